Context: an optimization exercise on an open-source flow, tuned for small area, a short achievable clock period and few clock cycles. The choices shown serve that exercise and are no tape-out recipe.
At most, simulation tests tie the RTL to the original design; equivalence was not proved.
Order is by start time. A run may have started before the one above it ended, and the first run may already hold edits.
Not every run is shown, and edits may drop behaviour that the tests do not exercise.
Function not checked in runs 3 to 8, 17 and 29: the RTL went through the layout flow alone.

### design/flow/design.v
package cpu16_pkg;
	typedef logic [16-1:0]        word_t;     
	typedef logic [$clog2(16)-1:0]  reg_idx_t;  
	typedef logic [3:0]                      flags_t;    
	typedef enum logic [1:0] {
		PH_FETCH   = 2'd0,  
		PH_DECODE  = 2'd1,  
		PH_EXECUTE = 2'd2,  
		PH_COMMIT  = 2'd3   
	} phase_t;
	typedef struct packed {
		logic [1:0] group;      
		logic [2:0] alu_op;     
		logic       const_arg;  
		reg_idx_t   ra;         
		reg_idx_t   rb;         
		logic [3:0] imm;        
		logic       ld;         
		logic       st;         
		logic       ldi;        
		logic [1:0] incdec;     
		logic       jump;       
		logic       rel;        
		logic       halt;       
	} ctrl_t;
	typedef struct packed {
		logic  write;  
		word_t addr;
		word_t wdata;
	} mem_req_t;
endpackage
`timescale 1ns/100ps
module fetch_unit (
	input  logic  CLK,
	input  logic  rst_n,
	input  logic  fetch_go,    
	input  logic  pc_load,     
	input  cpu16_pkg::word_t pc_target,   
	input  logic  imem_ack,
	input  cpu16_pkg::word_t imem_data,
	output logic  imem_req,
	output cpu16_pkg::word_t imem_addr,
	output logic  fetch_done,  
	output cpu16_pkg::word_t instr,
	output cpu16_pkg::word_t pc           
);
	typedef enum logic [1:0] {
		F_IDLE,  
		F_REQ,   
		F_REL    
	} fstate_t;
	fstate_t state;
	logic    go_pend;  
	logic    start;    
	logic    got_ack;  
	assign start     = (state == F_IDLE) && (fetch_go || go_pend) && !imem_ack;
	assign got_ack   = (state == F_REQ) && imem_ack;
	assign imem_addr = pc;  
	always_ff @(posedge CLK) begin
		if (!rst_n) begin
			state      <= F_IDLE;
			go_pend    <= 1'b0;
			imem_req   <= 1'b0;
			fetch_done <= 1'b0;
			pc         <= 16'h0000;
		end else begin
			fetch_done <= got_ack;
			if (start)
				go_pend <= 1'b0;
			else if (fetch_go)
				go_pend <= 1'b1;  
			if (pc_load)
				pc <= pc_target;
			else if (got_ack)
				pc <= pc + 16'd1;  
			case (state)
				F_IDLE: if (start) begin
					imem_req <= 1'b1;
					state    <= F_REQ;
				end
				F_REQ: if (imem_ack) begin
					imem_req <= 1'b0;  
					state    <= F_REL;
				end
				F_REL: if (!imem_ack)
					state <= F_IDLE;
				default: state <= F_IDLE;
			endcase
		end
	end
	always_ff @(posedge CLK) begin
		if (got_ack)
			instr <= imem_data;
	end
endmodule
`timescale 1ns/100ps
module instruction_decode (
	input  logic   CLK,
	input  logic   rst_n,
	input  cpu16_pkg::word_t  instr,       
	input  logic   fetch_done,
	input  cpu16_pkg::flags_t flags,       
	input  logic   mem_done,
	output logic   fetch_go,    
	output logic   exec_go,     
	output cpu16_pkg::ctrl_t  ctrl,
	output logic   halted
);
	cpu16_pkg::phase_t     phase;
	logic       fetch_sent;  
	logic       is_mem;      
	logic       flag_sel;    
	cpu16_pkg::ctrl_t      dec;         
	logic [1:0] gpf;
	logic [2:0] sysf;
	logic [1:0] incf;
	logic [1:0] ldsf;
	logic [1:0] modef;
	logic [1:0] skipf;
	logic [1:0] jpf;
	logic [1:0] ccf;
	logic [3:0] aluf;
	logic [1:0] argf;
	assign gpf   = instr[15:14];
	assign sysf  = instr[13:11];
	assign incf  = instr[13:12];
	assign ldsf  = instr[11:10];
	assign modef = instr[9:8];
	assign skipf = instr[13:12];
	assign jpf   = instr[11:10];
	assign ccf   = instr[9:8];
	assign aluf  = instr[13:10];
	assign argf  = instr[9:8];
	always_comb begin
		case (ccf)
			2'b00:   flag_sel = flags[3];  
			2'b01:   flag_sel = flags[2];  
			2'b10:   flag_sel = flags[1];  
			default: flag_sel = flags[0];  
		endcase
	end
	always_comb begin
		dec       = '0;
		dec.group = gpf;
		dec.ra    = instr[7:4];
		dec.rb    = instr[3:0];
		dec.imm   = instr[3:0];
		case (gpf)
			2'b00: dec.halt = (sysf == 3'b001);  
			2'b01: begin
				dec.incdec = incf;
				dec.ldi    = (modef == 2'b01);  
				dec.st     = !dec.ldi && ldsf[0];
				dec.ld     = !dec.ldi && !ldsf[0];
			end
			2'b10: begin
				dec.jump = skipf[1] ? (skipf[0] ? flag_sel : !flag_sel) : 1'b1;
				dec.rel  = jpf[0];
			end
			default: begin
				dec.alu_op    = aluf[3] ? 3'd0 : aluf[2:0];  
				dec.const_arg = argf[0];
			end
		endcase
	end
	assign fetch_go = (phase == cpu16_pkg::PH_FETCH) && !fetch_sent && !halted;
	assign exec_go  = (phase == cpu16_pkg::PH_EXECUTE);
	assign is_mem   = ctrl.ld || ctrl.st;
	always_ff @(posedge CLK) begin
		if (!rst_n) begin
			phase      <= cpu16_pkg::PH_FETCH;
			fetch_sent <= 1'b0;
			halted     <= 1'b0;
			ctrl       <= '0;  
		end else begin
			case (phase)
				cpu16_pkg::PH_FETCH: begin
					if (fetch_go)
						fetch_sent <= 1'b1;
					if (fetch_done) begin
						fetch_sent <= 1'b0;
						phase      <= cpu16_pkg::PH_DECODE;
					end
				end
				cpu16_pkg::PH_DECODE: begin
					ctrl  <= dec;  
					phase <= cpu16_pkg::PH_EXECUTE;
				end
				cpu16_pkg::PH_EXECUTE: phase <= cpu16_pkg::PH_COMMIT;
				default: if (!is_mem || mem_done) begin
					halted <= halted || ctrl.halt;  
					phase  <= cpu16_pkg::PH_FETCH;
				end
			endcase
		end
	end
endmodule
`timescale 1ns/100ps
module exec_unit (
	input  logic     CLK,
	input  logic     rst_n,
	input  logic     exec_go,
	input  cpu16_pkg::ctrl_t    ctrl,
	input  cpu16_pkg::word_t    pc,         
	input  logic     mem_done,
	input  cpu16_pkg::word_t    mem_rdata,
	output cpu16_pkg::flags_t   flags,      
	output logic     pc_load,
	output cpu16_pkg::word_t    pc_target,
	output logic     mem_go,
	output cpu16_pkg::mem_req_t mem_cmd
);
	cpu16_pkg::word_t                 regs [16];
	cpu16_pkg::word_t                 a_val;      
	cpu16_pkg::word_t                 b_val;      
	cpu16_pkg::word_t                 imm_ext;    
	cpu16_pkg::word_t                 alu_res;
	logic [16:0] alu_wide;   
	logic [16:0] shr_wide;   
	cpu16_pkg::flags_t                alu_flags;
	assign imm_ext  = {{(16-4){1'b0}}, ctrl.imm};
	assign a_val    = regs[ctrl.ra];
	assign b_val    = ctrl.const_arg ? imm_ext : regs[ctrl.rb];
	assign shr_wide = {a_val, 1'b0} >> b_val[3:0];  
	always_comb begin
		alu_wide = {1'b0, b_val};
		case (ctrl.alu_op)
			3'd0: alu_wide = {1'b0, b_val};
			3'd1: alu_wide = {1'b0, a_val} + {1'b0, b_val};
			3'd2: alu_wide = {1'b0, a_val} - {1'b0, b_val};  
			3'd3: alu_wide = {1'b0, a_val & b_val};
			3'd4:  alu_wide = {1'b0, a_val | b_val};
			3'd5: alu_wide = {1'b0, a_val ^ b_val};
			3'd6: alu_wide = {1'b0, a_val} << b_val[3:0];
			3'd7: alu_wide = {shr_wide[0], shr_wide[16:1]};
		endcase
	end
	assign alu_res = alu_wide[16-1:0];
	assign alu_flags = {alu_wide[16], alu_res == '0, ~^alu_res,
		alu_res[16-1]};
	always_ff @(posedge CLK) begin
		if (!rst_n) begin
			for (int i = 0; i < 16; i++)
				regs[i] <= '0;
			flags   <= '0;
			pc_load <= 1'b0;
			mem_go  <= 1'b0;
		end else begin
			pc_load <= 1'b0;
			mem_go  <= 1'b0;
			if (exec_go) begin
				if (ctrl.group == 2'b11) begin
					regs[ctrl.ra] <= alu_res;
					flags         <= alu_flags;  
				end
				if (ctrl.ldi)
					regs[ctrl.ra] <= imm_ext;
				if (ctrl.ld || ctrl.st)
					mem_go <= 1'b1;  
				pc_load <= ctrl.jump;
			end
			if (mem_done) begin
				if (ctrl.ld)
					regs[ctrl.ra] <= mem_rdata;
				if (ctrl.incdec == 2'b01)
					regs[ctrl.rb] <= regs[ctrl.rb] + 16'd1;  
				else if (ctrl.incdec == 2'b10)
					regs[ctrl.rb] <= regs[ctrl.rb] - 16'd1;
			end
		end
	end
	always_ff @(posedge CLK) begin
		if (exec_go) begin
			pc_target <= ctrl.rel ? pc + regs[ctrl.rb] : regs[ctrl.rb];
			mem_cmd   <= {ctrl.st, regs[ctrl.rb], a_val};  
		end
	end
endmodule
`timescale 1ns/100ps
module mem_port (
	input  logic     CLK,
	input  logic     rst_n,
	input  logic     mem_go,      
	input  cpu16_pkg::mem_req_t mem_cmd,
	input  logic     dmem_ack,
	input  cpu16_pkg::word_t    dmem_rdata,
	output logic     mem_done,    
	output cpu16_pkg::word_t    mem_rdata,
	output logic     dmem_req,
	output cpu16_pkg::mem_req_t dmem_cmd     
);
	typedef enum logic [1:0] {
		M_IDLE,  
		M_REQ,   
		M_REL    
	} mstate_t;
	mstate_t state;
	always_ff @(posedge CLK) begin
		if (!rst_n) begin
			state    <= M_IDLE;
			dmem_req <= 1'b0;
			mem_done <= 1'b0;
		end else begin
			mem_done <= 1'b0;
			case (state)
				M_IDLE: if (mem_go) begin
					dmem_req <= 1'b1;
					state    <= M_REQ;
				end
				M_REQ: if (dmem_ack) begin
					dmem_req <= 1'b0;  
					state    <= M_REL;
				end
				M_REL: if (!dmem_ack) begin
					mem_done <= 1'b1;  
					state    <= M_IDLE;
				end
				default: state <= M_IDLE;
			endcase
		end
	end
	always_ff @(posedge CLK) begin
		if (state == M_IDLE && mem_go)
			dmem_cmd <= mem_cmd;
		if (state == M_REQ && dmem_ack)
			mem_rdata <= dmem_rdata;  
	end
endmodule
`timescale 1ns/100ps
module cpu16_top (
	input  logic     CLK,
	input  logic     rst_n,
	input  logic     imem_ack,
	input  cpu16_pkg::word_t    imem_data,
	input  logic     dmem_ack,
	input  cpu16_pkg::word_t    dmem_rdata,
	output logic     imem_req,
	output cpu16_pkg::word_t    imem_addr,
	output logic     dmem_req,
	output cpu16_pkg::mem_req_t dmem_cmd,
	output logic     halted
);
	logic     fetch_go;
	logic     fetch_done;
	cpu16_pkg::word_t    instr;
	cpu16_pkg::word_t    pc;
	logic     pc_load;
	cpu16_pkg::word_t    pc_target;
	cpu16_pkg::flags_t   flags;
	logic     exec_go;
	cpu16_pkg::ctrl_t    ctrl;
	logic     mem_go;
	cpu16_pkg::mem_req_t mem_cmd;
	logic     mem_done;
	cpu16_pkg::word_t    mem_rdata;
	fetch_unit fetch0 (
		.CLK(CLK), .rst_n(rst_n), .fetch_go(fetch_go), .pc_load(pc_load),
		.pc_target(pc_target), .imem_ack(imem_ack), .imem_data(imem_data),
		.imem_req(imem_req), .imem_addr(imem_addr), .fetch_done(fetch_done),
		.instr(instr), .pc(pc)
	);
	instruction_decode decode0 (
		.CLK(CLK), .rst_n(rst_n), .instr(instr), .fetch_done(fetch_done),
		.flags(flags), .mem_done(mem_done), .fetch_go(fetch_go),
		.exec_go(exec_go), .ctrl(ctrl), .halted(halted)
	);
	exec_unit exec0 (
		.CLK(CLK), .rst_n(rst_n), .exec_go(exec_go), .ctrl(ctrl), .pc(pc),
		.mem_done(mem_done), .mem_rdata(mem_rdata), .flags(flags),
		.pc_load(pc_load), .pc_target(pc_target), .mem_go(mem_go), .mem_cmd(mem_cmd)
	);
	mem_port mem0 (
		.CLK(CLK), .rst_n(rst_n), .mem_go(mem_go), .mem_cmd(mem_cmd),
		.dmem_ack(dmem_ack), .dmem_rdata(dmem_rdata), .mem_done(mem_done),
		.mem_rdata(mem_rdata), .dmem_req(dmem_req), .dmem_cmd(dmem_cmd)
	);
endmodule
### design/flow/run.sh
#!/bin/bash
# synth_recipe.tcl (not shown) runs the flow's synth.tcl, then flattens the netlist and writes it again
# the make line also repeats each setting of config.mk as NAME=value (left out here)
make -C /OpenROAD-flow-scripts/flow DESIGN_CONFIG=/design/flow/config.mk WORK_HOME=/design/flow/orfs CLKGATE_MAP_FILE= SYNTH_SCRIPT=/design/flow/synth_recipe.tcl finish
### design/flow/config.mk
export PLATFORM = sky130hd
export DESIGN_NAME = cpu16_top
export DESIGN_NICKNAME = cpu16_top
export VERILOG_FILES = /design/flow/design.v
export SDC_FILE = /design/flow/constraint.sdc
export NUM_CORES = 4
export LEC_CHECK = 0
export CAP_MARGIN = 20
export CORE_MARGIN = 2
export CORE_UTILIZATION = 40
export SLEW_MARGIN = 20
### design/flow/constraint.sdc
create_clock -name core_clock -period 6.5 [get_ports {CLK}]
set_input_delay 1.3000 -clock core_clock [delete_from_list [all_inputs] [get_ports {CLK}]]
set_output_delay 1.3000 -clock core_clock [all_outputs]
set_load 0.01 [all_outputs]
==> summary.txt, run 1 <==
GRT
  – Total track usage: 0.2723
  – Vias in the first global route: 20711
  – Initial antenna violation count: 1
  – Largest net degree at the start of global routing: 54
  – First-pass GRT wire length: 137.1 mm
  – Final global-route overflow total: 0

Placed design
  – Final GP Congestion: 1.002
  – Pre-CTS setup slack: 0.4939 ns
  – Placed cell count: 3092
  – Detailed Place HPWL: 65.34 mm
  – Port bufs: 87

Detailed routing
  – First-pass DRT Iterations: 8
  – Post-Route WL: 91.89 mm
  – Residual DRC: 0
  – Vias post-DR: 20887
  – DR iter-0 viols: 2899
  – DRT antenna net count: 0
  – DR WL/cell: 28.87 um
  – Vias/cell: 6.562

CTS
  – CTS tree: done
  – Clock Path Buffers: 3
  – CTS Buf Count: 48
  – Clock transition at path regs: 0.09 ns
  – Hold buffers post-CTS: 0
  – Sink Count: 435
  – Clock latency at the later pin of the worst-skew pair: 0.62 ns
  – H-tree Lvls: 2
  – Post_cts resized: 0
  – Postcts setup bufs: 0
  – CTS root buf: clkbuf_16

Setup path
  – Crit-path max FO: 33
  – Top delay family on crit path: compound AO/OA/AOI/OAI gates
  – Arrival time worst endpoint: 6.69 ns
  – Worst Setup Start Kind: register
  – Crit. End Element: register
  – Critical-path top delay cell: a21oi_1
  – FF-to-FF setup slack: 0.36 ns
  – Slowest stage delay, CP: 0.91 ns
  – CP Class: register to register
  – CP Cell Sequence: buf_4 > mux4_2 > mux2i_1 > a21oi_1 > nand2b_1 > nand2_1 > a21oi_1 > xnor2_1 > ha_1 > o21ai_0 > nand2_1 > nand3_1 > o21ai_0 > and2_1 > or3_1 > or4b_4 > nand2_1 > ha_1 > xnor2_1 > xnor2_1 > xnor2_1 > nand2_1 > a21oi_1
  – Crit path buffers/inverters: 1
  – Critical path required time: 7.05 ns

Finish
  – Layout area overhead: 13.53%
  – # fillers: 5923
  – N_diodes: 0
  – Finished Layout Cells: 3183
  – Layout Nets: 2419
  – Layout cell share with drive strength beyond 1: 0.1649

Synth
  – Yosys warns: 4
  – Syn Nets: 2361
  – Distinct cells, synth: 84
  – Post-synth top area share: 0.4266
  – Mapped cell area: 26040 um^2
  – Async S/R FF share, synth: 0
  – Register area share after synthesis: 0.4766
  – Synth top area cells: edfxtp_1 43%, mux4_2 12%, o22ai_1 5.7%
  – Syn Area/Cell: 11.68 um^2
  – Number of flops mapped to enable cells by yosys: 370
  – Synth Flop Type: edfxtp_1
  – Yosys top cell by area: edfxtp_1
  – Synth Register Bits: 435
  – Post-Synthesis Cells: 2230

Timing
  – Final Hold Viols: 0
  – Final period demand of the worst path: 6.140 ns
  – Max-slew violation count: 0
  – Setup Skew: 0.03284 ns
  – RSZ-0062 raised after global routing: false
  – Fin crit share: 0.9447
  – Slew of the pin with the lowest slew margin: 1.115 ns
  – Setup_tns: 0 ns
  – Final setup fails: 0
  – Max Clk Rate: 162.9 MHz
  – Final worst slack: 0.3595 ns
  – Worst relative slew slack: 0.2544

Floorplanning
  – Cell row count: 93
  – Die Y: 259.2 um
  – Total core area: 64460 um^2
  – Starting Density: 0.4040
  – Width of the die: 259.2 um
  – Die ar.: 67170 um^2
  – Io pins: 88

Job
  – Max-cap violations: 0

Status
  – Outcome: finished clean

Min path
  – Hold WC Path Type: register to register
  – Hold Crit Start: exec0.mem_cmd[30]
-- routing by layer --
layer / global-route usage / up-vias / wire length, um
met1: 0.3585 / 10373 / 35290
met2: 0.4369 / 1358 / 42930
met5: 0 / - / 0
li1: - / 8894 / -
met4: 0.1183 / 0 / 4257
met3: 0.05556 / 262 / 9420
-- per-stage QoR --
step | utilization | cell area, um^2 | hold WS, ns
2_1_floorplan | - | 26050 | 0.4003
3_3_place_gp | 0.4337 | 27960 | 0.4024
3_5_place_dp | 0.4344 | 28000 | 0.4056
4_1_cts | 0.4584 | 29550 | 0.4199
5_1_grt | 0.4587 | 29570 | 0.4249
6_report | 0.4587 | 29570 | 0.4177
-- state kept, by name (all words and copies together) (netlist names), 2 cells and up, named ones only --
register         count
fetch0.state         2
fetch0.pc           16
decode0.ctrl        22
mem0.mem_rdata      16
decode0.phase        2
fetch0.instr        16
exec0.regs         256
exec0.mem_cmd       33
exec0.flags          4
mem0.state           2
mem0.dmem_cmd       33
exec0.pc_target     16
-- final cells by class --
cell class                      count  area (um^2)  area share
Timing Repair Buffer              192         1719     0.05814
Clock inverter                     30        275.3    0.009309
Sequential cell                   435        12420      0.4202
Tap cell                          855         1070     0.03618
Multi-Input combinational cell   1547        12560      0.4249
Inverter                           64        240.2    0.008124
Clock buffer                       60         1276     0.04316
-- placed cells by master (no fill, tap or decap), drive strengths merged, types with 87 or more instances in the layout --
cell type / n
nand2: 138
o22ai: 249
clkdlybuf4s50: 87
nand3: 96
buf: 105
mux4: 143
ha: 92
nor2: 125
edfxtp: 370
a21oi: 110
o21ai: 100
-- kinds of logic after synthesis --
family,share of synthesized area
and+or+nand+nor,0.09690
muxes,0.1516
buffers and inverters,0.04261
xor gates and xnor gates,0.02623
DFF,0.4766
adders and majority gates,0.04727
AOI/OAI and AO/OA,0.1588
-- final timing paths --
path	to	depth (start not counted)
setup reg to reg	exec0.flags[1]	23
hold / removal	mem0.dmem_cmd[30]	0
hold reg to reg	mem0.dmem_cmd[30]	0
setup / recovery	exec0.flags[1]	23
-- worst reg2reg max path, delay by kind of cell, from the launching register on --
family | cells | cell delay [ns]
multiplexers | 2 | 0.47
AO/OA/AOI/OAI | 5 | 1.69
buffers and inverters | 1 | 0.56
flip-flops | 1 | 0.59
adder cells (fa/ha/maj) | 2 | 0.60
AND/OR/NAND/NOR | 9 | 1.53
XOR/XNOR | 4 | 0.65
-- synth_stat cells (all sizes together), types with 5 or more instances --
cell / n
mux2: 14
a32oi: 8
nor3b: 6
a31oi: 19
a21oi: 110
dfxtp: 65
a22o: 10
a21o: 18
nor3: 28
edfxtp: 370
and2: 15
nand3: 96
nand4: 19
a22oi: 12
nor2b: 31
mux4: 143
nand2b: 30
nand2: 138
xor2: 26
a211oi: 17
o22ai: 249
o21ai: 100
clkbuf: 110
buf: 74
a2111oi: 5
or3: 10
xnor2: 52
o211ai: 15
mux2i: 57
nor2: 125
a21boi: 5
a221oi: 5
inv: 63
o31ai: 6
o31a: 5
ha: 92
and3: 16
Testbench counts, summed over its fixed seeds: cycles 167,601.
Power of run 1 is not shown: the default activity estimate is doubtful for this run.
==> run 2: changes to the inputs <==
==> design/flow/design.v (replaced) <==
package cpu16_pkg;
	typedef logic [16-1:0]        word_t;     
	typedef logic [$clog2(16)-1:0]  reg_idx_t;  
	typedef logic [3:0]                      flags_t;    
	typedef enum logic [1:0] {
		PH_FETCH   = 2'd0,  
		PH_DECODE  = 2'd1,  
		PH_EXECUTE = 2'd2,  
		PH_COMMIT  = 2'd3   
	} phase_t;
	typedef struct packed {
		logic [1:0] group;      
		logic [2:0] alu_op;     
		logic       const_arg;  
		reg_idx_t   ra;         
		reg_idx_t   rb;         
		logic [3:0] imm;        
		logic       ld;         
		logic       st;         
		logic       ldi;        
		logic [1:0] incdec;     
		logic       jump;       
		logic       rel;        
		logic       halt;       
	} ctrl_t;
	typedef struct packed {
		logic  write;  
		word_t addr;
		word_t wdata;
	} mem_req_t;
endpackage
`timescale 1ns/100ps
module cpu16_top (
	input  logic        CLK,
	input  logic        rst_n,
	input  logic        imem_ack,
	input  logic [15:0] imem_data,
	input  logic        dmem_ack,
	input  logic [15:0] dmem_rdata,
	output logic        imem_req,
	output logic [15:0] imem_addr,
	output logic        dmem_req,
	output logic [32:0] dmem_cmd,
	output logic        halted
);
	logic        ph;        
	logic [15:0] ir;        
	logic [15:0] b;         
	logic [15:0] fa;        
	logic [3:0]  flags;     
	logic        dm_pend;   
	logic        halted_r;
	logic [15:0] regs [16];
	logic [1:0] grp;
	logic       is_halt, is_ldi, is_mem, is_ld, is_jmp, is_alu, incdec;
	assign grp     = ir[15:14];
	assign is_halt = (grp == 2'b00) && (ir[13:11] == 3'b001);
	assign is_ldi  = (grp == 2'b01) && (ir[9:8] == 2'b01);
	assign is_mem  = (grp == 2'b01) && (ir[9:8] != 2'b01);
	assign is_ld   = is_mem && !ir[10];
	assign is_jmp  = (grp == 2'b10);
	assign is_alu  = (grp == 2'b11);
	assign incdec  = ir[13] ^ ir[12];
	logic dm_wait, f_acc, x_go;
	assign dm_wait = dm_pend && !dmem_ack;
	assign f_acc   = !ph && imem_ack && !dm_wait;
	assign x_go    = ph && !dm_pend;
	logic [3:0]  rsel;
	logic [15:0] rd;
	assign rsel = (!ph && !dm_wait) ? imem_data[3:0] : ir[7:4];
	assign rd   = regs[rsel];
	logic [15:0] incval;
	assign incval = ir[13] ? b - 16'd1 : b + 16'd1;
	logic [15:0] a_val, b_val, alu_res;
	logic [16:0] alu_wide, shr_wide;
	logic [2:0]  alu_op;
	assign a_val    = rd;
	assign b_val    = ir[8] ? {12'd0, ir[3:0]} : b;
	assign alu_op   = ir[13] ? 3'd0 : ir[12:10];
	assign shr_wide = {a_val, 1'b0} >> b_val[3:0];
	always_comb begin
		alu_wide = {1'b0, b_val};
		case (alu_op)
			3'd0: alu_wide = {1'b0, b_val};
			3'd1: alu_wide = {1'b0, a_val} + {1'b0, b_val};
			3'd2: alu_wide = {1'b0, a_val} - {1'b0, b_val};
			3'd3: alu_wide = {1'b0, a_val & b_val};
			3'd4:  alu_wide = {1'b0, a_val | b_val};
			3'd5: alu_wide = {1'b0, a_val ^ b_val};
			3'd6: alu_wide = {1'b0, a_val} << b_val[3:0];
			3'd7: alu_wide = {shr_wide[0], shr_wide[16:1]};
		endcase
	end
	assign alu_res = alu_wide[15:0];
	logic [15:0] pcn, npc;
	logic        fsel, taken;
	assign pcn = fa + 16'd1;
	always_comb begin
		case (ir[9:8])
			2'b00:   fsel = flags[3];
			2'b01:   fsel = flags[2];
			2'b10:   fsel = flags[1];
			default: fsel = flags[0];
		endcase
	end
	assign taken = is_jmp && (ir[13] ? (ir[12] ? fsel : !fsel) : 1'b1);
	assign npc   = taken ? (ir[10] ? pcn + b : b) : pcn;
	logic        xw, lw, we;
	logic [3:0]  waddr;
	logic [15:0] wdata, lw_data;
	logic [3:0]  lw_addr;
	assign xw      = x_go && (is_alu || is_ldi || (is_ld && incdec));
	assign lw      = dm_pend && dmem_ack &&
		(is_ld ? !(incdec && (ir[7:4] == ir[3:0])) : incdec);
	assign lw_addr = is_ld ? ir[7:4] : ir[3:0];
	assign lw_data = is_ld ? dmem_rdata : incval;
	assign we      = xw || lw;
	assign waddr   = lw ? lw_addr : (is_ld ? ir[3:0] : ir[7:4]);
	assign wdata   = lw ? lw_data : (is_alu ? alu_res : (is_ldi ? {12'd0, ir[3:0]} : incval));
	always_ff @(posedge CLK) begin
		if (!rst_n) begin
			for (int i = 0; i < 16; i++)
				regs[i] <= '0;
		end else if (we) begin
			regs[waddr] <= wdata;
		end
	end
	always_ff @(posedge CLK) begin
		if (!rst_n) begin
			ph       <= 1'b0;
			fa       <= 16'h0000;
			flags    <= '0;
			dm_pend  <= 1'b0;
			halted_r <= 1'b0;
		end else begin
			if (f_acc)
				ph <= 1'b1;
			if (x_go) begin
				ph <= 1'b0;
				fa <= npc;
				if (is_alu)
					flags <= {alu_wide[16], alu_res == 16'd0, ~^alu_res, alu_res[15]};
				if (is_halt)
					halted_r <= 1'b1;
			end
			if (x_go && is_mem)
				dm_pend <= 1'b1;
			else if (dmem_ack)
				dm_pend <= 1'b0;
		end
	end
	always_ff @(posedge CLK) begin
		if (f_acc) begin
			ir <= imem_data;
			b  <= (lw && lw_addr == imem_data[3:0]) ? lw_data : rd;
		end
	end
	assign halted    = halted_r || (x_go && is_halt);
	assign imem_req  = !halted_r && (ph ? (x_go && !is_halt) : (!imem_ack || dm_wait));
	assign imem_addr = ph ? npc : fa;
	assign dmem_req  = (x_go && is_mem) || dm_wait;
	assign dmem_cmd  = {ir[10], b, rd};
endmodule
==> summary.txt, run 2 <==
Timing
  – Max-slew violation count: 0 (unchanged)
  – Setup Skew: 0.02737 ns (was 0.03284 ns)
  – Fin crit share: 0.9616 (was 0.9447)
  – Slew of the pin with the lowest slew margin: 1.043 ns (was 1.115 ns)
  – Max Clk Rate: 160.0 MHz (was 162.9 MHz)
  – Worst Hold Slack: 0.4774 ns (was 0.4177 ns)
  – Final Hold Viols: 0 (unchanged)
  – Final period demand of the worst path: 6.250 ns (was 6.140 ns)
  – Worst relative slew slack: 0.2987 (was 0.2544)
  – Final setup fails: 0 (unchanged)

Detailed routing
  – Post-Route WL: 93.91 mm (was 91.89 mm)
  – DRT antenna net count: 0 (unchanged)
  – DR WL/cell: 27.69 um (was 28.87 um)
  – First-pass DRT Iterations: 5 (was 8)
  – Vias/cell: 6.151 (was 6.562)
  – Vias post-DR: 20865 (was 20887)
  – DR iter-0 viols: 2382 (was 2899)
  – Residual DRC: 0 (unchanged)

Floorplanning
  – Width of the die: 238.0 um (was 259.2 um)
  – Die ar.: 56650 um^2 (was 67170 um^2)
  – Io pins: 88 (unchanged)
  – Die Y: 238.0 um (was 259.2 um)
  – Starting Density: 0.4055 (was 0.4040)
  – Total core area: 54030 um^2 (was 64460 um^2)
  – Cell row count: 85 (was 93)

Finish
  – Largest Register: regs (was exec0.regs)
  – Area occupied by multi-input gates: 11990 um^2 (was 12560 um^2)
  – Most frequent cells in the layout: 377 x nor2_1, 327 x buf_4, 288 x edfxtp_1 (was 370 x edfxtp_1, 239 x o22ai_1, 143 x mux4_2)
  – # fillers: 5042 (was 5923)
  – Register area: 9110 um^2 (was 12420 um^2)
  – Layout cell share with drive strength beyond 1: 0.1984 (was 0.1649)
  – N_diodes: 0 (unchanged)
  – Layout area overhead: 24.23% (was 13.53%)
  – Layout Nets: 2795 (was 2419)
  – Finished Layout Cells: 3392 (was 3183)
  – Max reg flops: 256 (unchanged)
  – Most common cell after layout, fill and taps aside: nor2_1 (was edfxtp_1)

Setup path
  – Critical Path Most Common Cell: buf_4
  – Critical-path top delay cell: o31ai_1 (was a21oi_1)
  – Critical path required time: 5.20 ns (was 7.05 ns)
  – CP Cell Sequence: clkdlybuf4s50_1 > and3_1 > buf_4 > nor4_1 > buf_4 > a32o_1 > o31ai_1 > nand2_1 > inv_1 > buf_4 > buf_4 > clkdlybuf4s50_1 (was buf_4 > mux4_2 > mux2i_1 > a21oi_1 > nand2b_1 > nand2_1 > a21oi_1 > xnor2_1 > ha_1 > o21ai_0 > nand2_1 > nand3_1 > o21ai_0 > and2_1 > or3_1 > or4b_4 > nand2_1 > ha_1 > xnor2_1 > xnor2_1 > xnor2_1 > nand2_1 > a21oi_1)
  – Crit path buffers/inverters: 7 (was 1)
  – Worst Setup Start Kind: input port (was register)
  – CP Class: input port to output port (was register to register)
  – Crit. End Element: output port (was register)
  – Slowest stage delay, CP: 0.69 ns (was 0.91 ns)
  – Arrival time worst endpoint: 4.95 ns (was 6.69 ns)
  – Crit-path max FO: 8 (was 33)
  – Top delay family on crit path: buffers and inverters (was compound AO/OA/AOI/OAI gates)

CTS
  – Clock transition at path regs: 0.06 ns (was 0.09 ns)
  – H-tree Lvls: 2 (unchanged)
  – CTS Buf Count: 36 (was 48)
  – Clock Path Buffers: 3 (unchanged)
  – CTS tree: done (unchanged)
  – Sink Count: 311 (was 435)
  – Hold buffers post-CTS: 0 (unchanged)
  – CTS root buf: clkbuf_16 (unchanged)
  – Clock latency at the later pin of the worst-skew pair: 0.58 ns (was 0.62 ns)

GRT
  – Total track usage: 0.3303 (was 0.2723)
  – Vias in the first global route: 20241 (was 20711)
  – First-pass GRT wire length: 137.7 mm (was 137.1 mm)
  – Largest net degree at the start of global routing: 41 (was 54)
  – Final global-route overflow total: 0 (unchanged)
  – Initial antenna violation count: 3 (was 1)

Synth
  – Post-Synthesis Cells: 2370 (was 2230)
  – Number of flops mapped to enable cells by yosys: 288 (was 370)
  – Yosys warns: 1 (was 4)
  – Syn Nets: 2496 (was 2361)
  – Yosys top cell by area: edfxtp_1 (unchanged)
  – Synth Register Bits: 311 (was 435)
  – Distinct cells, synth: 100 (was 84)
  – Register area share after synthesis: 0.4158 (was 0.4766)
  – Async S/R FF share, synth: 0 (unchanged)
  – Synth top area cells: edfxtp_1 39%, nor2_1 6.5%, ha_1 5.0% (was edfxtp_1 43%, mux4_2 12%, o22ai_1 5.7%)
  – Leading cell type by number of instances after synthesis: nor2_1 (was edfxtp_1)
  – Mapped cell area: 21910 um^2 (was 26040 um^2)
  – Commonest cells in the netlist: 379 x nor2_1, 288 x edfxtp_1, 261 x nand2_1 (was 370 x edfxtp_1, 239 x o22ai_1, 143 x mux4_2)
  – Syn Area/Cell: 9.243 um^2 (was 11.68 um^2)
  – Post-synth top area share: 0.3948 (was 0.4266)
  – Synth Flop Type: edfxtp_1 (unchanged)

Min path
  – Hold WC Path Type: register to register (unchanged)

Placed design
  – Placed cell count: 3323 (was 3092)
  – Port bufs: 87 (unchanged)
  – Detailed Place HPWL: 70.49 mm (was 65.34 mm)
  – Final GP Congestion: 1.006 (was 1.002)

Status
  – Outcome: finished clean (unchanged)

Job
  – Max-cap violations: 0 (unchanged)
[run 2: cell types whose count changed after synthesis, sizes merged, moves of 29 or more]
cell / delta
and3: +43
o22ai: -238
a21boi: +29
a211oi: +37
dfxtp: -42
mux2i: +34
mux4: -131
nor2: +256
edfxtp: -82
nand2: +124
[run 2: kinds of logic (layout without fill, tap and decap cells)]
logic type | after synthesis | count (layout) | share of synthesized area
AOI/OAI and AO/OA | 602 | 602 | 0.1966
xor gates and xnor gates | 77 | 77 | 0.03079
adders and majority gates | 90 | 90 | 0.05243
buffers and inverters | 230 | 556 | 0.04535
DFF | 311 | 311 | 0.4158
muxes | 126 | 126 | 0.06591
and+or+nand+nor | 934 | 934 | 0.1931
[run 2: cell type report]
| cell class | count | area share |
|---|---|---|
| clock buffer | 40 | 0.03402 |
| multi-input combinational | 1829 | 0.4406 |
| clock inverter | 25 | 0.01048 |
| tap | 696 | 0.03200 |
| inverter | 51 | 0.007034 |
| timing repair buffer | 440 | 0.1411 |
| sequential | 311 | 0.3347 |
[run 2: path summary, 6_finish.rpt]
kind / startpoint / endpoint / slack, ns / cells after the start
worst min register to register: flags[1] / flags[1] / 0.48 / 2
worst max-delay path: imem_data[1] / dmem_cmd[2] / 0.25 / 12
worst min-delay path: flags[1] / flags[1] / 0.48 / 2
worst max register to register: ph / flags[1] / 0.52 / 24
[run 2: routing by layer]
metal,global-route usage,share of wire,routed length (um)
met4,0.1305,0.044,4128
met1,0.4444,0.41,38840
met5,0,0.00023,22
met3,0.04558,0.079,7400
met2,0.5392,0.46,43520
[run 2: what timing repair did]
action / 4_1_cts / 5_1_grt
gates resized for setup: 5 / 32
setup endpoints to repair: 17 / 35
pin swaps: 0 / 7
setup buffers: 0 / 3
[run 2: metrics by stage]
stage / utilization / setup WS (ns) / TNS, ns / cell area (um^2)
after floorplan: - / 0.2419 / 0 / 21910
after global placement: 0.4776 / -0.6339 / -33.10 / 25800
after detailed placement: 0.4776 / -0.7262 / -48.34 / 25800
after CTS: 0.5005 / 0.001171 / 0 / 27040
after global routing: 0.5037 / -0.0007669 / -0.0007669 / 27210
final: 0.5037 / 0.2498 / 0 / 27210
[run 2: worst min-delay path: stages (launching register included)]
cell and delay (ns):
dfxtp_1 0.31, nand2_1 0.05, a21boi_0 0.06
Testbench counts for the RTL of run 2, summed over its fixed seeds: cycles 41,796.
Power of run 2 is not shown: the default activity estimate is doubtful for this run.
==> run 3: changes to the inputs <==
--- a/design/flow/design.v
+++ b/design/flow/design.v
@@ -46,4 +46,5 @@
 	logic        ph;        
 	logic [15:0] ir;        
+	logic [15:0] a;         
 	logic [15:0] b;         
 	logic [15:0] fa;        
@@ -66,8 +67,7 @@
 	assign f_acc   = !ph && imem_ack && !dm_wait;
 	assign x_go    = ph && !dm_pend;
-	logic [3:0]  rsel;
-	logic [15:0] rd;
-	assign rsel = (!ph && !dm_wait) ? imem_data[3:0] : ir[7:4];
-	assign rd   = regs[rsel];
+	logic [15:0] rda, rdb;
+	assign rda = regs[imem_data[7:4]];
+	assign rdb = regs[imem_data[3:0]];
 	logic [15:0] incval;
 	assign incval = ir[13] ? b - 16'd1 : b + 16'd1;
@@ -75,5 +75,5 @@
 	logic [16:0] alu_wide, shr_wide;
 	logic [2:0]  alu_op;
-	assign a_val    = rd;
+	assign a_val    = a;
 	assign b_val    = ir[8] ? {12'd0, ir[3:0]} : b;
 	assign alu_op   = ir[13] ? 3'd0 : ir[12:10];
@@ -153,5 +153,6 @@
 		if (f_acc) begin
 			ir <= imem_data;
-			b  <= (lw && lw_addr == imem_data[3:0]) ? lw_data : rd;
+			a  <= (lw && lw_addr == imem_data[7:4]) ? lw_data : rda;
+			b  <= (lw && lw_addr == imem_data[3:0]) ? lw_data : rdb;
 		end
 	end
@@ -160,4 +161,4 @@
 	assign imem_addr = ph ? npc : fa;
 	assign dmem_req  = (x_go && is_mem) || dm_wait;
-	assign dmem_cmd  = {ir[10], b, rd};
+	assign dmem_cmd  = {ir[10], b, a};
 endmodule
==> summary.txt, run 3 <==
GRT
  – Total track usage: 0.2816 (was 0.3303)
  – Largest net degree at the start of global routing: 51 (was 41)
  – Vias in the first global route: 18591 (was 20241)
  – First-pass GRT wire length: 124.9 mm (was 137.7 mm)
  – Initial antenna violation count: 4 (was 3)
  – Final global-route overflow total: 0 (unchanged)

Detailed routing
  – Vias/cell: 6.440 (was 6.151)
  – Post-Route WL: 86.19 mm (was 93.91 mm)
  – First-pass DRT Iterations: 5 (unchanged)
  – Residual DRC: 0 (unchanged)
  – DRT antenna net count: 0 (unchanged)
  – DR iter-0 viols: 2055 (was 2382)
  – Vias post-DR: 18824 (was 20865)
  – DR WL/cell: 29.49 um (was 27.69 um)

Finish
  – Layout Nets: 2260 (was 2795)
  – Largest Register: regs (unchanged)
  – Most common cell after layout, fill and taps aside: edfxtp_1 (was nor2_1)
  – Layout area overhead: 12.12% (was 24.23%)
  – Max reg flops: 256 (unchanged)
  – Layout cell share with drive strength beyond 1: 0.1943 (was 0.1984)
  – Most frequent cells in the layout: 304 x edfxtp_1, 294 x nor2_1, 173 x mux4_2 (was 377 x nor2_1, 327 x buf_4, 288 x edfxtp_1)
  – Finished Layout Cells: 2923 (was 3392)
  – # fillers: 5383 (was 5042)

Floorplanning
  – Io pins: 88 (unchanged)
  – Starting Density: 0.4055 (about the same)
  – Width of the die: 246.3 um (was 238.0 um)
  – Total core area: 57920 um^2 (was 54030 um^2)
  – Die ar.: 60660 um^2 (was 56650 um^2)
  – Die Y: 246.3 um (was 238.0 um)
  – Cell row count: 88 (was 85)

Synth
  – Number of flops mapped to enable cells by yosys: 304 (was 288)
  – Synth top area cells: edfxtp_1 39%, mux4_2 17%, ha_1 4.7% (was edfxtp_1 39%, nor2_1 6.5%, ha_1 5.0%)
  – Simple-gate share of the synthesized area: 0.1374 (was 0.1931)
  – Async S/R FF share, synth: 0 (unchanged)
  – Syn Nets: 2208 (was 2496)
  – Adder-cell share of the synthesized area: 0.04998 (was 0.05243)
  – Synth Register Bits: 327 (was 311)
  – Syn Area/Cell: 11.29 um^2 (was 9.243 um^2)
  – Commonest cells in the netlist: 304 x edfxtp_1, 295 x nor2_1, 173 x mux4_2 (was 379 x nor2_1, 288 x edfxtp_1, 261 x nand2_1)
  – Synth Flop Type: edfxtp_1 (unchanged)
  – Mapped cell area: 23480 um^2 (was 21910 um^2)
  – Register area share after synthesis: 0.4083 (was 0.4158)
  – Post-synthesis xor/xnor area fraction: 0.02536 (was 0.03079)
  – Largest family of logic cells by synthesized area: multiplexers (was compound AO/OA/AOI/OAI gates)
  – Yosys warns: 1 (unchanged)
  – Post-synth top area share: 0.3887 (was 0.3948)
  – Post-synthesis mux area share: 0.2225 (was 0.06591)
  – Distinct cells, synth: 99 (was 100)
  – Yosys top cell by area: edfxtp_1 (unchanged)
  – Leading cell type by number of instances after synthesis: edfxtp_1 (was nor2_1)
  – Post-Synthesis Cells: 2080 (was 2370)
  – Post-synthesis compound-gate area fraction: 0.1173 (was 0.1966)

Setup path
  – Critical-path top delay cell: a211oi_1 (was o31ai_1)
  – R2R cell count: 15 (was 24)
  – Launch point of the worst path: fa[2] (was imem_data[1])
  – Reg-to-Reg End: regs[5][9] (was flags[1])
  – Arrival time worst endpoint: 4.71 ns (was 4.95 ns)
  – CP Class: register to output port (was input port to output port)
  – Crit. End Element: output port (unchanged)
  – Worst Setup Start Kind: register (was input port)
  – FF-to-FF setup slack: 0.75 ns (was 0.52 ns)
  – Slowest stage delay, CP: 0.57 ns (was 0.69 ns)
  – Crit-path max FO: 8 (unchanged)
  – RR Startpoint: ir[8] (was ph)
  – Critical path required time: 5.20 ns (about the same)
  – CP endpoint: imem_addr[15] (was dmem_cmd[2])
  – CP Cell Sequence: and4_1 > nand4_1 > inv_1 > and3_1 > xnor2_1 > inv_1 > ha_1 > and3_1 > a31o_2 > nor4b_1 > a211oi_1 > mux2_2 > o21ai_0 > a31oi_1 > clkdlybuf4s50_1 (was clkdlybuf4s50_1 > and3_1 > buf_4 > nor4_1 > buf_4 > a32o_1 > o31ai_1 > nand2_1 > inv_1 > buf_4 > buf_4 > clkdlybuf4s50_1)

Timing
  – Worst Hold Slack: 0.4629 ns (was 0.4774 ns)
  – Max-slew violation count: 0 (unchanged)
  – Fin crit share: 0.9248 (was 0.9616)
  – Final Hold Viols: 0 (unchanged)
  – Worst relative slew slack: 0.2286 (was 0.2987)
  – Final period demand of the worst path: 6.011 ns (was 6.250 ns)
  – Setup_tns: 0 ns (unchanged)
  – Max Clk Rate: 166.4 MHz (was 160.0 MHz)
  – Slew of the pin with the lowest slew margin: 1.128 ns (was 1.043 ns)
  – RSZ-0062 raised after global routing: false
  – Final worst slack: 0.4887 ns (was 0.2498 ns)
  – Setup Skew: 0.03321 ns (was 0.02737 ns)
  – Final setup fails: 0 (unchanged)

Status
  – Outcome: finished clean (unchanged)

Placed design
  – Port bufs: 87 (unchanged)
  – Pre-CTS setup slack: 0.9331 ns (was -0.7262 ns)
  – Final GP Congestion: 0.9875 (was 1.006)
  – Detailed Place HPWL: 59.25 mm (was 70.49 mm)
  – Placed cell count: 2856 (was 3323)

CTS
  – Clock transition at path regs: 0.06 ns (about the same)
  – Postcts setup bufs: 0 (unchanged)
  – CTS tree: done (unchanged)
  – Sink Count: 327 (was 311)
  – Hold buffers post-CTS: 0 (unchanged)
  – CTS root buf: clkbuf_16 (unchanged)
  – Clock latency at the later pin of the worst-skew pair: 0.58 ns (about the same)
  – H-tree Lvls: 2 (unchanged)
  – Clock Path Buffers: 3 (unchanged)
  – Post_cts resized: 0 (was 5)
  – CTS Buf Count: 38 (was 36)

Job
  – Max-cap violations: 0 (unchanged)

Min path
  – Hold WC Path Type: register to register (unchanged)
[run 3: changes by cell type in the layout (fill, tap and decap cells not counted), sizes merged, moves of 32 or more]
cell    previous run  this run
mux4              12       175
mux2              23        55
nand2            262       160
buf              353        78
o211ai            42         8
nand3             70        29
nor3              42        79
nor2             381       305
and3              59         9
[run 3: cell type report]
| cell class | count | area, um^2 | share of cell area |
|---|---|---|---|
| Antenna cell | 1 | 2.502 | 0.00009504 |
| Clock buffer | 43 | 969.7 | 0.03683 |
| Clock inverter | 22 | 148.9 | 0.005655 |
| Inverter | 60 | 225.2 | 0.008554 |
| Multi-Input combinational cell | 1544 | 13010 | 0.4939 |
| Sequential cell | 327 | 9589 | 0.3642 |
| Tap cell | 765 | 957.2 | 0.03635 |
| Timing Repair Buffer | 161 | 1431 | 0.05436 |
[run 3: kinds of logic (layout without fill, tap and decap cells)]
kind of cell               count (synthesis)  count (layout)
xor gates and xnor gates                  68              68
AOI/OAI and AO/OA                        392             392
other                                      0               1
adders and majority gates                 92              92
and+or+nand+nor                          700             700
DFF                                      327             327
buffers and inverters                    209             286
muxes                                    292             292
[run 3: metrics by stage]
stage / instance area, um^2 / utilization
finish: 26330 / 0.4546
global route: 26330 / 0.4546
CTS: 26300 / 0.4541
detailed placement: 25180 / 0.4348
global placement: 25170 / 0.4346
floorplan: 23480 / -
[run 3: critical path: cells and delay by family (launching register included)]
family / cells / cell delay [ns]
xor+xnor: 1 / 0.14
fa+ha+maj: 1 / 0.29
compound gates: 4 / 0.98
simple gates: 5 / 1.10
flops: 1 / 0.46
buf+inv: 3 / 0.78
mux: 1 / 0.40
[run 3: worst min path at each step]
stage,start,to,slack [ns],depth (start not counted)
3_5_place_dp,fa[14],fa[14],0.46,2
3_3_place_gp,fa[14],fa[14],0.45,2
2_1_floorplan,flags[0],flags[0],0.44,2
6_report,fa[14],fa[14],0.46,2
5_1_grt,fa[14],fa[14],0.50,2
4_1_cts,fa[14],fa[14],0.47,2
[run 3: layer usage]
layer,GRT usage,vias to the layer above,part of all wire
li1,-,8077,-
met1,0.3618,9494,0.39
met2,0.4750,1023,0.48
met3,0.04107,228,0.079
met4,0.1187,2,0.046
met5,0,-,0.00015
Power of run 3 is not shown: the default activity estimate is doubtful for this run.
==> run 4: changes to the inputs <==
--- a/design/flow/design.v
+++ b/design/flow/design.v
@@ -78,5 +78,13 @@
 	assign b_val    = ir[8] ? {12'd0, ir[3:0]} : b;
 	assign alu_op   = ir[13] ? 3'd0 : ir[12:10];
-	assign shr_wide = {a_val, 1'b0} >> b_val[3:0];
+	logic        is_shl;
+	logic [15:0] sh_in, sh_rev;
+	assign is_shl = (alu_op == 3'd6);
+	always_comb
+		for (int i = 0; i < 16; i++) begin
+			sh_in[i]  = is_shl ? a_val[15-i] : a_val[i];
+			sh_rev[i] = shr_wide[16-i];
+		end
+	assign shr_wide = {sh_in, 1'b0} >> b_val[3:0];
 	always_comb begin
 		alu_wide = {1'b0, b_val};
@@ -88,5 +96,5 @@
 			3'd4:  alu_wide = {1'b0, a_val | b_val};
 			3'd5: alu_wide = {1'b0, a_val ^ b_val};
-			3'd6: alu_wide = {1'b0, a_val} << b_val[3:0];
+			3'd6: alu_wide = {shr_wide[0], sh_rev};
 			3'd7: alu_wide = {shr_wide[0], shr_wide[16:1]};
 		endcase
@@ -118,12 +126,13 @@
 	assign waddr   = lw ? lw_addr : (is_ld ? ir[3:0] : ir[7:4]);
 	assign wdata   = lw ? lw_data : (is_alu ? alu_res : (is_ldi ? {12'd0, ir[3:0]} : incval));
-	always_ff @(posedge CLK) begin
-		if (!rst_n) begin
-			for (int i = 0; i < 16; i++)
-				regs[i] <= '0;
-		end else if (we) begin
-			regs[waddr] <= wdata;
-		end
-	end
+	logic [15:0] rf_d, rf_en;
+	assign rf_d = rst_n ? wdata : 16'd0;
+	always_comb
+		for (int i = 0; i < 16; i++)
+			rf_en[i] = !rst_n || (we && waddr == 4'(i));
+	always_ff @(posedge CLK)
+		for (int i = 0; i < 16; i++)
+			if (rf_en[i])
+				regs[i] <= rf_d;
 	always_ff @(posedge CLK) begin
 		if (!rst_n) begin
==> summary.txt, run 4 <==
Synth
  – Register area share after synthesis: 0.4728 (was 0.4083)
  – Synth Register Bits: 327 (unchanged)
  – Yosys warns: 2 (was 1)
  – Leading cell type by number of instances after synthesis: edfxtp_1 (unchanged)
  – Post-Synthesis Cells: 1898 (was 2080)
  – Mapped cell area: 20280 um^2 (was 23480 um^2)
  – Number of flops mapped to enable cells by yosys: 304 (unchanged)
  – Syn Nets: 2026 (was 2208)
  – Synth top area cells: edfxtp_1 45%, a22oi_1 6.3%, ha_1 5.5% (was edfxtp_1 39%, mux4_2 17%, ha_1 4.7%)
  – Synth Flop Type: edfxtp_1 (unchanged)
  – Syn Area/Cell: 10.69 um^2 (was 11.29 um^2)
  – Async S/R FF share, synth: 0 (unchanged)
  – Distinct cells, synth: 81 (was 99)
  – Yosys top cell by area: edfxtp_1 (unchanged)
  – Post-synth top area share: 0.4501 (was 0.3887)
  – Commonest cells in the netlist: 304 x edfxtp_1, 170 x a22oi_1, 115 x a21oi_1 (was 304 x edfxtp_1, 295 x nor2_1, 173 x mux4_2)

Setup path
  – Critical Path Most Common Cell: a21o_1
  – Critical path required time: 5.20 ns (about the same)
  – Arrival time worst endpoint: 4.71 ns (about the same)
  – Slowest stage delay, CP: 0.55 ns (was 0.57 ns)
  – CP Class: register to output port (unchanged)
  – Critical-path top delay cell: clkdlybuf4s50_1 (was a211oi_1)
  – Crit. End Element: output port (unchanged)
  – Worst Setup Start Kind: register (unchanged)
  – Crit-path max FO: 7 (was 8)
  – CP Cell Sequence: ha_1 > and3_1 > nand2_1 > nor3_1 > xor2_1 > ha_1 > a21o_1 > a21o_1 > a221o_1 > a31oi_1 > o21ai_1 > mux2i_1 > a21o_1 > a21oi_1 > clkdlybuf4s50_1 (was and4_1 > nand4_1 > inv_1 > and3_1 > xnor2_1 > inv_1 > ha_1 > and3_1 > a31o_2 > nor4b_1 > a211oi_1 > mux2_2 > o21ai_0 > a31oi_1 > clkdlybuf4s50_1)

GRT
  – Vias in the first global route: 17437 (was 18591)
  – Largest net degree at the start of global routing: 49 (was 51)
  – Final global-route overflow total: 0 (unchanged)
  – Total track usage: 0.3075 (was 0.2816)
  – Initial antenna violation count: 2 (was 4)
  – First-pass GRT wire length: 118.2 mm (was 124.9 mm)

CTS
  – Post_cts resized: 0 (unchanged)
  – Hold buffers post-CTS: 0 (unchanged)
  – CTS Buf Count: 37 (was 38)
  – Postcts setup bufs: 0 (unchanged)
  – CTS tree: done (unchanged)
  – Clock transition at path regs: 0.06 ns (about the same)
  – Clock latency at the later pin of the worst-skew pair: 0.56 ns (was 0.58 ns)
  – H-tree Lvls: 2 (unchanged)
  – CTS root buf: clkbuf_16 (unchanged)
  – Clock Path Buffers: 3 (unchanged)
  – Sink Count: 327 (unchanged)

Detailed routing
  – DR WL/cell: 30.70 um (was 29.49 um)
  – DRT antenna net count: 0 (unchanged)
  – Post-Route WL: 82.95 mm (was 86.19 mm)
  – Vias post-DR: 18404 (was 18824)
  – First-pass DRT Iterations: 9 (was 5)
  – Residual DRC: 0 (unchanged)
  – DR iter-0 viols: 2769 (was 2055)
  – Vias/cell: 6.811 (was 6.440)

Timing
  – Setup_tns: 0 ns (unchanged)
  – Max-slew violation count: 0 (unchanged)
  – Final setup fails: 0 (unchanged)
  – Max Clk Rate: 166.3 MHz (was 166.4 MHz)
  – Setup Skew: 0.02386 ns (was 0.03321 ns)
  – RSZ-0062 raised after global routing: false (unchanged)
  – Final period demand of the worst path: 6.012 ns (was 6.011 ns)
  – Final Hold Viols: 0 (unchanged)
  – Slew of the pin with the lowest slew margin: 1.194 ns (was 1.128 ns)
  – Fin crit share: 0.9249 (was 0.9248)
  – Worst relative slew slack: 0.2016 (was 0.2286)

Placed design
  – Final GP Congestion: 0.9883 (was 0.9875)
  – Port bufs: 87 (unchanged)
  – Detailed Place HPWL: 53.92 mm (was 59.25 mm)

Floorplanning
  – Die ar.: 52520 um^2 (was 60660 um^2)
  – Cell row count: 82 (was 88)
  – Total core area: 50070 um^2 (was 57920 um^2)
  – Die Y: 229.2 um (was 246.3 um)
  – Width of the die: 229.2 um (was 246.3 um)
  – Io pins: 88 (unchanged)
  – Starting Density: 0.4051 (was 0.4055)

Finish
  – Most frequent cells in the layout: 304 x edfxtp_1, 170 x a22oi_1, 114 x a21oi_1 (was 304 x edfxtp_1, 294 x nor2_1, 173 x mux4_2)
  – Largest Register: regs (unchanged)
  – Layout area overhead: 17.29% (was 12.12%)
  – Area occupied by multi-input gates: 10340 um^2 (was 13010 um^2)
  – Layout Nets: 2132 (was 2260)
  – Register area: 9589 um^2 (unchanged)
  – Layout cell share with drive strength beyond 1: 0.1197 (was 0.1943)
  – N_diodes: 0 (was 1)
  – Most common cell after layout, fill and taps aside: edfxtp_1 (unchanged)
  – # fillers: 4608 (was 5383)
  – Max reg flops: 256 (unchanged)

Status
  – Outcome: finished clean (unchanged)

Min path
  – Hold WC Path Type: register to register (unchanged)

Job
  – Max-cap violations: 0 (unchanged)
## run 4: path summary, 6_finish.rpt
check,slack [ns],from,endpoint,cells past startpoint
worst max register to register,1.21,ir[12],flags[1],21
worst min-delay path,0.46,flags[3],flags[3],2
worst max-delay path,0.49,fa[0],imem_addr[15],15
worst min register to register,0.46,flags[3],flags[3],2
## run 4: worst max-delay path, delay by kind of cell, from the launching register on
kind	cells	cell delay, ns
AOI/OAI and AO/OA	7	1.51
and+or+nand+nor	3	0.70
adders and majority gates	2	0.58
buffers and inverters	1	0.55
DFF	1	0.43
xor gates and xnor gates	1	0.23
muxes	1	0.16
## run 4: routing by layer
| layer | GRT usage | vias to the layer above | routed length (um) |
|---|---|---|---|
| li1 | - | 7777 | - |
| met2 | 0.4759 | 1422 | 36920 |
| met1 | 0.3892 | 8866 | 30500 |
| met5 | 0 | - | 0 |
| met4 | 0.1694 | 0 | 5190 |
| met3 | 0.08591 | 339 | 10340 |
## run 4: logic make-up after synthesis
kind of cell,after synthesis,synth area share
AOI/OAI and AO/OA,664,0.2262
muxes,106,0.06404
adders and majority gates,92,0.05787
xor gates and xnor gates,77,0.03325
DFF,327,0.4728
and+or+nand+nor,462,0.1130
buffers and inverters,170,0.03282
## run 4: cell type report
| class | instances | area share |
|---|---|---|
| Multi-Input combinational cell | 1401 | 0.4349 |
| Sequential cell | 327 | 0.4031 |
| Clock inverter | 22 | 0.01094 |
| Clock buffer | 43 | 0.04077 |
| Tap cell | 672 | 0.03535 |
| Timing Repair Buffer | 178 | 0.06565 |
| Inverter | 59 | 0.009310 |
## run 4: through the flow
stage	util	setup WS, ns	hold slack [ns]	instance area (um^2)	std cells
2_1_floorplan	-	1.386	0.4289	20280	1898
3_3_place_gp	0.4499	1.160	0.4396	22530	2635
3_5_place_dp	0.4505	1.089	0.4481	22560	2637
4_1_cts	0.4751	0.5042	0.4562	23790	2702
5_1_grt	0.4751	0.2106	0.4769	23790	2702
6_report	0.4751	0.4882	0.4584	23790	2702
Power of run 4 is not shown: the default activity estimate is doubtful for this run.
==> run 5: changes to the inputs <==
--- a/design/flow/config.mk
+++ b/design/flow/config.mk
@@ -9,3 +9,4 @@
 export CORE_MARGIN = 2
 export CORE_UTILIZATION = 40
+export SETUP_SLACK_MARGIN = 3.0
 export SLEW_MARGIN = 20
==> summary.txt, run 5 <==
Status
  – Outcome: finished clean (unchanged)

GRT
  – GR Util met1: 0.4316 (was 0.3892)
  – Initial antenna violation count: 3 (was 2)
  – Total track usage: 0.3416 (was 0.3075)
  – Global routing's busiest layer: met2 (unchanged)
  – Met3 usage: 0.1025 (was 0.08591)
  – Final global-route overflow total: 0 (unchanged)
  – First-pass GRT wire length: 132.5 mm (was 118.2 mm)
  – Largest net degree at the start of global routing: 36 (was 49)
  – Vias in the first global route: 19367 (was 17437)
  – Met2 Resource Use GR: 0.5296 (was 0.4759)

Synth
  – Mapped cell area: 20280 um^2 (unchanged)
  – Number of flops mapped to enable cells by yosys: 304 (unchanged)
  – Yosys top cell by area: edfxtp_1 (unchanged)
  – Syn Area/Cell: 10.69 um^2 (unchanged)
  – Syn Nets: 2026 (unchanged)
  – Register area share after synthesis: 0.4728 (unchanged)
  – Synth Flop Type: edfxtp_1 (unchanged)
  – Leading cell type by number of instances after synthesis: edfxtp_1 (unchanged)
  – Async S/R FF share, synth: 0 (unchanged)
  – Post-synth top area share: 0.4501 (unchanged)
  – Post-Synthesis Cells: 1898 (unchanged)
  – Commonest cells in the netlist: 304 x edfxtp_1, 170 x a22oi_1, 115 x a21oi_1 (unchanged)
  – Synth Register Bits: 327 (unchanged)
  – Synth top area cells: edfxtp_1 45%, a22oi_1 6.3%, ha_1 5.5% (unchanged)
  – Yosys warns: 2 (unchanged)
  – Distinct cells, synth: 81 (unchanged)

Timing
  – Fin crit share: 0.7775 (was 0.9249)
  – Setup_tns: 0 ns (unchanged)
  – Final setup fails: 0 (unchanged)
  – Max Clk Rate: 197.9 MHz (was 166.3 MHz)
  – Final period demand of the worst path: 5.053 ns (was 6.012 ns)
  – Max-slew violation count: 0 (unchanged)
  – RSZ-0062 raised after global routing: true (was false)
  – Worst relative slew slack: 0.3055 (was 0.2016)
  – Final Hold Viols: 0 (unchanged)
  – Setup Skew: 0.02572 ns (was 0.02386 ns)
  – Slew of the pin with the lowest slew margin: 1.042 ns (was 1.194 ns)

Placed design
  – Final GP Congestion: 0.9816 (was 0.9883)
  – Detailed Place HPWL: 54.61 mm (was 53.92 mm)
  – Port bufs: 87 (unchanged)

Finish
  – Register area: 9615 um^2 (was 9589 um^2)
  – Layout area overhead: 38.84% (was 17.29%)
  – Largest Register: regs (unchanged)
  – Most common cell after layout, fill and taps aside: edfxtp_1 (unchanged)
  – Layout Nets: 2345 (was 2132)
  – Max reg flops: 256 (unchanged)
  – Most frequent cells in the layout: 304 x edfxtp_1, 197 x buf_4, 169 x a22oi_1 (was 304 x edfxtp_1, 170 x a22oi_1, 114 x a21oi_1)
  – # fillers: 4244 (was 4608)
  – Layout cell share with drive strength beyond 1: 0.3201 (was 0.1197)
  – Area occupied by multi-input gates: 12450 um^2 (was 10340 um^2)

CTS
  – H-tree Lvls: 2 (unchanged)
  – Clock transition at path regs: 0.06 ns (about the same)
  – Clock latency at the later pin of the worst-skew pair: 0.57 ns (was 0.56 ns)
  – CTS Buf Count: 36 (was 37)
  – CTS tree: done (unchanged)
  – Clock Path Buffers: 3 (unchanged)
  – CTS root buf: clkbuf_16 (unchanged)
  – Sink Count: 327 (unchanged)
  – Hold buffers post-CTS: 0 (unchanged)

Setup path
  – Worst Setup Start Kind: register (unchanged)
  – Critical path required time: 5.20 ns (about the same)
  – Crit-path max FO: 4 (was 7)
  – Arrival time worst endpoint: 3.75 ns (was 4.71 ns)
  – CP Cell Sequence: nand2_4 > nor4b_4 > nand2_1 > xnor2_2 > ha_1 > buf_4 > a21o_1 > a221o_1 > a31oi_4 > xor2_1 > a21oi_2 > o211ai_1 > o21ai_1 > buf_2 (was ha_1 > and3_1 > nand2_1 > nor3_1 > xor2_1 > ha_1 > a21o_1 > a21o_1 > a221o_1 > a31oi_1 > o21ai_1 > mux2i_1 > a21o_1 > a21oi_1 > clkdlybuf4s50_1)
  – Crit. End Element: output port (unchanged)
  – CP Class: register to output port (unchanged)
  – Slowest stage delay, CP: 0.46 ns (was 0.55 ns)
  – Critical-path top delay cell: dfxtp_1 (was clkdlybuf4s50_1)

Floorplanning
  – Width of the die: 229.2 um (unchanged)
  – Total core area: 50070 um^2 (unchanged)
  – Io pins: 88 (unchanged)
  – Cell row count: 82 (unchanged)
  – Starting Density: 0.4051 (unchanged)
  – Die Y: 229.2 um (unchanged)
  – Die ar.: 52520 um^2 (unchanged)

Detailed routing
  – DR WL/cell: 31.87 um (was 30.70 um)
  – DR iter-0 viols: 2772 (was 2769)
  – Vias/cell: 6.841 (was 6.811)
  – Vias post-DR: 19947 (was 18404)
  – First-pass DRT Iterations: 6 (was 9)
  – Residual DRC: 0 (unchanged)
  – Post-Route WL: 92.94 mm (was 82.95 mm)
  – DRT antenna net count: 0 (unchanged)

Min path
  – Hold WC Path Type: register to register (unchanged)

Job
  – Max-cap violations: 0 (unchanged)
run 5: layout make-up:
type	instances	share of cell area
Multi-Input combinational cell	1407	0.4422
Sequential cell	327	0.3415
Timing Repair Buffer	386	0.1364
Clock buffer	47	0.03421
Tap cell	672	0.02986
Inverter	59	0.009020
Clock inverter	17	0.006754
Antenna cell	1	0.00008887
run 5: path summary, 6_finish.rpt:
check                           depth (start not counted)  slack, ns  startpoint             to
worst max-delay path                                   14       1.45       fa[5]  imem_addr[13]
worst min-delay path                                    2       0.48    flags[3]       flags[3]
worst max register to register                         23       1.88       ir[8]       flags[1]
worst min register to register                          2       0.48    flags[3]       flags[3]
run 5: per-stage QoR:
stage / area (um^2) / hold WS [ns] / util / std cells / setup slack [ns]
after floorplan: 20620 / 0.4290 / - / 1898 / 2.079
after global placement: 22720 / 0.4495 / 0.4539 / 2628 / 1.420
after detailed placement: 22720 / 0.4502 / 0.4539 / 2628 / 1.317
after CTS: 26880 / 0.4623 / 0.5369 / 2857 / 1.484
after global routing: 28160 / 0.5179 / 0.5624 / 2916 / 1.264
final: 28160 / 0.4801 / 0.5624 / 2916 / 1.447
run 5: cell families after synthesis:
logic type,count (synthesis),synth area share
AND/OR/NAND/NOR,462,0.1130
AO/OA/AOI/OAI,664,0.2262
XOR/XNOR,77,0.03325
multiplexers,106,0.06404
buffers and inverters,170,0.03282
adder cells (fa/ha/maj),92,0.05787
flip-flops,327,0.4728
run 5: critical path, delay by kind of cell, from the launching register on:
kind / cells / cell delay, ns
compound gates: 6 / 1.08
flops: 1 / 0.46
simple gates: 3 / 0.62
buf+inv: 2 / 0.30
xor+xnor: 2 / 0.36
fa+ha+maj: 1 / 0.35
run 5: routing by layer:
layer	up-vias	routed length (um)
met1	9739	34310
met3	431	11590
met2	1531	40620
met5	-	93
met4	4	6325
li1	8242	-
run 5: what timing repair did:
action,CTS,global route
pin swaps,115,90
setup buffers,145,55
gates cloned,20,3
hold endpoints to repair,0,0
endpoints found under the setup margin,569,538
resized for setup,415,173
Power of run 5 is not shown: the default activity estimate is doubtful for this run.
==> run 6: changes to the inputs <==
==> design/flow/design.v (replaced) <==
package cpu16_pkg;
	typedef logic [16-1:0]        word_t;     
	typedef logic [$clog2(16)-1:0]  reg_idx_t;  
	typedef logic [3:0]                      flags_t;    
	typedef enum logic [1:0] {
		PH_FETCH   = 2'd0,  
		PH_DECODE  = 2'd1,  
		PH_EXECUTE = 2'd2,  
		PH_COMMIT  = 2'd3   
	} phase_t;
	typedef struct packed {
		logic [1:0] group;      
		logic [2:0] alu_op;     
		logic       const_arg;  
		reg_idx_t   ra;         
		reg_idx_t   rb;         
		logic [3:0] imm;        
		logic       ld;         
		logic       st;         
		logic       ldi;        
		logic [1:0] incdec;     
		logic       jump;       
		logic       rel;        
		logic       halt;       
	} ctrl_t;
	typedef struct packed {
		logic  write;  
		word_t addr;
		word_t wdata;
	} mem_req_t;
endpackage
`timescale 1ns/100ps
module cpu16_top (
	input  logic        CLK,
	input  logic        rst_n,
	input  logic        imem_ack,
	input  logic [15:0] imem_data,
	input  logic        dmem_ack,
	input  logic [15:0] dmem_rdata,
	output logic        imem_req,
	output logic [15:0] imem_addr,
	output logic        dmem_req,
	output logic [32:0] dmem_cmd,
	output logic        halted
);
	logic        ph;        
	logic [15:0] ir;        
	logic [15:0] a;         
	logic [15:0] b;         
	logic [15:0] fa;        
	logic [3:0]  flags;     
	logic [15:0] res_q;     
	logic        wr_q;      
	logic        dm_pend;   
	logic        halted_r;
	logic [15:0] regs [16];
	logic [1:0] grp;
	logic       is_halt, is_ldi, is_mem, is_ld, is_jmp, is_alu, incdec;
	assign grp     = ir[15:14];
	assign is_halt = (grp == 2'b00) && (ir[13:11] == 3'b001);
	assign is_ldi  = (grp == 2'b01) && (ir[9:8] == 2'b01);
	assign is_mem  = (grp == 2'b01) && (ir[9:8] != 2'b01);
	assign is_ld   = is_mem && !ir[10];
	assign is_jmp  = (grp == 2'b10);
	assign is_alu  = (grp == 2'b11);
	assign incdec  = ir[13] ^ ir[12];
	logic dm_wait, f_acc, x_go;
	assign dm_wait = dm_pend && !dmem_ack;
	assign f_acc   = !ph && imem_ack && !dm_wait;
	assign x_go    = ph && !dm_pend;
	logic [15:0] incval;
	assign incval = ir[13] ? b - 16'd1 : b + 16'd1;
	logic        lw, xw, we;
	logic [3:0]  waddr;
	logic [15:0] wdata;
	assign lw    = dm_pend && dmem_ack &&
		(is_ld ? !(incdec && (ir[7:4] == ir[3:0])) : incdec);
	assign xw    = x_go && is_ld && incdec;
	assign we    = wr_q || lw || xw;
	assign waddr = (wr_q || (lw && is_ld)) ? ir[7:4] : ir[3:0];
	assign wdata = wr_q ? res_q : ((lw && is_ld) ? dmem_rdata : incval);
	logic [15:0] rf_d, rf_en;
	assign rf_d = rst_n ? wdata : 16'd0;
	always_comb
		for (int i = 0; i < 16; i++)
			rf_en[i] = !rst_n || (we && waddr == 4'(i));
	always_ff @(posedge CLK)
		for (int i = 0; i < 16; i++)
			if (rf_en[i])
				regs[i] <= rf_d;
	logic [1:0]  grp_in;
	logic        in_const, in_sub, in_shl;
	logic [15:0] rda, rdb, fwa, fwb, a_in, b_in;
	assign grp_in   = imem_data[15:14];
	assign in_const = (grp_in == 2'b11) ? imem_data[8] : ((grp_in == 2'b01) && (imem_data[9:8] == 2'b01));
	assign in_sub   = (grp_in == 2'b11) && (imem_data[13:10] == 4'b0010);
	assign in_shl   = (grp_in == 2'b11) && (imem_data[13:10] == 4'b0110);
	assign rda = regs[imem_data[7:4]];
	assign rdb = regs[imem_data[3:0]];
	assign fwa = (we && waddr == imem_data[7:4]) ? wdata : rda;
	assign fwb = (we && waddr == imem_data[3:0]) ? wdata : rdb;
	always_comb
		for (int i = 0; i < 16; i++)
			a_in[i] = in_shl ? fwa[15-i] : fwa[i];
	assign b_in = (in_const ? {12'd0, imem_data[3:0]} : fwb) ^ {16{in_sub}};
	logic [2:0]  alu_op;
	logic [15:0] alu_res, sh_rev;
	logic [16:0] sum, shr_wide;
	logic        alu_c;
	assign alu_op   = (is_alu && !ir[13]) ? ir[12:10] : 3'd0;
	assign sum      = {1'b0, a} + {1'b0, b} + {16'd0, alu_op == 3'd2};
	assign shr_wide = {a, 1'b0} >> b[3:0];
	always_comb
		for (int i = 0; i < 16; i++)
			sh_rev[i] = shr_wide[16-i];
	always_comb begin
		alu_res = b;
		alu_c   = 1'b0;
		case (alu_op)
			3'd0: alu_res = b;
			3'd1: begin alu_res = sum[15:0]; alu_c = sum[16];  end
			3'd2: begin alu_res = sum[15:0]; alu_c = !sum[16]; end
			3'd3: alu_res = a & b;
			3'd4:  alu_res = a | b;
			3'd5: alu_res = a ^ b;
			3'd6: begin alu_res = sh_rev;          alu_c = shr_wide[0]; end
			3'd7: begin alu_res = shr_wide[16:1];  alu_c = shr_wide[0]; end
		endcase
	end
	logic fsel, taken, tk_abs, tk_rel;
	always_comb begin
		case (ir[9:8])
			2'b00:   fsel = flags[3];
			2'b01:   fsel = flags[2];
			2'b10:   fsel = flags[1];
			default: fsel = flags[0];
		endcase
	end
	assign taken  = is_jmp && (ir[13] ? (ir[12] ? fsel : !fsel) : 1'b1);
	assign tk_abs = taken && !ir[10];
	assign tk_rel = taken && ir[10];
	always_ff @(posedge CLK) begin
		if (!rst_n) begin
			ph       <= 1'b0;
			fa       <= 16'h0000;
			flags    <= '0;
			wr_q     <= 1'b0;
			dm_pend  <= 1'b0;
			halted_r <= 1'b0;
		end else begin
			wr_q <= x_go && (is_alu || is_ldi);
			if (f_acc) begin
				ph <= 1'b1;
				fa <= fa + 16'd1;
			end
			if (x_go) begin
				ph <= 1'b0;
				if (tk_abs)
					fa <= b;
				else if (tk_rel)
					fa <= fa + b;
				if (is_alu)
					flags[3] <= alu_c;
				if (is_halt)
					halted_r <= 1'b1;
			end
			if (wr_q && is_alu)
				flags[2:0] <= {res_q == 16'd0, ~^res_q, res_q[15]};
			if (x_go && is_mem)
				dm_pend <= 1'b1;
			else if (dmem_ack)
				dm_pend <= 1'b0;
		end
	end
	always_ff @(posedge CLK) begin
		res_q <= alu_res;
		if (f_acc) begin
			ir <= imem_data;
			a  <= a_in;
			b  <= b_in;
		end
	end
	assign halted    = halted_r || (x_go && is_halt);
	assign imem_req  = !halted_r && (ph ? (x_go && !is_halt && !tk_rel) : (!imem_ack || dm_wait));
	assign imem_addr = (ph && tk_abs) ? b : fa;
	assign dmem_req  = (x_go && is_mem) || dm_wait;
	assign dmem_cmd  = {ir[10], b, a};
endmodule
--- a/design/flow/config.mk
+++ b/design/flow/config.mk
@@ -9,4 +9,3 @@
 export CORE_MARGIN = 2
 export CORE_UTILIZATION = 40
-export SETUP_SLACK_MARGIN = 3.0
 export SLEW_MARGIN = 20
==> summary.txt, run 6 <==
Setup path
  – Reg-to-Reg End: flags[3] (was flags[1])
  – Crit-path max FO: 32 (was 4)
  – Worst Setup Start Kind: register (unchanged)
  – FF-to-FF setup slack: 1.99 ns (was 1.88 ns)
  – CP Class: register to output port (unchanged)
  – R2R cell count: 10 (was 23)
  – Arrival time worst endpoint: 3.40 ns (was 3.75 ns)
  – RR Startpoint: b[3] (was ir[8])
  – Critical path required time: 5.20 ns (about the same)
  – Crit. End Element: output port (unchanged)

Timing
  – Final setup fails: 0 (unchanged)
  – Final period demand of the worst path: 4.703 ns (was 5.053 ns)
  – Max Clk Rate: 212.6 MHz (was 197.9 MHz)
  – Fin crit share: 0.7235 (was 0.7775)
  – Max-slew violation count: 0 (unchanged)
  – Worst Hold Slack: 0.4866 ns (was 0.4801 ns)
  – RSZ-0062 raised after global routing: false (was true)
  – Worst relative slew slack: 0.1486 (was 0.3055)
  – Slew of the pin with the lowest slew margin: 1.276 ns (was 1.042 ns)
  – Setup Skew: 0.02513 ns (was 0.02572 ns)
  – Final Hold Viols: 0 (unchanged)
  – Setup_tns: 0 ns (unchanged)

Detailed routing
  – Met2 wire len: 35.38 mm (was 40.62 mm)
  – DR WL/cell: 30.54 um (was 31.87 um)
  – Vias/cell: 6.764 (was 6.841)
  – First-pass DRT Iterations: 8 (was 6)
  – Residual DRC: 0 (unchanged)
  – Met3 routed WL: 8.768 mm (was 11.59 mm)
  – Vias post-DR: 17478 (was 19947)
  – DRT antenna net count: 0 (unchanged)
  – Met1 WL: 28.86 mm (was 34.31 mm)
  – DR iter-0 viols: 2869 (was 2772)
  – Top routing layer in use: met5 (unchanged)
  – Post-Route WL: 78.92 mm (was 92.94 mm)

CTS
  – Clock transition at path regs: 0.06 ns (about the same)
  – H-tree Lvls: 2 (unchanged)
  – Post_cts resized: 0 (was 415)
  – Hold buffers post-CTS: 0 (unchanged)
  – Sink Count: 344 (was 327)
  – CTS Buf Count: 37 (was 36)
  – CTS root buf: clkbuf_16 (unchanged)
  – Clock Path Buffers: 3 (unchanged)
  – CTS tree: done (unchanged)
  – Postcts setup bufs: 0 (was 145)
  – Clock latency at the later pin of the worst-skew pair: 0.57 ns (about the same)

GRT
  – Final global-route overflow total: 0 (unchanged)
  – Initial antenna violation count: 4 (was 3)
  – Total track usage: 0.3040 (was 0.3416)
  – First-pass GRT wire length: 113.5 mm (was 132.5 mm)
  – Largest net degree at the start of global routing: 50 (was 36)
  – Vias in the first global route: 16874 (was 19367)

Synth
  – Largest family of logic cells by synthesized area: compound AO/OA/AOI/OAI gates (unchanged)
  – Distinct cells, synth: 83 (was 81)
  – Mapped cell area: 19890 um^2 (was 20280 um^2)
  – Post-synthesis compound-gate area fraction: 0.2205 (was 0.2262)
  – Post-Synthesis Cells: 1815 (was 1898)
  – Synth top area cells: edfxtp_1 46%, a22oi_1 6.3%, ha_1 4.4% (was edfxtp_1 45%, a22oi_1 6.3%, ha_1 5.5%)
  – Yosys warns: 2 (unchanged)
  – Number of flops mapped to enable cells by yosys: 304 (unchanged)
  – Syn Area/Cell: 10.96 um^2 (was 10.69 um^2)
  – Synth Flop Type: edfxtp_1 (unchanged)
  – Register area share after synthesis: 0.4993 (was 0.4728)
  – Syn Nets: 1925 (was 2026)
  – Synth Register Bits: 344 (was 327)
  – Yosys top cell by area: edfxtp_1 (unchanged)
  – Post-synthesis mux area share: 0.04197 (was 0.06404)
  – Simple-gate share of the synthesized area: 0.1246 (was 0.1130)
  – Post-synth top area share: 0.4590 (was 0.4501)
  – Async S/R FF share, synth: 0 (unchanged)
  – Adder-cell share of the synthesized area: 0.04807 (was 0.05787)
  – Leading cell type by number of instances after synthesis: edfxtp_1 (unchanged)
  – Commonest cells in the netlist: 304 x edfxtp_1, 167 x a22oi_1, 113 x a21oi_1 (was 304 x edfxtp_1, 170 x a22oi_1, 115 x a21oi_1)
  – Post-synthesis xor/xnor area fraction: 0.02995 (was 0.03325)

Finish
  – Area occupied by multi-input gates: 9641 um^2 (was 12450 um^2)
  – Register area: 9930 um^2 (was 9615 um^2)
  – Layout Nets: 2002 (was 2345)
  – Most frequent cells in the layout: 304 x edfxtp_1, 167 x a22oi_1, 113 x a21oi_1 (was 304 x edfxtp_1, 197 x buf_4, 169 x a22oi_1)
  – Largest Register: regs (unchanged)
  – Most common cell after layout, fill and taps aside: edfxtp_1 (unchanged)
  – Max reg flops: 256 (unchanged)
  – Layout area overhead: 16.67% (was 38.84%)
  – Layout cell share with drive strength beyond 1: 0.1152 (was 0.3201)
  – # fillers: 4479 (was 4244)
  – Finished Layout Cells: 2584 (was 2916)

Placed design
  – Final GP Congestion: 0.9695 (was 0.9816)
  – Placed cell count: 2516 (was 2628)
  – Port bufs: 87 (unchanged)
  – Detailed Place HPWL: 52.73 mm (was 54.61 mm)

Floorplanning
  – Cell row count: 81 (was 82)
  – Io pins: 88 (unchanged)
  – Die ar.: 51520 um^2 (was 52520 um^2)
  – Width of the die: 227.0 um (was 229.2 um)
  – Die Y: 227.0 um (was 229.2 um)
  – Total core area: 49050 um^2 (was 50070 um^2)
  – Starting Density: 0.4054 (was 0.4051)

Min path
  – Hold Crit Start: flags[0] (was flags[3])
  – Hold path cells: 2 (unchanged)
  – Hold WC Path Type: register to register (unchanged)
  – Hold EP: flags[0] (was flags[3])

Job
  – Max-cap violations: 0 (unchanged)

Status
  – Outcome: finished clean (unchanged)
run 6: changes by cell type after synthesis, moves of 14 or more:
cell,change
clkbuf_1,+15
nor2_1,-24
nand2b_1,-14
mux2i_1,-42
o22ai_1,-30
dfxtp_1,+17
ha_1,-19
run 6: routing by layer:
layer,vias to the layer above,global-route usage
li1,7399,-
met1,8421,0.3709
met2,1283,0.4809
met3,371,0.07679
met4,4,0.1963
met5,-,0
run 6: how the worst max path moves through the flow:
stage / end / start
detailed placement: b[12] / imem_data[0]
floorplan: fa[15] / dmem_ack
finish: imem_addr[14] / ir[8]
CTS: imem_addr[0] / ir[8]
global placement: b[12] / imem_data[2]
global route: imem_addr[12] / ir[8]
run 6: final cells by class:
type                       count  area share
clock buffer                  47     0.04411
timing repair buffer         158     0.06077
clock inverter                18    0.006094
multi-input combinational   1292      0.4155
antenna                        2   0.0002157
sequential                   344      0.4280
inverter                      59    0.009545
tap                          664     0.03581
run 6: cells by family (layout without fill, tap and decap cells):
kind of cell               after synthesis  count (layout)
AOI/OAI and AO/OA                      629             629
and+or+nand+nor                        453             453
DFF                                    344             344
buffers and inverters                  179             282
adders and majority gates               74              74
xor gates and xnor gates                68              68
muxes                                   68              68
other                                    0               2
run 6: metrics by stage:
step	util	worst slack [ns]	area, um^2
after detailed placement	0.4488	1.440	22010
after global routing	0.4730	1.618	23200
after CTS	0.4726	1.820	23180
after global placement	0.4484	1.483	22000
after floorplan	-	2.281	19890
final	0.4730	1.797	23200
run 6: critical path, stage by stage (launching register included):
cell	delay, ns
edfxtp_1	0.37
mux4_2	0.51
xor2_1	0.15
and2_1	0.18
nor3_1	0.27
nand3b_1	0.12
buf_4	0.25
o21ai_0	0.37
clkdlybuf4s50_1	0.61
Power of run 6 is not shown: the default activity estimate is doubtful for this run.
==> run 7: changes to the inputs <==
--- a/design/flow/config.mk
+++ b/design/flow/config.mk
@@ -9,3 +9,4 @@
 export CORE_MARGIN = 2
 export CORE_UTILIZATION = 40
+export SETUP_SLACK_MARGIN = 3.0
 export SLEW_MARGIN = 20
==> summary.txt, run 7 <==
Placed design
  – Placed cell count: 2513 (was 2516)
  – Cell Area, Placed: 22010 um^2 (about the same)
  – Final GP Congestion: 0.9626 (was 0.9695)
  – Port bufs: 87 (unchanged)
  – Detailed Place HPWL: 52.19 mm (was 52.73 mm)

Finish
  – Layout Nets: 2075 (was 2002)
  – Layout cell share with drive strength beyond 1: 0.1971 (was 0.1152)
  – Most frequent cells in the layout: 304 x edfxtp_1, 167 x a22oi_1, 110 x a21oi_1 (was 304 x edfxtp_1, 167 x a22oi_1, 113 x a21oi_1)
  – Layout area overhead: 23.93% (was 16.67%)
  – Largest Register: regs (unchanged)
  – Most common cell after layout, fill and taps aside: edfxtp_1 (unchanged)
  – Design Area, Final: 24640 um^2 (was 23200 um^2)
  – Finished Layout Cells: 2658 (was 2584)
  – N_diodes: 0 (was 2)
  – Max reg flops: 256 (unchanged)

GRT
  – Total track usage: 0.3109 (was 0.3040)
  – Final global-route overflow total: 0 (unchanged)
  – Global routing's busiest layer: met2 (unchanged)
  – Met3 usage: 0.07008 (was 0.07679)
  – Vias in the first global route: 17323 (was 16874)
  – Met2 Resource Use GR: 0.4949 (was 0.4809)
  – Initial antenna violation count: 0 (was 4)
  – First-pass GRT wire length: 115.5 mm (was 113.5 mm)
  – Largest net degree at the start of global routing: 50 (unchanged)
  – GR Util met1: 0.3709 (about the same)

Timing
  – Fin crit share: 0.6204 (was 0.7235)
  – Setup Skew: 0.02678 ns (was 0.02513 ns)
  – Final Hold Viols: 0 (unchanged)
  – Final setup fails: 0 (unchanged)
  – RSZ-0062 raised after global routing: true (was false)
  – Slew of the pin with the lowest slew margin: 1.155 ns (was 1.276 ns)
  – Setup_tns: 0 ns (unchanged)
  – Worst Hold Slack: 0.4868 ns (was 0.4866 ns)
  – Final period demand of the worst path: 4.033 ns (was 4.703 ns)
  – Max-slew violation count: 0 (unchanged)
  – Worst relative slew slack: 0.2250 (was 0.1486)
  – Max Clk Rate: 248.0 MHz (was 212.6 MHz)

Detailed routing
  – Vias post-DR: 17772 (was 17478)
  – DR iter-0 viols: 2758 (was 2869)
  – Vias/cell: 6.686 (was 6.764)
  – DRT antenna net count: 0 (unchanged)
  – Post-Route WL: 81.47 mm (was 78.92 mm)
  – First-pass DRT Iterations: 7 (was 8)
  – Residual DRC: 0 (unchanged)
  – DR WL/cell: 30.65 um (was 30.54 um)

Synth
  – Number of flops mapped to enable cells by yosys: 304 (unchanged)
  – Leading cell type by number of instances after synthesis: edfxtp_1 (unchanged)
  – Mapped cell area: 19890 um^2 (unchanged)
  – Post-Synthesis Cells: 1815 (unchanged)
  – Yosys top cell by area: edfxtp_1 (unchanged)
  – Commonest cells in the netlist: 304 x edfxtp_1, 167 x a22oi_1, 113 x a21oi_1 (unchanged)
  – Synth Flop Type: edfxtp_1 (unchanged)
  – Synth top area cells: edfxtp_1 46%, a22oi_1 6.3%, ha_1 4.4% (unchanged)
  – Async S/R FF share, synth: 0 (unchanged)
  – Syn Nets: 1925 (unchanged)
  – Syn Area/Cell: 10.96 um^2 (unchanged)
  – Register area share after synthesis: 0.4993 (unchanged)
  – Post-synth top area share: 0.4590 (unchanged)
  – Distinct cells, synth: 83 (unchanged)
  – Yosys warns: 2 (unchanged)
  – Synth Register Bits: 344 (unchanged)

CTS
  – Clock latency at the later pin of the worst-skew pair: 0.57 ns (about the same)
  – Clock transition at path regs: 0.06 ns (about the same)
  – CTS root buf: clkbuf_16 (unchanged)
  – H-tree Lvls: 2 (unchanged)
  – CTS tree: done (unchanged)
  – CTS Buf Count: 39 (was 37)
  – Hold buffers post-CTS: 0 (unchanged)
  – Clock Path Buffers: 3 (unchanged)
  – Sink Count: 344 (unchanged)

Setup path
  – Critical path required time: 5.20 ns (about the same)
  – Worst Setup Start Kind: register (unchanged)
  – CP Class: register to output port (unchanged)
  – Critical-path top delay cell: mux4_2 (was clkdlybuf4s50_1)
  – Critical Path Most Common Cell: buf_6
  – Crit-path max FO: 7 (was 32)
  – CP Cell Sequence: mux4_2 > xor2_1 > and2_4 > nor3_4 > nand3b_1 > buf_6 > buf_16 > buf_12 > o21ai_4 > buf_6 (was mux4_2 > xor2_1 > and2_1 > nor3_1 > nand3b_1 > buf_4 > o21ai_0 > clkdlybuf4s50_1)
  – Slowest stage delay, CP: 0.51 ns (was 0.61 ns)
  – Crit. End Element: output port (unchanged)
  – Arrival time worst endpoint: 2.73 ns (was 3.40 ns)

Floorplanning
  – Die Y: 227.0 um (unchanged)
  – Width of the die: 227.0 um (unchanged)
  – Cell row count: 81 (unchanged)
  – Starting Density: 0.4054 (unchanged)
  – Die ar.: 51520 um^2 (unchanged)
  – Io pins: 88 (unchanged)
  – Total core area: 49050 um^2 (unchanged)

Min path
  – Hold WC Path Type: register to register (unchanged)

Status
  – Outcome: finished clean (unchanged)

Job
  – Max-cap violations: 0 (unchanged)
==> run 7: final cells by class <==
type	instances	area [um^2]
Clock buffer	43	991.0
Clock inverter	27	396.6
Fill cell	4377	24410
Inverter	59	229.0
Multi-Input combinational cell	1294	10140
Sequential cell	344	9930
Tap cell	664	830.8
Timing Repair Buffer	227	2127
==> run 7: final timing paths <==
kind / startpoint / to / slack [ns] / depth (start not counted)
max reg2reg: ir[13] / flags[3] / 2.85 / 14
min: flags[2] / flags[2] / 0.49 / 2
min reg2reg: flags[2] / flags[2] / 0.49 / 2
max: ir[8] / imem_addr[12] / 2.47 / 10
==> run 7: kinds of logic after synthesis <==
family | synth area share
compound gates | 0.2205
simple gates | 0.1246
flops | 0.4993
buf+inv | 0.03555
fa+ha+maj | 0.04807
xor+xnor | 0.02995
mux | 0.04197
==> run 7: per-stage QoR <==
stage          setup slack, ns    util
2_1_floorplan            2.420       -
3_3_place_gp             1.592  0.4487
3_5_place_dp             1.526  0.4487
4_1_cts                  2.415  0.4960
5_1_grt                  2.387  0.5024
6_report                 2.467  0.5024
==> run 7: critical path: cells and delay by family (launching register included) <==
family	cells	cell delay, ns
AND/OR/NAND/NOR	3	0.40
multiplexers	1	0.51
XOR/XNOR	1	0.15
buffers and inverters	4	0.57
AO/OA/AOI/OAI	1	0.15
flip-flops	1	0.38
==> run 7: what timing repair did <==
action / CTS / global route
setup endpoints to repair: 513 / 188
hold endpoints to repair: 0 / 0
gates cloned: 4 / 1
resized for setup: 190 / 71
setup buffers: 54 / 16
pin swaps: 23 / 20
==> run 7: layer usage <==
metal / routed length [um] / vias up
li1: - / 7540
met1: 29640 / 8570
met2: 37290 / 1283
met3: 8018 / 379
met4: 6524 / 0
met5: 0 / -
Power of run 7 is not shown: the default activity estimate is doubtful for this run.
==> run 8: changes to the inputs <==
==> design/flow/design.v (replaced) <==
package cpu16_pkg;
	typedef logic [16-1:0]        word_t;     
	typedef logic [$clog2(16)-1:0]  reg_idx_t;  
	typedef logic [3:0]                      flags_t;    
	typedef enum logic [1:0] {
		PH_FETCH   = 2'd0,  
		PH_DECODE  = 2'd1,  
		PH_EXECUTE = 2'd2,  
		PH_COMMIT  = 2'd3   
	} phase_t;
	typedef struct packed {
		logic [1:0] group;      
		logic [2:0] alu_op;     
		logic       const_arg;  
		reg_idx_t   ra;         
		reg_idx_t   rb;         
		logic [3:0] imm;        
		logic       ld;         
		logic       st;         
		logic       ldi;        
		logic [1:0] incdec;     
		logic       jump;       
		logic       rel;        
		logic       halt;       
	} ctrl_t;
	typedef struct packed {
		logic  write;  
		word_t addr;
		word_t wdata;
	} mem_req_t;
endpackage
`timescale 1ns/100ps
module cpu16_top (
	input  logic        CLK,
	input  logic        rst_n,
	input  logic        imem_ack,
	input  logic [15:0] imem_data,
	input  logic        dmem_ack,
	input  logic [15:0] dmem_rdata,
	output logic        imem_req,
	output logic [15:0] imem_addr,
	output logic        dmem_req,
	output logic [32:0] dmem_cmd,
	output logic        halted
);
	logic        ph;        
	logic [15:0] ir;        
	logic [15:0] a;         
	logic [15:0] b;         
	logic [15:0] fa;        
	logic [3:0]  flags;     
	logic [15:0] res_q;     
	logic        c_q;       
	logic        wr_q;      
	logic        dm_pend;   
	logic        halted_r;
	logic        tk_abs;    
	logic        tk_rel;    
	logic [15:0] regs [16];
	logic x_halt;   
	logic x_mem;    
	logic x_ld;     
	logic x_wr;     
	logic x_alu;    
	logic x_xw;     
	logic x_lw;     
	logic x_arith, x_sub, x_and, x_or, x_xor, x_shl, x_shr, x_mov;
	logic dm_wait, f_acc, x_go;
	assign dm_wait = dm_pend && !dmem_ack;
	assign f_acc   = !ph && imem_ack && !dm_wait;
	assign x_go    = ph && !dm_pend;
	logic [15:0] incval;
	assign incval = ir[13] ? b - 16'd1 : b + 16'd1;
	logic        we, w_ra, w_ld;
	logic [3:0]  waddr;
	logic [15:0] wdata;
	assign w_ld  = x_ld && dm_pend;
	assign we    = wr_q || (dm_pend && dmem_ack && x_lw) || (x_go && x_xw);
	assign w_ra  = wr_q || w_ld;
	assign waddr = w_ra ? ir[7:4] : ir[3:0];
	assign wdata = wr_q ? res_q : (w_ld ? dmem_rdata : incval);
	logic [15:0] rf_d, rf_en;
	assign rf_d = rst_n ? wdata : 16'd0;
	always_comb
		for (int i = 0; i < 16; i++)
			rf_en[i] = !rst_n || (we && waddr == 4'(i));
	always_ff @(posedge CLK)
		for (int i = 0; i < 16; i++)
			if (rf_en[i])
				regs[i] <= rf_d;
	logic [3:0] flags_n;
	assign flags_n = (wr_q && x_alu) ? {c_q, res_q == 16'd0, ~^res_q, res_q[15]} : flags;
	logic [1:0]  d_grp;
	logic [3:0]  d_aluf;
	logic        d_ldi, d_mem, d_ld, d_alu, d_incdec, d_const, d_sub, d_shl, d_fsel, d_taken;
	assign d_grp    = imem_data[15:14];
	assign d_aluf   = imem_data[13:10];
	assign d_alu    = (d_grp == 2'b11);
	assign d_ldi    = (d_grp == 2'b01) && (imem_data[9:8] == 2'b01);
	assign d_mem    = (d_grp == 2'b01) && (imem_data[9:8] != 2'b01);
	assign d_ld     = d_mem && !imem_data[10];
	assign d_incdec = imem_data[13] ^ imem_data[12];
	assign d_const  = d_alu ? imem_data[8] : d_ldi;
	assign d_sub    = d_alu && (d_aluf == 4'b0010);
	assign d_shl    = d_alu && (d_aluf == 4'b0110);
	always_comb begin
		case (imem_data[9:8])
			2'b00:   d_fsel = flags_n[3];
			2'b01:   d_fsel = flags_n[2];
			2'b10:   d_fsel = flags_n[1];
			default: d_fsel = flags_n[0];
		endcase
	end
	assign d_taken = (d_grp == 2'b10) && (!imem_data[13] || (d_fsel == imem_data[12]));
	logic [15:0] rda, rdb, fwa, fwb, a_in, b_in;
	assign rda = regs[imem_data[7:4]];
	assign rdb = regs[imem_data[3:0]];
	assign fwa = (we && waddr == imem_data[7:4]) ? wdata : rda;
	assign fwb = (we && waddr == imem_data[3:0]) ? wdata : rdb;
	always_comb
		for (int i = 0; i < 16; i++)
			a_in[i] = d_shl ? fwa[15-i] : fwa[i];
	assign b_in = (d_const ? {12'd0, imem_data[3:0]} : fwb) ^ {16{d_sub}};
	logic [15:0] alu_res, sh_rev;
	logic [16:0] sum, shr_wide;
	logic        alu_c;
	assign sum      = {1'b0, a} + {1'b0, b} + {16'd0, x_sub};
	assign shr_wide = {a, 1'b0} >> b[3:0];
	always_comb
		for (int i = 0; i < 16; i++)
			sh_rev[i] = shr_wide[16-i];
	assign alu_res = ({16{x_mov}} & b) | ({16{x_arith}} & sum[15:0]) |
		({16{x_and}} & (a & b)) | ({16{x_or}} & (a | b)) | ({16{x_xor}} & (a ^ b)) |
		({16{x_shl}} & sh_rev) | ({16{x_shr}} & shr_wide[16:1]);
	assign alu_c   = (x_arith && (sum[16] ^ x_sub)) || ((x_shl || x_shr) && shr_wide[0]);
	always_ff @(posedge CLK) begin
		if (!rst_n) begin
			ph       <= 1'b0;
			fa       <= 16'h0000;
			flags    <= '0;
			wr_q     <= 1'b0;
			dm_pend  <= 1'b0;
			halted_r <= 1'b0;
			tk_abs   <= 1'b0;
			tk_rel   <= 1'b0;
		end else begin
			wr_q  <= x_go && x_wr;
			flags <= flags_n;
			if (f_acc) begin
				ph     <= 1'b1;
				fa     <= fa + 16'd1;
				tk_abs <= d_taken && !imem_data[10];
				tk_rel <= d_taken && imem_data[10];
			end
			if (x_go) begin
				ph     <= 1'b0;
				tk_abs <= 1'b0;
				tk_rel <= 1'b0;
				if (tk_abs)
					fa <= b;
				else if (tk_rel)
					fa <= fa + b;
				if (x_halt)
					halted_r <= 1'b1;
			end
			if (x_go && x_mem)
				dm_pend <= 1'b1;
			else if (dmem_ack)
				dm_pend <= 1'b0;
		end
	end
	always_ff @(posedge CLK) begin
		res_q <= alu_res;
		c_q   <= alu_c;
		if (f_acc) begin
			ir      <= imem_data;
			a       <= a_in;
			b       <= b_in;
			x_halt  <= (d_grp == 2'b00) && (imem_data[13:11] == 3'b001);
			x_mem   <= d_mem;
			x_ld    <= d_ld;
			x_wr    <= d_alu || d_ldi;
			x_alu   <= d_alu;
			x_xw    <= d_ld && d_incdec;
			x_lw    <= d_ld ? !(d_incdec && (imem_data[7:4] == imem_data[3:0])) : (d_mem && d_incdec);
			x_arith <= d_alu && (d_aluf[3:2] == 2'b00) && (d_aluf[1] ^ d_aluf[0]);
			x_sub   <= d_sub;
			x_and   <= d_alu && (d_aluf == 4'b0011);
			x_or    <= d_alu && (d_aluf == 4'b0100);
			x_xor   <= d_alu && (d_aluf == 4'b0101);
			x_shl   <= d_shl;
			x_shr   <= d_alu && (d_aluf == 4'b0111);
			x_mov   <= d_ldi || (d_alu && (d_aluf[3] || (d_aluf[2:0] == 3'b000)));
		end
	end
	assign halted    = halted_r || (ph && !dm_pend && x_halt);
	assign imem_req  = !halted_r && (ph ? (!dm_pend && !x_halt && !tk_rel) : (!imem_ack || dm_wait));
	assign imem_addr = tk_abs ? b : fa;
	assign dmem_req  = (ph && !dm_pend && x_mem) || dm_wait;
	assign dmem_cmd  = {ir[10], b, a};
endmodule
--- a/design/flow/config.mk
+++ b/design/flow/config.mk
@@ -6,4 +6,5 @@
 export NUM_CORES = 4
 export LEC_CHECK = 0
+export ABC_AREA = 1
 export CAP_MARGIN = 20
 export CORE_MARGIN = 2
==> summary.txt, run 8 <==
Status
  – Outcome: finished clean (unchanged)

Finish
  – Max reg flops: 256 (unchanged)
  – Finished Layout Cells: 3407 (was 2658)
  – # fillers: 5018 (was 4377)
  – Most frequent cells in the layout: 836 x nand2_1, 313 x edfxtp_1, 237 x inv_1 (was 304 x edfxtp_1, 167 x a22oi_1, 110 x a21oi_1)
  – Most common cell after layout, fill and taps aside: nand2_1 (was edfxtp_1)
  – N_diodes: 0 (unchanged)
  – Layout area overhead: 18.21% (was 23.93%)
  – Largest Register: regs (unchanged)
  – Layout cell share with drive strength beyond 1: 0.09673 (was 0.1971)
  – Layout Nets: 2805 (was 2075)

Synth
  – Syn Area/Cell: 8.272 um^2 (was 10.96 um^2)
  – Yosys top cell by area: edfxtp_1 (unchanged)
  – Register area share after synthesis: 0.4854 (was 0.4993)
  – Yosys warns: 2 (unchanged)
  – Syn Nets: 2672 (was 1925)
  – Post-synth top area share: 0.4447 (was 0.4590)
  – Mapped cell area: 21140 um^2 (was 19890 um^2)
  – Leading cell type by number of instances after synthesis: nand2_1 (was edfxtp_1)
  – Post-Synthesis Cells: 2555 (was 1815)
  – Async S/R FF share, synth: 0 (unchanged)
  – Commonest cells in the netlist: 845 x nand2_1, 313 x edfxtp_1, 244 x inv_1 (was 304 x edfxtp_1, 167 x a22oi_1, 113 x a21oi_1)
  – Synth Flop Type: edfxtp_1 (unchanged)
  – Number of flops mapped to enable cells by yosys: 313 (was 304)
  – Synth top area cells: edfxtp_1 44%, nand2_1 15%, ha_1 4.6% (was edfxtp_1 46%, a22oi_1 6.3%, ha_1 4.4%)
  – Distinct cells, synth: 59 (was 83)
  – Synth Register Bits: 356 (was 344)

CTS
  – CTS Buf Count: 41 (was 39)
  – Clock transition at path regs: 0.06 ns (about the same)
  – Clock latency at the later pin of the worst-skew pair: 0.58 ns (was 0.57 ns)
  – Sink Count: 356 (was 344)
  – Clock Path Buffers: 3 (unchanged)
  – CTS tree: done (unchanged)
  – H-tree Lvls: 2 (unchanged)
  – CTS root buf: clkbuf_16 (unchanged)

Timing
  – Final period demand of the worst path: 3.450 ns (was 4.033 ns)
  – Final setup fails: 0 (unchanged)
  – Max-slew violation count: 0 (unchanged)
  – Setup_tns: 0 ns (unchanged)
  – Slew of the pin with the lowest slew margin: 1.164 ns (was 1.155 ns)
  – Fin crit share: 0.5308 (was 0.6204)
  – Setup Skew: 0.02261 ns (was 0.02678 ns)
  – RSZ-0062 raised after global routing: true (unchanged)
  – Max Clk Rate: 289.9 MHz (was 248.0 MHz)
  – Worst relative slew slack: 0.2241 (was 0.2250)
  – Final Hold Viols: 0 (unchanged)

Detailed routing
  – Post-Route WL: 79.16 mm (was 81.47 mm)
  – First-pass DRT Iterations: 6 (was 7)
  – Residual DRC: 0 (unchanged)
  – DR WL/cell: 23.23 um (was 30.65 um)
  – Vias/cell: 5.744 (was 6.686)
  – DR iter-0 viols: 2379 (was 2758)
  – Vias post-DR: 19571 (was 17772)
  – DRT antenna net count: 0 (unchanged)

Setup path
  – Crit. End Element: output port (unchanged)
  – Crit path depth: 3 (was 10)
  – Launch point of the worst path: b[4] (was ir[8])
  – CP endpoint: imem_addr[4] (was imem_addr[12])
  – Top delay family on crit path: flip-flops (was buffers and inverters)
  – Arrival time worst endpoint: 2.15 ns (was 2.73 ns)
  – Reg-to-Reg End: res_q[15] (was flags[3])
  – CP Cell Sequence: nand2_1 > o21ai_0 > clkdlybuf4s50_1 (was mux4_2 > xor2_1 > and2_4 > nor3_4 > nand3b_1 > buf_6 > buf_16 > buf_12 > o21ai_4 > buf_6)
  – R2R cell count: 14 (unchanged)
  – Critical path required time: 5.20 ns (about the same)
  – Slowest stage delay, CP: 0.70 ns (was 0.51 ns)
  – Critical-path top delay cell: edfxtp_1 (was mux4_2)
  – FF-to-FF setup slack: 3.22 ns (was 2.85 ns)
  – Crit path buffers/inverters: 1 (was 4)
  – RR Startpoint: b[1] (was ir[13])
  – CP Class: register to output port (unchanged)
  – Crit-path max FO: 7 (unchanged)
  – Worst Setup Start Kind: register (unchanged)

GRT
  – First-pass GRT wire length: 115.8 mm (was 115.5 mm)
  – Total track usage: 0.2851 (was 0.3109)
  – Initial antenna violation count: 0 (unchanged)
  – Largest net degree at the start of global routing: 69 (was 50)
  – Vias in the first global route: 18712 (was 17323)
  – Final global-route overflow total: 0 (unchanged)

Floorplanning
  – Die ar.: 54690 um^2 (was 51520 um^2)
  – Width of the die: 233.9 um (was 227.0 um)
  – Die Y: 233.9 um (was 227.0 um)
  – Total core area: 52450 um^2 (was 49050 um^2)
  – Cell row count: 84 (was 81)
  – Starting Density: 0.4030 (was 0.4054)
  – Io pins: 88 (unchanged)

Min path
  – Hold WC Path Type: register to register (unchanged)

Placed design
  – Final GP Congestion: 0.9958 (was 0.9626)
  – Port bufs: 87 (unchanged)
  – Placed cell count: 3290 (was 2513)
  – Detailed Place HPWL: 56.29 mm (was 52.19 mm)

Job
  – Max-cap violations: 0 (unchanged)
run 8: through the flow:
step	hold WS, ns	cell area, um^2	utilization	worst slack, ns
after floorplan	0.4401	21150	-	3.020
after global placement	0.4557	22870	0.4360	1.625
after detailed placement	0.4604	22970	0.4379	2.087
after global routing	0.5036	24980	0.4764	2.971
final	0.4765	24980	0.4764	3.050
after CTS	0.4795	24620	0.4694	2.898
run 8: how the worst min path moves through the flow:
stage | startpoint | endpoint | slack [ns] | cells past startpoint
finish | flags[2] | flags[2] | 0.48 | 2
global route | halted_r | halted_r | 0.50 | 2
floorplan | x_wr | wr_q | 0.44 | 2
CTS | flags[2] | flags[2] | 0.48 | 2
detailed placement | x_wr | wr_q | 0.46 | 2
global placement | x_wr | wr_q | 0.46 | 2
run 8: worst register-to-register path, stage by stage (launching register included):
cell and delay, ns:
edfxtp_1 0.33, buf_4 0.32, inv_1 0.43, ha_1 0.48
nand3_1 0.12, nand2_1 0.11, nand2_1 0.08, nand2_1 0.15
nand2_1 0.12, o21ai_0 0.39, nand2_1 0.19, o21ai_0 0.18
nand2_1 0.07, nand3_1 0.08, nand3_1 0.09
run 8: logic make-up after synthesis:
logic type               synth area share
buffers and inverters             0.06328
AO/OA/AOI/OAI                      0.1283
AND/OR/NAND/NOR                    0.2576
flip-flops                         0.4854
multiplexers                     0.002368
XOR/XNOR                          0.01368
adder cells (fa/ha/maj)           0.04937
run 8: what timing repair did:
| item | 4_1_cts | 5_1_grt |
|---|---|---|
| pin swaps | 5 | 9 |
| setup endpoints to repair | 62 | 68 |
| gates resized for setup | 59 | 29 |
| setup buffers | 17 | 25 |
| hold buffers | 0 | 0 |
run 8: cell type report:
| class | count | area, um^2 | area share |
|---|---|---|---|
| inverter | 256 | 984.7 | 0.03941 |
| multi-input combinational | 1858 | 9878 | 0.3954 |
| clock buffer | 48 | 1052 | 0.04212 |
| tap | 688 | 860.8 | 0.03446 |
| sequential | 356 | 10260 | 0.4108 |
| timing repair buffer | 175 | 1690 | 0.06766 |
| clock inverter | 26 | 255.2 | 0.01022 |
run 8: per-layer routing:
metal,wire length (um),global-route usage,vias to the layer above
met5,0,0,-
met4,3391,0.1208,0
met3,7027,0.05131,193
met2,37120,0.4782,1095
met1,31620,0.3622,9220
li1,-,-,9063
Power of run 8 is not shown: the default activity estimate is doubtful for this run.
==> run 9: changes to the inputs <==
--- a/design/flow/design.v
+++ b/design/flow/design.v
@@ -118,7 +118,9 @@
 	assign fwa = (we && waddr == imem_data[7:4]) ? wdata : rda;
 	assign fwb = (we && waddr == imem_data[3:0]) ? wdata : rdb;
+	logic [15:0] fa_inc;
+	assign fa_inc = fa + 16'd1;
 	always_comb
 		for (int i = 0; i < 16; i++)
-			a_in[i] = d_shl ? fwa[15-i] : fwa[i];
+			a_in[i] = (d_grp == 2'b10) ? fa_inc[i] : (d_shl ? fwa[15-i] : fwa[i]);
 	assign b_in = (d_const ? {12'd0, imem_data[3:0]} : fwb) ^ {16{d_sub}};
 	logic [15:0] alu_res, sh_rev;
@@ -149,5 +151,5 @@
 			if (f_acc) begin
 				ph     <= 1'b1;
-				fa     <= fa + 16'd1;
+				fa     <= fa_inc;
 				tk_abs <= d_taken && !imem_data[10];
 				tk_rel <= d_taken && imem_data[10];
@@ -160,5 +162,5 @@
 					fa <= b;
 				else if (tk_rel)
-					fa <= fa + b;
+					fa <= sum[15:0];
 				if (x_halt)
 					halted_r <= 1'b1;
--- a/design/flow/config.mk
+++ b/design/flow/config.mk
@@ -10,4 +10,4 @@
 export CORE_MARGIN = 2
 export CORE_UTILIZATION = 40
-export SETUP_SLACK_MARGIN = 3.0
+export SETUP_SLACK_MARGIN = 4.0
 export SLEW_MARGIN = 20
==> summary.txt, run 9 <==
Status
  – Outcome: finished clean (unchanged)

CTS
  – Sink Count: 356 (unchanged)
  – Clock latency at the later pin of the worst-skew pair: 0.61 ns (was 0.58 ns)
  – CTS tree: done (unchanged)
  – CTS root buf: clkbuf_16 (unchanged)
  – Clock Path Buffers: 3 (unchanged)
  – H-tree Lvls: 2 (unchanged)
  – Hold buffers post-CTS: 0 (unchanged)
  – Clock transition at path regs: 0.06 ns (about the same)
  – CTS Buf Count: 41 (unchanged)

Timing
  – Final period demand of the worst path: 3.154 ns (was 3.450 ns)
  – Fin crit share: 0.4853 (was 0.5308)
  – Setup_tns: 0 ns (unchanged)
  – Setup Skew: 0.04464 ns (was 0.02261 ns)
  – Final setup fails: 0 (unchanged)
  – RSZ-0062 raised after global routing: true (unchanged)
  – Max-slew violation count: 0 (unchanged)
  – Final worst slack: 3.346 ns (was 3.050 ns)
  – Final Hold Viols: 0 (unchanged)
  – Slew of the pin with the lowest slew margin: 0.8803 ns (was 1.164 ns)
  – Worst relative slew slack: 0.4092 (was 0.2241)
  – Max Clk Rate: 317.0 MHz (was 289.9 MHz)

Synth
  – Yosys warns: 2 (unchanged)
  – Synth Register Bits: 356 (unchanged)
  – Post-Synthesis Cells: 2534 (was 2555)
  – Syn Nets: 2635 (was 2672)
  – Synth Flop Type: edfxtp_1 (unchanged)
  – Yosys top cell by area: edfxtp_1 (unchanged)
  – Synth top area cells: edfxtp_1 45%, nand2_1 16%, inv_1 4.7% (was edfxtp_1 44%, nand2_1 15%, ha_1 4.6%)
  – Distinct cells, synth: 56 (was 59)
  – Commonest cells in the netlist: 873 x nand2_1, 313 x edfxtp_1, 259 x inv_1 (was 845 x nand2_1, 313 x edfxtp_1, 244 x inv_1)
  – Register area share after synthesis: 0.4934 (was 0.4854)
  – Number of flops mapped to enable cells by yosys: 313 (unchanged)
  – Leading cell type by number of instances after synthesis: nand2_1 (unchanged)
  – Post-synth top area share: 0.4520 (was 0.4447)
  – Async S/R FF share, synth: 0 (unchanged)
  – Mapped cell area: 20790 um^2 (was 21140 um^2)
  – Syn Area/Cell: 8.205 um^2 (was 8.272 um^2)

Floorplanning
  – Cell row count: 83 (was 84)
  – Io pins: 88 (unchanged)
  – Total core area: 51300 um^2 (was 52450 um^2)
  – Starting Density: 0.4053 (was 0.4030)
  – Die ar.: 53820 um^2 (was 54690 um^2)
  – Die Y: 232.0 um (was 233.9 um)
  – Width of the die: 232.0 um (was 233.9 um)

Finish
  – Max reg flops: 256 (unchanged)
  – Layout area overhead: 50.86% (was 18.21%)
  – Design Area, Final: 31370 um^2 (was 24980 um^2)
  – Register area: 10270 um^2 (was 10260 um^2)
  – Largest Register: regs (unchanged)
  – Most common cell after layout, fill and taps aside: nand2_1 (unchanged)
  – Layout cell share with drive strength beyond 1: 0.3444 (was 0.09673)
  – # fillers: 4011 (was 5018)
  – Most frequent cells in the layout: 723 x nand2_1, 313 x edfxtp_1, 213 x inv_1 (was 836 x nand2_1, 313 x edfxtp_1, 237 x inv_1)
  – Layout Nets: 3061 (was 2805)
  – Finished Layout Cells: 3672 (was 3407)
  – Area occupied by multi-input gates: 12100 um^2 (was 9878 um^2)

Setup path
  – CP Class: input port to output port (was register to output port)
  – Crit-path max FO: 2 (was 7)
  – Crit path buffers/inverters: 4 (was 1)
  – Critical-path top delay cell: buf_6 (was edfxtp_1)
  – RR Startpoint: b[0] (was b[1])
  – Arrival time worst endpoint: 1.85 ns (was 2.15 ns)
  – Reg-to-Reg End: res_q[12] (was res_q[15])
  – CP Cell Sequence: buf_12 > inv_12 > nand2_8 > nand3_4 > inv_4 > nor3_4 > buf_6 (was nand2_1 > o21ai_0 > clkdlybuf4s50_1)
  – Worst Setup Start Kind: input port (was register)
  – FF-to-FF setup slack: 3.61 ns (was 3.22 ns)
  – Top delay family on crit path: buffers and inverters (was flip-flops)
  – Critical path required time: 5.20 ns (about the same)
  – Slowest stage delay, CP: 0.12 ns (was 0.70 ns)
  – Crit. End Element: output port (unchanged)
  – R2R cell count: 18 (was 14)

Detailed routing
  – DR iter-0 viols: 3419 (was 2379)
  – DRT antenna net count: 0 (unchanged)
  – Vias/cell: 6.134 (was 5.744)
  – First-pass DRT Iterations: 8 (was 6)
  – Residual DRC: 0 (unchanged)
  – Post-Route WL: 99.77 mm (was 79.16 mm)
  – DR WL/cell: 27.17 um (was 23.23 um)
  – Vias post-DR: 22524 (was 19571)

Min path
  – Hold WC Path Type: register to register (unchanged)
  – Hold path cells: 2 (unchanged)
  – Hold Crit Start: x_wr (was flags[2])
  – Hold EP: wr_q (was flags[2])

GRT
  – Largest net degree at the start of global routing: 78 (was 69)
  – Initial antenna violation count: 1 (was 0)
  – Final global-route overflow total: 0 (unchanged)
  – Vias in the first global route: 20826 (was 18712)
  – Total track usage: 0.3448 (was 0.2851)
  – First-pass GRT wire length: 135.2 mm (was 115.8 mm)

Placed design
  – Cell Area, Placed: 22860 um^2 (was 22970 um^2)
  – Final GP Congestion: 0.9761 (was 0.9958)
  – Detailed Place HPWL: 57.06 mm (was 56.29 mm)
  – Port bufs: 87 (unchanged)
  – Placed cell count: 3242 (was 3290)
  – Pre-CTS setup slack: 1.931 ns (was 2.087 ns)

Job
  – Max-cap violations: 0 (unchanged)
==> run 9: changes by cell type after synthesis, moves of 15 or more <==
cell	change
nand2_1	+28
o21ai_0	-28
a21oi_1	-27
ha_1	-15
inv_1	+15
nand4_1	+15
nor2_1	+15
nor3_1	-15
==> run 9: timing repair <==
| item | CTS | global route |
|---|---|---|
| endpoints found under the hold margin | 0 | 0 |
| setup endpoints to repair | 684 | 416 |
| resized for setup | 782 | 367 |
| setup buffers | 267 | 64 |
| cloned | 16 | 8 |
| pin swaps | 144 | 166 |
==> run 9: final cells by class <==
type                            count  share of cell area
Sequential cell                   356              0.3274
Multi-Input combinational cell   1821              0.3857
Clock buffer                       47             0.03343
Timing Repair inverter              5            0.001197
Inverter                          269             0.03845
Clock inverter                     27             0.01504
Timing Repair Buffer              466              0.1716
Tap cell                          680             0.02712
Antenna cell                        1          0.00007978
==> run 9: stage by stage <==
step / hold slack, ns / utilization
final: 0.4769 / 0.6114
after global routing: 0.4929 / 0.6114
after CTS: 0.4748 / 0.5676
after detailed placement: 0.4642 / 0.4456
after global placement: 0.4532 / 0.4455
after floorplan: 0.4401 / -
==> run 9: worst max path at each step <==
stage            startpoint       end  depth (start not counted)
2_1_floorplan      dmem_ack  imem_req                          6
3_3_place_gp   imem_data[6]     a[13]                         11
3_5_place_dp   imem_data[6]     a[13]                         11
4_1_cts            dmem_ack  imem_req                          7
5_1_grt            dmem_ack  imem_req                          7
6_report           dmem_ack  imem_req                          7
==> run 9: logic make-up after synthesis <==
| group | share of synthesized area |
|---|---|
| adders and majority gates | 0.04020 |
| DFF | 0.4934 |
| muxes | 0.001926 |
| xor gates and xnor gates | 0.01516 |
| and+or+nand+nor | 0.2741 |
| AOI/OAI and AO/OA | 0.1066 |
| buffers and inverters | 0.06854 |
==> run 9: per-layer routing <==
layer | share of wire | routed length, um | track usage
met4 | 0.085 | 8478 | 0.2226
met3 | 0.13 | 12690 | 0.08804
met1 | 0.35 | 34880 | 0.4262
met5 | 0 | 0 | 0
met2 | 0.44 | 43730 | 0.5356
==> run 9: worst reg2reg max path, cell delays in order (launching register included) <==
cell and delay (ns):
edfxtp_1 0.49, buf_12 0.19, buf_8 0.12, fa_2 0.37, inv_2 0.07, fa_2 0.20
inv_2 0.04, nand2_2 0.05, nand2_1 0.05, nand2_1 0.07, nand2_2 0.07, nand2_2 0.08
nand2_4 0.07, a21o_1 0.21, a21oi_2 0.15, xor2_1 0.08, buf_4 0.16, nand2_2 0.07
nand4_1 0.17
Testbench counts for the RTL of run 9, summed over its fixed seeds: cycles 42,776.
Power of run 9 is not shown: the default activity estimate is doubtful for this run.
==> run 10: changes to the inputs <==
--- a/design/flow/config.mk
+++ b/design/flow/config.mk
@@ -10,4 +10,4 @@
 export CORE_MARGIN = 2
 export CORE_UTILIZATION = 40
-export SETUP_SLACK_MARGIN = 4.0
+export SETUP_SLACK_MARGIN = 3.5
 export SLEW_MARGIN = 20
==> summary.txt, run 10 <==
Setup path
  – Critical path required time: 5.20 ns (about the same)
  – Top delay family on crit path: buffers and inverters (unchanged)
  – Crit path buffers/inverters: 4 (unchanged)
  – Slowest stage delay, CP: 0.15 ns (was 0.12 ns)
  – CP Cell Sequence: buf_6 > inv_4 > nand2_4 > nand3_4 > inv_4 > nor3_4 > buf_2 (was buf_12 > inv_12 > nand2_8 > nand3_4 > inv_4 > nor3_4 > buf_6)
  – Crit. End Element: output port (unchanged)
  – Critical Path Most Common Cell: inv_4
  – CP Class: input port to output port (unchanged)
  – Crit-path max FO: 2 (unchanged)
  – Critical-path top delay cell: buf_2 (was buf_6)
  – Arrival time worst endpoint: 1.87 ns (was 1.85 ns)
  – Worst Setup Start Kind: input port (unchanged)

Placed design
  – Final GP Congestion: 0.9738 (was 0.9761)
  – Placed cell count: 3258 (was 3242)
  – Port bufs: 87 (unchanged)
  – Detailed Place HPWL: 59.05 mm (was 57.06 mm)

GRT
  – Largest net degree at the start of global routing: 78 (unchanged)
  – Final global-route overflow total: 0 (unchanged)
  – First-pass GRT wire length: 122.9 mm (was 135.2 mm)
  – Vias in the first global route: 19089 (was 20826)
  – Initial antenna violation count: 2 (was 1)
  – Total track usage: 0.3114 (was 0.3448)

Synth
  – Syn Area/Cell: 8.205 um^2 (unchanged)
  – Synth Register Bits: 356 (unchanged)
  – Post-synth top area share: 0.4520 (unchanged)
  – Distinct cells, synth: 56 (unchanged)
  – Number of flops mapped to enable cells by yosys: 313 (unchanged)
  – Leading cell type by number of instances after synthesis: nand2_1 (unchanged)
  – Register area share after synthesis: 0.4934 (unchanged)
  – Post-Synthesis Cells: 2534 (unchanged)
  – Mapped cell area: 20790 um^2 (unchanged)
  – Synth top area cells: edfxtp_1 45%, nand2_1 16%, inv_1 4.7% (unchanged)
  – Synth Flop Type: edfxtp_1 (unchanged)
  – Yosys warns: 2 (unchanged)
  – Async S/R FF share, synth: 0 (unchanged)
  – Commonest cells in the netlist: 873 x nand2_1, 313 x edfxtp_1, 259 x inv_1 (unchanged)
  – Yosys top cell by area: edfxtp_1 (unchanged)
  – Syn Nets: 2635 (unchanged)

Timing
  – RSZ-0062 raised after global routing: true (unchanged)
  – Fin crit share: 0.4879 (was 0.4853)
  – Max-slew violation count: 0 (unchanged)
  – Slew of the pin with the lowest slew margin: 1.102 ns (was 0.8803 ns)
  – Final Hold Viols: 0 (unchanged)
  – Final period demand of the worst path: 3.172 ns (was 3.154 ns)
  – Setup_tns: 0 ns (unchanged)
  – Setup Skew: 0.03206 ns (was 0.04464 ns)
  – Final setup fails: 0 (unchanged)
  – Max Clk Rate: 315.3 MHz (was 317.0 MHz)
  – Worst relative slew slack: 0.2588 (was 0.4092)
  – Worst Hold Slack: 0.4881 ns (was 0.4769 ns)

Detailed routing
  – Residual DRC: 0 (unchanged)
  – Post-Route WL: 85.62 mm (was 99.77 mm)
  – Vias/cell: 5.823 (was 6.134)
  – DRT antenna net count: 0 (unchanged)
  – Vias post-DR: 20312 (was 22524)
  – First-pass DRT Iterations: 8 (unchanged)
  – DR WL/cell: 24.55 um (was 27.17 um)
  – DR iter-0 viols: 2895 (was 3419)

Finish
  – Most common cell after layout, fill and taps aside: nand2_1 (unchanged)
  – Layout Utilization: 0.5039 (was 0.6114)
  – Largest Register: regs (unchanged)
  – Layout cell share with drive strength beyond 1: 0.1556 (was 0.3444)
  – Most frequent cells in the layout: 847 x nand2_1, 313 x edfxtp_1, 242 x inv_1 (was 723 x nand2_1, 313 x edfxtp_1, 213 x inv_1)
  – # fillers: 4856 (was 4011)
  – N_diodes: 0 (was 1)
  – Max reg flops: 256 (unchanged)
  – Layout area overhead: 24.32% (was 50.86%)
  – Layout Nets: 2877 (was 3061)
  – Finished Layout Cells: 3488 (was 3672)

CTS
  – Clock latency at the later pin of the worst-skew pair: 0.59 ns (was 0.61 ns)
  – Clock Path Buffers: 3 (unchanged)
  – CTS root buf: clkbuf_16 (unchanged)
  – Clock transition at path regs: 0.06 ns (about the same)
  – H-tree Lvls: 2 (unchanged)
  – Sink Count: 356 (unchanged)
  – Hold buffers post-CTS: 0 (unchanged)
  – CTS Buf Count: 42 (was 41)
  – CTS tree: done (unchanged)

Min path
  – Hold WC Path Type: register to register (unchanged)

Floorplanning
  – Io pins: 88 (unchanged)
  – Total core area: 51300 um^2 (unchanged)
  – Width of the die: 232.0 um (unchanged)
  – Die Y: 232.0 um (unchanged)
  – Cell row count: 83 (unchanged)
  – Die ar.: 53820 um^2 (unchanged)
  – Starting Density: 0.4053 (unchanged)

Status
  – Outcome: finished clean (unchanged)

Job
  – Max-cap violations: 0 (unchanged)
==> run 10: cell counts after synthesis <==
Identical to the previous run, type by type.
==> run 10: routing by layer <==
layer,vias to the layer above,routed length [um],global-route usage,part of all wire
met5,-,13,0,0.00015
met4,2,5056,0.1585,0.059
li1,9128,-,-,-
met2,1282,36970,0.4737,0.43
met3,257,10080,0.07429,0.12
met1,9643,33500,0.4133,0.39
==> run 10: worst register-to-register path, cell delays in order, from the launching register on <==
cell      delay, ns
edfxtp_1       0.41
buf_12         0.19
ha_1           0.38
a21oi_1        0.17
nand2_1        0.13
nand2_1        0.08
nand2_1        0.11
xnor2_1        0.17
o21ai_0        0.33
nand2_1        0.18
nor2_4         0.46
==> run 10: final cells by class <==
class / count / area (um^2) / share of cell area
Clock buffer: 54 / 1096 / 0.04240
Clock inverter: 22 / 221.5 / 0.008568
Inverter: 269 / 1081 / 0.04182
Multi-Input combinational cell: 1822 / 9707 / 0.3755
Sequential cell: 356 / 10270 / 0.3975
Tap cell: 680 / 850.8 / 0.03292
Timing Repair Buffer: 283 / 2608 / 0.1009
Timing Repair inverter: 2 / 10.01 / 0.0003872
==> run 10: cell families (layout without fill, tap and decap cells) <==
group / after synthesis / in the layout / share of synthesized area
AO/OA/AOI/OAI: 357 / 357 / 0.1066
XOR/XNOR: 36 / 36 / 0.01516
adder cells (fa/ha/maj): 65 / 65 / 0.04020
buffers and inverters: 359 / 630 / 0.06854
flip-flops: 356 / 356 / 0.4934
multiplexers: 4 / 4 / 0.001926
AND/OR/NAND/NOR: 1357 / 1360 / 0.2741
==> run 10: stage by stage <==
stage | instance area (um^2) | setup WS, ns
finish | 25850 | 3.328
detailed placement | 22570 | 1.941
global route | 25850 | 3.304
global placement | 22550 | 1.970
CTS | 25400 | 3.236
floorplan | 20890 | 3.152
==> run 10: path summary, 6_finish.rpt <==
path	to	slack, ns	depth (start not counted)	from
setup / recovery	imem_req	3.33	7	dmem_ack
hold / removal	wr_q	0.49	2	x_wr
setup reg to reg	regs[3][7]	3.59	10	b[2]
hold reg to reg	wr_q	0.49	2	x_wr
==> run 10: repair_timing <==
action / in CTS / in global routing
resized for setup: 194 / 97
pin swaps: 22 / 17
endpoints found under the setup margin: 395 / 188
setup buffers: 121 / 26
gates cloned: 4 / 3
Power of run 10 is not shown: the default activity estimate is doubtful for this run.
==> run 11: changes to the inputs <==
--- a/design/flow/config.mk
+++ b/design/flow/config.mk
@@ -10,4 +10,4 @@
 export CORE_MARGIN = 2
 export CORE_UTILIZATION = 40
-export SETUP_SLACK_MARGIN = 3.5
+export SETUP_SLACK_MARGIN = 3.3
 export SLEW_MARGIN = 20
==> summary.txt, run 11 <==
Timing
  – Setup_tns: 0 ns (unchanged)
  – RSZ-0062 raised after global routing: true (unchanged)
  – Fin crit share: 0.5236 (was 0.4879)
  – Max-slew violation count: 0 (unchanged)
  – Setup Skew: 0.04858 ns (was 0.03206 ns)
  – Final Hold Viols: 0 (unchanged)
  – Final setup fails: 0 (unchanged)
  – Final period demand of the worst path: 3.403 ns (was 3.172 ns)
  – Slew of the pin with the lowest slew margin: 1.091 ns (was 1.102 ns)
  – Max Clk Rate: 293.8 MHz (was 315.3 MHz)
  – Worst relative slew slack: 0.2727 (was 0.2588)

Finish
  – Layout Utilization: 0.4940 (was 0.5039)
  – Design Area, Final: 25340 um^2 (was 25850 um^2)
  – Finished Layout Cells: 3440 (was 3488)
  – Area occupied by multi-input gates: 9634 um^2 (was 9707 um^2)
  – Most frequent cells in the layout: 856 x nand2_1, 313 x edfxtp_1, 244 x inv_1 (was 847 x nand2_1, 313 x edfxtp_1, 242 x inv_1)
  – Max reg flops: 256 (unchanged)
  – Most common cell after layout, fill and taps aside: nand2_1 (unchanged)
  – # fillers: 4887 (was 4856)
  – Layout area overhead: 21.88% (was 24.32%)
  – Largest Register: regs (unchanged)
  – Register area: 10270 um^2 (about the same)
  – Layout cell share with drive strength beyond 1: 0.1341 (was 0.1556)
  – Layout Nets: 2827 (was 2877)

Floorplanning
  – Die ar.: 53820 um^2 (unchanged)
  – Cell row count: 83 (unchanged)
  – Total core area: 51300 um^2 (unchanged)
  – Io pins: 88 (unchanged)
  – Die Y: 232.0 um (unchanged)
  – Starting Density: 0.4053 (unchanged)
  – Width of the die: 232.0 um (unchanged)

Placed design
  – Final GP Congestion: 0.9688 (was 0.9738)
  – Cell Area, Placed: 22610 um^2 (was 22570 um^2)
  – Port bufs: 87 (unchanged)
  – Detailed Place HPWL: 57.99 mm (was 59.05 mm)
  – Placed cell count: 3261 (was 3258)

GRT
  – Largest net degree at the start of global routing: 78 (unchanged)
  – Total track usage: 0.3037 (was 0.3114)
  – First-pass GRT wire length: 120.5 mm (was 122.9 mm)
  – Final global-route overflow total: 0 (unchanged)
  – Initial antenna violation count: 1 (was 2)
  – Vias in the first global route: 18808 (was 19089)

Synth
  – Synth top area cells: edfxtp_1 45%, nand2_1 16%, inv_1 4.7% (unchanged)
  – Post-synth top area share: 0.4520 (unchanged)
  – Syn Area/Cell: 8.205 um^2 (unchanged)
  – Distinct cells, synth: 56 (unchanged)
  – Async S/R FF share, synth: 0 (unchanged)
  – Yosys top cell by area: edfxtp_1 (unchanged)
  – Commonest cells in the netlist: 873 x nand2_1, 313 x edfxtp_1, 259 x inv_1 (unchanged)
  – Post-Synthesis Cells: 2534 (unchanged)
  – Yosys warns: 2 (unchanged)
  – Number of flops mapped to enable cells by yosys: 313 (unchanged)
  – Syn Nets: 2635 (unchanged)
  – Synth Register Bits: 356 (unchanged)
  – Synth Flop Type: edfxtp_1 (unchanged)
  – Leading cell type by number of instances after synthesis: nand2_1 (unchanged)
  – Register area share after synthesis: 0.4934 (unchanged)
  – Mapped cell area: 20790 um^2 (unchanged)

Setup path
  – Critical Path Most Common Cell: nand2_1 (was inv_4)
  – Arrival time worst endpoint: 2.10 ns (was 1.87 ns)
  – CP Class: register to output port (was input port to output port)
  – Critical-path top delay cell: clkdlybuf4s50_1 (was buf_2)
  – CP Cell Sequence: buf_8 > clkinvlp_4 > nand2_1 > nand2_1 > clkdlybuf4s50_1 (was buf_6 > inv_4 > nand2_4 > nand3_4 > inv_4 > nor3_4 > buf_2)
  – Critical path required time: 5.20 ns (about the same)
  – Slowest stage delay, CP: 0.51 ns (was 0.15 ns)
  – Crit path buffers/inverters: 3 (was 4)
  – Top delay family on crit path: buffers and inverters (unchanged)
  – Crit. End Element: output port (unchanged)
  – Worst Setup Start Kind: register (was input port)
  – Crit-path max FO: 22 (was 2)

Job
  – Max-cap violations: 0 (unchanged)

CTS
  – Hold buffers post-CTS: 0 (unchanged)
  – Clock Path Buffers: 3 (unchanged)
  – CTS Buf Count: 42 (unchanged)
  – Clock transition at path regs: 0.06 ns (about the same)
  – CTS root buf: clkbuf_16 (unchanged)
  – H-tree Lvls: 2 (unchanged)
  – Sink Count: 356 (unchanged)
  – CTS tree: done (unchanged)
  – Clock latency at the later pin of the worst-skew pair: 0.60 ns (was 0.59 ns)

Detailed routing
  – First-pass DRT Iterations: 8 (unchanged)
  – Vias/cell: 5.874 (was 5.823)
  – DR WL/cell: 24.46 um (was 24.55 um)
  – Post-Route WL: 84.15 mm (was 85.62 mm)
  – Residual DRC: 0 (unchanged)
  – Vias post-DR: 20205 (was 20312)
  – DRT antenna net count: 0 (unchanged)
  – DR iter-0 viols: 2697 (was 2895)

Min path
  – Hold WC Path Type: register to register (unchanged)

Status
  – Outcome: finished clean (unchanged)
[run 11: cells by family after synthesis]
kind of cell	synth area share
buf+inv	0.06854
xor+xnor	0.01516
compound gates	0.1066
mux	0.001926
flops	0.4934
fa+ha+maj	0.04020
simple gates	0.2741
[run 11: worst min-delay path: cells and delay by family (launching register included)]
family | cells | cell delay [ns]
AO/OA/AOI/OAI | 1 | 0.06
buffers and inverters | 1 | 0.07
flip-flops | 1 | 0.31
[run 11: final timing paths]
check,slack [ns],cells after the start,from,endpoint
hold reg to reg,0.49,2,halted_r,halted_r
hold / removal,0.49,2,halted_r,halted_r
setup reg to reg,3.32,9,b[3],regs[2][4]
setup / recovery,3.10,5,tk_abs,imem_addr[1]
[run 11: stage by stage]
step / hold WS, ns / setup WS (ns)
after detailed placement: 0.4716 / 1.890
after floorplan: 0.4401 / 3.009
after global placement: 0.4597 / 1.899
after CTS: 0.4912 / 3.016
final: 0.4879 / 3.097
after global routing: 0.5228 / 3.071
[run 11: layout make-up]
cell class,instances,share of cell area
Inverter,269,0.04251
Multi-Input combinational cell,1821,0.3802
Sequential cell,356,0.4053
Timing Repair inverter,1,0.0001975
Tap cell,680,0.03357
Timing Repair Buffer,235,0.08438
Clock buffer,51,0.04444
Clock inverter,26,0.009381
Antenna cell,1,0.00009875
[run 11: timing repair]
item                                    in CTS  in global routing
setup buffers                               56                 41
pin swaps                                    9                 10
cloned                                       0                  3
resized for setup                          107                 81
endpoints found under the setup margin     317                155
[run 11: per-layer routing]
metal  GRT usage  part of all wire  wire, um  vias up
met2      0.4587              0.43     36090     1327
met4      0.1825             0.067      5617        0
met3     0.06520              0.11      9506      272
li1            -                 -         -     9014
met1      0.3997              0.39     32940     9592
met5           0                 0         0        -
Power of run 11 is not shown: the default activity estimate is doubtful for this run.
==> run 12: changes to the inputs <==
--- a/design/flow/config.mk
+++ b/design/flow/config.mk
@@ -9,5 +9,5 @@
 export CAP_MARGIN = 20
 export CORE_MARGIN = 2
-export CORE_UTILIZATION = 40
-export SETUP_SLACK_MARGIN = 3.3
+export CORE_UTILIZATION = 55
+export SETUP_SLACK_MARGIN = 3.5
 export SLEW_MARGIN = 20
==> summary.txt, run 12 <==
Synth
  – Synth Flop Type: edfxtp_1 (unchanged)
  – Mapped cell area: 20790 um^2 (unchanged)
  – Register area share after synthesis: 0.4934 (unchanged)
  – Post-synthesis mux area share: 0.001926 (unchanged)
  – Post-synthesis xor/xnor area fraction: 0.01516 (unchanged)
  – Syn Area/Cell: 8.205 um^2 (unchanged)
  – Syn Nets: 2635 (unchanged)
  – Yosys warns: 2 (unchanged)
  – Post-Synthesis Cells: 2534 (unchanged)
  – Largest family of logic cells by synthesized area: simple AND/OR/NAND/NOR gates (unchanged)
  – Distinct cells, synth: 56 (unchanged)
  – Post-synthesis compound-gate area fraction: 0.1066 (unchanged)
  – Number of flops mapped to enable cells by yosys: 313 (unchanged)
  – Async S/R FF share, synth: 0 (unchanged)
  – Simple-gate share of the synthesized area: 0.2741 (unchanged)
  – Post-synth top area share: 0.4520 (unchanged)
  – Synth top area cells: edfxtp_1 45%, nand2_1 16%, inv_1 4.7% (unchanged)
  – Adder-cell share of the synthesized area: 0.04020 (unchanged)
  – Leading cell type by number of instances after synthesis: nand2_1 (unchanged)
  – Commonest cells in the netlist: 873 x nand2_1, 313 x edfxtp_1, 259 x inv_1 (unchanged)
  – Yosys top cell by area: edfxtp_1 (unchanged)
  – Synth Register Bits: 356 (unchanged)

Placed design
  – Port bufs: 87 (unchanged)
  – Final GP Congestion: 1.078 (was 0.9688)
  – Detailed Place HPWL: 55.38 mm (was 57.99 mm)

Setup path
  – Crit-path max FO: 3 (was 22)
  – Critical path required time: 5.20 ns (about the same)
  – Worst Setup Start Kind: input port (was register)
  – Crit path buffers/inverters: 4 (was 3)
  – Arrival time worst endpoint: 1.86 ns (was 2.10 ns)
  – CP Cell Sequence: buf_6 > inv_4 > nand2_4 > nand3_4 > inv_4 > nor3_4 > buf_2 (was buf_8 > clkinvlp_4 > nand2_1 > nand2_1 > clkdlybuf4s50_1)
  – CP Class: input port to output port (was register to output port)
  – Critical-path top delay cell: buf_2 (was clkdlybuf4s50_1)
  – Top delay family on crit path: buffers and inverters (unchanged)
  – Slowest stage delay, CP: 0.15 ns (was 0.51 ns)
  – Crit. End Element: output port (unchanged)
  – Critical Path Most Common Cell: inv_4 (was nand2_1)

Detailed routing
  – DR iter-0 viols: 2200 (was 2697)
  – Post-Route WL: 80.81 mm (was 84.15 mm)
  – Residual DRC: 0 (unchanged)
  – Vias/cell: 6.213 (was 5.874)
  – Vias post-DR: 20472 (was 20205)
  – First-pass DRT Iterations: 6 (was 8)
  – DR WL/cell: 24.52 um (was 24.46 um)
  – DRT antenna net count: 0 (unchanged)

Finish
  – Layout area overhead: 22.91% (was 21.88%)
  – Most common cell after layout, fill and taps aside: nand2_1 (unchanged)
  – Largest Register: regs (unchanged)
  – Layout Nets: 2853 (was 2827)
  – Layout cell share with drive strength beyond 1: 0.1499 (was 0.1341)
  – Max reg flops: 256 (unchanged)
  – # fillers: 3090 (was 4887)
  – Most frequent cells in the layout: 851 x nand2_1, 313 x edfxtp_1, 243 x inv_1 (was 856 x nand2_1, 313 x edfxtp_1, 244 x inv_1)

Floorplanning
  – Starting Density: 0.5546 (was 0.4053)
  – Width of the die: 198.4 um (was 232.0 um)
  – Io pins: 88 (unchanged)
  – Total core area: 37490 um^2 (was 51300 um^2)
  – Die ar.: 39380 um^2 (was 53820 um^2)
  – Die Y: 198.4 um (was 232.0 um)
  – Cell row count: 71 (was 83)

GRT
  – Initial antenna violation count: 1 (unchanged)
  – Largest net degree at the start of global routing: 78 (unchanged)
  – Final global-route overflow total: 0 (unchanged)
  – Vias in the first global route: 19121 (was 18808)
  – First-pass GRT wire length: 117.6 mm (was 120.5 mm)
  – Total track usage: 0.4110 (was 0.3037)

Timing
  – Max-slew violation count: 0 (unchanged)
  – Setup_tns: 0 ns (unchanged)
  – RSZ-0062 raised after global routing: true (unchanged)
  – Max Clk Rate: 316.0 MHz (was 293.8 MHz)
  – Worst relative slew slack: 0.3325 (was 0.2727)
  – Setup Skew: 0.01647 ns (was 0.04858 ns)
  – Slew of the pin with the lowest slew margin: 1.001 ns (was 1.091 ns)
  – Final period demand of the worst path: 3.165 ns (was 3.403 ns)
  – Fin crit share: 0.4869 (was 0.5236)
  – Final Hold Viols: 0 (unchanged)
  – Final setup fails: 0 (unchanged)

CTS
  – CTS tree: done (unchanged)
  – CTS Buf Count: 39 (was 42)
  – Clock Path Buffers: 3 (unchanged)
  – Clock latency at the later pin of the worst-skew pair: 0.57 ns (was 0.60 ns)
  – Sink Count: 356 (unchanged)
  – Hold buffers post-CTS: 0 (unchanged)
  – H-tree Lvls: 2 (unchanged)
  – Clock transition at path regs: 0.06 ns (about the same)
  – CTS root buf: clkbuf_16 (unchanged)

Job
  – Max-cap violations: 0 (unchanged)

Status
  – Outcome: finished clean (unchanged)

Min path
  – Hold WC Path Type: register to register (unchanged)
-- run 12: area by class of cell --
class                           instances  area, um^2  share of cell area
Sequential cell                       356       10270              0.4019
Timing Repair Buffer                  263        2434             0.09522
Multi-Input combinational cell       1819        9741              0.3811
Tap cell                              511       639.4             0.02502
Inverter                              269        1077             0.04215
Clock inverter                         24       276.5             0.01082
Timing Repair inverter                  4       25.02           0.0009791
Clock buffer                           47        1089             0.04259
Antenna cell                            2       5.005           0.0001958
-- run 12: what timing repair did --
item | 4_1_cts | 5_1_grt
cloned | 3 | 2
setup endpoints to repair | 378 | 237
gates resized for setup | 197 | 69
pin swaps | 21 | 20
setup buffers | 97 | 33
-- run 12: kinds of logic (layout without fill, tap and decap cells) --
logic type      Yosys count  after routing
compound gates          357            357
xor+xnor                 36             36
fa+ha+maj                65             65
buf+inv                 359            607
flops                   356            356
mux                       4              4
other cells               0              2
simple gates           1357           1357
-- run 12: metal layers --
layer | wire length, um | GRT usage
met4 | 8271 | 0.3485
met5 | 0 | 0
met1 | 28320 | 0.4969
met3 | 8497 | 0.07545
met2 | 35720 | 0.6402
-- run 12: worst reg2reg max path, stage by stage (launching register included) --
cell	delay, ns
dfxtp_1	0.30
buf_4	0.21
inv_4	0.28
nand2_8	0.19
nand2_2	0.14
o21ai_4	0.08
buf_4	0.18
inv_1	0.19
nand3_1	0.26
o21ai_4	0.78
-- run 12: final timing paths --
kind,startpoint,to,slack (ns),cells after the start
setup reg to reg,wr_q,regs[7][9],3.51,9
setup / recovery,dmem_ack,imem_req,3.34,7
hold reg to reg,c_q,flags[3],0.50,2
hold / removal,c_q,flags[3],0.50,2
-- run 12: per-stage QoR --
step | cell area [um^2] | worst slack (ns) | hold WS, ns | std cells | util
2_1_floorplan | 20890 | 3.152 | 0.4401 | 2534 | -
3_3_place_gp | 22350 | 1.971 | 0.4687 | 3087 | 0.5961
3_5_place_dp | 22370 | 1.949 | 0.4916 | 3087 | 0.5966
4_1_cts | 25100 | 3.302 | 0.5104 | 3258 | 0.6696
5_1_grt | 25550 | 3.297 | 0.5239 | 3293 | 0.6816
6_report | 25560 | 3.335 | 0.5020 | 3295 | 0.6817
Power of run 12 is not shown: the default activity estimate is doubtful for this run.
==> run 13: changes to the inputs <==
==> design/flow/flow/run.sh (new file) <==
#!/bin/bash
set -e
export BUFFER_PORTS_ARGS="-buffer_cell sky130_fd_sc_hd__buf_2"
bash standard.sh > standard.log 2>&1
==> design/flow/standard.sh (new file) <==
#!/bin/bash
# synth_recipe.tcl (not shown) runs the flow's synth.tcl, then flattens the netlist and writes it again
# the make line also repeats each setting of config.mk as NAME=value (left out here)
make -C /OpenROAD-flow-scripts/flow DESIGN_CONFIG=/design/flow/config.mk WORK_HOME=/design/flow/orfs CLKGATE_MAP_FILE= SYNTH_SCRIPT=/design/flow/synth_recipe.tcl "${@:-finish}"
--- a/design/flow/config.mk
+++ b/design/flow/config.mk
@@ -9,5 +9,5 @@
 export CAP_MARGIN = 20
 export CORE_MARGIN = 2
-export CORE_UTILIZATION = 55
+export CORE_UTILIZATION = 40
 export SETUP_SLACK_MARGIN = 3.5
 export SLEW_MARGIN = 20
removed: design/flow/run.sh
==> summary.txt, run 13 <==
Timing
  – Final setup fails: 0 (unchanged)
  – Setup Skew: 0.03490 ns (was 0.01647 ns)
  – Max Clk Rate: 311.5 MHz (was 316.0 MHz)
  – Final Hold Viols: 0 (unchanged)
  – Final worst slack: 3.289 ns (was 3.335 ns)
  – RSZ-0062 raised after global routing: true (unchanged)
  – Worst relative slew slack: 0.2485 (was 0.3325)
  – Worst Hold Slack: 0.4899 ns (was 0.5020 ns)
  – Max-slew violation count: 0 (unchanged)
  – Setup_tns: 0 ns (unchanged)
  – Final period demand of the worst path: 3.211 ns (was 3.165 ns)
  – Fin crit share: 0.4939 (was 0.4869)
  – Slew of the pin with the lowest slew margin: 1.123 ns (was 1.001 ns)

Detailed routing
  – DRT antenna net count: 0 (unchanged)
  – Post-Route WL: 85.84 mm (was 80.81 mm)
  – First-pass DRT Iterations: 6 (unchanged)
  – DR iter-0 viols: 3202 (was 2200)
  – Vias/cell: 5.940 (was 6.213)
  – DR WL/cell: 24.85 um (was 24.52 um)
  – Vias post-DR: 20523 (was 20472)
  – Residual DRC: 0 (unchanged)

Job
  – Max-cap violations: 0 (unchanged)

Finish
  – N_diodes: 0 (was 2)
  – Max reg flops: 256 (unchanged)
  – Most frequent cells in the layout: 852 x nand2_1, 313 x edfxtp_1, 241 x inv_1 (was 851 x nand2_1, 313 x edfxtp_1, 243 x inv_1)
  – Layout area overhead: 21.19% (was 22.91%)
  – Layout cell share with drive strength beyond 1: 0.1694 (was 0.1499)
  – Layout Utilization: 0.4912 (was 0.6817)
  – Most common cell after layout, fill and taps aside: nand2_1 (unchanged)
  – Largest Register: regs (unchanged)
  – Layout Nets: 2845 (was 2853)
  – # fillers: 4821 (was 3090)

Synth
  – Synth top area cells: edfxtp_1 45%, nand2_1 16%, inv_1 4.7% (unchanged)
  – Synth Register Bits: 356 (unchanged)
  – Number of flops mapped to enable cells by yosys: 313 (unchanged)
  – Syn Area/Cell: 8.205 um^2 (unchanged)
  – Yosys warns: 2 (unchanged)
  – Post-Synthesis Cells: 2534 (unchanged)
  – Async S/R FF share, synth: 0 (unchanged)
  – Distinct cells, synth: 56 (unchanged)
  – Post-synth top area share: 0.4520 (unchanged)
  – Syn Nets: 2635 (unchanged)
  – Commonest cells in the netlist: 873 x nand2_1, 313 x edfxtp_1, 259 x inv_1 (unchanged)
  – Register area share after synthesis: 0.4934 (unchanged)
  – Yosys top cell by area: edfxtp_1 (unchanged)
  – Leading cell type by number of instances after synthesis: nand2_1 (unchanged)
  – Synth Flop Type: edfxtp_1 (unchanged)
  – Mapped cell area: 20790 um^2 (unchanged)

Placed design
  – Final GP Congestion: 0.9813 (was 1.078)
  – Port bufs: 87 (unchanged)
  – Pre-CTS setup slack: 2.489 ns (was 1.949 ns)
  – Detailed Place HPWL: 58.38 mm (was 55.38 mm)

Floorplanning
  – Starting Density: 0.4053 (was 0.5546)
  – Cell row count: 83 (was 71)
  – Die ar.: 53820 um^2 (was 39380 um^2)
  – Width of the die: 232.0 um (was 198.4 um)
  – Total core area: 51300 um^2 (was 37490 um^2)
  – Die Y: 232.0 um (was 198.4 um)
  – Io pins: 88 (unchanged)

GRT
  – Initial antenna violation count: 1 (unchanged)
  – Total track usage: 0.3112 (was 0.4110)
  – Final global-route overflow total: 0 (unchanged)
  – First-pass GRT wire length: 122.2 mm (was 117.6 mm)
  – Largest net degree at the start of global routing: 53 (was 78)
  – Vias in the first global route: 19152 (was 19121)

Status
  – Outcome: finished clean (unchanged)

Setup path
  – Slowest stage delay, CP: 0.15 ns (about the same)
  – Worst Setup Start Kind: input port (unchanged)
  – Critical path required time: 5.20 ns (about the same)
  – Top delay family on crit path: buffers and inverters (unchanged)
  – Crit path buffers/inverters: 4 (unchanged)
  – Critical-path top delay cell: buf_2 (unchanged)
  – Arrival time worst endpoint: 1.91 ns (was 1.86 ns)
  – CP Cell Sequence: buf_6 > inv_4 > nand2_4 > nand3_4 > inv_12 > nor3_4 > buf_2 (was buf_6 > inv_4 > nand2_4 > nand3_4 > inv_4 > nor3_4 > buf_2)
  – FF-to-FF setup slack: 3.47 ns (was 3.51 ns)
  – Crit. End Element: output port (unchanged)
  – Crit-path max FO: 3 (unchanged)
  – CP Class: input port to output port (unchanged)

CTS
  – H-tree Lvls: 2 (unchanged)
  – Clock Path Buffers: 3 (unchanged)
  – Sink Count: 356 (unchanged)
  – Clock latency at the later pin of the worst-skew pair: 0.59 ns (was 0.57 ns)
  – CTS Buf Count: 41 (was 39)
  – Clock transition at path regs: 0.06 ns (about the same)
  – CTS tree: done (unchanged)
  – CTS root buf: clkbuf_16 (unchanged)

Min path
  – Hold WC Path Type: register to register (unchanged)
-- run 13: cell counts after synthesis --
Identical to the previous run, type by type.
-- run 13: path summary, 6_finish.rpt --
check                              start           end  cells after the start
worst max-delay path            dmem_ack      imem_req                      7
worst min-delay path                x_wr          wr_q                      2
worst max register to register      x_ld  regs[11][12]                      8
worst min register to register      x_wr          wr_q                      2
-- run 13: cell families (layout without fill, tap and decap cells) --
| logic type | count (synthesis) | in the layout | synth area share |
|---|---|---|---|
| AND/OR/NAND/NOR | 1357 | 1357 | 0.2741 |
| buffers and inverters | 359 | 600 | 0.06854 |
| AO/OA/AOI/OAI | 357 | 357 | 0.1066 |
| flip-flops | 356 | 356 | 0.4934 |
| adder cells (fa/ha/maj) | 65 | 65 | 0.04020 |
| XOR/XNOR | 36 | 36 | 0.01516 |
| multiplexers | 4 | 4 | 0.001926 |
-- run 13: repair_timing --
item / in CTS / in global routing
pin swaps: 13 / 23
hold buffers: 0 / 0
gates resized for setup: 85 / 79
setup endpoints to repair: 529 / 393
setup buffers: 77 / 42
cloned: 2 / 2
-- run 13: metal layers --
metal,vias to the layer above,routed length [um],global-route usage
met4,2,5716,0.1767
met5,-,11,0
li1,9026,-,-
met2,1468,37540,0.4802
met1,9702,31940,0.3989
met3,325,10640,0.07613
-- run 13: metrics by stage --
stage                     instances  instance area (um^2)
after floorplan                2534                 20890
after global placement         3257                 22170
after detailed placement       3257                 22170
after CTS                      3410                 24490
after global routing           3455                 25200
final                          3455                 25200
-- run 13: area by class of cell --
cell class | count | area [um^2] | share of cell area
clock buffers | 51 | 1159 | 0.04598
clock inverters | 23 | 202.7 | 0.008044
inverters | 269 | 1087 | 0.04315
multi-input cells | 1819 | 9679 | 0.3841
flip-flops and latches | 356 | 10270 | 0.4075
well taps | 680 | 850.8 | 0.03377
repair buffers | 254 | 1932 | 0.07667
repair inverters | 3 | 18.77 | 0.0007448
-- run 13: worst register-to-register path, stage by stage, from the launching register on --
cell      delay [ns]
edfxtp_1        0.41
nand2_4         0.28
nand2_8         0.22
nand2_2         0.13
o21ai_4         0.12
inv_1           0.24
nand3_1         0.28
o21ai_2         0.62
buf_4           0.40
Power of run 13 is not shown: the default activity estimate is doubtful for this run.
==> run 14: changes to the inputs <==
--- a/design/flow/design.v
+++ b/design/flow/design.v
@@ -57,4 +57,6 @@
 	logic        tk_abs;    
 	logic        tk_rel;    
+	logic        fr_q;      
+	logic        fw_q;      
 	logic [15:0] regs [16];
 	logic x_halt;   
@@ -136,4 +138,8 @@
 		({16{x_shl}} & sh_rev) | ({16{x_shr}} & shr_wide[16:1]);
 	assign alu_c   = (x_arith && (sum[16] ^ x_sub)) || ((x_shl || x_shr) && shr_wide[0]);
+	logic ph_n, halted_n, dm_pend_n;
+	assign ph_n      = f_acc ? 1'b1 : (x_go ? 1'b0 : ph);
+	assign halted_n  = halted_r || (x_go && x_halt);
+	assign dm_pend_n = (x_go && x_mem) ? 1'b1 : (dmem_ack ? 1'b0 : dm_pend);
 	always_ff @(posedge CLK) begin
 		if (!rst_n) begin
@@ -146,5 +152,9 @@
 			tk_abs   <= 1'b0;
 			tk_rel   <= 1'b0;
+			fr_q     <= 1'b1;
+			fw_q     <= 1'b0;
 		end else begin
+			fr_q <= ph_n == 1'b0 && !halted_n;
+			fw_q <= ph_n == 1'b0 && !halted_n && dm_pend_n;
 			wr_q  <= x_go && x_wr;
 			flags <= flags_n;
@@ -197,5 +207,6 @@
 	end
 	assign halted    = halted_r || (ph && !dm_pend && x_halt);
-	assign imem_req  = !halted_r && (ph ? (!dm_pend && !x_halt && !tk_rel) : (!imem_ack || dm_wait));
+	assign imem_req  = (ph && !halted_r && !dm_pend && !x_halt && !tk_rel) ||
+		(fr_q && !imem_ack) || (fw_q && !dmem_ack);
 	assign imem_addr = tk_abs ? b : fa;
 	assign dmem_req  = (ph && !dm_pend && x_mem) || dm_wait;
==> design/flow/run.sh (new file) <==
#!/bin/bash
# synth_recipe.tcl (not shown) runs the flow's synth.tcl, then flattens the netlist and writes it again
# the make line also repeats each setting of config.mk as NAME=value (left out here)
make -C /OpenROAD-flow-scripts/flow DESIGN_CONFIG=/design/flow/config.mk WORK_HOME=/design/flow/orfs CLKGATE_MAP_FILE= SYNTH_SCRIPT=/design/flow/synth_recipe.tcl finish
removed: design/flow/flow/run.sh
removed: design/flow/standard.sh
==> summary.txt, run 14 <==
Detailed routing
  – First-pass DRT Iterations: 6 (unchanged)
  – DRT antenna net count: 0 (unchanged)
  – Vias/cell: 5.849 (was 5.940)
  – Post-Route WL: 82.71 mm (was 85.84 mm)
  – Residual DRC: 0 (unchanged)
  – Vias post-DR: 20338 (was 20523)
  – DR iter-0 viols: 2774 (was 3202)
  – DR WL/cell: 23.79 um (was 24.85 um)

Placed design
  – Port bufs: 87 (unchanged)
  – Final GP Congestion: 0.9608 (was 0.9813)
  – Detailed Place HPWL: 57.03 mm (was 58.38 mm)
  – Placed cell count: 3267 (was 3257)

Finish
  – Most common cell after layout, fill and taps aside: nand2_1 (unchanged)
  – Max reg flops: 256 (unchanged)
  – Layout cell share with drive strength beyond 1: 0.1505 (was 0.1694)
  – Layout Nets: 2867 (was 2845)
  – Largest Register: regs (unchanged)
  – Layout area overhead: 23.53% (was 21.19%)
  – Most frequent cells in the layout: 838 x nand2_1, 313 x edfxtp_1, 236 x inv_1 (was 852 x nand2_1, 313 x edfxtp_1, 241 x inv_1)
  – N_diodes: 0 (unchanged)
  – Finished Layout Cells: 3477 (was 3455)

Synth
  – Yosys top cell by area: edfxtp_1 (unchanged)
  – Syn Area/Cell: 8.219 um^2 (was 8.205 um^2)
  – Leading cell type by number of instances after synthesis: nand2_1 (unchanged)
  – Yosys warns: 2 (unchanged)
  – Async S/R FF share, synth: 0 (unchanged)
  – Register area share after synthesis: 0.4939 (was 0.4934)
  – Post-synth top area share: 0.4507 (was 0.4520)
  – Number of flops mapped to enable cells by yosys: 313 (unchanged)
  – Distinct cells, synth: 61 (was 56)
  – Mapped cell area: 20850 um^2 (was 20790 um^2)
  – Commonest cells in the netlist: 862 x nand2_1, 313 x edfxtp_1, 257 x inv_1 (was 873 x nand2_1, 313 x edfxtp_1, 259 x inv_1)
  – Post-Synthesis Cells: 2537 (was 2534)
  – Syn Nets: 2638 (was 2635)
  – Synth top area cells: edfxtp_1 45%, nand2_1 16%, inv_1 4.6% (was edfxtp_1 45%, nand2_1 16%, inv_1 4.7%)
  – Synth Register Bits: 358 (was 356)
  – Synth Flop Type: edfxtp_1 (unchanged)

Timing
  – Final period demand of the worst path: 3.159 ns (was 3.211 ns)
  – Slew of the pin with the lowest slew margin: 1.206 ns (was 1.123 ns)
  – Worst relative slew slack: 0.1875 (was 0.2485)
  – Fin crit share: 0.4860 (was 0.4939)
  – RSZ-0062 raised after global routing: true (unchanged)
  – Max-slew violation count: 0 (unchanged)
  – Setup_tns: 0 ns (unchanged)
  – Worst Hold Slack: 0.4827 ns (was 0.4899 ns)
  – Max Clk Rate: 316.5 MHz (was 311.5 MHz)
  – Setup Skew: 0.03389 ns (was 0.03490 ns)
  – Final Hold Viols: 0 (unchanged)
  – Final setup fails: 0 (unchanged)

Floorplanning
  – Total core area: 51410 um^2 (was 51300 um^2)
  – Cell row count: 83 (unchanged)
  – Io pins: 88 (unchanged)
  – Starting Density: 0.4056 (was 0.4053)
  – Width of the die: 232.3 um (was 232.0 um)
  – Die Y: 232.3 um (was 232.0 um)
  – Die ar.: 53970 um^2 (was 53820 um^2)

GRT
  – First-pass GRT wire length: 119.3 mm (was 122.2 mm)
  – Initial antenna violation count: 2 (was 1)
  – Final global-route overflow total: 0 (unchanged)
  – Vias in the first global route: 18861 (was 19152)
  – Largest net degree at the start of global routing: 50 (was 53)
  – Total track usage: 0.3008 (was 0.3112)

CTS
  – Clock latency at the later pin of the worst-skew pair: 0.58 ns (was 0.59 ns)
  – CTS tree: done (unchanged)
  – CTS Buf Count: 39 (was 41)
  – Hold buffers post-CTS: 0 (unchanged)
  – CTS root buf: clkbuf_16 (unchanged)
  – Clock transition at path regs: 0.06 ns (about the same)
  – H-tree Lvls: 2 (unchanged)
  – Sink Count: 358 (was 356)
  – Clock Path Buffers: 3 (unchanged)

Setup path
  – R2R cell count: 17 (was 8)
  – FF-to-FF setup slack: 3.56 ns (was 3.47 ns)
  – Crit-path max FO: 2 (was 3)
  – Reg-to-Reg End: b[9] (was regs[11][12])
  – Launch point of the worst path: imem_ack (was dmem_ack)
  – Worst Setup Start Kind: input port (unchanged)
  – CP endpoint: imem_req (unchanged)
  – CP Class: input port to output port (unchanged)
  – Critical path required time: 5.20 ns (about the same)
  – Crit. End Element: output port (unchanged)
  – RR Startpoint: b[2] (was x_ld)
  – Arrival time worst endpoint: 1.86 ns (was 1.91 ns)

Min path
  – Hold WC Path Type: register to register (unchanged)

Status
  – Outcome: finished clean (unchanged)

Job
  – Max-cap violations: 0 (unchanged)
## run 14: cell types whose count changed in the layout (fill, tap and decap cells not counted), sizes merged, moves of 9 or more
cell,before,now
nand2,883,868
inv,259,248
buf,250,198
nor2,180,166
nand4,91,82
clkdlybuf4s50,0,43
a21oi,74,91
o21ai,134,159
dlygate4sd2,0,20
nand3,161,171
## run 14: worst min-delay path by stage
stage / startpoint / to / slack [ns] / cells past startpoint
after floorplan: x_wr / wr_q / 0.46 / 2
after global placement: x_wr / wr_q / 0.47 / 2
after detailed placement: x_wr / wr_q / 0.48 / 2
after CTS: x_wr / wr_q / 0.49 / 2
after global routing: x_wr / wr_q / 0.53 / 2
final: x_wr / wr_q / 0.48 / 2
## run 14: cell families after synthesis
kind of cell / Yosys count / synth area share
flops: 358 / 0.4939
buf+inv: 359 / 0.06936
compound gates: 376 / 0.1091
simple gates: 1336 / 0.2686
xor+xnor: 40 / 0.01752
mux: 3 / 0.001440
fa+ha+maj: 65 / 0.04008
## run 14: what timing repair did
action,4_1_cts,5_1_grt
gates resized for setup,201,86
setup endpoints to repair,487,151
pin swaps,13,12
setup buffers,107,26
cloned,3,2
## run 14: layout make-up
cell class              count  area, um^2
repair inverters            3       17.52
well taps                 680       850.8
fillers                  4798       25650
clock buffers              47        1006
inverters                 266        1092
multi-input cells        1820        9653
flip-flops and latches    358       10310
repair buffers            278        2542
clock inverters            25       289.0
## run 14: worst max-delay path: stages
cell and delay, ns:
buf_6 0.07, inv_2 0.02, a221o_1 0.33, buf_2 0.14
## run 14: metal layers
| layer | track usage | wire length, um | vias up |
|---|---|---|---|
| met1 | 0.4188 | 32860 | 9608 |
| met5 | 0 | 13 | - |
| met4 | 0.1518 | 4764 | 2 |
| met2 | 0.4403 | 34800 | 1425 |
| li1 | - | - | 9064 |
| met3 | 0.06422 | 10270 | 239 |
## run 14: stage by stage
stage	utilization	worst slack, ns	area (um^2)
global placement	0.4406	2.187	22650
CTS	0.4928	3.330	25330
global route	0.5011	3.318	25760
finish	0.5011	3.341	25760
detailed placement	0.4410	2.130	22670
floorplan	-	2.994	20850
Testbench counts for the RTL of run 14, summed over its fixed seeds: cycles 42,776.
Power of run 14 is not shown: the default activity estimate is doubtful for this run.
==> run 15: changes to the inputs <==
--- a/design/flow/config.mk
+++ b/design/flow/config.mk
@@ -10,4 +10,4 @@
 export CORE_MARGIN = 2
 export CORE_UTILIZATION = 40
-export SETUP_SLACK_MARGIN = 3.5
+export SETUP_SLACK_MARGIN = 3.8
 export SLEW_MARGIN = 20
==> summary.txt, run 15 <==
Status
  – Outcome: finished clean (unchanged)

Floorplanning
  – Starting Density: 0.4056 (unchanged)
  – Total core area: 51410 um^2 (unchanged)
  – Width of the die: 232.3 um (unchanged)
  – Io pins: 88 (unchanged)
  – Die Y: 232.3 um (unchanged)
  – Cell row count: 83 (unchanged)
  – Die ar.: 53970 um^2 (unchanged)

Timing
  – Final period demand of the worst path: 3.142 ns (was 3.159 ns)
  – Worst relative slew slack: 0.2330 (was 0.1875)
  – Max Clk Rate: 318.3 MHz (was 316.5 MHz)
  – Slew of the pin with the lowest slew margin: 1.139 ns (was 1.206 ns)
  – Final Hold Viols: 0 (unchanged)
  – RSZ-0062 raised after global routing: true (unchanged)
  – Fin crit share: 0.4834 (was 0.4860)
  – Final setup fails: 0 (unchanged)
  – Setup_tns: 0 ns (unchanged)
  – Max-slew violation count: 0 (unchanged)
  – Final worst slack: 3.358 ns (was 3.341 ns)
  – Setup Skew: 0.04922 ns (was 0.03389 ns)

Setup path
  – Crit-path max FO: 2 (unchanged)
  – Top delay family on crit path: compound AO/OA/AOI/OAI gates (unchanged)
  – CP Cell Sequence: buf_6 > inv_1 > a221o_1 > buf_2 (was buf_6 > inv_2 > a221o_1 > buf_2)
  – Slowest stage delay, CP: 0.29 ns (was 0.33 ns)
  – Arrival time worst endpoint: 1.84 ns (was 1.86 ns)
  – Critical-path top delay cell: a221o_1 (unchanged)
  – Crit path buffers/inverters: 3 (unchanged)
  – Crit. End Element: output port (unchanged)
  – CP Class: input port to output port (unchanged)
  – Worst Setup Start Kind: input port (unchanged)
  – Critical path required time: 5.20 ns (about the same)

CTS
  – CTS tree: done (unchanged)
  – CTS root buf: clkbuf_16 (unchanged)
  – Clock transition at path regs: 0.06 ns (about the same)
  – CTS Buf Count: 40 (was 39)
  – H-tree Lvls: 2 (unchanged)
  – Clock latency at the later pin of the worst-skew pair: 0.60 ns (was 0.58 ns)
  – Hold buffers post-CTS: 0 (unchanged)
  – Sink Count: 358 (unchanged)
  – Clock Path Buffers: 3 (unchanged)

Finish
  – Most frequent cells in the layout: 773 x nand2_1, 313 x edfxtp_1, 223 x inv_1 (was 838 x nand2_1, 313 x edfxtp_1, 236 x inv_1)
  – Register area: 10310 um^2 (about the same)
  – N_diodes: 0 (unchanged)
  – Layout Nets: 2950 (was 2867)
  – Layout area overhead: 36.36% (was 23.53%)
  – Area occupied by multi-input gates: 11000 um^2 (was 9653 um^2)
  – Layout cell share with drive strength beyond 1: 0.2624 (was 0.1505)
  – Largest Register: regs (unchanged)
  – Layout Utilization: 0.5531 (was 0.5011)
  – Max reg flops: 256 (unchanged)
  – Design Area, Final: 28430 um^2 (was 25760 um^2)
  – # fillers: 4534 (was 4798)
  – Most common cell after layout, fill and taps aside: nand2_1 (unchanged)

Synth
  – Distinct cells, synth: 61 (unchanged)
  – Mapped cell area: 20850 um^2 (unchanged)
  – Yosys warns: 2 (unchanged)
  – Post-Synthesis Cells: 2537 (unchanged)
  – Leading cell type by number of instances after synthesis: nand2_1 (unchanged)
  – Synth Flop Type: edfxtp_1 (unchanged)
  – Synth Register Bits: 358 (unchanged)
  – Post-synth top area share: 0.4507 (unchanged)
  – Register area share after synthesis: 0.4939 (unchanged)
  – Async S/R FF share, synth: 0 (unchanged)
  – Yosys top cell by area: edfxtp_1 (unchanged)
  – Synth top area cells: edfxtp_1 45%, nand2_1 16%, inv_1 4.6% (unchanged)
  – Number of flops mapped to enable cells by yosys: 313 (unchanged)
  – Syn Area/Cell: 8.219 um^2 (unchanged)
  – Syn Nets: 2638 (unchanged)
  – Commonest cells in the netlist: 862 x nand2_1, 313 x edfxtp_1, 257 x inv_1 (unchanged)

Detailed routing
  – Post-Route WL: 88.85 mm (was 82.71 mm)
  – DR iter-0 viols: 3090 (was 2774)
  – First-pass DRT Iterations: 6 (unchanged)
  – Vias/cell: 5.927 (was 5.849)
  – DR WL/cell: 24.95 um (was 23.79 um)
  – DRT antenna net count: 0 (unchanged)
  – Vias post-DR: 21107 (was 20338)
  – Residual DRC: 0 (unchanged)

Placed design
  – Cell Area, Placed: 22770 um^2 (was 22670 um^2)
  – Port bufs: 87 (unchanged)
  – Detailed Place HPWL: 56.62 mm (was 57.03 mm)
  – Final GP Congestion: 0.9728 (was 0.9608)
  – Pre-CTS setup slack: 1.904 ns (was 2.130 ns)

GRT
  – Initial antenna violation count: 4 (was 2)
  – Vias in the first global route: 19574 (was 18861)
  – First-pass GRT wire length: 126.2 mm (was 119.3 mm)
  – Total track usage: 0.3194 (was 0.3008)
  – Final global-route overflow total: 0 (unchanged)
  – Largest net degree at the start of global routing: 45 (was 50)

Min path
  – Hold WC Path Type: register to register (unchanged)

Job
  – Max-cap violations: 0 (unchanged)
-- run 15: changes by cell type in the layout (fill, tap and decap cells not counted), moves of 15 or more --
cell             before  now
nand2_2              16   45
o21ai_0             126  107
a21oi_1              79   64
nor2_1              135  108
nand3_2               5   58
o21ai_4               5   21
clkdlybuf4s50_1      43   19
buf_6                14   75
nor2_4               20   39
nand3_1             164  105
nand2_4              13   47
buf_12               18   47
nand2_1             838  773
-- run 15: worst paths after layout --
path	startpoint	to	slack [ns]	depth (start not counted)
worst max-delay path	imem_ack	imem_req	3.36	4
worst max register to register	dm_pend	b[9]	3.64	15
worst min register to register	x_wr	wr_q	0.50	2
worst min-delay path	x_wr	wr_q	0.50	2
-- run 15: layer usage --
metal	global-route usage	share of wire	routed length, um
met2	0.4656	0.42	37260
met1	0.4432	0.39	34580
met4	0.1490	0.058	5153
met5	0.0009191	0.00020	18
met3	0.08055	0.13	11830
-- run 15: area by class of cell --
type,count,area share
Clock buffer,49,0.03749
Clock inverter,25,0.009769
Inverter,266,0.04026
Multi-Input combinational cell,1822,0.3867
Sequential cell,358,0.3626
Tap cell,680,0.02992
Timing Repair Buffer,357,0.1321
Timing Repair inverter,4,0.001188
-- run 15: repair_timing --
| action | in CTS | in global routing |
|---|---|---|
| setup buffers | 188 | 42 |
| pin swaps | 76 | 109 |
| endpoints found under the setup margin | 673 | 293 |
| gates cloned | 11 | 1 |
| gates resized for setup | 492 | 274 |
-- run 15: logic make-up (layout without fill, tap and decap cells) --
logic type / count (synthesis) / in the layout / share of synthesized area
and+or+nand+nor: 1336 / 1338 / 0.2686
AOI/OAI and AO/OA: 376 / 376 / 0.1091
buffers and inverters: 359 / 701 / 0.06936
DFF: 358 / 358 / 0.4939
adders and majority gates: 65 / 65 / 0.04008
xor gates and xnor gates: 40 / 40 / 0.01752
muxes: 3 / 3 / 0.001440
-- run 15: per-stage QoR --
step / hold WS [ns] / cells
3_5_place_dp: 0.4828 / 3245
4_1_cts: 0.4989 / 3518
3_3_place_gp: 0.4752 / 3245
6_report: 0.4959 / 3561
2_1_floorplan: 0.4551 / 2537
5_1_grt: 0.5249 / 3561
-- run 15: worst register-to-register path, stage by stage, from the launching register on --
cell       delay, ns
dfxtp_4         0.35
buf_4           0.16
nand2_4         0.25
nand2_8         0.22
o21ai_4         0.26
buf_4           0.18
xor2_1          0.24
nor2_4          0.07
nand3_4         0.21
buf_12          0.19
clkinv_16       0.08
buf_4           0.14
nor2_4          0.09
nor2_2          0.05
nand3_1         0.07
nand2_1         0.06
Power of run 15 is not shown: the default activity estimate is doubtful for this run.
==> run 16: changes to the inputs <==
--- a/design/flow/config.mk
+++ b/design/flow/config.mk
@@ -9,5 +9,5 @@
 export CAP_MARGIN = 20
 export CORE_MARGIN = 2
-export CORE_UTILIZATION = 40
-export SETUP_SLACK_MARGIN = 3.8
+export CORE_UTILIZATION = 55
+export SETUP_SLACK_MARGIN = 3.5
 export SLEW_MARGIN = 20
==> summary.txt, run 16 <==
Timing
  – Setup_tns: 0 ns (unchanged)
  – Setup Skew: 0.03105 ns (was 0.04922 ns)
  – Slew of the pin with the lowest slew margin: 0.8711 ns (was 1.139 ns)
  – Final worst slack: 3.375 ns (was 3.358 ns)
  – Max Clk Rate: 320.0 MHz (was 318.3 MHz)
  – Worst Hold Slack: 0.5068 ns (was 0.4959 ns)
  – Max-slew violation count: 0 (unchanged)
  – Fin crit share: 0.4808 (was 0.4834)
  – Final setup fails: 0 (unchanged)
  – Final period demand of the worst path: 3.125 ns (was 3.142 ns)
  – Final Hold Viols: 0 (unchanged)
  – RSZ-0062 raised after global routing: true (unchanged)
  – Worst relative slew slack: 0.4132 (was 0.2330)

Job
  – Max-cap violations: 0 (unchanged)

Detailed routing
  – First-pass DRT Iterations: 7 (was 6)
  – Met3 routed WL: 9.180 mm (was 11.83 mm)
  – DRT antenna net count: 0 (unchanged)
  – Met2 wire len: 36.97 mm (was 37.26 mm)
  – Top routing layer in use: met4 (was met5)
  – DR iter-0 viols: 2688 (was 3090)
  – DR WL/cell: 25.57 um (was 24.95 um)
  – Post-Route WL: 83.93 mm (was 88.85 mm)
  – Residual DRC: 0 (unchanged)
  – Met1 WL: 29.09 mm (was 34.58 mm)
  – Vias/cell: 6.239 (was 5.927)
  – Vias post-DR: 20475 (was 21107)

CTS
  – Clock transition at path regs: 0.06 ns (about the same)
  – Clock latency at the later pin of the worst-skew pair: 0.59 ns (was 0.60 ns)
  – H-tree Lvls: 2 (unchanged)
  – Clock Path Buffers: 3 (unchanged)
  – CTS tree: done (unchanged)
  – CTS root buf: clkbuf_16 (unchanged)
  – Sink Count: 358 (unchanged)
  – CTS Buf Count: 38 (was 40)

Setup path
  – Crit. End Element: output port (unchanged)
  – Top delay family on crit path: compound AO/OA/AOI/OAI gates (unchanged)
  – Crit path buffers/inverters: 3 (unchanged)
  – Critical path required time: 5.20 ns (about the same)
  – Slowest stage delay, CP: 0.29 ns (about the same)
  – Worst Setup Start Kind: input port (unchanged)
  – Arrival time worst endpoint: 1.83 ns (was 1.84 ns)
  – CP Cell Sequence: buf_6 > inv_2 > a221o_1 > buf_2 (was buf_6 > inv_1 > a221o_1 > buf_2)
  – CP Class: input port to output port (unchanged)
  – Critical-path top delay cell: a221o_1 (unchanged)
  – Crit-path max FO: 2 (unchanged)

Min path
  – Hold WC Path Type: register to register (unchanged)

Floorplanning
  – Die Y: 198.7 um (was 232.3 um)
  – Die ar.: 39490 um^2 (was 53970 um^2)
  – Total core area: 37490 um^2 (was 51410 um^2)
  – Io pins: 88 (unchanged)
  – Cell row count: 71 (was 83)
  – Width of the die: 198.7 um (was 232.3 um)
  – Starting Density: 0.5562 (was 0.4056)

Synth
  – Distinct cells, synth: 61 (unchanged)
  – Synth Register Bits: 358 (unchanged)
  – Leading cell type by number of instances after synthesis: nand2_1 (unchanged)
  – Mapped cell area: 20850 um^2 (unchanged)
  – Post-synth top area share: 0.4507 (unchanged)
  – Async S/R FF share, synth: 0 (unchanged)
  – Number of flops mapped to enable cells by yosys: 313 (unchanged)
  – Register area share after synthesis: 0.4939 (unchanged)
  – Synth top area cells: edfxtp_1 45%, nand2_1 16%, inv_1 4.6% (unchanged)
  – Yosys warns: 2 (unchanged)
  – Yosys top cell by area: edfxtp_1 (unchanged)
  – Post-Synthesis Cells: 2537 (unchanged)
  – Syn Nets: 2638 (unchanged)
  – Synth Flop Type: edfxtp_1 (unchanged)
  – Syn Area/Cell: 8.219 um^2 (unchanged)
  – Commonest cells in the netlist: 862 x nand2_1, 313 x edfxtp_1, 257 x inv_1 (unchanged)

Finish
  – Layout Nets: 2841 (was 2950)
  – Layout cell share with drive strength beyond 1: 0.1449 (was 0.2624)
  – Largest Register: regs (unchanged)
  – Most frequent cells in the layout: 833 x nand2_1, 313 x edfxtp_1, 236 x inv_1 (was 773 x nand2_1, 313 x edfxtp_1, 223 x inv_1)
  – Layout area overhead: 21.34% (was 36.36%)
  – Max reg flops: 256 (unchanged)
  – Most common cell after layout, fill and taps aside: nand2_1 (unchanged)

Placed design
  – Final GP Congestion: 1.065 (was 0.9728)
  – Pre-CTS setup slack: 2.178 ns (was 1.904 ns)
  – Port bufs: 87 (unchanged)
  – Detailed Place HPWL: 56.84 mm (was 56.62 mm)

GRT
  – Final global-route overflow total: 0 (unchanged)
  – Vias in the first global route: 19517 (was 19574)
  – Total track usage: 0.4235 (was 0.3194)
  – Initial antenna violation count: 3 (was 4)
  – First-pass GRT wire length: 120.5 mm (was 126.2 mm)
  – Largest net degree at the start of global routing: 55 (was 45)

Status
  – Outcome: finished clean (unchanged)
-- run 16: final timing paths --
kind / from / end / slack [ns] / cells after the start
worst max-delay path: imem_ack / imem_req / 3.37 / 4
worst min-delay path: x_wr / wr_q / 0.51 / 2
worst max register to register: b[2] / regs[13][5] / 3.60 / 9
worst min register to register: x_wr / wr_q / 0.51 / 2
-- run 16: area by class of cell --
cell class / instances / area (um^2)
Fill cell: 3089 / 12190
Sequential cell: 358 / 10300
Multi-Input combinational cell: 1822 / 9683
Timing Repair Buffer: 250 / 2380
Inverter: 266 / 1077
Clock buffer: 52 / 1035
Tap cell: 511 / 639.4
Clock inverter: 16 / 150.1
Timing Repair inverter: 4 / 25.02
Antenna cell: 3 / 7.507
-- run 16: worst min-delay path, delay by kind of cell, from the launching register on --
kind / cells / cell delay (ns)
flip-flops: 1 / 0.33
AND/OR/NAND/NOR: 2 / 0.14
-- run 16: cell families (layout without fill, tap and decap cells) --
kind of cell               Yosys count  count (layout)  synth area share
AOI/OAI and AO/OA                  376             376            0.1091
xor gates and xnor gates            40              40           0.01752
adders and majority gates           65              65           0.04008
buffers and inverters              359             588           0.06936
DFF                                358             358            0.4939
muxes                                3               3          0.001440
other                                0               3                 0
and+or+nand+nor                   1336            1338            0.2686
-- run 16: metal layers --
| layer | GRT usage | up-vias |
|---|---|---|
| li1 | - | 9026 |
| met1 | 0.5016 | 9538 |
| met2 | 0.6510 | 1448 |
| met3 | 0.09851 | 463 |
| met4 | 0.3671 | 0 |
| met5 | 0 | - |
-- run 16: per-stage QoR --
stage / util / instance area [um^2] / cells
after floorplan: - / 20850 / 2537
after global placement: 0.5955 / 22330 / 3085
after global routing: 0.6747 / 25290 / 3279
final: 0.6749 / 25300 / 3282
after CTS: 0.6630 / 24860 / 3250
after detailed placement: 0.5958 / 22340 / 3086
-- run 16: timing repair --
item	4_1_cts	5_1_grt
gates cloned	8	1
setup buffers	88	28
endpoints found under the setup margin	287	180
hold buffers	0	0
pin swaps	15	18
gates resized for setup	193	108
endpoints found under the hold margin	0	0
Power of run 16 is not shown: the default activity estimate is doubtful for this run.
==> run 17: changes to the inputs <==
--- a/design/flow/design.v
+++ b/design/flow/design.v
@@ -207,7 +207,7 @@
 	end
 	assign halted    = halted_r || (ph && !dm_pend && x_halt);
-	assign imem_req  = (ph && !halted_r && !dm_pend && !x_halt && !tk_rel) ||
+	assign imem_req  = (ph && !halted_r && !dm_pend && !x_halt) ||
 		(fr_q && !imem_ack) || (fw_q && !dmem_ack);
-	assign imem_addr = tk_abs ? b : fa;
+	assign imem_addr = tk_rel ? sum[15:0] : (tk_abs ? b : fa);
 	assign dmem_req  = (ph && !dm_pend && x_mem) || dm_wait;
 	assign dmem_cmd  = {ir[10], b, a};
==> design/flow/flow/run.sh (new file) <==
#!/bin/bash
set -e
export BUFFER_PORTS_ARGS="-buffer_cell sky130_fd_sc_hd__buf_2"
bash standard.sh > standard.log 2>&1
==> design/flow/standard.sh (new file) <==
#!/bin/bash
# synth_recipe.tcl (not shown) runs the flow's synth.tcl, then flattens the netlist and writes it again
# the make line also repeats each setting of config.mk as NAME=value (left out here)
make -C /OpenROAD-flow-scripts/flow DESIGN_CONFIG=/design/flow/config.mk WORK_HOME=/design/flow/orfs CLKGATE_MAP_FILE= SYNTH_SCRIPT=/design/flow/synth_recipe.tcl "${@:-finish}"
--- a/design/flow/config.mk
+++ b/design/flow/config.mk
@@ -9,5 +9,5 @@
 export CAP_MARGIN = 20
 export CORE_MARGIN = 2
-export CORE_UTILIZATION = 55
+export CORE_UTILIZATION = 40
 export SETUP_SLACK_MARGIN = 3.5
 export SLEW_MARGIN = 20
removed: design/flow/run.sh
==> summary.txt, run 17 <==
Finish
  – Finished Layout Cells: 3496 (was 3282)
  – # fillers: 4956 (was 3089)
  – Register area: 10310 um^2 (was 10300 um^2)
  – Largest Register: regs (unchanged)
  – Most common cell after layout, fill and taps aside: nand2_1 (unchanged)
  – Layout Nets: 2878 (was 2841)
  – Max reg flops: 256 (unchanged)
  – Most frequent cells in the layout: 877 x nand2_1, 313 x edfxtp_1, 232 x inv_1 (was 833 x nand2_1, 313 x edfxtp_1, 236 x inv_1)
  – Area occupied by multi-input gates: 10430 um^2 (was 9683 um^2)
  – Layout area overhead: 22.82% (was 21.34%)
  – Layout cell share with drive strength beyond 1: 0.1917 (was 0.1449)
  – Layout Utilization: 0.4943 (was 0.6749)

Synth
  – Yosys warns: 2 (unchanged)
  – Post-synth top area share: 0.4471 (was 0.4507)
  – Syn Nets: 2691 (was 2638)
  – Register area share after synthesis: 0.4900 (was 0.4939)
  – Async S/R FF share, synth: 0 (unchanged)
  – Synth Register Bits: 358 (unchanged)
  – Commonest cells in the netlist: 921 x nand2_1, 313 x edfxtp_1, 252 x inv_1 (was 862 x nand2_1, 313 x edfxtp_1, 257 x inv_1)
  – Post-Synthesis Cells: 2590 (was 2537)
  – Number of flops mapped to enable cells by yosys: 313 (unchanged)
  – Synth top area cells: edfxtp_1 45%, nand2_1 16%, inv_1 4.5% (was edfxtp_1 45%, nand2_1 16%, inv_1 4.6%)
  – Yosys top cell by area: edfxtp_1 (unchanged)
  – Syn Area/Cell: 8.116 um^2 (was 8.219 um^2)
  – Mapped cell area: 21020 um^2 (was 20850 um^2)
  – Synth Flop Type: edfxtp_1 (unchanged)
  – Distinct cells, synth: 57 (was 61)
  – Leading cell type by number of instances after synthesis: nand2_1 (unchanged)

Setup path
  – Critical path required time: 5.20 ns (about the same)
  – Arrival time worst endpoint: 2.92 ns (was 1.83 ns)
  – RR Startpoint: ir[13] (was b[2])
  – Crit. End Element: output port (unchanged)
  – CP Class: register to output port (was input port to output port)
  – Worst Setup Start Kind: register (was input port)
  – Launch point of the worst path: b[0] (was imem_ack)
  – Crit-path max FO: 3 (was 2)

CTS
  – CTS root buf: clkbuf_16 (unchanged)
  – Sink Count: 358 (unchanged)
  – Clock latency at the later pin of the worst-skew pair: 0.60 ns (was 0.59 ns)
  – Clock Path Buffers: 3 (unchanged)
  – H-tree Lvls: 2 (unchanged)
  – Hold buffers post-CTS: 0 (unchanged)
  – CTS tree: done (unchanged)
  – CTS Buf Count: 40 (was 38)
  – Clock transition at path regs: 0.07 ns (was 0.06 ns)

Floorplanning
  – Total core area: 52240 um^2 (was 37490 um^2)
  – Starting Density: 0.4024 (was 0.5562)
  – Cell row count: 84 (was 71)
  – Die Y: 233.2 um (was 198.7 um)
  – Width of the die: 233.2 um (was 198.7 um)
  – Die ar.: 54400 um^2 (was 39490 um^2)
  – Io pins: 88 (unchanged)

Placed design
  – Detailed Place HPWL: 58.92 mm (was 56.84 mm)
  – Port bufs: 87 (unchanged)
  – Final GP Congestion: 0.9807 (was 1.065)
  – Placed cell count: 3307 (was 3086)

Timing
  – Fin crit share: 0.6499 (was 0.4808)
  – Setup_tns: 0 ns (unchanged)
  – Final period demand of the worst path: 4.224 ns (was 3.125 ns)
  – Worst relative slew slack: 0.2085 (was 0.4132)
  – Final Hold Viols: 0 (unchanged)
  – Setup Skew: 0.05155 ns (was 0.03105 ns)
  – Final setup fails: 0 (unchanged)
  – Max Clk Rate: 236.7 MHz (was 320.0 MHz)
  – Max-slew violation count: 0 (unchanged)
  – Slew of the pin with the lowest slew margin: 1.175 ns (was 0.8711 ns)
  – RSZ-0062 raised after global routing: true (unchanged)

Status
  – Outcome: finished clean (unchanged)

Job
  – Max-cap violations: 0 (unchanged)

GRT
  – Final global-route overflow total: 0 (unchanged)
  – Vias in the first global route: 19128 (was 19517)
  – Total track usage: 0.3142 (was 0.4235)
  – First-pass GRT wire length: 124.8 mm (was 120.5 mm)
  – Initial antenna violation count: 3 (unchanged)
  – Largest net degree at the start of global routing: 44 (was 55)

Detailed routing
  – DR iter-0 viols: 2709 (was 2688)
  – Vias post-DR: 20375 (was 20475)
  – DR WL/cell: 24.80 um (was 25.57 um)
  – DRT antenna net count: 0 (unchanged)
  – Vias/cell: 5.828 (was 6.239)
  – Post-Route WL: 86.71 mm (was 83.93 mm)
  – First-pass DRT Iterations: 6 (was 7)
  – Residual DRC: 0 (unchanged)

Min path
  – Hold Crit Start: x_wr (unchanged)
  – Hold WC Path Type: register to register (unchanged)
## run 17: area by class of cell
cell class,count,share of cell area
multi-input combinational,1877,0.4040
sequential,358,0.3995
timing repair buffer,238,0.07313
inverter,261,0.04134
clock buffer,47,0.04056
tap,688,0.03334
clock inverter,25,0.007802
timing repair inverter,1,0.0001938
antenna,1,0.00009692
## run 17: kinds of logic (layout without fill, tap and decap cells)
family / count (synthesis) / after routing / share of synthesized area
xor+xnor: 34 / 34 / 0.01417
simple gates: 1393 / 1396 / 0.2750
buf+inv: 358 / 572 / 0.06744
mux: 5 / 5 / 0.002381
flops: 358 / 358 / 0.4900
compound gates: 377 / 377 / 0.1112
other cells: 0 / 1 / 0
fa+ha+maj: 65 / 65 / 0.03976
## run 17: stage by stage
step | instance area, um^2 | hold WS, ns | setup slack [ns]
after global placement | 22420 | 0.4623 | 2.164
after CTS | 25090 | 0.5032 | 2.190
final | 25820 | 0.5122 | 2.276
after detailed placement | 22430 | 0.4865 | 2.134
after global routing | 25820 | 0.5348 | 2.208
after floorplan | 21240 | 0.4401 | 3.130
## run 17: repair_timing
action                     4_1_cts  5_1_grt
setup endpoints to repair      460      177
resized for setup              155      111
cloned                           6        0
setup buffers                   78       32
pin swaps                       23       27
## run 17: path summary, 6_finish.rpt
| path | to | slack, ns | cells past startpoint |
|---|---|---|---|
| worst max-delay path | imem_addr[8] | 2.28 | 11 |
| worst min-delay path | wr_q | 0.51 | 2 |
| worst max register to register | regs[2][10] | 3.54 | 14 |
| worst min register to register | wr_q | 0.51 | 2 |
## run 17: per-layer routing
layer  vias to the layer above  part of all wire  wire length [um]  GRT usage
li1                       9148                 -                 -          -
met1                      9728              0.39             34210     0.4231
met2                      1268              0.44             38080     0.4777
met3                       229              0.11              9118    0.05774
met4                         2             0.061              5284     0.1728
met5                         -           0.00014                12          0
## run 17: critical path, cell delays in order (launching register included)
cell	delay (ns)
edfxtp_1	0.41
buf_12	0.12
fa_2	0.23
inv_2	0.05
fa_2	0.39
o21ai_4	0.18
a21oi_4	0.09
o21ai_2	0.16
xor2_2	0.30
nand2_1	0.16
o21ai_2	0.09
buf_2	0.14
Power of run 17 is not shown: the default activity estimate is doubtful for this run.
==> run 18: changes to the inputs <==
--- a/design/flow/design.v
+++ b/design/flow/design.v
@@ -207,7 +207,7 @@
 	end
 	assign halted    = halted_r || (ph && !dm_pend && x_halt);
-	assign imem_req  = (ph && !halted_r && !dm_pend && !x_halt) ||
+	assign imem_req  = (ph && !halted_r && !dm_pend && !x_halt && !tk_rel) ||
 		(fr_q && !imem_ack) || (fw_q && !dmem_ack);
-	assign imem_addr = tk_rel ? sum[15:0] : (tk_abs ? b : fa);
+	assign imem_addr = tk_abs ? b : fa;
 	assign dmem_req  = (ph && !dm_pend && x_mem) || dm_wait;
 	assign dmem_cmd  = {ir[10], b, a};
==> design/flow/flow/run.sh (replaced) <==
#!/bin/bash
set -e
export BUFFER_PORTS_ARGS="-buffer_cell sky130_fd_sc_hd__buf_1"
bash standard.sh > standard.log 2>&1
--- a/design/flow/config.mk
+++ b/design/flow/config.mk
@@ -9,5 +9,5 @@
 export CAP_MARGIN = 20
 export CORE_MARGIN = 2
-export CORE_UTILIZATION = 40
+export CORE_UTILIZATION = 55
 export SETUP_SLACK_MARGIN = 3.5
 export SLEW_MARGIN = 20
==> summary.txt, run 18 <==
Status
  – Outcome: finished clean (unchanged)

Detailed routing
  – DR WL/cell: 25.21 um (was 24.80 um)
  – DRT antenna net count: 0 (unchanged)
  – First-pass DRT Iterations: 6 (unchanged)
  – Top routing layer in use: met5 (unchanged)
  – Vias post-DR: 20150 (was 20375)
  – Post-Route WL: 81.74 mm (was 86.71 mm)
  – DR iter-0 viols: 2602 (was 2709)
  – Residual DRC: 0 (unchanged)
  – Met3 routed WL: 9.580 mm (was 9.118 mm)
  – Met2 wire len: 36.39 mm (was 38.08 mm)
  – Met1 WL: 28.80 mm (was 34.21 mm)
  – Vias/cell: 6.213 (was 5.828)

Setup path
  – Launch point of the worst path: imem_ack (was b[0])
  – CP Class: input port to output port (was register to output port)
  – Crit path depth: 4 (was 11)
  – Critical-path top delay cell: a221o_1 (was edfxtp_1)
  – R2R cell count: 12 (was 14)
  – CP Cell Sequence: buf_6 > inv_1 > a221o_1 > buf_2 (was buf_12 > fa_2 > inv_2 > fa_2 > o21ai_4 > a21oi_4 > o21ai_2 > xor2_2 > nand2_1 > o21ai_2 > buf_2)
  – Critical path required time: 5.20 ns (about the same)
  – Arrival time worst endpoint: 1.89 ns (was 2.92 ns)
  – Crit. End Element: output port (unchanged)
  – Top delay family on crit path: compound AO/OA/AOI/OAI gates (was adder cells)
  – Slowest stage delay, CP: 0.32 ns (was 0.41 ns)
  – Worst Setup Start Kind: input port (was register)
  – Crit path buffers/inverters: 3 (unchanged)
  – FF-to-FF setup slack: 3.58 ns (was 3.54 ns)
  – RR Startpoint: b[3] (was ir[13])
  – Reg-to-Reg End: res_q[11] (was regs[2][10])
  – CP endpoint: imem_req (was imem_addr[8])
  – Crit-path max FO: 2 (was 3)

Floorplanning
  – Width of the die: 198.7 um (was 233.2 um)
  – Cell row count: 71 (was 84)
  – Total core area: 37490 um^2 (was 52240 um^2)
  – Die ar.: 39490 um^2 (was 54400 um^2)
  – Starting Density: 0.5562 (was 0.4024)
  – Io pins: 88 (unchanged)
  – Die Y: 198.7 um (was 233.2 um)

CTS
  – H-tree Lvls: 2 (unchanged)
  – Clock Path Buffers: 3 (unchanged)
  – CTS Buf Count: 40 (unchanged)
  – CTS tree: done (unchanged)
  – Sink Count: 358 (unchanged)
  – Clock transition at path regs: 0.06 ns (was 0.07 ns)
  – Clock latency at the later pin of the worst-skew pair: 0.58 ns (was 0.60 ns)
  – CTS root buf: clkbuf_16 (unchanged)

Synth
  – Syn Area/Cell: 8.219 um^2 (was 8.116 um^2)
  – Post-synth top area share: 0.4507 (was 0.4471)
  – Number of flops mapped to enable cells by yosys: 313 (unchanged)
  – Leading cell type by number of instances after synthesis: nand2_1 (unchanged)
  – Commonest cells in the netlist: 862 x nand2_1, 313 x edfxtp_1, 257 x inv_1 (was 921 x nand2_1, 313 x edfxtp_1, 252 x inv_1)
  – Mapped cell area: 20850 um^2 (was 21020 um^2)
  – Distinct cells, synth: 61 (was 57)
  – Yosys warns: 2 (unchanged)
  – Async S/R FF share, synth: 0 (unchanged)
  – Synth top area cells: edfxtp_1 45%, nand2_1 16%, inv_1 4.6% (was edfxtp_1 45%, nand2_1 16%, inv_1 4.5%)
  – Synth Register Bits: 358 (unchanged)
  – Synth Flop Type: edfxtp_1 (unchanged)
  – Register area share after synthesis: 0.4939 (was 0.4900)
  – Syn Nets: 2638 (was 2691)
  – Post-Synthesis Cells: 2537 (was 2590)
  – Yosys top cell by area: edfxtp_1 (unchanged)

Timing
  – Final period demand of the worst path: 3.189 ns (was 4.224 ns)
  – Setup Skew: 0.02154 ns (was 0.05155 ns)
  – Max Clk Rate: 313.6 MHz (was 236.7 MHz)
  – Worst relative slew slack: 0.4237 (was 0.2085)
  – Setup_tns: 0 ns (unchanged)
  – Slew of the pin with the lowest slew margin: 0.8612 ns (was 1.175 ns)
  – Final setup fails: 0 (unchanged)
  – Worst Hold Slack: 0.5119 ns (was 0.5122 ns)
  – Max-slew violation count: 0 (unchanged)
  – Final Hold Viols: 0 (unchanged)
  – Fin crit share: 0.4906 (was 0.6499)
  – RSZ-0062 raised after global routing: true (unchanged)

GRT
  – Vias in the first global route: 18718 (was 19128)
  – Initial antenna violation count: 2 (was 3)
  – Largest net degree at the start of global routing: 43 (was 44)
  – First-pass GRT wire length: 117.2 mm (was 124.8 mm)
  – Final global-route overflow total: 0 (unchanged)
  – Total track usage: 0.4089 (was 0.3142)

Finish
  – Most frequent cells in the layout: 836 x nand2_1, 313 x edfxtp_1, 239 x inv_1 (was 877 x nand2_1, 313 x edfxtp_1, 232 x inv_1)
  – Layout Nets: 2804 (was 2878)
  – Most common cell after layout, fill and taps aside: nand2_1 (unchanged)
  – Layout area overhead: 17.23% (was 22.82%)
  – Finished Layout Cells: 3243 (was 3496)
  – Layout cell share with drive strength beyond 1: 0.1282 (was 0.1917)
  – Max reg flops: 256 (unchanged)
  – Largest Register: regs (unchanged)

Placed design
  – Final GP Congestion: 1.068 (was 0.9807)
  – Port bufs: 87 (unchanged)
  – Placed cell count: 3084 (was 3307)
  – Detailed Place HPWL: 57.91 mm (was 58.92 mm)

Job
  – Max-cap violations: 0 (unchanged)

Min path
  – Hold WC Path Type: register to register (unchanged)
[run 18: changes by cell type in the layout (fill, tap and decap cells not counted), sizes merged, moves of 8 or more]
cell	delta
nand2	-61
buf	-25
a22o	-15
a211oi	-14
a21oi	+12
o21ai	+11
clkinv	-8
[run 18: how the worst min path moves through the flow]
| stage | start | endpoint | cells past startpoint |
|---|---|---|---|
| 5_1_grt | flags[3] | flags[3] | 2 |
| 2_1_floorplan | x_wr | wr_q | 2 |
| 3_5_place_dp | x_wr | wr_q | 2 |
| 3_3_place_gp | x_wr | wr_q | 2 |
| 6_report | x_wr | wr_q | 2 |
| 4_1_cts | x_wr | wr_q | 2 |
[run 18: area by class of cell]
| cell class | instances | area, um^2 |
|---|---|---|
| repair buffers | 212 | 1450 |
| multi-input cells | 1822 | 9677 |
| fillers | 3143 | 13040 |
| flip-flops and latches | 358 | 10310 |
| well taps | 511 | 639.4 |
| clock inverters | 22 | 251.5 |
| inverters | 266 | 1072 |
| clock buffers | 47 | 1027 |
| diodes | 2 | 5.005 |
| repair inverters | 3 | 17.52 |
[run 18: kinds of logic after synthesis]
kind of cell / after synthesis / synth area share
simple gates: 1336 / 0.2686
compound gates: 376 / 0.1091
flops: 358 / 0.4939
buf+inv: 359 / 0.06936
fa+ha+maj: 65 / 0.04008
mux: 3 / 0.001440
xor+xnor: 40 / 0.01752
[run 18: metrics by stage]
stage	setup slack, ns	cell area (um^2)	util
after floorplan	2.994	20850	-
after global placement	2.302	21790	0.5812
after detailed placement	2.431	21810	0.5818
after CTS	3.352	23740	0.6333
after global routing	3.291	24440	0.6520
final	3.311	24450	0.6521
[run 18: routing by layer]
metal,global-route usage,vias to the layer above
li1,-,8943
met1,0.5050,9334
met2,0.6415,1502
met3,0.09359,369
met4,0.2775,2
met5,0,-
[run 18: what timing repair did]
action / CTS / global route
setup endpoints to repair: 289 / 205
hold buffers: 0 / 0
cloned: 2 / 3
gates resized for setup: 88 / 73
pin swaps: 6 / 14
setup buffers: 37 / 46
[run 18: worst reg2reg max path: stages (launching register included)]
cell and delay (ns):
edfxtp_1 0.33, buf_4 0.30, clkinvlp_4 0.26, ha_1 0.39
nand2_1 0.11, inv_1 0.07, a21oi_4 0.20, inv_1 0.09
a21oi_1 0.20, o21ai_0 0.18, or2_2 0.33, nand3_1 0.17
nand4_1 0.14
Testbench counts for the RTL of run 18, summed over its fixed seeds: cycles 42,776.
Power of run 18 is not shown: the default activity estimate is doubtful for this run.
==> run 19: changes to the inputs <==
==> design/flow/flow/run.sh (replaced) <==
#!/bin/bash
set -e
export BUFFER_PORTS_ARGS="-buffer_cell sky130_fd_sc_hd__buf_2"
bash standard.sh > standard.log 2>&1
--- a/design/flow/config.mk
+++ b/design/flow/config.mk
@@ -9,5 +9,5 @@
 export CAP_MARGIN = 20
 export CORE_MARGIN = 2
-export CORE_UTILIZATION = 55
+export CORE_UTILIZATION = 40
 export SETUP_SLACK_MARGIN = 3.5
 export SLEW_MARGIN = 20
==> summary.txt, run 19 <==
Detailed routing
  – Vias post-DR: 19623 (was 20150)
  – DR WL/cell: 23.53 um (was 25.21 um)
  – Residual DRC: 0 (unchanged)
  – Post-Route WL: 79.83 mm (was 81.74 mm)
  – First-pass DRT Iterations: 6 (unchanged)
  – DR iter-0 viols: 2221 (was 2602)
  – DRT antenna net count: 0 (unchanged)
  – Vias/cell: 5.783 (was 6.213)

Job
  – Max-cap violations: 0 (unchanged)

Timing
  – Fin crit share: 0.4818 (was 0.4906)
  – Max Clk Rate: 319.3 MHz (was 313.6 MHz)
  – Setup_tns: 0 ns (unchanged)
  – RSZ-0062 raised after global routing: true (unchanged)
  – Slew of the pin with the lowest slew margin: 1.051 ns (was 0.8612 ns)
  – Worst relative slew slack: 0.2944 (was 0.4237)
  – Final period demand of the worst path: 3.132 ns (was 3.189 ns)
  – Setup Skew: 0.03013 ns (was 0.02154 ns)
  – Max-slew violation count: 0 (unchanged)
  – Final setup fails: 0 (unchanged)
  – Final Hold Viols: 0 (unchanged)
  – Worst Hold Slack: 0.4796 ns (was 0.5119 ns)

Finish
  – Most frequent cells in the layout: 842 x nand2_1, 313 x edfxtp_1, 240 x inv_1 (was 836 x nand2_1, 313 x edfxtp_1, 239 x inv_1)
  – Layout Nets: 2785 (was 2804)
  – Layout cell share with drive strength beyond 1: 0.1475 (was 0.1282)
  – Finished Layout Cells: 3393 (was 3243)
  – Largest Register: regs (unchanged)
  – Layout area overhead: 17.48% (was 17.23%)
  – Max reg flops: 256 (unchanged)
  – Most common cell after layout, fill and taps aside: nand2_1 (unchanged)

GRT
  – Final global-route overflow total: 0 (unchanged)
  – Met3 usage: 0.05538 (was 0.09359)
  – Total track usage: 0.2899 (was 0.4089)
  – Initial antenna violation count: 3 (was 2)
  – Met2 Resource Use GR: 0.4233 (was 0.6415)
  – First-pass GRT wire length: 115.9 mm (was 117.2 mm)
  – Global routing's busiest layer: met2 (unchanged)
  – Vias in the first global route: 18171 (was 18718)
  – Largest net degree at the start of global routing: 43 (unchanged)
  – GR Util met1: 0.4104 (was 0.5050)

Setup path
  – Critical path required time: 5.20 ns (about the same)
  – Worst Setup Start Kind: input port (unchanged)
  – R2R cell count: 12 (unchanged)
  – Crit-path max FO: 2 (unchanged)
  – Crit. End Element: output port (unchanged)
  – FF-to-FF setup slack: 3.61 ns (was 3.58 ns)
  – CP Class: input port to output port (unchanged)
  – Arrival time worst endpoint: 1.83 ns (was 1.89 ns)

Floorplanning
  – Cell row count: 83 (was 71)
  – Starting Density: 0.4056 (was 0.5562)
  – Width of the die: 232.3 um (was 198.7 um)
  – Io pins: 88 (unchanged)
  – Die ar.: 53970 um^2 (was 39490 um^2)
  – Total core area: 51410 um^2 (was 37490 um^2)
  – Die Y: 232.3 um (was 198.7 um)

Synth
  – Synth top area cells: edfxtp_1 45%, nand2_1 16%, inv_1 4.6% (unchanged)
  – Yosys top cell by area: edfxtp_1 (unchanged)
  – Distinct cells, synth: 61 (unchanged)
  – Syn Area/Cell: 8.219 um^2 (unchanged)
  – Post-synth top area share: 0.4507 (unchanged)
  – Async S/R FF share, synth: 0 (unchanged)
  – Post-Synthesis Cells: 2537 (unchanged)
  – Yosys warns: 2 (unchanged)
  – Commonest cells in the netlist: 862 x nand2_1, 313 x edfxtp_1, 257 x inv_1 (unchanged)
  – Syn Nets: 2638 (unchanged)
  – Number of flops mapped to enable cells by yosys: 313 (unchanged)
  – Synth Register Bits: 358 (unchanged)
  – Leading cell type by number of instances after synthesis: nand2_1 (unchanged)
  – Synth Flop Type: edfxtp_1 (unchanged)
  – Register area share after synthesis: 0.4939 (unchanged)
  – Mapped cell area: 20850 um^2 (unchanged)

CTS
  – Sink Count: 358 (unchanged)
  – CTS tree: done (unchanged)
  – CTS root buf: clkbuf_16 (unchanged)
  – Clock Path Buffers: 3 (unchanged)
  – CTS Buf Count: 39 (was 40)
  – Clock transition at path regs: 0.06 ns (about the same)
  – H-tree Lvls: 2 (unchanged)
  – Clock latency at the later pin of the worst-skew pair: 0.58 ns (about the same)
  – Hold buffers post-CTS: 0 (unchanged)

Placed design
  – Port bufs: 87 (unchanged)
  – Final GP Congestion: 0.9646 (was 1.068)
  – Placed cell count: 3261 (was 3084)
  – Detailed Place HPWL: 56.07 mm (was 57.91 mm)

Min path
  – Hold path cells: 2 (unchanged)
  – Hold WC Path Type: register to register (unchanged)

Status
  – Outcome: finished clean (unchanged)
==> run 19: cell counts after synthesis <==
Identical to the previous run, type by type.
==> run 19: cells by family (layout without fill, tap and decap cells) <==
| logic type | Yosys count | in the layout | synth area share |
|---|---|---|---|
| simple gates | 1336 | 1337 | 0.2686 |
| compound gates | 376 | 376 | 0.1091 |
| flops | 358 | 358 | 0.4939 |
| xor+xnor | 40 | 40 | 0.01752 |
| fa+ha+maj | 65 | 65 | 0.04008 |
| other cells | 0 | 1 | 0 |
| mux | 3 | 3 | 0.001440 |
| buf+inv | 359 | 533 | 0.06936 |
==> run 19: repair_timing <==
action                                  4_1_cts  5_1_grt
hold endpoints to repair                      0        0
setup buffers                                31       27
resized for setup                            87       63
pin swaps                                     3       14
cloned                                        2        2
endpoints found under the setup margin      512      201
==> run 19: layout make-up <==
cell class                      count  area, um^2
Timing Repair inverter              2       10.01
Timing Repair Buffer              196        1455
Sequential cell                   358       10310
Antenna cell                        1       2.502
Clock buffer                       53        1049
Inverter                          266        1075
Tap cell                          680       850.8
Multi-Input combinational cell   1821        9629
Fill cell                        4843       26910
Clock inverter                     16       117.6
==> run 19: path summary, 6_finish.rpt <==
path,start,to
setup / recovery,imem_ack,imem_req
hold / removal,x_wr,wr_q
setup reg to reg,b[9],regs[1][14]
hold reg to reg,x_wr,wr_q
==> run 19: routing by layer <==
metal,vias to the layer above,wire (um)
li1,8897,-
met1,9381,33280
met2,1140,33990
met3,203,8635
met4,2,3912
met5,-,13
==> run 19: metrics by stage <==
step	cell area, um^2	setup slack [ns]	utilization
2_1_floorplan	20850	2.994	-
3_3_place_gp	22180	2.264	0.4314
3_5_place_dp	22210	2.279	0.4320
4_1_cts	24000	3.342	0.4669
5_1_grt	24500	3.345	0.4765
6_report	24500	3.368	0.4765
==> run 19: critical path, cell delays in order <==
cell	delay (ns)
buf_6	0.07
inv_2	0.02
a221o_1	0.30
buf_2	0.14
Power of run 19 is not shown: the default activity estimate is doubtful for this run.
==> run 20: changes to the inputs <==
--- a/design/flow/config.mk
+++ b/design/flow/config.mk
@@ -10,4 +10,5 @@
 export CORE_MARGIN = 2
 export CORE_UTILIZATION = 40
+export CTS_BUF_LIST = sky130_fd_sc_hd__clkbuf_4
 export SETUP_SLACK_MARGIN = 3.5
 export SLEW_MARGIN = 20
==> summary.txt, run 20 <==
Status
  – Outcome: finished clean (unchanged)

Synth
  – Commonest cells in the netlist: 862 x nand2_1, 313 x edfxtp_1, 257 x inv_1 (unchanged)
  – Mapped cell area: 20850 um^2 (unchanged)
  – Syn Area/Cell: 8.219 um^2 (unchanged)
  – Yosys top cell by area: edfxtp_1 (unchanged)
  – Async S/R FF share, synth: 0 (unchanged)
  – Post-synthesis mux area share: 0.001440 (unchanged)
  – Synth top area cells: edfxtp_1 45%, nand2_1 16%, inv_1 4.6% (unchanged)
  – Post-Synthesis Cells: 2537 (unchanged)
  – Distinct cells, synth: 61 (unchanged)
  – Largest family of logic cells by synthesized area: simple AND/OR/NAND/NOR gates (unchanged)
  – Post-synth top area share: 0.4507 (unchanged)
  – Post-synthesis xor/xnor area fraction: 0.01752 (unchanged)
  – Syn Nets: 2638 (unchanged)
  – Adder-cell share of the synthesized area: 0.04008 (unchanged)
  – Synth Flop Type: edfxtp_1 (unchanged)
  – Number of flops mapped to enable cells by yosys: 313 (unchanged)
  – Simple-gate share of the synthesized area: 0.2686 (unchanged)
  – Yosys warns: 2 (unchanged)
  – Synth Register Bits: 358 (unchanged)
  – Leading cell type by number of instances after synthesis: nand2_1 (unchanged)
  – Post-synthesis compound-gate area fraction: 0.1091 (unchanged)
  – Register area share after synthesis: 0.4939 (unchanged)

GRT
  – Total track usage: 0.2975 (was 0.2899)
  – Vias in the first global route: 18687 (was 18171)
  – Final global-route overflow total: 0 (unchanged)
  – Largest net degree at the start of global routing: 43 (unchanged)
  – First-pass GRT wire length: 118.3 mm (was 115.9 mm)
  – Initial antenna violation count: 3 (unchanged)

Finish
  – Most frequent cells in the layout: 839 x nand2_1, 313 x edfxtp_1, 244 x inv_1 (was 842 x nand2_1, 313 x edfxtp_1, 240 x inv_1)
  – Layout cell share with drive strength beyond 1: 0.1848 (was 0.1475)
  – Layout area overhead: 20.59% (was 17.48%)
  – # fillers: 4851 (was 4843)
  – Design Area, Final: 25150 um^2 (was 24500 um^2)
  – Largest Register: regs (unchanged)
  – Most common cell after layout, fill and taps aside: nand2_1 (unchanged)
  – Layout Nets: 2869 (was 2785)
  – Max reg flops: 256 (unchanged)

Setup path
  – Arrival time worst endpoint: 1.83 ns (about the same)
  – Crit-path max FO: 2 (unchanged)
  – Worst Setup Start Kind: input port (unchanged)
  – Crit. End Element: output port (unchanged)
  – Critical path required time: 5.20 ns (about the same)
  – CP Class: input port to output port (unchanged)

Timing
  – Setup Skew: 0.09262 ns (was 0.03013 ns)
  – Worst relative slew slack: 0.1741 (was 0.2944)
  – Fin crit share: 0.4819 (was 0.4818)
  – Final Hold Viols: 0 (unchanged)
  – Max Clk Rate: 319.3 MHz (about the same)
  – RSZ-0062 raised after global routing: true (unchanged)
  – Setup_tns: 0 ns (unchanged)
  – Final period demand of the worst path: 3.132 ns (about the same)
  – Final setup fails: 0 (unchanged)
  – Slew of the pin with the lowest slew margin: 1.226 ns (was 1.051 ns)
  – Max-slew violation count: 0 (unchanged)

Detailed routing
  – DRT antenna net count: 0 (unchanged)
  – First-pass DRT Iterations: 7 (was 6)
  – Vias post-DR: 20256 (was 19623)
  – DR WL/cell: 23.17 um (was 23.53 um)
  – Post-Route WL: 81.50 mm (was 79.83 mm)
  – Vias/cell: 5.758 (was 5.783)
  – DR iter-0 viols: 2624 (was 2221)
  – Residual DRC: 0 (unchanged)

Min path
  – Hold WC Path Type: register to register (unchanged)

Job
  – Max-cap violations: 0 (unchanged)

Floorplanning
  – Cell row count: 83 (unchanged)
  – Io pins: 88 (unchanged)
  – Width of the die: 232.3 um (unchanged)
  – Die ar.: 53970 um^2 (unchanged)
  – Die Y: 232.3 um (unchanged)
  – Starting Density: 0.4056 (unchanged)
  – Total core area: 51410 um^2 (unchanged)

Placed design
  – Port bufs: 87 (unchanged)
  – Final GP Congestion: 0.9646 (unchanged)
  – Cell Area, Placed: 22210 um^2 (unchanged)
  – Detailed Place HPWL: 56.07 mm (unchanged)

CTS
  – Hold buffers post-CTS: 0 (unchanged)
  – Clock transition at path regs: 0.06 ns (about the same)
  – CTS root buf: clkbuf_4 (was clkbuf_16)
  – Clock Path Buffers: 3 (unchanged)
  – CTS tree: done (unchanged)
  – Sink Count: 358 (unchanged)
  – Clock latency at the later pin of the worst-skew pair: 0.88 ns (was 0.58 ns)
  – H-tree Lvls: 3 (was 2)
  – CTS Buf Count: 94 (was 39)
-- run 20: cell count changes in the layout (fill, tap and decap cells not counted), sizes merged, moves of 3 or more --
cell / change
inv: +7
clkbuf: +86
buf: +28
clkinvlp: -3
bufbuf: +3
clkinv: +4
-- run 20: worst paths after layout --
kind / slack (ns) / endpoint / cells after the start / startpoint
worst max-delay path: 3.37 / imem_req / 4 / imem_ack
worst min-delay path: 0.49 / wr_q / 2 / x_wr
worst max register to register: 3.57 / regs[4][13] / 9 / b[6]
worst min register to register: 0.49 / wr_q / 2 / x_wr
-- run 20: logic make-up after synthesis --
| kind of cell | Yosys count |
|---|---|
| buffers and inverters | 359 |
| multiplexers | 3 |
| XOR/XNOR | 40 |
| adder cells (fa/ha/maj) | 65 |
| flip-flops | 358 |
| AO/OA/AOI/OAI | 376 |
| AND/OR/NAND/NOR | 1336 |
-- run 20: what timing repair did --
item                       in CTS  in global routing
gates cloned                    9                  0
setup buffers                  51                 31
resized for setup             137                 72
setup endpoints to repair     469                207
pin swaps                      14                 11
-- run 20: area by class of cell --
type,instances,area (um^2),share of cell area
Multi-Input combinational cell,1820,9713,0.3863
Inverter,266,1051,0.04180
Sequential cell,358,10310,0.4100
Clock inverter,24,130.1,0.005175
Clock buffer,140,1051,0.04180
Timing Repair inverter,2,10.01,0.0003980
Tap cell,680,850.8,0.03383
Antenna cell,2,5.005,0.0001990
Timing Repair Buffer,226,2024,0.08051
-- run 20: metal layers --
layer | GRT usage | part of all wire | vias to the layer above | routed length [um]
li1 | - | - | 9133 | -
met1 | 0.4187 | 0.41 | 9592 | 33290
met2 | 0.4358 | 0.43 | 1308 | 34870
met3 | 0.05476 | 0.11 | 221 | 9322
met4 | 0.1522 | 0.049 | 2 | 3998
met5 | 0 | 0.00016 | - | 13
-- run 20: worst max-delay path: stages --
cell,delay [ns]
buf_6,0.07
inv_2,0.02
a221o_1,0.30
buf_2,0.14
-- run 20: per-stage QoR --
stage	setup WS (ns)	cells	util	hold WS (ns)
2_1_floorplan	2.994	2537	-	0.4551
5_1_grt	3.341	3518	0.4892	0.5709
6_report	3.368	3518	0.4892	0.4916
4_1_cts	3.331	3485	0.4770	0.4892
3_3_place_gp	2.264	3261	0.4314	0.4748
3_5_place_dp	2.279	3261	0.4320	0.4729
Power of run 20 is not shown: the default activity estimate is doubtful for this run.
==> run 21: changes to the inputs <==
--- a/design/flow/config.mk
+++ b/design/flow/config.mk
@@ -10,5 +10,5 @@
 export CORE_MARGIN = 2
 export CORE_UTILIZATION = 40
-export CTS_BUF_LIST = sky130_fd_sc_hd__clkbuf_4
+export CTS_CLUSTER_SIZE = 60
 export SETUP_SLACK_MARGIN = 3.5
 export SLEW_MARGIN = 20
==> summary.txt, run 21 <==
Detailed routing
  – DR iter-0 viols: 2418 (was 2624)
  – Met1 WL: 33.05 mm (was 33.29 mm)
  – Met2 wire len: 34.09 mm (was 34.87 mm)
  – Vias post-DR: 19745 (was 20256)
  – Top routing layer in use: met5 (unchanged)
  – Met3 routed WL: 9.088 mm (was 9.322 mm)
  – Residual DRC: 0 (unchanged)
  – Post-Route WL: 80.04 mm (was 81.50 mm)
  – Vias/cell: 5.816 (was 5.758)
  – DR WL/cell: 23.58 um (was 23.17 um)
  – First-pass DRT Iterations: 6 (was 7)
  – DRT antenna net count: 0 (unchanged)

Placed design
  – Final GP Congestion: 0.9646 (unchanged)
  – Pre-CTS setup slack: 2.279 ns (unchanged)
  – Placed cell count: 3261 (unchanged)
  – Detailed Place HPWL: 56.07 mm (unchanged)
  – Port bufs: 87 (unchanged)

GRT
  – Total track usage: 0.2913 (was 0.2975)
  – First-pass GRT wire length: 116.2 mm (was 118.3 mm)
  – Initial antenna violation count: 4 (was 3)
  – Vias in the first global route: 18183 (was 18687)
  – Final global-route overflow total: 0 (unchanged)
  – Largest net degree at the start of global routing: 43 (unchanged)

Setup path
  – Crit-path max FO: 2 (unchanged)
  – Reg-to-Reg End: res_q[11] (was regs[4][13])
  – Worst Setup Start Kind: input port (unchanged)
  – RR Startpoint: b[1] (was b[6])
  – CP Class: input port to output port (unchanged)
  – Critical path required time: 5.20 ns (about the same)
  – Crit. End Element: output port (unchanged)
  – FF-to-FF setup slack: 3.62 ns (was 3.57 ns)
  – Arrival time worst endpoint: 1.86 ns (was 1.83 ns)
  – R2R cell count: 13 (was 9)

CTS
  – CTS tree: done (unchanged)
  – CTS Buf Count: 40 (was 94)
  – Hold buffers post-CTS: 0 (unchanged)
  – Sink Count: 358 (unchanged)
  – CTS root buf: clkbuf_16 (was clkbuf_4)
  – Clock transition at path regs: 0.06 ns (about the same)
  – Clock Path Buffers: 3 (unchanged)
  – Clock latency at the later pin of the worst-skew pair: 0.60 ns (was 0.88 ns)
  – H-tree Lvls: 2 (was 3)

Timing
  – Fin crit share: 0.4854 (was 0.4819)
  – Setup_tns: 0 ns (unchanged)
  – Final setup fails: 0 (unchanged)
  – Setup Skew: 0.04645 ns (was 0.09262 ns)
  – Max Clk Rate: 316.9 MHz (was 319.3 MHz)
  – Worst relative slew slack: 0.1144 (was 0.1741)
  – Slew of the pin with the lowest slew margin: 1.315 ns (was 1.226 ns)
  – Final period demand of the worst path: 3.155 ns (was 3.132 ns)
  – RSZ-0062 raised after global routing: true (unchanged)
  – Final Hold Viols: 0 (unchanged)
  – Final worst slack: 3.345 ns (was 3.368 ns)
  – Max-slew violation count: 0 (unchanged)

Min path
  – Hold path cells: 2 (unchanged)
  – Hold WC Path Type: register to register (unchanged)
  – Hold EP: wr_q (unchanged)
  – Hold Crit Start: x_wr (unchanged)

Finish
  – Most frequent cells in the layout: 844 x nand2_1, 313 x edfxtp_1, 239 x inv_1 (was 839 x nand2_1, 313 x edfxtp_1, 244 x inv_1)
  – Layout cell share with drive strength beyond 1: 0.1500 (was 0.1848)
  – Layout Nets: 2786 (was 2869)
  – Layout area overhead: 18.10% (was 20.59%)
  – Most common cell after layout, fill and taps aside: nand2_1 (unchanged)
  – Finished Layout Cells: 3395 (was 3518)
  – Largest Register: regs (unchanged)
  – Max reg flops: 256 (unchanged)

Status
  – Outcome: finished clean (unchanged)

Synth
  – Synth top area cells: edfxtp_1 45%, nand2_1 16%, inv_1 4.6% (unchanged)
  – Distinct cells, synth: 61 (unchanged)
  – Yosys top cell by area: edfxtp_1 (unchanged)
  – Number of flops mapped to enable cells by yosys: 313 (unchanged)
  – Commonest cells in the netlist: 862 x nand2_1, 313 x edfxtp_1, 257 x inv_1 (unchanged)
  – Synth Register Bits: 358 (unchanged)
  – Register area share after synthesis: 0.4939 (unchanged)
  – Synth Flop Type: edfxtp_1 (unchanged)
  – Syn Nets: 2638 (unchanged)
  – Yosys warns: 2 (unchanged)
  – Mapped cell area: 20850 um^2 (unchanged)
  – Post-synth top area share: 0.4507 (unchanged)
  – Leading cell type by number of instances after synthesis: nand2_1 (unchanged)
  – Post-Synthesis Cells: 2537 (unchanged)
  – Async S/R FF share, synth: 0 (unchanged)
  – Syn Area/Cell: 8.219 um^2 (unchanged)

Job
  – Max-cap violations: 0 (unchanged)

Floorplanning
  – Die Y: 232.3 um (unchanged)
  – Die ar.: 53970 um^2 (unchanged)
  – Width of the die: 232.3 um (unchanged)
  – Io pins: 88 (unchanged)
  – Total core area: 51410 um^2 (unchanged)
  – Cell row count: 83 (unchanged)
  – Starting Density: 0.4056 (unchanged)
run 21: cell counts after synthesis:
No cell type changed its count.
run 21: layer usage:
metal / vias up / track usage
met5: - / 0
met2: 1216 / 0.4295
met1: 9421 / 0.4170
li1: 8904 / -
met3: 202 / 0.05034
met4: 2 / 0.1302
run 21: logic make-up (layout without fill, tap and decap cells):
logic type / after synthesis / in the layout / synth area share
AOI/OAI and AO/OA: 376 / 376 / 0.1091
xor gates and xnor gates: 40 / 40 / 0.01752
adders and majority gates: 65 / 65 / 0.04008
buffers and inverters: 359 / 536 / 0.06936
DFF: 358 / 358 / 0.4939
muxes: 3 / 3 / 0.001440
other: 0 / 1 / 0
and+or+nand+nor: 1336 / 1336 / 0.2686
run 21: worst max path at each step:
stage	start	to	slack [ns]	cells past startpoint
finish	imem_ack	imem_req	3.34	4
global route	dmem_ack	imem_req	3.32	4
CTS	imem_ack	imem_req	3.34	4
detailed placement	dmem_ack	fa[5]	2.28	10
global placement	dmem_ack	fa[5]	2.26	10
floorplan	dmem_ack	regs[0][0]	2.99	6
run 21: layout make-up:
class,count,area (um^2)
antenna,1,2.502
inverter,266,1072
clock buffer,53,1070
tap,680,850.8
fill,4838,26780
timing repair buffer,197,1498
sequential,358,10310
multi-input combinational,1820,9644
clock inverter,18,173.9
timing repair inverter,2,10.01
run 21: repair_timing:
action | CTS | global route
endpoints found under the setup margin | 479 | 228
resized for setup | 82 | 71
pin swaps | 4 | 10
setup buffers | 42 | 17
cloned | 3 | 0
run 21: worst max-delay path, cell delays in order:
cell,delay [ns]
buf_6,0.07
inv_2,0.02
a221o_1,0.32
buf_2,0.14
run 21: stage by stage:
stage	hold slack [ns]	cell area, um^2	utilization
4_1_cts	0.4820	24190	0.4705
2_1_floorplan	0.4551	20850	-
3_5_place_dp	0.4729	22210	0.4320
3_3_place_gp	0.4748	22180	0.4314
6_report	0.4772	24630	0.4791
5_1_grt	0.5627	24630	0.4791
Power of run 21 is not shown: the default activity estimate is doubtful for this run.
==> run 22: changes to the inputs <==
--- a/design/flow/config.mk
+++ b/design/flow/config.mk
@@ -10,5 +10,5 @@
 export CORE_MARGIN = 2
 export CORE_UTILIZATION = 40
-export CTS_CLUSTER_SIZE = 60
+export CTS_CLUSTER_SIZE = 30
 export SETUP_SLACK_MARGIN = 3.5
 export SLEW_MARGIN = 20
==> summary.txt, run 22 <==
GRT
  – Total track usage: 0.2899 (was 0.2913)
  – Largest net degree at the start of global routing: 43 (unchanged)
  – Initial antenna violation count: 3 (was 4)
  – Final global-route overflow total: 0 (unchanged)
  – First-pass GRT wire length: 115.9 mm (was 116.2 mm)
  – Vias in the first global route: 18171 (was 18183)

Placed design
  – Cell Area, Placed: 22210 um^2 (unchanged)
  – Port bufs: 87 (unchanged)
  – Placed cell count: 3261 (unchanged)
  – Final GP Congestion: 0.9646 (unchanged)
  – Detailed Place HPWL: 56.07 mm (unchanged)

Synth
  – Yosys warns: 2 (unchanged)
  – Commonest cells in the netlist: 862 x nand2_1, 313 x edfxtp_1, 257 x inv_1 (unchanged)
  – Syn Nets: 2638 (unchanged)
  – Synth top area cells: edfxtp_1 45%, nand2_1 16%, inv_1 4.6% (unchanged)
  – Register area share after synthesis: 0.4939 (unchanged)
  – Number of flops mapped to enable cells by yosys: 313 (unchanged)
  – Yosys top cell by area: edfxtp_1 (unchanged)
  – Synth Register Bits: 358 (unchanged)
  – Post-synth top area share: 0.4507 (unchanged)
  – Synth Flop Type: edfxtp_1 (unchanged)
  – Leading cell type by number of instances after synthesis: nand2_1 (unchanged)
  – Async S/R FF share, synth: 0 (unchanged)
  – Distinct cells, synth: 61 (unchanged)
  – Post-Synthesis Cells: 2537 (unchanged)
  – Mapped cell area: 20850 um^2 (unchanged)
  – Syn Area/Cell: 8.219 um^2 (unchanged)

Timing
  – Fin crit share: 0.4818 (was 0.4854)
  – Worst relative slew slack: 0.2944 (was 0.1144)
  – Final Hold Viols: 0 (unchanged)
  – Slew of the pin with the lowest slew margin: 1.051 ns (was 1.315 ns)
  – Final setup fails: 0 (unchanged)
  – Setup_tns: 0 ns (unchanged)
  – RSZ-0062 raised after global routing: true (unchanged)
  – Setup Skew: 0.03013 ns (was 0.04645 ns)
  – Final period demand of the worst path: 3.132 ns (was 3.155 ns)
  – Max-slew violation count: 0 (unchanged)
  – Max Clk Rate: 319.3 MHz (was 316.9 MHz)

Finish
  – Layout Nets: 2785 (was 2786)
  – Design Area, Final: 24500 um^2 (was 24630 um^2)
  – Most common cell after layout, fill and taps aside: nand2_1 (unchanged)
  – Layout area overhead: 17.48% (was 18.10%)
  – Layout cell share with drive strength beyond 1: 0.1475 (was 0.1500)
  – Finished Layout Cells: 3393 (was 3395)
  – Max reg flops: 256 (unchanged)
  – Largest Register: regs (unchanged)
  – Most frequent cells in the layout: 842 x nand2_1, 313 x edfxtp_1, 240 x inv_1 (was 844 x nand2_1, 313 x edfxtp_1, 239 x inv_1)

Setup path
  – R2R cell count: 12 (was 13)
  – Crit-path max FO: 2 (unchanged)
  – Reg-to-Reg End: regs[1][14] (was res_q[11])
  – Worst Setup Start Kind: input port (unchanged)
  – FF-to-FF setup slack: 3.61 ns (was 3.62 ns)
  – CP Class: input port to output port (unchanged)
  – Launch point of the worst path: imem_ack (unchanged)
  – RR Startpoint: b[9] (was b[1])
  – Critical path required time: 5.20 ns (about the same)
  – CP endpoint: imem_req (unchanged)
  – Crit. End Element: output port (unchanged)
  – Arrival time worst endpoint: 1.83 ns (was 1.86 ns)

Floorplanning
  – Die ar.: 53970 um^2 (unchanged)
  – Io pins: 88 (unchanged)
  – Total core area: 51410 um^2 (unchanged)
  – Die Y: 232.3 um (unchanged)
  – Cell row count: 83 (unchanged)
  – Width of the die: 232.3 um (unchanged)
  – Starting Density: 0.4056 (unchanged)

Detailed routing
  – DR WL/cell: 23.53 um (was 23.58 um)
  – Vias post-DR: 19623 (was 19745)
  – Residual DRC: 0 (unchanged)
  – DRT antenna net count: 0 (unchanged)
  – First-pass DRT Iterations: 6 (unchanged)
  – Post-Route WL: 79.83 mm (was 80.04 mm)
  – Vias/cell: 5.783 (was 5.816)
  – DR iter-0 viols: 2221 (was 2418)

CTS
  – Sink Count: 358 (unchanged)
  – CTS root buf: clkbuf_16 (unchanged)
  – CTS tree: done (unchanged)
  – Clock Path Buffers: 3 (unchanged)
  – Hold buffers post-CTS: 0 (unchanged)
  – Clock transition at path regs: 0.06 ns (about the same)
  – CTS Buf Count: 39 (was 40)
  – Clock latency at the later pin of the worst-skew pair: 0.58 ns (was 0.60 ns)
  – H-tree Lvls: 2 (unchanged)

Min path
  – Hold WC Path Type: register to register (unchanged)

Status
  – Outcome: finished clean (unchanged)

Job
  – Max-cap violations: 0 (unchanged)
[run 22: how the worst min path moves through the flow]
stage	start	endpoint	slack, ns	cells after the start
after floorplan	x_wr	wr_q	0.46	2
after global placement	x_wr	wr_q	0.47	2
after detailed placement	x_wr	wr_q	0.47	2
after CTS	x_wr	wr_q	0.48	2
after global routing	x_wr	wr_q	0.56	2
final	x_wr	wr_q	0.48	2
[run 22: critical path: stages]
cell and delay, ns:
buf_6 0.07, inv_2 0.02, a221o_1 0.30, buf_2 0.14
[run 22: area by class of cell]
type                       instances  area [um^2]
clock inverter                    16        117.6
fill                            4843        26910
timing repair buffer             196         1455
multi-input combinational       1821         9629
clock buffer                      53         1049
antenna                            1        2.502
inverter                         266         1075
timing repair inverter             2        10.01
sequential                       358        10310
tap                              680        850.8
[run 22: per-layer routing]
| metal | track usage | share of wire |
|---|---|---|
| met2 | 0.4233 | 0.43 |
| met3 | 0.05538 | 0.11 |
| met1 | 0.4104 | 0.42 |
| met4 | 0.1418 | 0.049 |
| met5 | 0 | 0.00016 |
[run 22: per-stage QoR]
step	utilization	hold WS (ns)	setup slack, ns
after CTS	0.4669	0.4820	3.342
after detailed placement	0.4320	0.4729	2.279
after global routing	0.4765	0.5627	3.345
final	0.4765	0.4796	3.368
after floorplan	-	0.4551	2.994
after global placement	0.4314	0.4748	2.264
[run 22: kinds of logic after synthesis]
family / count (synthesis) / synth area share
buffers and inverters: 359 / 0.06936
adder cells (fa/ha/maj): 65 / 0.04008
AO/OA/AOI/OAI: 376 / 0.1091
multiplexers: 3 / 0.001440
flip-flops: 358 / 0.4939
AND/OR/NAND/NOR: 1336 / 0.2686
XOR/XNOR: 40 / 0.01752
[run 22: timing repair]
item / 4_1_cts / 5_1_grt
gates cloned: 2 / 2
setup buffers: 31 / 27
resized for setup: 87 / 63
endpoints found under the hold margin: 0 / 0
pin swaps: 3 / 14
endpoints found under the setup margin: 512 / 201
Power of run 22 is not shown: the default activity estimate is doubtful for this run.
==> run 23: changes to the inputs <==
--- a/design/flow/config.mk
+++ b/design/flow/config.mk
@@ -10,5 +10,5 @@
 export CORE_MARGIN = 2
 export CORE_UTILIZATION = 40
-export CTS_CLUSTER_SIZE = 30
 export SETUP_SLACK_MARGIN = 3.5
 export SLEW_MARGIN = 20
+export TNS_END_PERCENT = 30
==> summary.txt, run 23 <==
Detailed routing
  – Vias post-DR: 19731 (was 19623)
  – Met1 WL: 32.55 mm (was 33.28 mm)
  – DR WL/cell: 23.41 um (was 23.53 um)
  – Post-Route WL: 79.83 mm (about the same)
  – Top routing layer in use: met4 (was met5)
  – DR iter-0 viols: 2719 (was 2221)
  – Vias/cell: 5.786 (was 5.783)
  – Met2 wire len: 34.49 mm (was 33.99 mm)
  – Residual DRC: 0 (unchanged)
  – DRT antenna net count: 0 (unchanged)
  – Met3 routed WL: 9.701 mm (was 8.635 mm)
  – First-pass DRT Iterations: 6 (unchanged)

Finish
  – Most common cell after layout, fill and taps aside: nand2_1 (unchanged)
  – # fillers: 4864 (was 4843)
  – Most frequent cells in the layout: 842 x nand2_1, 313 x edfxtp_1, 239 x inv_1 (was 842 x nand2_1, 313 x edfxtp_1, 240 x inv_1)
  – Largest Register: regs (unchanged)
  – Area occupied by multi-input gates: 9540 um^2 (was 9629 um^2)
  – Layout cell share with drive strength beyond 1: 0.1528 (was 0.1475)
  – Max reg flops: 256 (unchanged)
  – Layout area overhead: 18.80% (was 17.48%)
  – Register area: 10310 um^2 (about the same)
  – Layout Nets: 2797 (was 2785)

Timing
  – RSZ-0062 raised after global routing: true (unchanged)
  – Final period demand of the worst path: 3.153 ns (was 3.132 ns)
  – Worst relative slew slack: 0.2766 (was 0.2944)
  – Fin crit share: 0.4851 (was 0.4818)
  – Final Hold Viols: 0 (unchanged)
  – Setup Skew: 0.04531 ns (was 0.03013 ns)
  – Max Clk Rate: 317.2 MHz (was 319.3 MHz)
  – Max-slew violation count: 0 (unchanged)
  – Final setup fails: 0 (unchanged)
  – Setup_tns: 0 ns (unchanged)
  – Slew of the pin with the lowest slew margin: 1.076 ns (was 1.051 ns)

Synth
  – Commonest cells in the netlist: 862 x nand2_1, 313 x edfxtp_1, 257 x inv_1 (unchanged)
  – Yosys top cell by area: edfxtp_1 (unchanged)
  – Yosys warns: 2 (unchanged)
  – Synth Register Bits: 358 (unchanged)
  – Async S/R FF share, synth: 0 (unchanged)
  – Synth Flop Type: edfxtp_1 (unchanged)
  – Leading cell type by number of instances after synthesis: nand2_1 (unchanged)
  – Register area share after synthesis: 0.4939 (unchanged)
  – Synth top area cells: edfxtp_1 45%, nand2_1 16%, inv_1 4.6% (unchanged)
  – Mapped cell area: 20850 um^2 (unchanged)
  – Post-synth top area share: 0.4507 (unchanged)
  – Syn Area/Cell: 8.219 um^2 (unchanged)
  – Distinct cells, synth: 61 (unchanged)
  – Number of flops mapped to enable cells by yosys: 313 (unchanged)
  – Syn Nets: 2638 (unchanged)
  – Post-Synthesis Cells: 2537 (unchanged)

GRT
  – Vias in the first global route: 18162 (was 18171)
  – First-pass GRT wire length: 114.4 mm (was 115.9 mm)
  – Initial antenna violation count: 1 (was 3)
  – Largest net degree at the start of global routing: 44 (was 43)
  – Total track usage: 0.2883 (was 0.2899)
  – Final global-route overflow total: 0 (unchanged)

Floorplanning
  – Io pins: 88 (unchanged)
  – Total core area: 51410 um^2 (unchanged)
  – Cell row count: 83 (unchanged)
  – Die ar.: 53970 um^2 (unchanged)
  – Starting Density: 0.4056 (unchanged)
  – Die Y: 232.3 um (unchanged)
  – Width of the die: 232.3 um (unchanged)

Setup path
  – Top delay family on crit path: compound AO/OA/AOI/OAI gates (unchanged)
  – CP Class: input port to output port (unchanged)
  – Crit-path max FO: 2 (unchanged)
  – CP Cell Sequence: buf_8 > inv_2 > a221o_1 > buf_2 (was buf_6 > inv_2 > a221o_1 > buf_2)
  – Crit path buffers/inverters: 3 (unchanged)
  – Critical path required time: 5.20 ns (about the same)
  – Slowest stage delay, CP: 0.32 ns (was 0.30 ns)
  – Worst Setup Start Kind: input port (unchanged)
  – Arrival time worst endpoint: 1.85 ns (was 1.83 ns)
  – Crit. End Element: output port (unchanged)
  – Critical-path top delay cell: a221o_1 (unchanged)

CTS
  – CTS Buf Count: 41 (was 39)
  – Hold buffers post-CTS: 0 (unchanged)
  – CTS root buf: clkbuf_16 (unchanged)
  – Clock latency at the later pin of the worst-skew pair: 0.61 ns (was 0.58 ns)
  – Clock Path Buffers: 3 (unchanged)
  – Sink Count: 358 (unchanged)
  – Clock transition at path regs: 0.05 ns (was 0.06 ns)
  – H-tree Lvls: 2 (unchanged)
  – CTS tree: done (unchanged)

Placed design
  – Final GP Congestion: 1.002 (was 0.9646)
  – Detailed Place HPWL: 56.65 mm (was 56.07 mm)
  – Port bufs: 87 (unchanged)

Status
  – Outcome: finished clean (unchanged)

Job
  – Max-cap violations: 0 (unchanged)

Min path
  – Hold WC Path Type: register to register (unchanged)
-- run 23: final cells by class --
type / count / share of cell area
Sequential cell: 358 / 0.4160
Inverter: 266 / 0.04364
Clock inverter: 25 / 0.01460
Timing Repair Buffer: 206 / 0.06253
Clock buffer: 51 / 0.04293
Antenna cell: 1 / 0.0001010
Tap cell: 680 / 0.03435
Timing Repair inverter: 3 / 0.0007071
Multi-Input combinational cell: 1820 / 0.3851
-- run 23: layer usage --
layer | GRT usage | vias to the layer above
met5 | 0 | -
met4 | 0.1194 | 0
met3 | 0.05931 | 183
met2 | 0.4344 | 1242
met1 | 0.4026 | 9362
li1 | - | 8944
-- run 23: kinds of logic (layout without fill, tap and decap cells) --
kind of cell,after synthesis,after routing,share of synthesized area
simple gates,1336,1336,0.2686
flops,358,358,0.4939
compound gates,376,376,0.1091
buf+inv,359,551,0.06936
other cells,0,1,0
fa+ha+maj,65,65,0.04008
mux,3,3,0.001440
xor+xnor,40,40,0.01752
-- run 23: metrics by stage --
step / cell area [um^2] / hold WS, ns / setup slack (ns) / instances / utilization
floorplan: 20850 / 0.4551 / 2.994 / 2537 / -
global placement: 22180 / 0.4718 / 2.223 / 3261 / 0.4315
detailed placement: 22190 / 0.4685 / 2.452 / 3261 / 0.4316
CTS: 23920 / 0.4794 / 3.178 / 3354 / 0.4653
global route: 24770 / 0.5223 / 3.322 / 3409 / 0.4819
finish: 24770 / 0.4731 / 3.347 / 3410 / 0.4819
-- run 23: worst reg2reg max path: stages, from the launching register on --
cell and delay, ns:
edfxtp_1 0.44, clkinv_2 0.28, ha_1 0.45, a21oi_1 0.15, nand2_1 0.11, a21oi_1 0.35
o21ai_0 0.24, nand3_1 0.12, nand2_1 0.06, xor2_1 0.42, nor2_1 0.14, o21a_1 0.20
-- run 23: worst paths after layout --
check / cells past startpoint / end / from / slack, ns
max reg2reg: 11 / fa[15] / b[2] / 3.45
min: 2 / wr_q / x_wr / 0.47
max: 4 / imem_req / imem_ack / 3.35
min reg2reg: 2 / wr_q / x_wr / 0.47
-- run 23: repair_timing --
item / 4_1_cts / 5_1_grt
cloned: 2 / 2
resized for setup: 48 / 90
setup buffers: 15 / 53
endpoints found under the setup margin: 438 / 330
pin swaps: 3 / 11
Power of run 23 is not shown: the default activity estimate is doubtful for this run.
==> run 24: changes to the inputs <==
--- a/design/flow/config.mk
+++ b/design/flow/config.mk
@@ -12,3 +12,3 @@
 export SETUP_SLACK_MARGIN = 3.5
 export SLEW_MARGIN = 20
-export TNS_END_PERCENT = 30
+export TNS_END_PERCENT = 5
==> summary.txt, run 24 <==
Timing
  – Worst relative slew slack: 0.2838 (was 0.2766)
  – Final worst slack: 3.302 ns (was 3.347 ns)
  – Setup_tns: 0 ns (unchanged)
  – Final setup fails: 0 (unchanged)
  – Max-slew violation count: 0 (unchanged)
  – Slew of the pin with the lowest slew margin: 1.065 ns (was 1.076 ns)
  – Final period demand of the worst path: 3.198 ns (was 3.153 ns)
  – Final Hold Viols: 0 (unchanged)
  – RSZ-0062 raised after global routing: true (unchanged)
  – Setup Skew: 0.04339 ns (was 0.04531 ns)
  – Max Clk Rate: 312.7 MHz (was 317.2 MHz)
  – Fin crit share: 0.4921 (was 0.4851)

Finish
  – Layout Nets: 2764 (was 2797)
  – Most frequent cells in the layout: 851 x nand2_1, 313 x edfxtp_1, 246 x inv_1 (was 842 x nand2_1, 313 x edfxtp_1, 239 x inv_1)
  – Design Area, Final: 24270 um^2 (was 24770 um^2)
  – Layout cell share with drive strength beyond 1: 0.1309 (was 0.1528)
  – Largest Register: regs (unchanged)
  – Max reg flops: 256 (unchanged)
  – # fillers: 4888 (was 4864)
  – Most common cell after layout, fill and taps aside: nand2_1 (unchanged)
  – Finished Layout Cells: 3376 (was 3410)
  – N_diodes: 0 (was 1)
  – Register area: 10300 um^2 (was 10310 um^2)
  – Area occupied by multi-input gates: 9427 um^2 (was 9540 um^2)
  – Layout area overhead: 16.38% (was 18.80%)

Floorplanning
  – Width of the die: 232.3 um (unchanged)
  – Io pins: 88 (unchanged)
  – Die ar.: 53970 um^2 (unchanged)
  – Cell row count: 83 (unchanged)
  – Starting Density: 0.4056 (unchanged)
  – Total core area: 51410 um^2 (unchanged)
  – Die Y: 232.3 um (unchanged)

CTS
  – CTS tree: done (unchanged)
  – CTS Buf Count: 41 (unchanged)
  – CTS root buf: clkbuf_16 (unchanged)
  – Sink Count: 358 (unchanged)
  – Clock Path Buffers: 3 (unchanged)
  – H-tree Lvls: 2 (unchanged)
  – Clock transition at path regs: 0.06 ns (was 0.05 ns)
  – Clock latency at the later pin of the worst-skew pair: 0.60 ns (was 0.61 ns)

Setup path
  – CP Class: register to output port (was input port to output port)
  – Arrival time worst endpoint: 1.90 ns (was 1.85 ns)
  – Slowest stage delay, CP: 0.44 ns (was 0.32 ns)
  – Worst Setup Start Kind: register (was input port)
  – Crit. End Element: output port (unchanged)
  – Critical path required time: 5.20 ns (about the same)
  – Crit-path max FO: 19 (was 2)
  – CP Cell Sequence: buf_4 > nand2_1 > o21ai_0 > buf_2 (was buf_8 > inv_2 > a221o_1 > buf_2)
  – Critical-path top delay cell: edfxtp_1 (was a221o_1)

Job
  – Max-cap violations: 0 (unchanged)

Min path
  – Hold WC Path Type: register to register (unchanged)

Placed design
  – Port bufs: 87 (unchanged)
  – Final GP Congestion: 1.002 (unchanged)
  – Cell Area, Placed: 22190 um^2 (unchanged)
  – Detailed Place HPWL: 56.65 mm (unchanged)
  – Pre-CTS setup slack: 2.452 ns (unchanged)
  – Placed cell count: 3261 (unchanged)

Synth
  – Post-synthesis xor/xnor area fraction: 0.01752 (unchanged)
  – Synth Flop Type: edfxtp_1 (unchanged)
  – Adder-cell share of the synthesized area: 0.04008 (unchanged)
  – Mapped cell area: 20850 um^2 (unchanged)
  – Yosys top cell by area: edfxtp_1 (unchanged)
  – Post-synthesis compound-gate area fraction: 0.1091 (unchanged)
  – Register area share after synthesis: 0.4939 (unchanged)
  – Distinct cells, synth: 61 (unchanged)
  – Simple-gate share of the synthesized area: 0.2686 (unchanged)
  – Yosys warns: 2 (unchanged)
  – Leading cell type by number of instances after synthesis: nand2_1 (unchanged)
  – Post-synth top area share: 0.4507 (unchanged)
  – Post-synthesis mux area share: 0.001440 (unchanged)
  – Post-Synthesis Cells: 2537 (unchanged)
  – Synth top area cells: edfxtp_1 45%, nand2_1 16%, inv_1 4.6% (unchanged)
  – Commonest cells in the netlist: 862 x nand2_1, 313 x edfxtp_1, 257 x inv_1 (unchanged)
  – Syn Nets: 2638 (unchanged)
  – Synth Register Bits: 358 (unchanged)
  – Largest family of logic cells by synthesized area: simple AND/OR/NAND/NOR gates (unchanged)
  – Number of flops mapped to enable cells by yosys: 313 (unchanged)
  – Syn Area/Cell: 8.219 um^2 (unchanged)
  – Async S/R FF share, synth: 0 (unchanged)

Detailed routing
  – Vias/cell: 5.785 (was 5.786)
  – First-pass DRT Iterations: 5 (was 6)
  – DR WL/cell: 23.50 um (was 23.41 um)
  – Residual DRC: 0 (unchanged)
  – Vias post-DR: 19530 (was 19731)
  – Post-Route WL: 79.34 mm (was 79.83 mm)
  – DRT antenna net count: 0 (unchanged)
  – DR iter-0 viols: 2622 (was 2719)

Status
  – Outcome: finished clean (unchanged)

GRT
  – First-pass GRT wire length: 114.2 mm (was 114.4 mm)
  – Initial antenna violation count: 2 (was 1)
  – Largest net degree at the start of global routing: 44 (unchanged)
  – Total track usage: 0.2877 (was 0.2883)
  – Final global-route overflow total: 0 (unchanged)
  – Vias in the first global route: 18162 (unchanged)
## run 24: cell counts after synthesis
No cell type changed its count.
## run 24: routing by layer
layer  up-vias  routed length, um  global-route usage
met3       192               9273             0.06152
met4         2               3573              0.1280
met5         -                 13                   0
met1      9301              32510              0.3997
met2      1188              33970              0.4302
li1       8847                  -                   -
## run 24: worst paths after layout
| kind | startpoint | to | slack (ns) | depth (start not counted) |
|---|---|---|---|---|
| hold / removal | x_wr | wr_q | 0.47 | 2 |
| setup / recovery | b[1] | imem_addr[1] | 3.30 | 4 |
| setup reg to reg | b[7] | regs[1][14] | 3.41 | 10 |
| hold reg to reg | x_wr | wr_q | 0.47 | 2 |
## run 24: cell families (layout without fill, tap and decap cells)
group / Yosys count / count (layout)
buffers and inverters: 359 / 518
AND/OR/NAND/NOR: 1336 / 1336
multiplexers: 3 / 3
AO/OA/AOI/OAI: 376 / 376
flip-flops: 358 / 358
XOR/XNOR: 40 / 40
adder cells (fa/ha/maj): 65 / 65
## run 24: stage by stage
step,utilization,hold slack [ns]
finish,0.4721,0.4726
global route,0.4721,0.5223
CTS,0.4615,0.4794
detailed placement,0.4316,0.4685
global placement,0.4315,0.4718
floorplan,-,0.4551
## run 24: repair_timing
action | CTS | global route
setup endpoints to repair | 438 | 406
setup buffers | 5 | 31
pin swaps | 0 | 7
resized for setup | 18 | 56
hold buffers | 0 | 0
cloned | 2 | 1
## run 24: cell type report
cell class | count | area share
clock inverter | 25 | 0.01490
multi-input combinational | 1820 | 0.3884
timing repair buffer | 173 | 0.04898
sequential | 358 | 0.4245
tap | 680 | 0.03506
timing repair inverter | 3 | 0.0007218
inverter | 266 | 0.04357
clock buffer | 51 | 0.04382
## run 24: worst max-delay path: cells and delay by family, from the launching register on
| kind | cells | cell delay [ns] |
|---|---|---|
| buffers and inverters | 2 | 0.57 |
| AOI/OAI and AO/OA | 1 | 0.18 |
| DFF | 1 | 0.44 |
| and+or+nand+nor | 1 | 0.10 |
Power of run 24 is not shown: the default activity estimate is doubtful for this run.
==> run 25: changes to the inputs <==
--- a/design/flow/config.mk
+++ b/design/flow/config.mk
@@ -10,5 +10,4 @@
 export CORE_MARGIN = 2
 export CORE_UTILIZATION = 40
-export SETUP_SLACK_MARGIN = 3.5
+export SETUP_SLACK_MARGIN = 3.6
 export SLEW_MARGIN = 20
-export TNS_END_PERCENT = 5
==> summary.txt, run 25 <==
GRT
  – Total track usage: 0.2981 (was 0.2877)
  – Largest net degree at the start of global routing: 58 (was 44)
  – First-pass GRT wire length: 118.4 mm (was 114.2 mm)
  – Initial antenna violation count: 3 (was 2)
  – Final global-route overflow total: 0 (unchanged)
  – Vias in the first global route: 18999 (was 18162)

Finish
  – Most frequent cells in the layout: 826 x nand2_1, 313 x edfxtp_1, 231 x inv_1 (was 851 x nand2_1, 313 x edfxtp_1, 246 x inv_1)
  – Largest Register: regs (unchanged)
  – Most common cell after layout, fill and taps aside: nand2_1 (unchanged)
  – Max reg flops: 256 (unchanged)
  – Layout Nets: 2828 (was 2764)
  – Layout cell share with drive strength beyond 1: 0.1904 (was 0.1309)
  – Layout area overhead: 23.43% (was 16.38%)

Floorplanning
  – Die Y: 232.3 um (unchanged)
  – Cell row count: 83 (unchanged)
  – Starting Density: 0.4056 (unchanged)
  – Io pins: 88 (unchanged)
  – Total core area: 51410 um^2 (unchanged)
  – Die ar.: 53970 um^2 (unchanged)
  – Width of the die: 232.3 um (unchanged)

Synth
  – Number of flops mapped to enable cells by yosys: 313 (unchanged)
  – Yosys top cell by area: edfxtp_1 (unchanged)
  – Synth top area cells: edfxtp_1 45%, nand2_1 16%, inv_1 4.6% (unchanged)
  – Distinct cells, synth: 61 (unchanged)
  – Register area share after synthesis: 0.4939 (unchanged)
  – Syn Area/Cell: 8.219 um^2 (unchanged)
  – Syn Nets: 2638 (unchanged)
  – Synth Register Bits: 358 (unchanged)
  – Async S/R FF share, synth: 0 (unchanged)
  – Yosys warns: 2 (unchanged)
  – Post-Synthesis Cells: 2537 (unchanged)
  – Post-synth top area share: 0.4507 (unchanged)
  – Leading cell type by number of instances after synthesis: nand2_1 (unchanged)
  – Commonest cells in the netlist: 862 x nand2_1, 313 x edfxtp_1, 257 x inv_1 (unchanged)
  – Synth Flop Type: edfxtp_1 (unchanged)
  – Mapped cell area: 20850 um^2 (unchanged)

Timing
  – RSZ-0062 raised after global routing: true (unchanged)
  – Final setup fails: 0 (unchanged)
  – Fin crit share: 0.4830 (was 0.4921)
  – Worst relative slew slack: 0.04716 (was 0.2838)
  – Final period demand of the worst path: 3.140 ns (was 3.198 ns)
  – Setup Skew: 0.03624 ns (was 0.04339 ns)
  – Slew of the pin with the lowest slew margin: 1.414 ns (was 1.065 ns)
  – Max-slew violation count: 0 (unchanged)
  – Final Hold Viols: 0 (unchanged)
  – Setup_tns: 0 ns (unchanged)
  – Max Clk Rate: 318.5 MHz (was 312.7 MHz)

CTS
  – CTS tree: done (unchanged)
  – CTS root buf: clkbuf_16 (unchanged)
  – Clock transition at path regs: 0.06 ns (about the same)
  – H-tree Lvls: 2 (unchanged)
  – Clock latency at the later pin of the worst-skew pair: 0.59 ns (was 0.60 ns)
  – Sink Count: 358 (unchanged)
  – Clock Path Buffers: 3 (unchanged)
  – Hold buffers post-CTS: 0 (unchanged)
  – CTS Buf Count: 39 (was 41)

Detailed routing
  – Residual DRC: 0 (unchanged)
  – Vias post-DR: 20220 (was 19530)
  – First-pass DRT Iterations: 6 (was 5)
  – Post-Route WL: 82.55 mm (was 79.34 mm)
  – DRT antenna net count: 0 (unchanged)
  – DR WL/cell: 24.01 um (was 23.50 um)
  – DR iter-0 viols: 2825 (was 2622)
  – Vias/cell: 5.881 (was 5.785)

Setup path
  – Worst Setup Start Kind: input port (was register)
  – CP Cell Sequence: buf_8 > inv_8 > a221o_1 > buf_2 (was buf_4 > nand2_1 > o21ai_0 > buf_2)
  – Critical-path top delay cell: a221o_1 (was edfxtp_1)
  – Arrival time worst endpoint: 1.84 ns (was 1.90 ns)
  – Critical path required time: 5.20 ns (about the same)
  – CP Class: input port to output port (was register to output port)
  – Crit-path max FO: 3 (was 19)
  – Crit. End Element: output port (unchanged)
  – Slowest stage delay, CP: 0.29 ns (was 0.44 ns)

Min path
  – Hold WC Path Type: register to register (unchanged)

Status
  – Outcome: finished clean (unchanged)

Placed design
  – Detailed Place HPWL: 55.97 mm (was 56.65 mm)
  – Port bufs: 87 (unchanged)
  – Final GP Congestion: 0.9926 (was 1.002)

Job
  – Max-cap violations: 0 (unchanged)
run 25: cell types whose count changed in the layout (fill, tap and decap cells not counted), moves of 11 or more:
| cell | before | now |
|---|---|---|
| buf_4 | 76 | 107 |
| buf_12 | 8 | 35 |
| nand2_1 | 851 | 826 |
| nor2_1 | 139 | 120 |
| nor2_4 | 12 | 29 |
| inv_1 | 246 | 231 |
| nand2_4 | 3 | 18 |
| nor3_1 | 28 | 15 |
| nand3_2 | 5 | 16 |
| nor3_2 | 1 | 12 |
run 25: timing repair:
item / 4_1_cts / 5_1_grt
setup buffers: 80 / 28
pin swaps: 19 / 19
gates resized for setup: 138 / 115
cloned: 3 / 2
endpoints found under the setup margin: 506 / 307
run 25: kinds of logic (layout without fill, tap and decap cells):
family,Yosys count,count (layout),share of synthesized area
adders and majority gates,65,65,0.04008
other,0,1,0
DFF,358,358,0.4939
muxes,3,3,0.001440
AOI/OAI and AO/OA,376,376,0.1091
buffers and inverters,359,578,0.06936
xor gates and xnor gates,40,40,0.01752
and+or+nand+nor,1336,1337,0.2686
run 25: worst max-delay path: cells and delay by family:
family | cells | cell delay (ns)
AOI/OAI and AO/OA | 1 | 0.29
buffers and inverters | 3 | 0.25
run 25: final timing paths:
check        startpoint  endpoint  slack [ns]  cells past startpoint
max            dmem_ack  imem_req        3.36                      4
max reg2reg        b[2]      b[5]        3.57                     11
min                x_wr      wr_q        0.51                      2
min reg2reg        x_wr      wr_q        0.51                      2
run 25: per-stage QoR:
stage          area [um^2]  hold WS (ns)  utilization  cells  worst slack [ns]
2_1_floorplan        20940        0.4551            -   2537             3.457
4_1_cts              25000        0.5078       0.4862   3407             3.362
5_1_grt              25740        0.5415       0.5007   3438             3.338
6_report             25740        0.5073       0.5007   3438             3.360
3_5_place_dp         22160        0.4908       0.4311   3253             2.416
3_3_place_gp         22150        0.4938       0.4310   3253             2.456
run 25: routing by layer:
layer,routed length [um],track usage,vias up
met5,29,0,-
met4,4525,0.1486,4
met3,9577,0.05845,278
met2,35470,0.4473,1227
met1,32950,0.4099,9713
li1,-,-,8998
run 25: cell type report:
cell class | instances | area (um^2)
clock inverter | 25 | 345.3
tap | 680 | 850.8
sequential | 358 | 10310
timing repair buffer | 239 | 2138
clock buffer | 46 | 1032
multi-input combinational | 1821 | 9945
fill | 4724 | 25670
inverter | 266 | 1106
antenna | 1 | 2.502
timing repair inverter | 2 | 10.01
Power of run 25 is not shown: the default activity estimate is doubtful for this run.
==> run 26: changes to the inputs <==
--- a/design/flow/config.mk
+++ b/design/flow/config.mk
@@ -10,4 +10,5 @@
 export CORE_MARGIN = 2
 export CORE_UTILIZATION = 40
-export SETUP_SLACK_MARGIN = 3.6
+export GPL_TIMING_DRIVEN = 0
+export SETUP_SLACK_MARGIN = 3.5
 export SLEW_MARGIN = 20
==> summary.txt, run 26 <==
Status
  – Outcome: finished clean (unchanged)

Job
  – Max-cap violations: 0 (unchanged)

Setup path
  – RR Startpoint: b[2] (unchanged)
  – Crit. End Element: output port (unchanged)
  – Arrival time worst endpoint: 1.87 ns (was 1.84 ns)
  – Worst Setup Start Kind: input port (unchanged)
  – Launch point of the worst path: imem_ack (was dmem_ack)
  – Reg-to-Reg End: res_q[11] (was b[5])
  – R2R cell count: 13 (was 11)
  – Critical path required time: 5.20 ns (about the same)
  – CP Class: input port to output port (unchanged)
  – FF-to-FF setup slack: 3.51 ns (was 3.57 ns)
  – Crit-path max FO: 2 (was 3)

Floorplanning
  – Io pins: 88 (unchanged)
  – Width of the die: 232.3 um (unchanged)
  – Die ar.: 53970 um^2 (unchanged)
  – Die Y: 232.3 um (unchanged)
  – Total core area: 51410 um^2 (unchanged)
  – Starting Density: 0.4056 (unchanged)
  – Cell row count: 83 (unchanged)

Timing
  – Final setup fails: 0 (unchanged)
  – Final Hold Viols: 0 (unchanged)
  – Final period demand of the worst path: 3.175 ns (was 3.140 ns)
  – Fin crit share: 0.4884 (was 0.4830)
  – RSZ-0062 raised after global routing: true (unchanged)
  – Worst relative slew slack: 0.2573 (was 0.04716)
  – Max Clk Rate: 315.0 MHz (was 318.5 MHz)
  – Max-slew violation count: 0 (unchanged)
  – Setup_tns: 0 ns (unchanged)
  – Setup Skew: 0.03507 ns (was 0.03624 ns)
  – Slew of the pin with the lowest slew margin: 1.110 ns (was 1.414 ns)

Finish
  – Most common cell after layout, fill and taps aside: nand2_1 (unchanged)
  – # fillers: 4811 (was 4724)
  – Most frequent cells in the layout: 832 x nand2_1, 313 x edfxtp_1, 240 x inv_1 (was 826 x nand2_1, 313 x edfxtp_1, 231 x inv_1)
  – Largest Register: regs (unchanged)
  – N_diodes: 0 (was 1)
  – Layout cell share with drive strength beyond 1: 0.1797 (was 0.1904)
  – Layout area overhead: 23.04% (was 23.43%)
  – Layout Nets: 2868 (was 2828)
  – Max reg flops: 256 (unchanged)

Detailed routing
  – Residual DRC: 0 (unchanged)
  – Post-Route WL: 84.49 mm (was 82.55 mm)
  – First-pass DRT Iterations: 6 (unchanged)
  – DR WL/cell: 24.29 um (was 24.01 um)
  – DRT antenna net count: 0 (unchanged)
  – Vias/cell: 5.749 (was 5.881)
  – Vias post-DR: 20002 (was 20220)
  – DR iter-0 viols: 2858 (was 2825)

Synth
  – Post-synth top area share: 0.4507 (unchanged)
  – Post-Synthesis Cells: 2537 (unchanged)
  – Synth Flop Type: edfxtp_1 (unchanged)
  – Yosys top cell by area: edfxtp_1 (unchanged)
  – Syn Nets: 2638 (unchanged)
  – Register area share after synthesis: 0.4939 (unchanged)
  – Number of flops mapped to enable cells by yosys: 313 (unchanged)
  – Synth Register Bits: 358 (unchanged)
  – Commonest cells in the netlist: 862 x nand2_1, 313 x edfxtp_1, 257 x inv_1 (unchanged)
  – Syn Area/Cell: 8.219 um^2 (unchanged)
  – Yosys warns: 2 (unchanged)
  – Leading cell type by number of instances after synthesis: nand2_1 (unchanged)
  – Async S/R FF share, synth: 0 (unchanged)
  – Synth top area cells: edfxtp_1 45%, nand2_1 16%, inv_1 4.6% (unchanged)
  – Distinct cells, synth: 61 (unchanged)
  – Mapped cell area: 20850 um^2 (unchanged)

Min path
  – Hold WC Path Type: register to register (unchanged)
  – Hold Crit Start: x_wr (unchanged)
  – Hold EP: wr_q (unchanged)
  – Hold path cells: 2 (unchanged)

CTS
  – H-tree Lvls: 2 (unchanged)
  – Clock latency at the later pin of the worst-skew pair: 0.59 ns (about the same)
  – Sink Count: 358 (unchanged)
  – Clock transition at path regs: 0.06 ns (about the same)
  – CTS tree: done (unchanged)
  – CTS Buf Count: 41 (was 39)
  – CTS root buf: clkbuf_16 (unchanged)
  – Clock Path Buffers: 3 (unchanged)
  – Hold buffers post-CTS: 0 (unchanged)

GRT
  – Vias in the first global route: 18325 (was 18999)
  – First-pass GRT wire length: 119.6 mm (was 118.4 mm)
  – Largest net degree at the start of global routing: 41 (was 58)
  – Initial antenna violation count: 2 (was 3)
  – Total track usage: 0.3052 (was 0.2981)
  – Final global-route overflow total: 0 (unchanged)

Placed design
  – Detailed Place HPWL: 62.13 mm (was 55.97 mm)
  – Port bufs: 87 (unchanged)
  – Final GP Congestion: 0.9758 (was 0.9926)
run 26: cell counts after synthesis:
Identical to the previous run, type by type.
run 26: what timing repair did:
item	4_1_cts	5_1_grt
setup buffers	52	34
pin swaps	15	33
resized for setup	221	117
endpoints found under the hold margin	0	0
setup endpoints to repair	284	184
run 26: metal layers:
layer | global-route usage | part of all wire | vias up
met3 | 0.04740 | 0.12 | 179
met1 | 0.4500 | 0.42 | 9539
met5 | 0 | 0 | -
li1 | - | - | 9080
met2 | 0.4515 | 0.43 | 1204
met4 | 0.1094 | 0.035 | 0
run 26: kinds of logic after synthesis:
kind of cell | synth area share
fa+ha+maj | 0.04008
compound gates | 0.1091
xor+xnor | 0.01752
flops | 0.4939
buf+inv | 0.06936
simple gates | 0.2686
mux | 0.001440
run 26: metrics by stage:
stage | cell area [um^2] | util | hold WS, ns | instances | setup slack (ns)
floorplan | 20850 | - | 0.4551 | 2537 | 2.994
global placement | 22140 | 0.4307 | 0.4634 | 3304 | 1.370
detailed placement | 22590 | 0.4395 | 0.4647 | 3318 | 2.156
CTS | 24980 | 0.4859 | 0.4784 | 3445 | 3.300
global route | 25660 | 0.4991 | 0.5494 | 3479 | 3.332
finish | 25660 | 0.4991 | 0.4754 | 3479 | 3.326
run 26: worst max-delay path, cell delays in order:
cell	delay (ns)
buf_8	0.08
inv_2	0.02
a221o_1	0.32
buf_2	0.15
run 26: area by class of cell:
| cell class | instances | area, um^2 | area share |
|---|---|---|---|
| buffer | 93 | 747.0 | 0.02911 |
| clock buffer | 57 | 1107 | 0.04316 |
| clock inverter | 18 | 166.4 | 0.006486 |
| inverter | 266 | 1031 | 0.04018 |
| multi-input combinational | 1820 | 10000 | 0.3897 |
| sequential | 358 | 10300 | 0.4016 |
| tap | 680 | 850.8 | 0.03316 |
| timing repair buffer | 187 | 1451 | 0.05657 |
run 26: how the worst max path moves through the flow:
stage                 endpoint  cells after the start  slack [ns]
floorplan           regs[0][0]                      6        2.99
global placement    regs[2][4]                      7        1.37
detailed placement        b[3]                     14        2.16
CTS                   imem_req                      4        3.30
global route          imem_req                      4        3.33
finish                imem_req                      4        3.33
Power of run 26 is not shown: the default activity estimate is doubtful for this run.
==> run 27: changes to the inputs <==
--- a/design/flow/config.mk
+++ b/design/flow/config.mk
@@ -9,6 +9,5 @@
 export CAP_MARGIN = 20
 export CORE_MARGIN = 2
-export CORE_UTILIZATION = 40
-export GPL_TIMING_DRIVEN = 0
+export CORE_UTILIZATION = 50
 export SETUP_SLACK_MARGIN = 3.5
 export SLEW_MARGIN = 20
==> summary.txt, run 27 <==
Floorplanning
  – Die ar.: 43360 um^2 (was 53970 um^2)
  – Io pins: 88 (unchanged)
  – Die Y: 208.2 um (was 232.3 um)
  – Total core area: 41020 um^2 (was 51410 um^2)
  – Width of the die: 208.2 um (was 232.3 um)
  – Cell row count: 74 (was 83)
  – Starting Density: 0.5084 (was 0.4056)

GRT
  – Largest net degree at the start of global routing: 43 (was 41)
  – First-pass GRT wire length: 121.6 mm (was 119.6 mm)
  – Final global-route overflow total: 0 (unchanged)
  – Vias in the first global route: 18449 (was 18325)
  – Initial antenna violation count: 1 (was 2)
  – Total track usage: 0.3848 (was 0.3052)

Setup path
  – R2R cell count: 8 (was 13)
  – Crit. End Element: output port (unchanged)
  – Crit-path max FO: 3 (was 2)
  – Slowest stage delay, CP: 0.29 ns (was 0.32 ns)
  – Arrival time worst endpoint: 1.83 ns (was 1.87 ns)
  – CP Class: input port to output port (unchanged)
  – Critical-path top delay cell: a221o_1 (unchanged)
  – Crit path buffers/inverters: 3 (unchanged)
  – CP Cell Sequence: buf_8 > inv_4 > a221o_1 > buf_2 (was buf_8 > inv_2 > a221o_1 > buf_2)
  – Crit path depth: 4 (unchanged)
  – Worst Setup Start Kind: input port (unchanged)
  – Critical path required time: 5.20 ns (about the same)
  – Top delay family on crit path: compound AO/OA/AOI/OAI gates (unchanged)

Timing
  – Final setup fails: 0 (unchanged)
  – Final period demand of the worst path: 3.134 ns (was 3.175 ns)
  – RSZ-0062 raised after global routing: true (unchanged)
  – Fin crit share: 0.4822 (was 0.4884)
  – Setup Skew: 0.01323 ns (was 0.03507 ns)
  – Final Hold Viols: 0 (unchanged)
  – Worst relative slew slack: 0.2487 (was 0.2573)
  – Setup_tns: 0 ns (unchanged)
  – Slew of the pin with the lowest slew margin: 1.123 ns (was 1.110 ns)
  – Max-slew violation count: 0 (unchanged)
  – Max Clk Rate: 319.1 MHz (was 315.0 MHz)

CTS
  – H-tree Lvls: 2 (unchanged)
  – CTS root buf: clkbuf_16 (unchanged)
  – Sink Count: 358 (unchanged)
  – CTS tree: done (unchanged)
  – Clock Path Buffers: 3 (unchanged)
  – CTS Buf Count: 39 (was 41)
  – Clock latency at the later pin of the worst-skew pair: 0.55 ns (was 0.59 ns)
  – Clock transition at path regs: 0.06 ns (about the same)

Job
  – Max-cap violations: 0 (unchanged)

Synth
  – Syn Nets: 2638 (unchanged)
  – Leading cell type by number of instances after synthesis: nand2_1 (unchanged)
  – Adder-cell share of the synthesized area: 0.04008 (unchanged)
  – Number of flops mapped to enable cells by yosys: 313 (unchanged)
  – Synth Register Bits: 358 (unchanged)
  – Synth top area cells: edfxtp_1 45%, nand2_1 16%, inv_1 4.6% (unchanged)
  – Post-synthesis mux area share: 0.001440 (unchanged)
  – Simple-gate share of the synthesized area: 0.2686 (unchanged)
  – Post-synthesis compound-gate area fraction: 0.1091 (unchanged)
  – Commonest cells in the netlist: 862 x nand2_1, 313 x edfxtp_1, 257 x inv_1 (unchanged)
  – Syn Area/Cell: 8.219 um^2 (unchanged)
  – Largest family of logic cells by synthesized area: simple AND/OR/NAND/NOR gates (unchanged)
  – Post-synthesis xor/xnor area fraction: 0.01752 (unchanged)
  – Yosys warns: 2 (unchanged)
  – Distinct cells, synth: 61 (unchanged)
  – Register area share after synthesis: 0.4939 (unchanged)
  – Post-Synthesis Cells: 2537 (unchanged)
  – Post-synth top area share: 0.4507 (unchanged)
  – Mapped cell area: 20850 um^2 (unchanged)
  – Yosys top cell by area: edfxtp_1 (unchanged)
  – Async S/R FF share, synth: 0 (unchanged)
  – Synth Flop Type: edfxtp_1 (unchanged)

Finish
  – Most common cell after layout, fill and taps aside: nand2_1 (unchanged)
  – Max reg flops: 256 (unchanged)
  – Layout Nets: 2828 (was 2868)
  – Largest Register: regs (unchanged)
  – Layout cell share with drive strength beyond 1: 0.1757 (was 0.1797)
  – Most frequent cells in the layout: 835 x nand2_1, 313 x edfxtp_1, 234 x inv_1 (was 832 x nand2_1, 313 x edfxtp_1, 240 x inv_1)
  – # fillers: 3524 (was 4811)
  – Layout area overhead: 20.38% (was 23.04%)

Min path
  – Hold path cells: 2 (unchanged)
  – Hold WC Path Type: register to register (unchanged)

Detailed routing
  – Vias/cell: 6.177 (was 5.749)
  – Post-Route WL: 87.51 mm (was 84.49 mm)
  – First-pass DRT Iterations: 9 (was 6)
  – DR WL/cell: 26.61 um (was 24.29 um)
  – DR iter-0 viols: 2740 (was 2858)
  – Residual DRC: 0 (unchanged)
  – DRT antenna net count: 0 (unchanged)
  – Vias post-DR: 20309 (was 20002)

Status
  – Outcome: finished clean (unchanged)

Placed design
  – Final GP Congestion: 1.032 (was 0.9758)
  – Detailed Place HPWL: 58.27 mm (was 62.13 mm)
  – Port bufs: 87 (unchanged)
==> run 27: area by class of cell <==
class / instances / area, um^2 / share of cell area
inverter: 266 / 1074 / 0.04277
multi-input combinational: 1823 / 9894 / 0.3942
sequential: 358 / 10310 / 0.4106
tap: 532 / 665.6 / 0.02652
clock buffer: 42 / 997.2 / 0.03973
timing repair inverter: 2 / 10.01 / 0.0003988
clock inverter: 27 / 201.4 / 0.008025
antenna: 1 / 2.502 / 0.00009969
timing repair buffer: 237 / 1949 / 0.07766
==> run 27: timing repair <==
| action | CTS | global route |
|---|---|---|
| hold buffers | 0 | 0 |
| setup endpoints to repair | 392 | 369 |
| pin swaps | 19 | 24 |
| resized for setup | 104 | 100 |
| setup buffers | 66 | 43 |
| gates cloned | 2 | 3 |
==> run 27: kinds of logic (layout without fill, tap and decap cells) <==
| group | after synthesis | after routing |
|---|---|---|
| AND/OR/NAND/NOR | 1336 | 1339 |
| AO/OA/AOI/OAI | 376 | 376 |
| buffers and inverters | 359 | 574 |
| flip-flops | 358 | 358 |
| adder cells (fa/ha/maj) | 65 | 65 |
| XOR/XNOR | 40 | 40 |
| multiplexers | 3 | 3 |
| other | 0 | 1 |
==> run 27: per-stage QoR <==
| stage | std cells | area, um^2 | hold WS (ns) | util | setup WS, ns |
|---|---|---|---|---|---|
| 2_1_floorplan | 2537 | 20850 | 0.4551 | - | 2.994 |
| 3_3_place_gp | 3103 | 22000 | 0.4974 | 0.5364 | 2.434 |
| 3_5_place_dp | 3104 | 22040 | 0.4986 | 0.5374 | 2.523 |
| 4_1_cts | 3241 | 24300 | 0.5176 | 0.5923 | 3.321 |
| 5_1_grt | 3288 | 25100 | 0.5792 | 0.6120 | 3.343 |
| 6_report | 3288 | 25100 | 0.5334 | 0.6120 | 3.366 |
==> run 27: tightest hold or removal path: stages (launching register included) <==
cell and delay (ns):
dfxtp_1 0.30, o21ai_0 0.10, nor2_1 0.09
==> run 27: path summary, 6_finish.rpt <==
kind                 start           to  slack [ns]
setup / recovery  dmem_ack     imem_req        3.37
hold / removal    flags[3]     flags[3]        0.53
setup reg to reg      wr_q  regs[11][8]        3.47
hold reg to reg   flags[3]     flags[3]        0.53
==> run 27: metal layers <==
metal / share of wire / wire, um / global-route usage
met2: 0.46 / 39910 / 0.6312
met1: 0.36 / 31480 / 0.4660
met5: 0 / 0 / 0
met3: 0.10 / 9148 / 0.07306
met4: 0.080 / 6969 / 0.2503
Power of run 27 is not shown: the default activity estimate is doubtful for this run.
==> run 28: changes to the inputs <==
--- a/design/flow/design.v
+++ b/design/flow/design.v
@@ -57,6 +57,6 @@
 	logic        tk_abs;    
 	logic        tk_rel;    
-	logic        fr_q;      
-	logic        fw_q;      
+	logic        fr_n;      
+	logic        fw_n;      
 	logic [15:0] regs [16];
 	logic x_halt;   
@@ -152,9 +152,9 @@
 			tk_abs   <= 1'b0;
 			tk_rel   <= 1'b0;
-			fr_q     <= 1'b1;
-			fw_q     <= 1'b0;
+			fr_n     <= 1'b0;
+			fw_n     <= 1'b1;
 		end else begin
-			fr_q <= ph_n == 1'b0 && !halted_n;
-			fw_q <= ph_n == 1'b0 && !halted_n && dm_pend_n;
+			fr_n <= ph_n || halted_n;
+			fw_n <= ph_n || halted_n || !dm_pend_n;
 			wr_q  <= x_go && x_wr;
 			flags <= flags_n;
@@ -208,5 +208,5 @@
 	assign halted    = halted_r || (ph && !dm_pend && x_halt);
 	assign imem_req  = (ph && !halted_r && !dm_pend && !x_halt && !tk_rel) ||
-		(fr_q && !imem_ack) || (fw_q && !dmem_ack);
+		!(fr_n || imem_ack) || !(fw_n || dmem_ack);
 	assign imem_addr = tk_abs ? b : fa;
 	assign dmem_req  = (ph && !dm_pend && x_mem) || dm_wait;
--- a/design/flow/config.mk
+++ b/design/flow/config.mk
@@ -9,5 +9,5 @@
 export CAP_MARGIN = 20
 export CORE_MARGIN = 2
-export CORE_UTILIZATION = 50
+export CORE_UTILIZATION = 40
 export SETUP_SLACK_MARGIN = 3.5
 export SLEW_MARGIN = 20
==> summary.txt, run 28 <==
Status
  – Outcome: finished clean (unchanged)

GRT
  – Total track usage: 0.2897 (was 0.3848)
  – Vias in the first global route: 18488 (was 18449)
  – Largest net degree at the start of global routing: 54 (was 43)
  – Final global-route overflow total: 0 (unchanged)
  – First-pass GRT wire length: 115.4 mm (was 121.6 mm)
  – Initial antenna violation count: 0 (was 1)

Finish
  – Layout area overhead: 19.20% (was 20.38%)
  – Most frequent cells in the layout: 878 x nand2_1, 313 x edfxtp_1, 226 x inv_1 (was 835 x nand2_1, 313 x edfxtp_1, 234 x inv_1)
  – Layout cell share with drive strength beyond 1: 0.1465 (was 0.1757)
  – Layout Nets: 2793 (was 2828)
  – Layout Utilization: 0.4819 (was 0.6120)
  – Design Area, Final: 24720 um^2 (was 25100 um^2)
  – Most common cell after layout, fill and taps aside: nand2_1 (unchanged)
  – Finished Layout Cells: 3404 (was 3288)
  – Largest Register: regs (unchanged)
  – N_diodes: 0 (was 1)
  – Max reg flops: 256 (unchanged)

Placed design
  – Cell Area, Placed: 22140 um^2 (was 22040 um^2)
  – Port bufs: 87 (unchanged)
  – Final GP Congestion: 0.9974 (was 1.032)
  – Placed cell count: 3259 (was 3104)
  – Detailed Place HPWL: 57.01 mm (was 58.27 mm)

Synth
  – Syn Nets: 2635 (was 2638)
  – Leading cell type by number of instances after synthesis: nand2_1 (unchanged)
  – Yosys top cell by area: edfxtp_1 (unchanged)
  – Mapped cell area: 20740 um^2 (was 20850 um^2)
  – Synth top area cells: edfxtp_1 45%, nand2_1 16%, inv_1 4.5% (was edfxtp_1 45%, nand2_1 16%, inv_1 4.6%)
  – Distinct cells, synth: 57 (was 61)
  – Number of flops mapped to enable cells by yosys: 313 (unchanged)
  – Commonest cells in the netlist: 891 x nand2_1, 313 x edfxtp_1, 246 x inv_1 (was 862 x nand2_1, 313 x edfxtp_1, 257 x inv_1)
  – Yosys warns: 2 (unchanged)
  – Syn Area/Cell: 8.185 um^2 (was 8.219 um^2)
  – Register area share after synthesis: 0.4966 (was 0.4939)
  – Synth Flop Type: edfxtp_1 (unchanged)
  – Post-Synthesis Cells: 2534 (was 2537)
  – Async S/R FF share, synth: 0 (unchanged)
  – Synth Register Bits: 358 (unchanged)
  – Post-synth top area share: 0.4532 (was 0.4507)

Floorplanning
  – Total core area: 51300 um^2 (was 41020 um^2)
  – Width of the die: 231.7 um (was 208.2 um)
  – Die ar.: 53690 um^2 (was 43360 um^2)
  – Starting Density: 0.4043 (was 0.5084)
  – Cell row count: 83 (was 74)
  – Die Y: 231.7 um (was 208.2 um)
  – Io pins: 88 (unchanged)

Detailed routing
  – Vias post-DR: 19525 (was 20309)
  – DR iter-0 viols: 2568 (was 2740)
  – DRT antenna net count: 0 (unchanged)
  – DR WL/cell: 23.18 um (was 26.61 um)
  – First-pass DRT Iterations: 6 (was 9)
  – Vias/cell: 5.736 (was 6.177)
  – Post-Route WL: 78.92 mm (was 87.51 mm)
  – Residual DRC: 0 (unchanged)

Min path
  – Hold EP: flags[2] (was flags[3])
  – Hold Crit Start: flags[2] (was flags[3])
  – Hold WC Path Type: register to register (unchanged)
  – Hold path cells: 2 (unchanged)

Timing
  – Slew of the pin with the lowest slew margin: 0.8733 ns (was 1.123 ns)
  – Final period demand of the worst path: 3.019 ns (was 3.134 ns)
  – Final setup fails: 0 (unchanged)
  – RSZ-0062 raised after global routing: true (unchanged)
  – Worst relative slew slack: 0.4178 (was 0.2487)
  – Fin crit share: 0.4645 (was 0.4822)
  – Max-slew violation count: 0 (unchanged)
  – Setup_tns: 0 ns (unchanged)
  – Final Hold Viols: 0 (unchanged)
  – Max Clk Rate: 331.2 MHz (was 319.1 MHz)
  – Setup Skew: 0.02665 ns (was 0.01323 ns)

CTS
  – CTS root buf: clkbuf_16 (unchanged)
  – CTS tree: done (unchanged)
  – Hold buffers post-CTS: 0 (unchanged)
  – CTS Buf Count: 40 (was 39)
  – Clock Path Buffers: 3 (unchanged)
  – Clock latency at the later pin of the worst-skew pair: 0.59 ns (was 0.55 ns)
  – H-tree Lvls: 2 (unchanged)
  – Clock transition at path regs: 0.06 ns (about the same)
  – Sink Count: 358 (unchanged)

Setup path
  – R2R cell count: 17 (was 8)
  – Slowest stage delay, CP: 0.15 ns (was 0.29 ns)
  – Crit-path max FO: 2 (was 3)
  – FF-to-FF setup slack: 3.57 ns (was 3.47 ns)
  – Critical-path top delay cell: buf_2 (was a221o_1)
  – RR Startpoint: wr_q (unchanged)
  – Critical path required time: 5.20 ns (about the same)
  – Arrival time worst endpoint: 1.72 ns (was 1.83 ns)
  – Worst Setup Start Kind: input port (unchanged)
  – CP Cell Sequence: buf_6 > inv_4 > nand2_2 > o21ai_2 > buf_2 (was buf_8 > inv_4 > a221o_1 > buf_2)
  – Crit. End Element: output port (unchanged)
  – CP Class: input port to output port (unchanged)
  – Reg-to-Reg End: a[12] (was regs[11][8])

Job
  – Max-cap violations: 0 (unchanged)
==> run 28: changes by cell type after synthesis, moves of 5 or more <==
cell / change
nor3_1: -12
a21oi_1: -9
nand3_1: +6
a22o_1: +14
a211oi_1: +5
nand2_1: +29
nor2_1: +16
o21ai_0: -21
a21oi_2: -5
inv_1: -11
==> run 28: kinds of logic (layout without fill, tap and decap cells) <==
group,after synthesis,after routing,synth area share
compound gates,362,362,0.1084
xor+xnor,34,34,0.01436
fa+ha+maj,65,65,0.04030
buf+inv,347,537,0.06587
flops,358,358,0.4966
mux,2,2,0.0009652
simple gates,1366,1366,0.2735
==> run 28: worst max-delay path by stage <==
stage | start | end
floorplan | dmem_ack | regs[10][0]
global placement | dmem_ack | fa[0]
detailed placement | dmem_ack | fa[0]
CTS | dmem_ack | dmem_req
global route | imem_data[3] | b[6]
finish | dmem_ack | dmem_req
==> run 28: worst max-delay path, delay by kind of cell <==
| kind | cells | cell delay [ns] |
|---|---|---|
| compound gates | 1 | 0.07 |
| buf+inv | 3 | 0.29 |
| simple gates | 1 | 0.05 |
==> run 28: layout make-up <==
cell class	count	area, um^2
Sequential cell	358	10310
Clock inverter	27	317.8
Fill cell	4919	26580
Multi-Input combinational cell	1829	9545
Timing Repair inverter	1	5.005
Clock buffer	47	1027
Tap cell	680	850.8
Inverter	256	1051
Timing Repair Buffer	206	1619
==> run 28: repair_timing <==
item,in CTS,in global routing
setup buffers,38,32
hold endpoints to repair,0,0
pin swaps,4,12
cloned,1,0
resized for setup,70,72
setup endpoints to repair,361,194
==> run 28: stage by stage <==
step / setup WS, ns / hold slack (ns)
finish: 3.481 / 0.4991
global route: 3.437 / 0.5168
CTS: 3.443 / 0.4975
global placement: 2.471 / 0.4753
floorplan: 3.141 / 0.4401
detailed placement: 2.431 / 0.4888
==> run 28: metal layers <==
| layer | track usage | wire (um) |
|---|---|---|
| met5 | 0 | 0 |
| met3 | 0.04322 | 7240 |
| met4 | 0.1118 | 3060 |
| met1 | 0.3946 | 32580 |
| met2 | 0.4654 | 36040 |
Testbench counts for the RTL of run 28, summed over its fixed seeds: cycles 42,776.
Power of run 28 is not shown: the default activity estimate is doubtful for this run.
==> run 29: changes to the inputs <==
--- a/design/flow/design.v
+++ b/design/flow/design.v
@@ -54,4 +54,5 @@
 	logic        wr_q;      
 	logic        dm_pend;   
+	logic        dmp_n;     
 	logic        halted_r;
 	logic        tk_abs;    
@@ -124,11 +125,15 @@
 	always_comb
 		for (int i = 0; i < 16; i++)
-			a_in[i] = (d_grp == 2'b10) ? fa_inc[i] : (d_shl ? fwa[15-i] : fwa[i]);
-	assign b_in = (d_const ? {12'd0, imem_data[3:0]} : fwb) ^ {16{d_sub}};
-	logic [15:0] alu_res, sh_rev;
+			a_in[i] = (d_grp == 2'b10) ? fa_inc[i] : fwa[i];
+	assign b_in = d_const ? {12'd0, imem_data[3:0]} : fwb;
+	logic [15:0] alu_res, sh_rev, sh_in, b_add;
 	logic [16:0] sum, shr_wide;
 	logic        alu_c;
-	assign sum      = {1'b0, a} + {1'b0, b} + {16'd0, x_sub};
-	assign shr_wide = {a, 1'b0} >> b[3:0];
+	assign b_add    = b ^ {16{x_sub}};
+	assign sum      = {1'b0, a} + {1'b0, b_add} + {16'd0, x_sub};
+	always_comb
+		for (int i = 0; i < 16; i++)
+			sh_in[i] = x_shl ? a[15-i] : a[i];
+	assign shr_wide = {sh_in, 1'b0} >> b[3:0];
 	always_comb
 		for (int i = 0; i < 16; i++)
@@ -149,4 +154,5 @@
 			wr_q     <= 1'b0;
 			dm_pend  <= 1'b0;
+			dmp_n    <= 1'b1;
 			halted_r <= 1'b0;
 			tk_abs   <= 1'b0;
@@ -155,5 +161,6 @@
 			fw_n     <= 1'b1;
 		end else begin
-			fr_n <= ph_n || halted_n;
+			fr_n  <= ph_n || halted_n;
+			dmp_n <= !dm_pend_n;
 			fw_n <= ph_n || halted_n || !dm_pend_n;
 			wr_q  <= x_go && x_wr;
@@ -210,5 +217,5 @@
 		!(fr_n || imem_ack) || !(fw_n || dmem_ack);
 	assign imem_addr = tk_abs ? b : fa;
-	assign dmem_req  = (ph && !dm_pend && x_mem) || dm_wait;
+	assign dmem_req  = (ph && !dm_pend && x_mem) || !(dmp_n || dmem_ack);
 	assign dmem_cmd  = {ir[10], b, a};
 endmodule
==> summary.txt, run 29 <==
CTS
  – Clock latency at the later pin of the worst-skew pair: 0.59 ns (about the same)
  – CTS tree: done (unchanged)
  – Clock transition at path regs: 0.06 ns (about the same)
  – CTS root buf: clkbuf_16 (unchanged)
  – Clock Path Buffers: 3 (unchanged)
  – H-tree Lvls: 2 (unchanged)
  – CTS Buf Count: 41 (was 40)
  – Hold buffers post-CTS: 0 (unchanged)
  – Sink Count: 359 (was 358)

Setup path
  – Crit-path max FO: 9 (was 2)
  – Worst Setup Start Kind: input port (unchanged)
  – Crit. End Element: register (was output port)
  – R2R cell count: 11 (was 17)
  – Crit path depth: 12 (was 5)
  – Arrival time worst endpoint: 3.37 ns (was 1.72 ns)
  – Crit path buffers/inverters: 4 (was 3)
  – CP Cell Sequence: buf_2 > nand2_1 > inv_1 > nand2_4 > clkinvlp_4 > buf_4 > nand2_1 > o21ai_0 > nor4_1 > a31oi_1 > o21ai_0 > nand2_1 (was buf_6 > inv_4 > nand2_2 > o21ai_2 > buf_2)
  – Critical-path top delay cell: nor4_1 (was buf_2)
  – Slowest stage delay, CP: 0.39 ns (was 0.15 ns)
  – CP Class: input port to register (was input port to output port)
  – Critical path required time: 6.82 ns (was 5.20 ns)
  – Top delay family on crit path: simple AND/OR/NAND/NOR gates (was buffers and inverters)
  – Critical Path Most Common Cell: nand2_1

Synth
  – Distinct cells, synth: 57 (unchanged)
  – Syn Area/Cell: 8.540 um^2 (was 8.185 um^2)
  – Async S/R FF share, synth: 0 (unchanged)
  – Syn Nets: 2549 (was 2635)
  – Leading cell type by number of instances after synthesis: nand2_1 (unchanged)
  – Yosys warns: 2 (unchanged)
  – Number of flops mapped to enable cells by yosys: 313 (unchanged)
  – Yosys top cell by area: edfxtp_1 (unchanged)
  – Register area share after synthesis: 0.4967 (was 0.4966)
  – Mapped cell area: 20780 um^2 (was 20740 um^2)
  – Synth Register Bits: 359 (was 358)
  – Synth top area cells: edfxtp_1 45%, nand2_1 12%, inv_1 5.5% (was edfxtp_1 45%, nand2_1 16%, inv_1 4.5%)
  – Commonest cells in the netlist: 683 x nand2_1, 313 x edfxtp_1, 306 x inv_1 (was 891 x nand2_1, 313 x edfxtp_1, 246 x inv_1)
  – Post-synth top area share: 0.4523 (was 0.4532)
  – Post-Synthesis Cells: 2433 (was 2534)
  – Synth Flop Type: edfxtp_1 (unchanged)

Floorplanning
  – Die Y: 231.9 um (was 231.7 um)
  – Starting Density: 0.4050 (was 0.4043)
  – Total core area: 51300 um^2 (unchanged)
  – Cell row count: 83 (unchanged)
  – Width of the die: 231.9 um (was 231.7 um)
  – Io pins: 88 (unchanged)
  – Die ar.: 53790 um^2 (was 53690 um^2)

Detailed routing
  – Vias/cell: 5.945 (was 5.736)
  – First-pass DRT Iterations: 6 (unchanged)
  – DR iter-0 viols: 3065 (was 2568)
  – Post-Route WL: 84.51 mm (was 78.92 mm)
  – DR WL/cell: 25.37 um (was 23.18 um)
  – Vias post-DR: 19803 (was 19525)
  – DRT antenna net count: 0 (unchanged)
  – Residual DRC: 0 (unchanged)

Timing
  – RSZ-0062 raised after global routing: true (unchanged)
  – Setup_tns: 0 ns (unchanged)
  – Final setup fails: 0 (unchanged)
  – Fin crit share: 0.4693 (was 0.4645)
  – Slew of the pin with the lowest slew margin: 1.063 ns (was 0.8733 ns)
  – Worst Hold Slack: 0.4803 ns (was 0.4991 ns)
  – Max-slew violation count: 0 (unchanged)
  – Setup Skew: 0.02396 ns (was 0.02665 ns)
  – Final worst slack: 3.449 ns (was 3.481 ns)
  – Max Clk Rate: 327.8 MHz (was 331.2 MHz)
  – Worst relative slew slack: 0.2836 (was 0.4178)
  – Final period demand of the worst path: 3.051 ns (was 3.019 ns)
  – Final Hold Viols: 0 (unchanged)

GRT
  – Final global-route overflow total: 0 (unchanged)
  – First-pass GRT wire length: 120.8 mm (was 115.4 mm)
  – Largest net degree at the start of global routing: 52 (was 54)
  – Initial antenna violation count: 2 (was 0)
  – Total track usage: 0.3080 (was 0.2897)
  – Vias in the first global route: 18544 (was 18488)

Placed design
  – Pre-CTS setup slack: 2.413 ns (was 2.431 ns)
  – Port bufs: 87 (unchanged)
  – Detailed Place HPWL: 58.14 mm (was 57.01 mm)
  – Final GP Congestion: 0.9950 (was 0.9974)
  – Cell Area, Placed: 22080 um^2 (was 22140 um^2)

Status
  – Outcome: finished clean (unchanged)

Finish
  – Largest Register: regs (unchanged)
  – Max reg flops: 256 (unchanged)
  – Most frequent cells in the layout: 660 x nand2_1, 313 x edfxtp_1, 285 x inv_1 (was 878 x nand2_1, 313 x edfxtp_1, 226 x inv_1)
  – Layout area overhead: 21.58% (was 19.20%)
  – Layout Nets: 2732 (was 2793)
  – Layout cell share with drive strength beyond 1: 0.1612 (was 0.1465)
  – Design Area, Final: 25260 um^2 (was 24720 um^2)
  – Most common cell after layout, fill and taps aside: nand2_1 (unchanged)

Min path
  – Hold path cells: 2 (unchanged)
  – Hold WC Path Type: register to register (unchanged)

Job
  – Max-cap violations: 0 (unchanged)
==> run 29: cell types whose count changed in the layout (fill, tap and decap cells not counted), sizes merged, moves of 24 or more <==
| cell | change |
|---|---|
| nor2 | -52 |
| o22ai | +46 |
| nand3 | -29 |
| o21ai | +54 |
| inv | +58 |
| nand2 | -207 |
| nand4 | -24 |
==> run 29: metrics by stage <==
stage          cells  utilization
2_1_floorplan   2433            -
3_3_place_gp    3153       0.4297
3_5_place_dp    3154       0.4303
4_1_cts         3293       0.4799
5_1_grt         3329       0.4923
6_report        3331       0.4924
==> run 29: cells by family after synthesis <==
logic type | synth area share
DFF | 0.4967
buffers and inverters | 0.07491
muxes | 0.001445
and+or+nand+nor | 0.2174
AOI/OAI and AO/OA | 0.1396
adders and majority gates | 0.04890
xor gates and xnor gates | 0.02108
==> run 29: worst min-delay path, stage by stage, from the launching register on <==
cell and delay [ns]:
dfxtp_1 0.30, nand2_1 0.07, a21oi_1 0.06
==> run 29: routing by layer <==
metal,global-route usage,routed length (um),up-vias
li1,-,-,8753
met1,0.3878,31240,9266
met2,0.4852,37640,1442
met3,0.06446,9511,342
met4,0.1895,6107,0
met5,0,0,-
==> run 29: path summary, 6_finish.rpt <==
kind	start	endpoint	slack [ns]
min reg2reg	flags[2]	flags[2]	0.48
max	imem_data[6]	a[1]	3.45
min	flags[2]	flags[2]	0.48
max reg2reg	b[1]	res_q[8]	3.57
==> run 29: what timing repair did <==
action | 4_1_cts | 5_1_grt
setup buffers | 63 | 36
resized for setup | 98 | 66
pin swaps | 8 | 15
endpoints found under the setup margin | 462 | 308
==> run 29: layout make-up <==
cell class / count / area [um^2]
Sequential cell: 359 / 10330
Fill cell: 4805 / 26040
Antenna cell: 2 / 5.005
Multi-Input combinational cell: 1679 / 9482
Clock buffer: 50 / 1122
Clock inverter: 26 / 425.4
Inverter: 315 / 1265
Tap cell: 680 / 850.8
Timing Repair Buffer: 220 / 1782
Power of run 29 is not shown: the default activity estimate is doubtful for this run.

static timing again, ports no longer ideal:
The flow's constraints put no driver on any port. The routed layouts listed below were extracted and timed again, unchanged, in two steps. Step 1: set_driving_cell puts a clkbuf_16 on CLK and a buf_2 on each other input, an assumption about the parent block. Step 2 times the ports against the registers' clock, not the clock port: input delays grow and output delays shrink by t, the midpoint of the rising clock arrivals with the driver on. Three values: ideal ports, drivers, drivers and shift; two values: the first two.
run	shift t [ns]	setup WS [ns]	worst register clock-pin slew, ns
run 1	0.661	0.360 / 0.360 / 0.360	0.09 / 0.09
run 2	0.631	0.250 / 0.225 / -0.321	0.06 / 0.06
run 3	0.623	0.489 / 0.434 / 0.752	0.07 / 0.07
run 4	0.607	0.488 / 0.432 / 1.039	0.07 / 0.07
run 5	0.613	1.447 / 1.387 / 1.883	0.07 / 0.07
run 6	0.617	1.797 / 1.742 / 1.249	0.07 / 0.07
run 7	0.617	2.467 / 2.409 / 2.479	0.07 / 0.07
run 8	0.627	3.050 / 2.994 / 2.483	0.06 / 0.06
run 9	0.642	3.346 / 3.297 / 2.889	0.07 / 0.07
run 10	0.629	3.328 / 3.295 / 2.868	0.06 / 0.06
run 11	0.633	3.097 / 3.041 / 2.593	0.07 / 0.07
run 12	0.619	3.335 / 3.305 / 2.858	0.07 / 0.07
run 13	0.628	3.289 / 3.230 / 2.887	0.07 / 0.07
run 14	0.627	3.341 / 3.299 / 2.909	0.07 / 0.07
run 15	0.633	3.358 / 3.310 / 2.934	0.07 / 0.07
run 16	0.631	3.375 / 3.331 / 2.817	0.07 / 0.07
run 17	0.628	2.276 / 2.220 / 2.848	0.07 / 0.07
run 18	0.617	3.311 / 3.272 / 2.861	0.06 / 0.06
run 19	0.619	3.368 / 3.327 / 2.897	0.07 / 0.07
run 20	0.879	3.368 / 3.328 / 2.621	0.08 / 0.08
run 21	0.631	3.345 / 3.303 / 2.926	0.07 / 0.07
run 22	0.619	3.368 / 3.327 / 2.897	0.07 / 0.07
run 23	0.641	3.347 / 3.295 / 2.812	0.07 / 0.07
run 24	0.639	3.302 / 3.244 / 2.736	0.07 / 0.07
run 25	0.632	3.360 / 3.311 / 3.000	0.07 / 0.07
run 26	0.627	3.326 / 3.263 / 2.930	0.07 / 0.07
run 27	0.599	3.366 / 3.314 / 2.830	0.07 / 0.07
run 28	0.629	3.481 / 3.448 / 2.939	0.06 / 0.06
run 29	0.633	3.449 / 3.419 / 2.851	0.07 / 0.07
With both steps, setup timing fails in run 2, where it was met with ideal ports. For run 20, which loses most, drivers alone change the setup slack by -0.040 ns; drivers and shift together by -0.747 ns.
